This is an optimization exercise on Yosys and OpenROAD, whose aim is small area, a short achievable clock period and few clock cycles per item, not a production implementation.
At most, simulation tests tie the RTL to the original design; equivalence was not proved.
Order is by start time. A run may have started before the one above it ended, and the first run may already hold edits.
The series may have gaps, and a smaller design here may also do less where the tests do not look.
Function not checked in runs 3 to 5, 9 and 10: the RTL went through the layout flow alone.
Power and IR drop assume default switching activity.

==> config.mk <==
export PLATFORM = sky130hd
export DESIGN_NAME = scmi_mbox_top
export DESIGN_NICKNAME = scmi_mbox_top
export VERILOG_FILES = /design/flow/design.v
export SDC_FILE = /design/flow/constraint.sdc
export NUM_CORES = 4
export LEC_CHECK = 0
export CAP_MARGIN = 20
export CORE_MARGIN = 2
export CORE_UTILIZATION = 40
export SLEW_MARGIN = 20
==> constraint.sdc <==
create_clock -name core_clock -period 5.0 [get_ports {clk_i}]
set_input_delay 1.0000 -clock core_clock [delete_from_list [all_inputs] [get_ports {clk_i}]]
set_output_delay 1.0000 -clock core_clock [all_outputs]
set_load 0.01 [all_outputs]
==> design.v <==
package scmi_mbox_pkg;
  localparam int NUM_CHANNELS = 4;
  localparam int NUM_PORTS = 2;
  localparam int CHAN_W = 2;
  localparam int WORD_W = 3;
  localparam int ADDR_W = CHAN_W + WORD_W;
  localparam int DATA_W = 32;
  typedef logic [ADDR_W-1:0]       addr_t;
  typedef logic [DATA_W-1:0]       data_t;
  typedef logic [CHAN_W-1:0]       chan_t;
  typedef logic [WORD_W-1:0]       word_off_t;
  typedef logic [NUM_CHANNELS-1:0] chan_vec_t;
  localparam word_off_t DOORBELL_OFFSET   = 3'd6;
  localparam word_off_t COMPLETION_OFFSET = 3'd7;
  localparam int NUM_PAYLOAD_WORDS = int'(DOORBELL_OFFSET);
  typedef enum logic [1:0] {
    PORT_IDLE,
    PORT_BUSY,
    PORT_DONE
  } port_state_e;
endpackage
`timescale 1ns/1ns
module scmi_mbox_port (
  input  logic                    clk_i,
  input  logic                    rst_n_i,
  input  logic                    req_i,
  input  logic                    we_i,
  input  scmi_mbox_pkg::addr_t    addr_i,
  input  scmi_mbox_pkg::data_t    wdata_i,
  output logic                    ack_o,
  output scmi_mbox_pkg::data_t    rdata_o,
  output logic                    bus_req_o,
  output logic                    bus_we_o,
  output scmi_mbox_pkg::addr_t    bus_addr_o,
  output scmi_mbox_pkg::data_t    bus_wdata_o,
  input  logic                    bus_ack_i,
  input  scmi_mbox_pkg::data_t    bus_rdata_i
);
  scmi_mbox_pkg::port_state_e state_q;
  logic                 req_q;
  logic                 ack_q;
  logic                 we_q;
  scmi_mbox_pkg::addr_t addr_q;
  scmi_mbox_pkg::data_t wdata_q;
  scmi_mbox_pkg::data_t rdata_q;
  logic accept;
  logic bus_done;
  assign accept   = (state_q == scmi_mbox_pkg::PORT_IDLE) && req_i;
  assign bus_done = (state_q == scmi_mbox_pkg::PORT_BUSY) && bus_ack_i;
  always_ff @(posedge clk_i) begin
    if (!rst_n_i) begin
      state_q <= scmi_mbox_pkg::PORT_IDLE;
      req_q   <= 1'b0;
      ack_q   <= 1'b0;
    end else begin
      case (state_q)
        scmi_mbox_pkg::PORT_IDLE: begin
          if (accept) begin
            req_q   <= 1'b1;
            state_q <= scmi_mbox_pkg::PORT_BUSY;
          end
        end
        scmi_mbox_pkg::PORT_BUSY: begin
          if (bus_done) begin
            req_q   <= 1'b0;
            ack_q   <= 1'b1;
            state_q <= scmi_mbox_pkg::PORT_DONE;
          end
        end
        scmi_mbox_pkg::PORT_DONE: begin
          if (!req_i && !bus_ack_i) begin
            ack_q   <= 1'b0;
            state_q <= scmi_mbox_pkg::PORT_IDLE;
          end
        end
        default: state_q <= scmi_mbox_pkg::PORT_IDLE;
      endcase
    end
  end
  always_ff @(posedge clk_i) begin
    if (accept) begin
      we_q    <= we_i;
      addr_q  <= addr_i;
      wdata_q <= wdata_i;
    end
    if (bus_done) begin
      rdata_q <= bus_rdata_i;
    end
  end
  assign bus_req_o = req_q;
  assign bus_we_o  = we_q;
  assign bus_addr_o = addr_q;
  assign bus_wdata_o = wdata_q;
  assign ack_o   = ack_q;
  assign rdata_o = rdata_q;
endmodule
`timescale 1ns/1ns
module scmi_mbox_arbiter (
  input  logic                clk_i,
  input  logic                rst_n_i,
  input  logic                p0_req_i,
  input  logic                p0_we_i,
  input  scmi_mbox_pkg::addr_t p0_addr_i,
  input  scmi_mbox_pkg::data_t p0_wdata_i,
  output logic                p0_ack_o,
  output scmi_mbox_pkg::data_t p0_rdata_o,
  input  logic                p1_req_i,
  input  logic                p1_we_i,
  input  scmi_mbox_pkg::addr_t p1_addr_i,
  input  scmi_mbox_pkg::data_t p1_wdata_i,
  output logic                p1_ack_o,
  output scmi_mbox_pkg::data_t p1_rdata_o,
  output logic                mem_req_o,
  output logic                mem_we_o,
  output scmi_mbox_pkg::addr_t mem_addr_o,
  output scmi_mbox_pkg::data_t mem_wdata_o,
  input  logic                mem_ack_i,
  input  scmi_mbox_pkg::data_t mem_rdata_i
);
  logic [scmi_mbox_pkg::NUM_PORTS-1:0] port_req;
  logic gnt_valid_q;
  logic gnt_idx_q;
  logic last_q;
  logic pick;
  assign port_req = {p1_req_i, p0_req_i};
  assign p0_ack_o   = gnt_valid_q && (gnt_idx_q == 1'b0) && mem_ack_i;
  assign p0_rdata_o = (gnt_valid_q && (gnt_idx_q == 1'b0)) ? mem_rdata_i : '0;
  assign p1_ack_o   = gnt_valid_q && (gnt_idx_q == 1'b1) && mem_ack_i;
  assign p1_rdata_o = (gnt_valid_q && (gnt_idx_q == 1'b1)) ? mem_rdata_i : '0;
  always_comb begin
    if (port_req[0] && port_req[1]) begin
      pick = ~last_q;
    end else begin
      pick = port_req[1];
    end
  end
  always_ff @(posedge clk_i) begin
    if (!rst_n_i) begin
      gnt_valid_q <= 1'b0;
      gnt_idx_q   <= 1'b0;
      last_q      <= 1'b1;
    end else if (!gnt_valid_q) begin
      if (|port_req) begin
        gnt_valid_q <= 1'b1;
        gnt_idx_q   <= pick;
      end
    end else if (!port_req[gnt_idx_q] && !mem_ack_i) begin
      gnt_valid_q <= 1'b0;
      last_q      <= gnt_idx_q;
    end
  end
  assign mem_req_o   = gnt_valid_q && port_req[gnt_idx_q];
  assign mem_we_o    = gnt_idx_q ? p1_we_i    : p0_we_i;
  assign mem_addr_o  = gnt_idx_q ? p1_addr_i  : p0_addr_i;
  assign mem_wdata_o = gnt_idx_q ? p1_wdata_i : p0_wdata_i;
endmodule
`timescale 1ns/1ns
module scmi_mbox_shared_mem (
  input  logic                      clk_i,
  input  logic                      rst_n_i,
  input  logic                      bus_req_i,
  input  logic                      bus_we_i,
  input  scmi_mbox_pkg::addr_t      bus_addr_i,
  input  scmi_mbox_pkg::data_t      bus_wdata_i,
  output logic                      bus_ack_o,
  output scmi_mbox_pkg::data_t      bus_rdata_o,
  output scmi_mbox_pkg::chan_vec_t  irq_doorbell_o,
  output scmi_mbox_pkg::chan_vec_t  irq_completion_o
);
  scmi_mbox_pkg::data_t
    payload_q [scmi_mbox_pkg::NUM_CHANNELS][scmi_mbox_pkg::NUM_PAYLOAD_WORDS];
  scmi_mbox_pkg::chan_vec_t  doorbell_q;
  scmi_mbox_pkg::chan_vec_t  completion_q;
  scmi_mbox_pkg::chan_t      chan;
  scmi_mbox_pkg::word_off_t  off;
  scmi_mbox_pkg::data_t      rd_word;
  scmi_mbox_pkg::data_t      rdata_q;
  logic ack_q;
  logic access;
  assign chan = bus_addr_i[scmi_mbox_pkg::ADDR_W-1:scmi_mbox_pkg::WORD_W];
  assign off  = bus_addr_i[scmi_mbox_pkg::WORD_W-1:0];
  assign access = bus_req_i && !ack_q;
  always_comb begin
    case (off)
      scmi_mbox_pkg::DOORBELL_OFFSET: begin
        rd_word = scmi_mbox_pkg::data_t'(doorbell_q[chan]);
      end
      scmi_mbox_pkg::COMPLETION_OFFSET: begin
        rd_word = scmi_mbox_pkg::data_t'(completion_q[chan]);
      end
      default: begin
        rd_word = payload_q[chan][off];
      end
    endcase
  end
  always_ff @(posedge clk_i) begin
    if (!rst_n_i) begin
      ack_q        <= 1'b0;
      doorbell_q   <= '0;
      completion_q <= '0;
      for (int c = 0; c < scmi_mbox_pkg::NUM_CHANNELS; c++) begin
        for (int w = 0; w < scmi_mbox_pkg::NUM_PAYLOAD_WORDS; w++) begin
          payload_q[c][w] <= '0;
        end
      end
    end else if (access) begin
      ack_q <= 1'b1;
      if (bus_we_i) begin
        case (off)
          scmi_mbox_pkg::DOORBELL_OFFSET: begin
            doorbell_q[chan] <= bus_wdata_i[0];
          end
          scmi_mbox_pkg::COMPLETION_OFFSET: begin
            completion_q[chan] <= bus_wdata_i[0];
          end
          default: begin
            payload_q[chan][off] <= bus_wdata_i;
          end
        endcase
      end
    end else if (!bus_req_i) begin
      ack_q <= 1'b0;
    end
  end
  always_ff @(posedge clk_i) begin
    if (access && !bus_we_i) begin
      rdata_q <= rd_word;
    end
  end
  assign bus_ack_o = ack_q;
  assign bus_rdata_o = rdata_q;
  assign irq_doorbell_o   = doorbell_q;
  assign irq_completion_o = completion_q;
endmodule
`timescale 1ns/1ns
module scmi_mbox_top (
  input  logic                      clk_i,
  input  logic                      rst_n_i,
  input  logic                      agent_req_i,
  input  logic                      agent_we_i,
  input  scmi_mbox_pkg::addr_t      agent_addr_i,
  input  scmi_mbox_pkg::data_t      agent_wdata_i,
  output logic                      agent_ack_o,
  output scmi_mbox_pkg::data_t      agent_rdata_o,
  input  logic                      platform_req_i,
  input  logic                      platform_we_i,
  input  scmi_mbox_pkg::addr_t      platform_addr_i,
  input  scmi_mbox_pkg::data_t      platform_wdata_i,
  output logic                      platform_ack_o,
  output scmi_mbox_pkg::data_t      platform_rdata_o,
  output scmi_mbox_pkg::chan_vec_t  irq_doorbell_o,
  output scmi_mbox_pkg::chan_vec_t  irq_completion_o
);
  logic                 pb_req   [scmi_mbox_pkg::NUM_PORTS];
  logic                 pb_we    [scmi_mbox_pkg::NUM_PORTS];
  scmi_mbox_pkg::addr_t pb_addr  [scmi_mbox_pkg::NUM_PORTS];
  scmi_mbox_pkg::data_t pb_wdata [scmi_mbox_pkg::NUM_PORTS];
  logic                 pb_ack   [scmi_mbox_pkg::NUM_PORTS];
  scmi_mbox_pkg::data_t pb_rdata [scmi_mbox_pkg::NUM_PORTS];
  logic                 mem_req;
  logic                 mem_we;
  scmi_mbox_pkg::addr_t mem_addr;
  scmi_mbox_pkg::data_t mem_wdata;
  logic                 mem_ack;
  scmi_mbox_pkg::data_t mem_rdata;
  scmi_mbox_port u_agent_port (
    .clk_i       (clk_i),
    .rst_n_i     (rst_n_i),
    .req_i       (agent_req_i),
    .we_i        (agent_we_i),
    .addr_i      (agent_addr_i),
    .wdata_i     (agent_wdata_i),
    .ack_o       (agent_ack_o),
    .rdata_o     (agent_rdata_o),
    .bus_req_o   (pb_req[0]),
    .bus_we_o    (pb_we[0]),
    .bus_addr_o  (pb_addr[0]),
    .bus_wdata_o (pb_wdata[0]),
    .bus_ack_i   (pb_ack[0]),
    .bus_rdata_i (pb_rdata[0])
  );
  scmi_mbox_port u_platform_port (
    .clk_i       (clk_i),
    .rst_n_i     (rst_n_i),
    .req_i       (platform_req_i),
    .we_i        (platform_we_i),
    .addr_i      (platform_addr_i),
    .wdata_i     (platform_wdata_i),
    .ack_o       (platform_ack_o),
    .rdata_o     (platform_rdata_o),
    .bus_req_o   (pb_req[1]),
    .bus_we_o    (pb_we[1]),
    .bus_addr_o  (pb_addr[1]),
    .bus_wdata_o (pb_wdata[1]),
    .bus_ack_i   (pb_ack[1]),
    .bus_rdata_i (pb_rdata[1])
  );
  scmi_mbox_arbiter u_arbiter (
    .clk_i       (clk_i),
    .rst_n_i     (rst_n_i),
    .p0_req_i    (pb_req[0]),
    .p0_we_i     (pb_we[0]),
    .p0_addr_i   (pb_addr[0]),
    .p0_wdata_i  (pb_wdata[0]),
    .p0_ack_o    (pb_ack[0]),
    .p0_rdata_o  (pb_rdata[0]),
    .p1_req_i    (pb_req[1]),
    .p1_we_i     (pb_we[1]),
    .p1_addr_i   (pb_addr[1]),
    .p1_wdata_i  (pb_wdata[1]),
    .p1_ack_o    (pb_ack[1]),
    .p1_rdata_o  (pb_rdata[1]),
    .mem_req_o   (mem_req),
    .mem_we_o    (mem_we),
    .mem_addr_o  (mem_addr),
    .mem_wdata_o (mem_wdata),
    .mem_ack_i   (mem_ack),
    .mem_rdata_i (mem_rdata)
  );
  scmi_mbox_shared_mem u_shared_mem (
    .clk_i            (clk_i),
    .rst_n_i          (rst_n_i),
    .bus_req_i        (mem_req),
    .bus_we_i         (mem_we),
    .bus_addr_i       (mem_addr),
    .bus_wdata_i      (mem_wdata),
    .bus_ack_o        (mem_ack),
    .bus_rdata_o      (mem_rdata),
    .irq_doorbell_o   (irq_doorbell_o),
    .irq_completion_o (irq_completion_o)
  );
endmodule
==> run.sh <==
#!/bin/bash
# synth_recipe.tcl (not shown) runs the flow's synth.tcl, then flattens the netlist and writes it again
# the make line also repeats each setting of config.mk as NAME=value (left out here)
make -C /OpenROAD-flow-scripts/flow DESIGN_CONFIG=/design/flow/config.mk WORK_HOME=/design/flow/orfs CLKGATE_MAP_FILE= SYNTH_SCRIPT=/design/flow/synth_recipe.tcl finish
==> results.py, run 1 <==
metrics = {
    "global_routing": {
        "antenna_found_initial": 5,
        "grt_pass1_wl_mm": 191,
        "grt_max_degree": 74,
        "grt_usage": 0.199,
        "first_global_vias": 27900,
        "grt_overflow": 0,
    },
    "hold_path": {
        "hold_start": "u_agent_port.ack_q",
        "holdPathEnd": "u_agent_port.ack_q",
        "hp-class": "register to register",
        "worstHoldPathCells": 2,
    },
    "worst_setup_path": {
        "r2r_setup_slack_ns": 0.70,
        "start_kind": "register",
        "cp.arrival_ns": 4.64,
        "endpoint_kind": "register",
        "r2r-start": "u_arbiter.gnt_idx_q",
        "reg2reg_to": "u_shared_mem.payload_q[13][5]",
        "crit_fanout": 32,
        "crit_type": "register to register",
        "r2r_cells": 10,
        "cp.required_ns": 5.34,
    },
    "route": {
        "drt_first_pass_iters": 7,
        "wl_per_cell_microns": 25.8,
        "vias": 27400,
        "drc": 0,
        "wirelength_mm": 129,
        "drtIter0Drc": 2742,
        "antenna_left": 0,
        "vias_per_cell": 5.49,
    },
    "sta": {
        "max-slew-margin-rel": 0.293,
        "clock.fmax_mhz": 233,
        "setup_viol": 0,
        "finalHoldViolations": 0,
        "period_needed_ns": 4.30,
        "period_share": 0.860,
        "drv_slew": 0,
        "rsz0062_at_grt": "false",
        "worst_slew_pin_slew_ns": 1.04,
        "fin_ws_ns": 0.699,
        "final.setup_skew_ns": 0.0479,
    },
    "die": {
        "io_pins": 154,
        "start_util": 0.403,
        "die_w_microns": 359,
        "fp.dieArea_sq_mm": 0.129,
        "placementRows": 130,
        "placeableCoreArea_sq_mm": 0.126,
        "die_y_microns": 359,
    },
    "power_and_ir_drop": {
        "p_leak_nw": 20.6,
        "max-vdd-ir-drop_mv": 0.306,
        "power_density_mw_per_mm2": 407,
    },
    "clock_tree": {
        "cts_tree": "done",
        "cts_buffers": 121,
        "hold_buffers": 0,
        "post_cts_resized": 0,
        "h-tree-depth": 3,
        "clock_latency_ns": 0.76,
        "root_buffer": "clkbuf_16",
        "clk_pin_slew_ns": 0.06,
        "cts_num_sinks": 1216,
        "cts_max_path_buffers": 3,
        "postCtsSetupRepairBufs": 0,
    },
    "cells_and_area": {
        "area.growth.synth_to_final_pct": 14.7,
        "layout_common_cells": "edfxtp_1 (1196), nor2_1 (795), mux4_2 (250)",
        "final_common_cell": "edfxtp_1",
        "utilization": 0.462,
        "drive_above_1_share": 0.191,
        "final_nets": 3334,
        "final_cells": 5000,
    },
    "yosys": {
        "syn_area_sq_mm": 0.0505,
        "synth_edf_count": 1196,
        "avgSynthCellArea_sq_um": 16.3,
        "ys_seq_area_frac": 0.718,
        "synthCells": 3106,
        "synth_flop_cell": "edfxtp_1",
        "ys_async_sr_fraction": 0,
        "yosys_register_bits": 1216,
        "yosys_warnings": 10,
        "synth.net_count": 3193,
        "synth_cell_types": 54,
    },
    "place": {
        "dp_slack_ns": 0.743,
        "place_congestion": 0.831,
        "place_inst": 4773,
        "io_buffers": 153,
        "hpwl_mm": 77.7,
    },
    "run_status": {
        "status": "timing/DRC/antenna clean",
    },
    "run": {
        "drv_cap": 0,
    },
}
## registers in the layout (all words and copies together) (netlist names), 2 cells and up
signal	count
u_platform_port.addr_q	5
u_platform_port.state_q	2
u_shared_mem.payload_q	1024
u_shared_mem.rdata_q	32
u_platform_port.rdata_q	32
u_agent_port.addr_q	5
u_agent_port.state_q	2
u_agent_port.wdata_q	32
u_shared_mem.doorbell_q	4
u_agent_port.rdata_q	32
u_shared_mem.completion_q	4
u_platform_port.wdata_q	32
## area by class of cell
type / count / area, sq um
Fill cell: 10700 / 67600
Sequential cell: 1216 / 36300
Multi-Input combinational cell: 1591 / 12900
Clock buffer: 150 / 3180
Timing Repair Buffer: 280 / 2720
Tap cell: 1650 / 2060
Clock inverter: 74 / 649
Inverter: 37 / 139
Antenna cell: 2 / 5.00
## power breakdown
part / internal, mW / total (mW) / leakage (nW) / switching, mW
logic: 1.20 / 3.19 / 6.66 / 1.99
clock network: 4.92 / 8.83 / 1.86 / 3.91
registers: 11.5 / 11.6 / 12.1 / 0.0997
## how the worst max path moves through the flow
stage                                           to           startpoint  cells after the start  slack [ns]
floorplan            u_shared_mem.payload_q[27][0]  u_arbiter.gnt_idx_q                     14       -0.75
global placement     u_shared_mem.payload_q[13][7]  u_arbiter.gnt_idx_q                     10        0.73
detailed placement        u_shared_mem.rdata_q[18]  u_arbiter.gnt_idx_q                     11        0.74
CTS                  u_shared_mem.payload_q[12][6]  u_arbiter.gnt_idx_q                     10        0.71
global route        u_shared_mem.payload_q[13][12]  u_arbiter.gnt_idx_q                     10        0.42
finish               u_shared_mem.payload_q[13][5]  u_arbiter.gnt_idx_q                     10        0.70
## logic make-up (layout without fill, tap and decap cells)
logic type,after synthesis,in the layout,synth area share
buffers and inverters,299,541,0.0334
AO/OA/AOI/OAI,195,195,0.0273
multiplexers,357,357,0.133
XOR/XNOR,1,1,0.000173
flip-flops,1216,1216,0.718
AND/OR/NAND/NOR,1030,1030,0.0859
other,0,2,0
adder cells (fa/ha/maj),8,8,0.00200
## critical path: stages, from the launching register on
cell	delay [ns]
dfxtp_4	0.36
mux2i_1	0.38
ha_1	0.41
xnor2_1	0.21
ha_4	0.21
nor2b_1	0.43
nand4_1	0.16
a21oi_1	0.32
a211o_1	0.44
nand2_1	0.16
nand2_2	0.75
## per-layer routing
layer / part of all wire / vias up / global-route usage
met2: 0.50 / 1003 / 0.333
met4: 0.029 / 10 / 0.0592
met5: 0.00060 / - / 0
li1: - / 12000 / -
met3: 0.062 / 212 / 0.0348
met1: 0.41 / 14200 / 0.266
## through the flow
step	TNS [ns]	power, mW	hold WS [ns]	instance area [sq um]
6_report	0	23.6	0.481	58000
5_1_grt	0	24.4	0.518	58000
2_1_floorplan	-164.48	13.8	0.458	50600
3_3_place_gp	0	15.0	0.461	54100
3_5_place_dp	0	15.1	0.465	54100
4_1_cts	0	23.8	0.478	58000
## synthesized netlist by cell type (all sizes together), types with 18 or more instances
library cell  instances  share of area
nand2                93         0.0093
and2                 34         0.0042
edfxtp             1196           0.71
a221oi               32         0.0058
nor2                796          0.059
mux2i               103          0.020
o21a                 31         0.0046
a22oi                32         0.0048
dfxtp                20         0.0079
a21oi                42         0.0042
inv                  37         0.0027
buf                 123          0.020
o22ai                31         0.0038
mux4                250           0.11
clkbuf              139          0.010
and3                 37         0.0046
nor2b                18         0.0022
Testbench counts, summed over its fixed seeds: cycles 20,008, items 4,000.
==> inputs of run 2 (changes only) <==
==> design.v (replaced) <==
package scmi_mbox_pkg;
  localparam int NUM_CHANNELS = 4;
  localparam int NUM_PORTS = 2;
  localparam int CHAN_W = 2;
  localparam int WORD_W = 3;
  localparam int ADDR_W = CHAN_W + WORD_W;
  localparam int DATA_W = 32;
  typedef logic [ADDR_W-1:0]       addr_t;
  typedef logic [DATA_W-1:0]       data_t;
  typedef logic [CHAN_W-1:0]       chan_t;
  typedef logic [WORD_W-1:0]       word_off_t;
  typedef logic [NUM_CHANNELS-1:0] chan_vec_t;
  localparam word_off_t DOORBELL_OFFSET   = 3'd6;
  localparam word_off_t COMPLETION_OFFSET = 3'd7;
  localparam int NUM_PAYLOAD_WORDS = int'(DOORBELL_OFFSET);
  typedef enum logic [1:0] {
    PORT_IDLE,
    PORT_BUSY,
    PORT_DONE
  } port_state_e;
endpackage
`timescale 1ns/1ns
module scmi_mbox_port (
  input  logic                    clk_i,
  input  logic                    rst_n_i,
  input  logic                    req_i,
  output logic                    pend_o,
  input  logic                    gnt_i,
  input  scmi_mbox_pkg::data_t    bus_rdata_i,
  output logic                    ack_o,
  output scmi_mbox_pkg::data_t    rdata_o
);
  logic                 ack_q;
  scmi_mbox_pkg::data_t rdata_q;
  assign pend_o = req_i && !ack_q;
  always_ff @(posedge clk_i) begin
    if (!rst_n_i) begin
      ack_q <= 1'b0;
    end else if (gnt_i) begin
      ack_q <= 1'b1;
    end else if (!req_i) begin
      ack_q <= 1'b0;
    end
  end
  always_ff @(posedge clk_i) begin
    if (gnt_i) begin
      rdata_q <= bus_rdata_i;
    end
  end
  assign ack_o   = ack_q;
  assign rdata_o = rdata_q;
endmodule
`timescale 1ns/1ns
module scmi_mbox_arbiter (
  input  logic                 p0_pend_i,
  input  logic                 p0_we_i,
  input  scmi_mbox_pkg::addr_t p0_addr_i,
  input  scmi_mbox_pkg::data_t p0_wdata_i,
  output logic                 p0_gnt_o,
  input  logic                 p1_pend_i,
  input  logic                 p1_we_i,
  input  scmi_mbox_pkg::addr_t p1_addr_i,
  input  scmi_mbox_pkg::data_t p1_wdata_i,
  output logic                 p1_gnt_o,
  output logic                 mem_req_o,
  output logic                 mem_we_o,
  output scmi_mbox_pkg::addr_t mem_addr_o,
  output scmi_mbox_pkg::data_t mem_wdata_o
);
  assign p0_gnt_o = p0_pend_i;
  assign p1_gnt_o = p1_pend_i && !p0_pend_i;
  assign mem_req_o   = p0_pend_i || p1_pend_i;
  assign mem_we_o    = p0_pend_i ? p0_we_i    : p1_we_i;
  assign mem_addr_o  = p0_pend_i ? p0_addr_i  : p1_addr_i;
  assign mem_wdata_o = p0_pend_i ? p0_wdata_i : p1_wdata_i;
endmodule
`timescale 1ns/1ns
module scmi_mbox_shared_mem (
  input  logic                      clk_i,
  input  logic                      rst_n_i,
  input  logic                      bus_req_i,
  input  logic                      bus_we_i,
  input  scmi_mbox_pkg::addr_t      bus_addr_i,
  input  scmi_mbox_pkg::data_t      bus_wdata_i,
  output scmi_mbox_pkg::data_t      bus_rdata_o,
  output scmi_mbox_pkg::chan_vec_t  irq_doorbell_o,
  output scmi_mbox_pkg::chan_vec_t  irq_completion_o
);
  localparam int NW = scmi_mbox_pkg::NUM_CHANNELS * scmi_mbox_pkg::NUM_PAYLOAD_WORDS;
  scmi_mbox_pkg::data_t      payload_q [NW];
  scmi_mbox_pkg::chan_vec_t  doorbell_q;
  scmi_mbox_pkg::chan_vec_t  completion_q;
  scmi_mbox_pkg::chan_t      chan;
  scmi_mbox_pkg::word_off_t  off;
  scmi_mbox_pkg::data_t      rd_word;
  logic          write;
  logic [NW-1:0] wsel;
  logic [NW-1:0] rsel;
  assign chan = bus_addr_i[scmi_mbox_pkg::ADDR_W-1:scmi_mbox_pkg::WORD_W];
  assign off  = bus_addr_i[scmi_mbox_pkg::WORD_W-1:0];
  assign write = bus_req_i && bus_we_i;
  always_comb begin
    for (int c = 0; c < scmi_mbox_pkg::NUM_CHANNELS; c++) begin
      for (int w = 0; w < scmi_mbox_pkg::NUM_PAYLOAD_WORDS; w++) begin
        rsel[c * scmi_mbox_pkg::NUM_PAYLOAD_WORDS + w] =
          (chan == scmi_mbox_pkg::chan_t'(c)) && (off == scmi_mbox_pkg::word_off_t'(w));
      end
    end
    wsel = write ? rsel : '0;
  end
  always_comb begin
    rd_word = '0;
    for (int i = 0; i < NW; i++) begin
      rd_word = rd_word | (rsel[i] ? payload_q[i] : '0);
    end
    if (off == scmi_mbox_pkg::DOORBELL_OFFSET) begin
      rd_word[0] = doorbell_q[chan];
    end
    if (off == scmi_mbox_pkg::COMPLETION_OFFSET) begin
      rd_word[0] = completion_q[chan];
    end
  end
  always_ff @(posedge clk_i) begin
    if (!rst_n_i) begin
      doorbell_q   <= '0;
      completion_q <= '0;
    end else if (write) begin
      if (off == scmi_mbox_pkg::DOORBELL_OFFSET) begin
        doorbell_q[chan] <= bus_wdata_i[0];
      end
      if (off == scmi_mbox_pkg::COMPLETION_OFFSET) begin
        completion_q[chan] <= bus_wdata_i[0];
      end
    end
  end
  for (genvar i = 0; i < NW; i++) begin : g_word
    logic load, keep;
    assign load = rst_n_i && wsel[i];
    assign keep = rst_n_i && !wsel[i];
    always_ff @(posedge clk_i) begin
      payload_q[i] <= ({scmi_mbox_pkg::DATA_W{load}} & bus_wdata_i)
                    | ({scmi_mbox_pkg::DATA_W{keep}} & payload_q[i]);
    end
  end
  assign bus_rdata_o = rd_word;
  assign irq_doorbell_o   = doorbell_q;
  assign irq_completion_o = completion_q;
endmodule
`timescale 1ns/1ns
module scmi_mbox_top (
  input  logic                      clk_i,
  input  logic                      rst_n_i,
  input  logic                      agent_req_i,
  input  logic                      agent_we_i,
  input  scmi_mbox_pkg::addr_t      agent_addr_i,
  input  scmi_mbox_pkg::data_t      agent_wdata_i,
  output logic                      agent_ack_o,
  output scmi_mbox_pkg::data_t      agent_rdata_o,
  input  logic                      platform_req_i,
  input  logic                      platform_we_i,
  input  scmi_mbox_pkg::addr_t      platform_addr_i,
  input  scmi_mbox_pkg::data_t      platform_wdata_i,
  output logic                      platform_ack_o,
  output scmi_mbox_pkg::data_t      platform_rdata_o,
  output scmi_mbox_pkg::chan_vec_t  irq_doorbell_o,
  output scmi_mbox_pkg::chan_vec_t  irq_completion_o
);
  logic                 agent_pend,  platform_pend;
  logic                 agent_gnt,   platform_gnt;
  logic                 mem_req;
  logic                 mem_we;
  scmi_mbox_pkg::addr_t mem_addr;
  scmi_mbox_pkg::data_t mem_wdata;
  scmi_mbox_pkg::data_t mem_rdata;
  scmi_mbox_port u_agent_port (
    .clk_i       (clk_i),
    .rst_n_i     (rst_n_i),
    .req_i       (agent_req_i),
    .pend_o      (agent_pend),
    .gnt_i       (agent_gnt),
    .bus_rdata_i (mem_rdata),
    .ack_o       (agent_ack_o),
    .rdata_o     (agent_rdata_o)
  );
  scmi_mbox_port u_platform_port (
    .clk_i       (clk_i),
    .rst_n_i     (rst_n_i),
    .req_i       (platform_req_i),
    .pend_o      (platform_pend),
    .gnt_i       (platform_gnt),
    .bus_rdata_i (mem_rdata),
    .ack_o       (platform_ack_o),
    .rdata_o     (platform_rdata_o)
  );
  scmi_mbox_arbiter u_arbiter (
    .p0_pend_i   (agent_pend),
    .p0_we_i     (agent_we_i),
    .p0_addr_i   (agent_addr_i),
    .p0_wdata_i  (agent_wdata_i),
    .p0_gnt_o    (agent_gnt),
    .p1_pend_i   (platform_pend),
    .p1_we_i     (platform_we_i),
    .p1_addr_i   (platform_addr_i),
    .p1_wdata_i  (platform_wdata_i),
    .p1_gnt_o    (platform_gnt),
    .mem_req_o   (mem_req),
    .mem_we_o    (mem_we),
    .mem_addr_o  (mem_addr),
    .mem_wdata_o (mem_wdata)
  );
  scmi_mbox_shared_mem u_shared_mem (
    .clk_i            (clk_i),
    .rst_n_i          (rst_n_i),
    .bus_req_i        (mem_req),
    .bus_we_i         (mem_we),
    .bus_addr_i       (mem_addr),
    .bus_wdata_i      (mem_wdata),
    .bus_rdata_o      (mem_rdata),
    .irq_doorbell_o   (irq_doorbell_o),
    .irq_completion_o (irq_completion_o)
  );
endmodule
==> results.py, run 2 <==
metrics = {
    "run_status": {
        "status": "timing/DRC/antenna clean",
    },
    "sta": {
        "setup_viol": 0,
        "period_needed_ns": 4.33,
        "final.setup_skew_ns": 0.0358,
        "drv_slew": 0,
        "finalHoldViolations": 0,
        "period_share": 0.866,
        "max-slew-margin-rel": 0.154,
        "final.setup.tns_ns": 0,
        "fin_ws_ns": 0.669,
        "clock.fmax_mhz": 231,
        "fin_hold_ws_ns": 0.449,
        "worst_slew_pin_slew_ns": 1.27,
        "rsz0062_at_grt": "false",
    },
    "global_routing": {
        "grt_overflow": 0,
        "grt_usage": 0.338,
        "grt_pass1_wl_mm": 202,
        "first_global_vias": 28000,
        "grt_max_degree": 46,
        "antenna_found_initial": 1,
    },
    "die": {
        "io_pins": 154,
        "placementRows": 103,
        "die_y_microns": 286,
        "placeableCoreArea_sq_mm": 0.0790,
        "start_util": 0.404,
        "die_w_microns": 286,
        "fp.dieArea_sq_mm": 0.0820,
    },
    "yosys": {
        "synthCells": 3559,
        "syn_area_sq_mm": 0.0319,
        "yosys.area.top_type_share": 0.489,
        "yosys_register_bits": 842,
        "ys_async_sr_fraction": 0,
        "ys_seq_area_frac": 0.549,
        "yosys.area.top_type": "dfxtp_1",
        "yosysMostFrequentCell": "nand2_1",
        "synth_cell_types": 76,
        "synth_flop_cell": "dfxtp_1",
        "yosys_warnings": 3,
        "avgSynthCellArea_sq_um": 8.96,
        "synth_edf_count": 64,
        "synth.net_count": 3647,
        "synth_area_leaders": "dfxtp_1 (49%), o21ai_0 (12%), nand2_1 (10%)",
        "synth_commonest_cells": "nand2_1 (865), o21ai_0 (779), dfxtp_1 (778), clkbuf_1 (258), a22oi_1 (131)",
    },
    "cells_and_area": {
        "drive_above_1_share": 0.131,
        "largest_registers": "u_shared_mem.payload_q: 768 flops, u_agent_port.rdata_q: 32 flops, u_platform_port.rdata_q: 32 flops",
        "area.growth.synth_to_final_pct": 21.6,
        "final_common_cell": "nand2_1",
        "final_nets": 3784,
        "regMostFlops": "u_shared_mem.payload_q",
        "utilization": 0.491,
        "final_cells": 4817,
        "largest_reg_flops": 768,
        "design_area_sq_mm": 0.0388,
        "layout_common_cells": "nand2_1 (855), o21ai_0 (779), dfxtp_1 (778)",
    },
    "worst_setup_path": {
        "start_kind": "primary input",
        "r2r_setup_slack_ns": 0.92,
        "r2r_cells": 12,
        "crit_type": "primary input to register",
        "path_cells": "clkdlybuf4s50_1 -> nand2b_4 -> mux2i_1 -> buf_4 -> inv_1 -> ha_2 -> buf_4 -> buf_4 -> nand2_1 -> buf_4 -> nor2_1 -> a2111oi_0 -> nand3b_1",
        "cp.required_ns": 5.29,
        "reg2reg_to": "u_platform_port.rdata_q[1]",
        "cpPeakStageDelay_ns": 0.78,
        "crit_fanout": 16,
        "startpoint": "agent_req_i",
        "slowest_stage": "a2111oi_0",
        "endpoint_kind": "register",
        "crit_top_cell": "buf_4",
        "r2r-start": "u_agent_port.ack_q",
        "cp.arrival_ns": 4.62,
        "crit_end": "u_platform_port.rdata_q[1]",
    },
    "route": {
        "antenna_left": 0,
        "vias_per_cell": 6.27,
        "wirelength_mm": 141,
        "drt_first_pass_iters": 9,
        "vias": 30200,
        "wl_per_cell_microns": 29.4,
        "drc": 0,
        "drtIter0Drc": 5055,
    },
    "run": {
        "drv_cap": 0,
    },
    "power_and_ir_drop": {
        "max-vdd-ir-drop_mv": 0.271,
        "p_leak_nw": 13.5,
        "total_power_mw": 14.9,
        "power_density_mw_per_mm2": 386,
    },
    "clock_tree": {
        "cts_max_path_buffers": 3,
        "clock_latency_ns": 0.67,
        "cts_tree": "done",
        "h-tree-depth": 3,
        "hold_buffers": 0,
        "postCtsSetupRepairBufs": 0,
        "cts_buffers": 86,
        "cts_num_sinks": 842,
        "root_buffer": "clkbuf_16",
        "clk_pin_slew_ns": 0.06,
        "post_cts_resized": 0,
    },
    "place": {
        "hpwl_mm": 86.6,
        "io_buffers": 153,
        "placed_area_sq_mm": 0.0359,
        "place_inst": 4658,
        "place_congestion": 0.907,
        "dp_slack_ns": 0.126,
    },
    "hold_path": {
        "hp-class": "register to register",
    },
}
## run 2: final cells by class
cell class | count | area, sq um
Antenna cell | 1 | 2.50
Fill cell | 7524 | 40200
Tap cell | 1050 | 1310
Clock inverter | 33 | 290
Sequential cell | 842 | 17500
Clock buffer | 125 | 2560
Inverter | 10 | 37.5
Multi-Input combinational cell | 2375 | 13400
Timing Repair Buffer | 381 | 3650
## run 2: cells by family after synthesis
| logic type | share of synthesized area |
|---|---|
| buffers and inverters | 0.0439 |
| AND/OR/NAND/NOR | 0.126 |
| AO/OA/AOI/OAI | 0.245 |
| flip-flops | 0.549 |
| adder cells (fa/ha/maj) | 0.00314 |
| multiplexers | 0.0332 |
## run 2: power breakdown
part           switching (mW)  leakage, nW  internal, mW
Combinational            1.08         5.19         0.393
Clock                    2.79         1.42          3.77
Sequential             0.0373         6.90          6.87
Total                    3.91         13.5          11.0
## run 2: layer usage
metal,global-route usage,share of wire,routed length [microns],vias up
met2,0.510,0.43,60800,2084
met5,0,0,0,-
met3,0.0734,0.12,16700,512
met4,0.185,0.061,8600,0
met1,0.451,0.39,55500,14700
li1,-,-,-,13000
## run 2: how the worst min path moves through the flow
stage                                               from                             end  slack (ns)  cells after the start
after detailed placement   u_shared_mem.payload_q[7][13]   u_shared_mem.payload_q[7][13]        0.44                      2
final                      u_shared_mem.payload_q[7][13]   u_shared_mem.payload_q[7][13]        0.45                      2
after CTS                  u_shared_mem.payload_q[7][13]   u_shared_mem.payload_q[7][13]        0.45                      2
after floorplan           u_shared_mem.payload_q[14][30]  u_shared_mem.payload_q[14][30]        0.42                      2
after global placement     u_shared_mem.payload_q[7][13]   u_shared_mem.payload_q[7][13]        0.43                      2
after global routing       u_shared_mem.payload_q[10][5]   u_shared_mem.payload_q[10][5]        0.47                      2
## run 2: worst max-delay path: cells and delay by family
family | cells | cell delay, ns
muxes | 1 | 0.23
buffers and inverters | 6 | 1.50
AOI/OAI and AO/OA | 1 | 0.78
adders and majority gates | 1 | 0.24
and+or+nand+nor | 4 | 0.83
Testbench counts for the RTL of run 2, summed over its fixed seeds: cycles 4,008, items 4,000.
==> inputs of run 3 (changes only) <==
--- a/design.v
+++ b/design.v
@@ -45,3 +45,3 @@
   always_ff @(posedge clk_i) begin
-    if (gnt_i) begin
+    if (!ack_q) begin
       rdata_q <= bus_rdata_i;
--- a/config.mk
+++ b/config.mk
@@ -10,2 +10,4 @@
 export CORE_UTILIZATION = 40
+export SETUP_SLACK_MARGIN = 2.5
 export SLEW_MARGIN = 20
+export TNS_END_PERCENT = 100
==> results.py, run 3 <==
metrics = {
    "clock_tree": {
        "cts_max_path_buffers": 3,
        "h-tree-depth": 3,
        "cts_num_sinks": 842,
        "hold_buffers": 0,
        "cts_buffers": 87,
        "root_buffer": "clkbuf_16",
    },
    "yosys": {
        "ys_async_sr_fraction": 0,
        "yosysMostFrequentCell": "nand2_1",
        "synthCells": 3583,
        "synth_edf_count": 64,
        "synth_area_leaders": "dfxtp_1 (49%), o21ai_0 (12%), nand2_1 (10%)",
        "ys_seq_area_frac": 0.548,
        "syn_area_sq_mm": 0.0320,
        "synthSimpleGateAreaFrac": 0.131,
        "synth_cell_types": 77,
        "synthAdderAreaFrac": 0.00313,
        "synth_flop_cell": "dfxtp_1",
        "yosys_warnings": 3,
        "synthMuxAreaShare": 0.0282,
        "synth-compound-area-share": 0.243,
        "synth_comb_area_leader": "compound AO/OA/AOI/OAI gates",
        "yosys.area.top_type_share": 0.487,
        "yosys.area.top_type": "dfxtp_1",
        "synth-xor-area-share": 0,
        "yosys_register_bits": 842,
        "synth.net_count": 3671,
        "synth_commonest_cells": "nand2_1 (876), o21ai_0 (781), dfxtp_1 (778), clkbuf_1 (231), a22oi_1 (124)",
        "avgSynthCellArea_sq_um": 8.92,
    },
    "die": {
        "io_pins": 154,
        "die_w_microns": 287,
        "placementRows": 103,
        "die_y_microns": 287,
        "start_util": 0.404,
    },
    "place": {
        "io_buffers": 153,
        "placed_area_sq_mm": 0.0356,
        "place_congestion": 0.878,
        "hpwl_mm": 83.9,
    },
    "run_status": {
        "error_line": "[ERROR GRT-0232] Routing congestion too high. Check the congestion heatmap in the GUI.",
        "status": "did not finish",
        "lastStage": "global routing (5_1_grt)",
    },
    "global_routing": {
        "grt_max_degree": 48,
        "grt_overflow": 6,
        "grt_usage": 0.743,
    },
}
[run 3: repair_timing]
action / CTS
setup buffers: 199
gates resized for setup: 538
endpoints found under the hold margin: 0
endpoints found under the setup margin: 914
pin swaps: 149
cloned: 51
[run 3: worst min path at each step]
stage	from	end	slack, ns	cells after the start
after global placement	u_shared_mem.payload_q[22][22]	u_shared_mem.payload_q[22][22]	0.43	2
after detailed placement	u_shared_mem.payload_q[10][27]	u_shared_mem.payload_q[10][27]	0.44	2
after floorplan	u_shared_mem.payload_q[22][22]	u_shared_mem.payload_q[22][22]	0.42	2
after CTS	u_shared_mem.payload_q[13][9]	u_shared_mem.payload_q[13][9]	0.45	2
[run 3: per-layer routing]
layer / GRT usage / GRT overflow
met2: 0.824 / 3
met5: 0.591 / 0
met1: 0.734 / 1
met3: 0.709 / 1
met4: 0.680 / 1
[run 3: metrics by stage]
stage	utilization	worst slack [ns]	cells
2_1_floorplan	-	1.38	3583
3_3_place_gp	0.450	0.220	4634
3_5_place_dp	0.451	0.232	4637
4_1_cts	0.543	2.07	5047
[run 3: cells by family after synthesis]
family / after synthesis
AOI/OAI and AO/OA: 1262
and+or+nand+nor: 1038
DFF: 842
buffers and inverters: 349
muxes: 84
adders and majority gates: 8
[run 3: power groups by stage]
stage | combinational [mW] | clock, mW | sequential [mW]
detailed placement | 1.40 | 0 | 7.06
floorplan | 0.666 | 0 | 7.07
global placement | 1.39 | 0 | 7.06
CTS | 1.91 | 6.63 | 6.91
==> inputs of run 4 (changes only) <==
--- a/design.v
+++ b/design.v
@@ -54,2 +54,4 @@
 module scmi_mbox_arbiter (
+  input  logic                 clk_i,
+  input  logic                 rst_n_i,
   input  logic                 p0_pend_i,
@@ -64,13 +66,19 @@
   output logic                 p1_gnt_o,
-  output logic                 mem_req_o,
+  output logic                 mem_turn_o,
   output logic                 mem_we_o,
-  output scmi_mbox_pkg::addr_t mem_addr_o,
   output scmi_mbox_pkg::data_t mem_wdata_o
 );
-  assign p0_gnt_o = p0_pend_i;
-  assign p1_gnt_o = p1_pend_i && !p0_pend_i;
-  assign mem_req_o   = p0_pend_i || p1_pend_i;
-  assign mem_we_o    = p0_pend_i ? p0_we_i    : p1_we_i;
-  assign mem_addr_o  = p0_pend_i ? p0_addr_i  : p1_addr_i;
-  assign mem_wdata_o = p0_pend_i ? p0_wdata_i : p1_wdata_i;
+  logic turn_q;
+  always_ff @(posedge clk_i) begin
+    if (!rst_n_i) begin
+      turn_q <= 1'b0;
+    end else begin
+      turn_q <= !turn_q;
+    end
+  end
+  assign p0_gnt_o = p0_pend_i && !turn_q;
+  assign p1_gnt_o = p1_pend_i &&  turn_q;
+  assign mem_turn_o  = turn_q;
+  assign mem_we_o    = turn_q ? (p1_pend_i && p1_we_i) : (p0_pend_i && p0_we_i);
+  assign mem_wdata_o = turn_q ? p1_wdata_i : p0_wdata_i;
 endmodule
@@ -80,5 +88,6 @@
   input  logic                      rst_n_i,
-  input  logic                      bus_req_i,
+  input  logic                      bus_turn_i,
+  input  scmi_mbox_pkg::addr_t      bus_addr0_i,
+  input  scmi_mbox_pkg::addr_t      bus_addr1_i,
   input  logic                      bus_we_i,
-  input  scmi_mbox_pkg::addr_t      bus_addr_i,
   input  scmi_mbox_pkg::data_t      bus_wdata_i,
@@ -95,8 +104,9 @@
   scmi_mbox_pkg::data_t      rd_word;
-  logic          write;
   logic [NW-1:0] wsel;
   logic [NW-1:0] rsel;
-  assign chan = bus_addr_i[scmi_mbox_pkg::ADDR_W-1:scmi_mbox_pkg::WORD_W];
-  assign off  = bus_addr_i[scmi_mbox_pkg::WORD_W-1:0];
-  assign write = bus_req_i && bus_we_i;
+  logic [NW-1:0] dec0, dec1;
+  assign chan = bus_turn_i ? bus_addr1_i[scmi_mbox_pkg::ADDR_W-1:scmi_mbox_pkg::WORD_W]
+                           : bus_addr0_i[scmi_mbox_pkg::ADDR_W-1:scmi_mbox_pkg::WORD_W];
+  assign off  = bus_turn_i ? bus_addr1_i[scmi_mbox_pkg::WORD_W-1:0]
+                           : bus_addr0_i[scmi_mbox_pkg::WORD_W-1:0];
   always_comb begin
@@ -104,7 +114,10 @@
       for (int w = 0; w < scmi_mbox_pkg::NUM_PAYLOAD_WORDS; w++) begin
-        rsel[c * scmi_mbox_pkg::NUM_PAYLOAD_WORDS + w] =
-          (chan == scmi_mbox_pkg::chan_t'(c)) && (off == scmi_mbox_pkg::word_off_t'(w));
+        dec0[c * scmi_mbox_pkg::NUM_PAYLOAD_WORDS + w] =
+          bus_addr0_i == scmi_mbox_pkg::addr_t'(c * 8 + w);
+        dec1[c * scmi_mbox_pkg::NUM_PAYLOAD_WORDS + w] =
+          bus_addr1_i == scmi_mbox_pkg::addr_t'(c * 8 + w);
       end
     end
-    wsel = write ? rsel : '0;
+    rsel = bus_turn_i ? dec1 : dec0;
+    wsel = bus_we_i ? rsel : '0;
   end
@@ -126,3 +139,3 @@
       completion_q <= '0;
-    end else if (write) begin
+    end else if (bus_we_i) begin
       if (off == scmi_mbox_pkg::DOORBELL_OFFSET) begin
@@ -169,5 +182,4 @@
   logic                 agent_gnt,   platform_gnt;
-  logic                 mem_req;
+  logic                 mem_turn;
   logic                 mem_we;
-  scmi_mbox_pkg::addr_t mem_addr;
   scmi_mbox_pkg::data_t mem_wdata;
@@ -195,2 +207,4 @@
   scmi_mbox_arbiter u_arbiter (
+    .clk_i       (clk_i),
+    .rst_n_i     (rst_n_i),
     .p0_pend_i   (agent_pend),
@@ -205,5 +219,4 @@
     .p1_gnt_o    (platform_gnt),
-    .mem_req_o   (mem_req),
+    .mem_turn_o  (mem_turn),
     .mem_we_o    (mem_we),
-    .mem_addr_o  (mem_addr),
     .mem_wdata_o (mem_wdata)
@@ -213,5 +226,6 @@
     .rst_n_i          (rst_n_i),
-    .bus_req_i        (mem_req),
+    .bus_turn_i       (mem_turn),
+    .bus_addr0_i      (agent_addr_i),
+    .bus_addr1_i      (platform_addr_i),
     .bus_we_i         (mem_we),
-    .bus_addr_i       (mem_addr),
     .bus_wdata_i      (mem_wdata),
==> results.py, run 4 <==
metrics = {
    "run_status": {
        "status": "timing/DRC/antenna clean",
    },
    "clock_tree": {
        "cts_buffers": 87,
        "root_buffer": "clkbuf_16",
        "cts_tree": "done",
        "cts_num_sinks": 843,
        "clock_latency_ns": 0.67,
        "clk_pin_slew_ns": 0.07,
        "hold_buffers": 0,
        "h-tree-depth": 3,
        "cts_max_path_buffers": 3,
    },
    "hold_path": {
        "holdPathEnd": "u_shared_mem.payload_q[16][22]",
        "hold_start": "u_shared_mem.payload_q[16][22]",
        "worstHoldPathCells": 2,
        "hp-class": "register to register",
    },
    "power_and_ir_drop": {
        "power_switching_mw": 4.22,
        "p_leak_nw": 16.7,
        "power_frac_comb": 0.126,
        "power_density_mw_per_mm2": 348,
        "pwr-share-seq": 0.443,
        "cell_internal_pwr_mw": 11.3,
        "max-vdd-ir-drop_mv": 0.254,
        "p_sw_frac": 0.272,
        "pwr-share-clk": 0.431,
    },
    "worst_setup_path": {
        "r2r_cells": 11,
        "start_kind": "register",
        "startpoint": "u_arbiter.turn_q",
        "reg2reg_to": "u_platform_port.rdata_q[18]",
        "crit_type": "register to register",
        "cp.arrival_ns": 3.43,
        "cp.required_ns": 5.36,
        "endpoint_kind": "register",
        "r2r_setup_slack_ns": 1.93,
        "r2r-start": "u_arbiter.turn_q",
        "crit_fanout": 10,
    },
    "sta": {
        "final.setup_skew_ns": 0.0316,
        "period_share": 0.614,
        "max-slew-margin-rel": 0.235,
        "drv_slew": 0,
        "period_needed_ns": 3.07,
        "clock.fmax_mhz": 326,
        "worst_slew_pin_slew_ns": 1.12,
        "finalHoldViolations": 0,
        "final.setup.tns_ns": 0,
        "rsz0062_at_grt": "true",
        "setup_viol": 0,
    },
    "cells_and_area": {
        "area.growth.synth_to_final_pct": 40.7,
        "multi_input_area_sq_mm": 0.0151,
        "final_common_cell": "nand2_1",
        "num-fill-cells": 6702,
        "seqCellArea_sq_mm": 0.0175,
        "largest_registers": "u_shared_mem.payload_q: 768 flops, u_agent_port.rdata_q: 32 flops, u_platform_port.rdata_q: 32 flops",
        "largest_reg_flops": 768,
        "drive_above_1_share": 0.252,
        "layout_common_cells": "nand2_1 (791), dfxtp_1 (778), o21ai_0 (672)",
        "final_nets": 4169,
        "design_area_sq_mm": 0.0447,
        "regMostFlops": "u_shared_mem.payload_q",
    },
    "global_routing": {
        "grt_usage": 0.401,
        "antenna_found_initial": 18,
        "first_global_vias": 30600,
        "grt_pass1_wl_mm": 233,
        "grt_overflow": 0,
        "grt_max_degree": 34,
    },
    "place": {
        "hpwl_mm": 94.5,
        "placed_area_sq_mm": 0.0357,
        "io_buffers": 153,
        "place_congestion": 0.948,
    },
    "route": {
        "drt_first_pass_iters": 14,
        "wl_per_cell_microns": 34.6,
        "drc": 0,
        "wirelength_mm": 180,
        "drtIter0Drc": 7141,
        "vias_per_cell": 6.69,
        "antenna_left": 0,
        "vias": 34900,
    },
    "die": {
        "start_util": 0.403,
        "fp.dieArea_sq_mm": 0.0818,
        "placementRows": 103,
        "die_w_microns": 286,
        "die_y_microns": 286,
        "io_pins": 154,
        "placeableCoreArea_sq_mm": 0.0789,
    },
    "yosys": {
        "avgSynthCellArea_sq_um": 8.79,
        "synth_edf_count": 64,
        "yosysMostFrequentCell": "nand2_1",
        "synth_cell_types": 75,
        "yosys.area.top_type": "dfxtp_1",
        "synth_commonest_cells": "nand2_1 (854), o21ai_0 (786), dfxtp_1 (779), clkbuf_1 (257), a22oi_1 (140)",
        "synth_flop_cell": "dfxtp_1",
        "yosys_register_bits": 843,
        "ys_async_sr_fraction": 0,
        "syn_area_sq_mm": 0.0318,
        "synthCells": 3619,
        "synth_area_leaders": "dfxtp_1 (49%), o21ai_0 (12%), nand2_1 (10%)",
        "yosys.area.top_type_share": 0.490,
        "yosys_warnings": 4,
        "ys_seq_area_frac": 0.551,
        "synth.net_count": 3703,
    },
    "run": {
        "drv_cap": 0,
    },
}
run 4: cell families after synthesis:
logic type | count (synthesis) | share of synthesized area
AO/OA/AOI/OAI | 1276 | 0.244
flip-flops | 843 | 0.551
adder cells (fa/ha/maj) | 4 | 0.00157
multiplexers | 49 | 0.0160
buffers and inverters | 351 | 0.0449
AND/OR/NAND/NOR | 1096 | 0.142
run 4: how the worst max path moves through the flow:
stage | to | slack [ns]
3_5_place_dp | u_platform_port.rdata_q[0] | 0.50
4_1_cts | u_agent_port.rdata_q[2] | 2.20
5_1_grt | u_agent_port.rdata_q[5] | 1.85
2_1_floorplan | u_agent_port.rdata_q[17] | 2.02
3_3_place_gp | u_agent_port.rdata_q[0] | 0.55
6_report | u_platform_port.rdata_q[18] | 1.93
run 4: critical path, cell delays in order (launching register included):
cell	delay (ns)
dfxtp_4	0.46
buf_4	0.20
buf_12	0.14
nand3b_1	0.24
buf_4	0.18
nand2_4	0.06
buf_4	0.22
buf_6	0.19
a22o_1	0.24
a222oi_1	0.41
and4_1	0.26
nand4_1	0.13
run 4: layer usage:
metal	global-route usage	share of wire	vias to the layer above
met4	0.301	0.10	16
met5	0.00291	0.00099	-
met1	0.493	0.34	16400
li1	-	-	13900
met3	0.159	0.17	1174
met2	0.561	0.39	3386
run 4: area by class of cell:
type	instances	area share
Clock buffer	121	0.0549
Multi-Input combinational cell	2441	0.337
Sequential cell	843	0.392
Antenna cell	16	0.000895
Timing Repair Buffer	703	0.176
Clock inverter	34	0.00923
Tap cell	1050	0.0294
Inverter	9	0.000923
run 4: stage by stage:
stage | setup WS, ns | instances | total power, mW | hold slack, ns | util
6_report | 1.93 | 5217 | 15.5 | 0.451 | 0.567
5_1_grt | 1.85 | 5201 | 15.7 | 0.469 | 0.567
4_1_cts | 2.20 | 5084 | 15.1 | 0.450 | 0.535
3_5_place_dp | 0.498 | 4698 | 8.28 | 0.437 | 0.453
3_3_place_gp | 0.548 | 4695 | 8.27 | 0.430 | 0.452
2_1_floorplan | 2.02 | 3619 | 7.54 | 0.417 | -
run 4: what timing repair did:
| item | CTS | global route |
|---|---|---|
| setup buffers | 202 | 93 |
| endpoints found under the setup margin | 914 | 637 |
| resized for setup | 465 | 369 |
| cloned | 29 | 24 |
| pin swaps | 130 | 129 |
run 4: power by group through the flow:
stage	Combinational (mW)	Clock (mW)	Sequential, mW
floorplan	0.504	0	7.04
global placement	1.23	0	7.04
detailed placement	1.23	0	7.04
CTS	1.60	6.65	6.89
global route	1.90	6.94	6.89
finish	1.95	6.70	6.89
==> inputs of run 5 (changes only) <==
==> flow/run.sh (new file) <==
#!/bin/bash
# Standard layout, with plain buffers on the ports instead of the delay
# buffers buffer_ports picks by default.
set -o pipefail
cp standard.sh standard.sh.log 2>/dev/null
export BUFFER_PORTS_ARGS="-buffer_cell sky130_fd_sc_hd__buf_2"
bash standard.sh > standard_run.log 2>&1
==> standard.sh (new file) <==
#!/bin/bash
# synth_recipe.tcl (not shown) runs the flow's synth.tcl, then flattens the netlist and writes it again
# the make line also repeats each setting of config.mk as NAME=value (left out here)
make -C /OpenROAD-flow-scripts/flow DESIGN_CONFIG=/design/flow/config.mk WORK_HOME=/design/flow/orfs CLKGATE_MAP_FILE= SYNTH_SCRIPT=/design/flow/synth_recipe.tcl "${@:-finish}"
removed: run.sh
==> results.py, run 5 <==
metrics = {
    "sta": {
        "fin_hold_ws_ns": 0.454,
        "fin_ws_ns": 1.95,
        "final.setup.tns_ns": 0,
        "worst_slew_pin_slew_ns": 1.16,
        "rsz0062_at_grt": "true",
        "finalHoldViolations": 0,
        "clock.fmax_mhz": 328,
        "setup_viol": 0,
        "period_needed_ns": 3.05,
        "max-slew-margin-rel": 0.211,
        "drv_slew": 0,
        "period_share": 0.610,
        "final.setup_skew_ns": 0.0371,
    },
    "worst_setup_path": {
        "path_cells": "buf_2 -> nor3_2 -> a22o_4 -> buf_6 -> a222oi_1 -> o221ai_4 -> or4_4",
        "cpPeakStageDelay_ns": 0.62,
        "cp.arrival_ns": 3.46,
        "crit_fanout": 12,
        "critical_path_depth": 7,
        "slowest_stage": "or4_4",
        "r2r_cells": 11,
        "crit_type": "primary input to register",
        "critical_path.top_delay_family": "compound AO/OA/AOI/OAI gates",
        "start_kind": "primary input",
        "cp.required_ns": 5.41,
        "crit_buf_inv": 2,
        "endpoint_kind": "register",
    },
    "global_routing": {
        "grt_overflow": 0,
        "grt_pass1_wl_mm": 234,
        "first_global_vias": 30800,
        "antenna_found_initial": 11,
        "grt_usage": 0.403,
        "grt_max_degree": 34,
    },
    "cells_and_area": {
        "multi_input_area_sq_mm": 0.0157,
        "num-fill-cells": 6779,
        "final_nets": 4123,
        "largest_registers": "u_shared_mem.payload_q: 768 flops, u_agent_port.rdata_q: 32 flops, u_platform_port.rdata_q: 32 flops",
        "final_cells": 5168,
        "design_area_sq_mm": 0.0441,
        "utilization": 0.559,
        "drive_above_1_share": 0.301,
        "largest_reg_flops": 768,
        "regMostFlops": "u_shared_mem.payload_q",
        "area.growth.synth_to_final_pct": 38.6,
        "seqCellArea_sq_mm": 0.0175,
        "layout_common_cells": "dfxtp_1 (778), nand2_1 (738), o21ai_0 (673)",
        "final_common_cell": "dfxtp_1",
    },
    "hold_path": {
        "worstHoldPathCells": 2,
        "hp-class": "register to register",
    },
    "die": {
        "die_w_microns": 286,
        "placeableCoreArea_sq_mm": 0.0789,
        "fp.dieArea_sq_mm": 0.0818,
        "start_util": 0.403,
        "die_y_microns": 286,
        "io_pins": 154,
        "placementRows": 103,
    },
    "yosys": {
        "synth_cell_types": 75,
        "ys_async_sr_fraction": 0,
        "yosys_register_bits": 843,
        "syn_area_sq_mm": 0.0318,
        "yosysMostFrequentCell": "nand2_1",
        "ys_seq_area_frac": 0.551,
        "synth_flop_cell": "dfxtp_1",
        "yosys_warnings": 4,
        "yosys.area.top_type_share": 0.490,
        "synth_commonest_cells": "nand2_1 (854), o21ai_0 (786), dfxtp_1 (779), clkbuf_1 (257), a22oi_1 (140)",
        "yosys.area.top_type": "dfxtp_1",
        "synth_edf_count": 64,
        "synth.net_count": 3703,
        "synth_area_leaders": "dfxtp_1 (49%), o21ai_0 (12%), nand2_1 (10%)",
        "avgSynthCellArea_sq_um": 8.79,
        "synthCells": 3619,
    },
    "clock_tree": {
        "h-tree-depth": 3,
        "clock_latency_ns": 0.68,
        "hold_buffers": 0,
        "cts_buffers": 86,
        "clk_pin_slew_ns": 0.06,
        "cts_tree": "done",
        "cts_max_path_buffers": 3,
        "cts_num_sinks": 843,
        "root_buffer": "clkbuf_16",
    },
    "power_and_ir_drop": {
        "max-vdd-ir-drop_mv": 0.300,
        "power_density_mw_per_mm2": 347,
        "total_power_mw": 15.3,
        "p_leak_nw": 16.5,
    },
    "route": {
        "drt_first_pass_iters": 12,
        "wirelength_mm": 180,
        "vias_per_cell": 6.74,
        "antenna_left": 0,
        "drc": 0,
        "vias": 34800,
        "wl_per_cell_microns": 34.8,
        "drtIter0Drc": 7437,
    },
    "run_status": {
        "status": "timing/DRC/antenna clean",
    },
    "place": {
        "hpwl_mm": 91.1,
        "dp_slack_ns": 0.796,
        "place_congestion": 0.941,
        "placed_area_sq_mm": 0.0345,
        "place_inst": 4654,
        "io_buffers": 153,
    },
    "run": {
        "drv_cap": 0,
    },
}
## run 5: cell counts after synthesis
No cell type changed its count.
## run 5: kinds of logic (layout without fill, tap and decap cells)
group | Yosys count | in the layout | synth area share
fa+ha+maj | 4 | 4 | 0.00157
flops | 843 | 843 | 0.551
mux | 49 | 50 | 0.0160
other cells | 0 | 9 | 0
buf+inv | 351 | 828 | 0.0449
compound gates | 1276 | 1279 | 0.244
simple gates | 1096 | 1105 | 0.142
## run 5: final timing paths
| kind | endpoint | slack (ns) | startpoint |
|---|---|---|---|
| setup / recovery | u_agent_port.rdata_q[10] | 1.95 | agent_addr_i[2] |
| hold / removal | u_shared_mem.payload_q[10][18] | 0.45 | u_shared_mem.payload_q[10][18] |
| setup reg to reg | u_agent_port.rdata_q[10] | 1.96 | u_arbiter.turn_q |
| hold reg to reg | u_shared_mem.payload_q[10][18] | 0.45 | u_shared_mem.payload_q[10][18] |
## run 5: metal layers
layer  vias up  global-route usage  routed length, microns
met3      1142               0.168                   30700
met4        14               0.327                   18400
li1      13800                   -                       -
met5         -                   0                     333
met1     16400               0.490                   60300
met2      3435               0.554                   70100
## run 5: cell type report
cell class,instances,area share
Sequential cell,843,0.397
Inverter,9,0.000993
Multi-Input combinational cell,2438,0.355
Clock buffer,119,0.0539
Timing Repair Buffer,661,0.154
Clock inverter,39,0.00783
Tap cell,1050,0.0298
Antenna cell,9,0.000511
## run 5: worst register-to-register path, cell delays in order, from the launching register on
cell,delay [ns]
dfxtp_4,0.38
buf_12,0.15
buf_6,0.12
buf_4,0.11
nor3_4,0.05
buf_4,0.14
a22oi_2,0.17
buf_12,0.18
buf_4,0.30
buf_4,0.31
o221ai_4,0.23
or4_4,0.62
## run 5: report_power, final
group          switching (mW)  internal [mW]
clock network            2.88           3.60
logic                    1.33          0.620
registers              0.0354           6.85
## run 5: timing repair
action                     CTS  global route
cloned                      24            18
setup buffers              215            90
pin swaps                  130           191
setup endpoints to repair  840           673
gates resized for setup    355           512
==> inputs of run 6 (changes only) <==
--- a/design.v
+++ b/design.v
@@ -66,3 +66,3 @@
   output logic                 p1_gnt_o,
-  output logic                 mem_turn_o,
+  output logic [scmi_mbox_pkg::NUM_CHANNELS-1:0] mem_turn_o,
   output logic                 mem_we_o,
@@ -70,15 +70,18 @@
 );
-  logic turn_q;
+  localparam int NT = 8;
+  logic [NT-1:0] turn_q;
   always_ff @(posedge clk_i) begin
     if (!rst_n_i) begin
-      turn_q <= 1'b0;
+      turn_q <= '0;
     end else begin
-      turn_q <= !turn_q;
-    end
-  end
-  assign p0_gnt_o = p0_pend_i && !turn_q;
-  assign p1_gnt_o = p1_pend_i &&  turn_q;
-  assign mem_turn_o  = turn_q;
-  assign mem_we_o    = turn_q ? (p1_pend_i && p1_we_i) : (p0_pend_i && p0_we_i);
-  assign mem_wdata_o = turn_q ? p1_wdata_i : p0_wdata_i;
+      turn_q <= ~turn_q;
+    end
+  end
+  assign p0_gnt_o = p0_pend_i && !turn_q[0];
+  assign p1_gnt_o = p1_pend_i &&  turn_q[0];
+  assign mem_turn_o = turn_q[scmi_mbox_pkg::NUM_CHANNELS-1:0];
+  assign mem_we_o   = turn_q[0] ? (p1_pend_i && p1_we_i) : (p0_pend_i && p0_we_i);
+  for (genvar b = 0; b < 4; b++) begin : g_wbyte
+    assign mem_wdata_o[b*8 +: 8] = turn_q[4 + b] ? p1_wdata_i[b*8 +: 8] : p0_wdata_i[b*8 +: 8];
+  end
 endmodule
@@ -88,3 +91,3 @@
   input  logic                      rst_n_i,
-  input  logic                      bus_turn_i,
+  input  scmi_mbox_pkg::chan_vec_t  bus_turn_i,
   input  scmi_mbox_pkg::addr_t      bus_addr0_i,
@@ -107,5 +110,5 @@
   logic [NW-1:0] dec0, dec1;
-  assign chan = bus_turn_i ? bus_addr1_i[scmi_mbox_pkg::ADDR_W-1:scmi_mbox_pkg::WORD_W]
+  assign chan = bus_turn_i[0] ? bus_addr1_i[scmi_mbox_pkg::ADDR_W-1:scmi_mbox_pkg::WORD_W]
                            : bus_addr0_i[scmi_mbox_pkg::ADDR_W-1:scmi_mbox_pkg::WORD_W];
-  assign off  = bus_turn_i ? bus_addr1_i[scmi_mbox_pkg::WORD_W-1:0]
+  assign off  = bus_turn_i[0] ? bus_addr1_i[scmi_mbox_pkg::WORD_W-1:0]
                            : bus_addr0_i[scmi_mbox_pkg::WORD_W-1:0];
@@ -120,3 +123,5 @@
     end
-    rsel = bus_turn_i ? dec1 : dec0;
+    for (int i = 0; i < NW; i++) begin
+      rsel[i] = bus_turn_i[i / scmi_mbox_pkg::NUM_PAYLOAD_WORDS] ? dec1[i] : dec0[i];
+    end
     wsel = bus_we_i ? rsel : '0;
@@ -182,3 +187,3 @@
   logic                 agent_gnt,   platform_gnt;
-  logic                 mem_turn;
+  scmi_mbox_pkg::chan_vec_t mem_turn;
   logic                 mem_we;
==> run.sh (new file) <==
#!/bin/bash
# synth_recipe.tcl (not shown) runs the flow's synth.tcl, then flattens the netlist and writes it again
# the make line also repeats each setting of config.mk as NAME=value (left out here)
make -C /OpenROAD-flow-scripts/flow DESIGN_CONFIG=/design/flow/config.mk WORK_HOME=/design/flow/orfs CLKGATE_MAP_FILE= SYNTH_SCRIPT=/design/flow/synth_recipe.tcl finish
--- a/config.mk
+++ b/config.mk
@@ -10,2 +10,4 @@
 export CORE_UTILIZATION = 40
+export CTS_BUF_LIST = sky130_fd_sc_hd__clkbuf_8
+export CTS_CLUSTER_SIZE = 20
 export SETUP_SLACK_MARGIN = 2.5
removed: flow/run.sh
removed: standard.sh
==> results.py, run 6 <==
metrics = {
    "cells_and_area": {
        "regMostFlops": "u_shared_mem.payload_q",
        "layout_common_cells": "nand2_1 (862), dfxtp_1 (776), o21ai_0 (543)",
        "drive_above_1_share": 0.205,
        "design_area_sq_mm": 0.0408,
        "largest_registers": "u_shared_mem.payload_q: 768 flops, u_agent_port.rdata_q: 32 flops, u_platform_port.rdata_q: 32 flops",
        "final_nets": 3931,
        "largest_reg_flops": 768,
        "final_common_cell": "nand2_1",
        "area.growth.synth_to_final_pct": 28.5,
        "num-fill-cells": 7364,
    },
    "clock_tree": {
        "h-tree-depth": 4,
        "root_buffer": "clkbuf_8",
        "cts_buffers": 142,
        "clock_latency_ns": 0.81,
        "cts_max_path_buffers": 3,
        "clk_pin_slew_ns": 0.06,
        "cts_tree": "done",
        "cts_num_sinks": 850,
    },
    "route": {
        "vias_per_cell": 5.93,
        "vias": 29700,
        "drt_first_pass_iters": 8,
        "wl_per_cell_microns": 26.2,
        "drc": 0,
        "wirelength_mm": 131,
        "antenna_left": 0,
        "drtIter0Drc": 3627,
    },
    "worst_setup_path": {
        "r2r_cells": 7,
        "startpoint": "u_arbiter.turn_q[3]",
        "critical_path_depth": 7,
        "start_kind": "register",
        "slowest_stage": "or4_4",
        "reg2reg_to": "u_platform_port.rdata_q[2]",
        "r2r_setup_slack_ns": 2.34,
        "cp.arrival_ns": 3.21,
        "crit_fanout": 10,
        "crit_buf_inv": 1,
        "endpoint_kind": "register",
        "r2r-start": "u_arbiter.turn_q[3]",
        "cp.required_ns": 5.56,
        "crit_top_cell": "a221o_1",
        "critical_path.top_delay_family": "simple AND/OR/NAND/NOR gates",
        "path_cells": "buf_6 -> and3b_2 -> or2_4 -> nor2b_4 -> a221o_1 -> a221o_1 -> or4_4",
        "crit_type": "register to register",
        "cpPeakStageDelay_ns": 0.51,
    },
    "yosys": {
        "yosys_warnings": 4,
        "ys_seq_area_frac": 0.557,
        "synth_edf_count": 64,
        "syn_area_sq_mm": 0.0317,
        "yosys.area.top_type": "dfxtp_1",
        "synth_commonest_cells": "nand2_1 (879), dfxtp_1 (786), o21ai_0 (549), clkbuf_1 (283), o21ai_1 (246)",
        "yosys.area.top_type_share": 0.496,
        "synth_cell_types": 69,
        "avgSynthCellArea_sq_um": 8.82,
        "ys_async_sr_fraction": 0,
        "synth.net_count": 3679,
        "yosysMostFrequentCell": "nand2_1",
        "synth_flop_cell": "dfxtp_1",
        "yosys_register_bits": 850,
        "synthCells": 3595,
        "synth_area_leaders": "dfxtp_1 (50%), nand2_1 (10%), o21ai_0 (8.7%)",
    },
    "power_and_ir_drop": {
        "pwr-share-clk": 0.425,
        "p_sw_frac": 0.267,
        "max-vdd-ir-drop_mv": 0.197,
        "power_switching_mw": 3.84,
        "pwr-share-seq": 0.484,
        "power_density_mw_per_mm2": 353,
        "p_leak_nw": 14.5,
        "cell_internal_pwr_mw": 10.6,
        "power_frac_comb": 0.091,
    },
    "global_routing": {
        "grt_usage": 0.310,
        "grt_max_degree": 33,
        "grt_pass1_wl_mm": 188,
        "first_global_vias": 27600,
        "antenna_found_initial": 3,
        "grt_overflow": 0,
    },
    "sta": {
        "period_share": 0.531,
        "final.setup.tns_ns": 0,
        "final.setup_skew_ns": 0.0281,
        "finalHoldViolations": 0,
        "worst_slew_pin_slew_ns": 1.19,
        "drv_slew": 0,
        "rsz0062_at_grt": "true",
        "clock.fmax_mhz": 376,
        "setup_viol": 0,
        "max-slew-margin-rel": 0.206,
        "period_needed_ns": 2.66,
    },
    "die": {
        "placeableCoreArea_sq_mm": 0.0787,
        "io_pins": 154,
        "fp.dieArea_sq_mm": 0.0816,
        "start_util": 0.403,
        "die_y_microns": 286,
        "placementRows": 103,
        "die_w_microns": 286,
    },
    "place": {
        "io_buffers": 153,
        "placed_area_sq_mm": 0.0354,
        "hpwl_mm": 80.9,
        "place_congestion": 0.907,
    },
    "run": {
        "drv_cap": 0,
    },
    "hold_path": {
        "hold_start": "u_shared_mem.payload_q[9][1]",
        "hp-class": "register to register",
        "worstHoldPathCells": 2,
        "holdPathEnd": "u_shared_mem.payload_q[9][1]",
    },
    "run_status": {
        "status": "timing/DRC/antenna clean",
    },
}
==> run 6: kinds of logic after synthesis <==
| group | count (synthesis) | synth area share |
|---|---|---|
| buffers and inverters | 330 | 0.0403 |
| AO/OA/AOI/OAI | 1283 | 0.241 |
| AND/OR/NAND/NOR | 1054 | 0.137 |
| adder cells (fa/ha/maj) | 4 | 0.00158 |
| flip-flops | 850 | 0.557 |
| multiplexers | 74 | 0.0243 |
==> run 6: routing by layer <==
metal | vias up | share of wire | routed length, microns | GRT usage
li1 | 13300 | - | - | -
met1 | 14400 | 0.40 | 52800 | 0.406
met2 | 1712 | 0.44 | 57300 | 0.474
met3 | 331 | 0.10 | 13200 | 0.0655
met4 | 2 | 0.059 | 7690 | 0.181
met5 | - | 0.000099 | 13 | 0
==> run 6: timing repair <==
| item | in CTS | in global routing |
|---|---|---|
| setup buffers | 90 | 29 |
| hold buffers | 0 | 0 |
| setup endpoints to repair | 914 | 437 |
| pin swaps | 56 | 64 |
| gates cloned | 10 | 6 |
| resized for setup | 393 | 143 |
==> run 6: through the flow <==
stage / instances / setup WS [ns] / total power, mW / utilization / hold slack, ns
2_1_floorplan: 3595 / 1.98 / 7.61 / - / 0.419
3_3_place_gp: 4613 / 0.376 / 8.16 / 0.448 / 0.431
3_5_place_dp: 4615 / 0.388 / 8.17 / 0.449 / 0.440
4_1_cts: 4966 / 2.38 / 14.3 / 0.504 / 0.449
5_1_grt: 5005 / 2.31 / 14.8 / 0.518 / 0.460
6_report: 5005 / 2.34 / 14.4 / 0.518 / 0.447
==> run 6: worst max path at each step <==
stage / slack (ns) / endpoint
detailed placement: 0.39 / u_agent_port.rdata_q[19]
CTS: 2.38 / u_agent_port.rdata_q[17]
finish: 2.34 / u_platform_port.rdata_q[2]
floorplan: 1.98 / u_agent_port.rdata_q[2]
global route: 2.31 / u_shared_mem.payload_q[6][22]
global placement: 0.38 / u_agent_port.rdata_q[19]
==> run 6: layout make-up <==
cell class                 instances  area (sq um)  area share
sequential                       850         17700       0.434
multi-input combinational       2426         14900       0.365
timing repair buffer             421          4080       0.100
clock buffer                     170          2340      0.0574
tap                             1050          1310      0.0322
clock inverter                    81           458      0.0112
inverter                           6          26.3    0.000645
antenna                            1          2.50   0.0000614
==> run 6: tightest hold or removal path: stages (launching register included) <==
cell	delay (ns)
dfxtp_1	0.32
nand2_1	0.04
o21ai_0	0.05
==> run 6: power groups by stage <==
stage	combinational, mW	sequential (mW)	clock [mW]
after floorplan	0.515	7.09	0
after global placement	1.04	7.12	0
after detailed placement	1.05	7.12	0
after CTS	1.19	6.97	6.18
after global routing	1.33	6.97	6.47
final	1.31	6.97	6.13
Testbench counts for the RTL of run 6, summed over its fixed seeds: cycles 4,008, items 4,000.
==> inputs of run 7 (changes only) <==
==> flow/run.sh (new file) <==
#!/bin/bash
# Standard layout, with plain buffers on the ports instead of the delay
# buffers buffer_ports picks by default.
set -o pipefail
cp standard.sh standard.sh.log 2>/dev/null
export BUFFER_PORTS_ARGS="-buffer_cell sky130_fd_sc_hd__buf_2"
bash standard.sh > standard_run.log 2>&1
==> standard.sh (new file) <==
#!/bin/bash
# synth_recipe.tcl (not shown) runs the flow's synth.tcl, then flattens the netlist and writes it again
# the make line also repeats each setting of config.mk as NAME=value (left out here)
make -C /OpenROAD-flow-scripts/flow DESIGN_CONFIG=/design/flow/config.mk WORK_HOME=/design/flow/orfs CLKGATE_MAP_FILE= SYNTH_SCRIPT=/design/flow/synth_recipe.tcl "${@:-finish}"
removed: run.sh
==> results.py, run 7 <==
metrics = {
    "global_routing": {
        "gr-max-usage-layer": "met2",
        "grt_overflow": 0,
        "first_global_vias": 27600,
        "antenna_found_initial": 4,
        "global_route.usage.met2": 0.465,
        "grt_use_met3": 0.0594,
        "grtUsageMet1": 0.426,
        "grt_pass1_wl_mm": 190,
        "grt_usage": 0.314,
        "grt_max_degree": 33,
    },
    "clock_tree": {
        "cts_max_path_buffers": 3,
        "clock_latency_ns": 0.84,
        "clk_pin_slew_ns": 0.06,
        "h-tree-depth": 4,
        "cts_buffers": 141,
        "root_buffer": "clkbuf_8",
        "hold_buffers": 0,
        "cts_tree": "done",
        "cts_num_sinks": 850,
    },
    "power_and_ir_drop": {
        "cell_internal_pwr_mw": 10.6,
        "p_leak_nw": 14.3,
        "max-vdd-ir-drop_mv": 0.223,
        "p_sw_frac": 0.267,
        "power_frac_comb": 0.088,
        "power_density_mw_per_mm2": 363,
        "pwr-share-clk": 0.430,
        "pwr-share-seq": 0.482,
        "power_switching_mw": 3.86,
    },
    "worst_setup_path": {
        "cp.arrival_ns": 3.19,
        "crit_fanout": 6,
        "cpPeakStageDelay_ns": 0.52,
        "r2r_cells": 7,
        "crit_type": "register to register",
        "cp.required_ns": 5.55,
        "path_cells": "buf_8 -> mux2_8 -> mux2i_2 -> o2bb2ai_2 -> a221o_1 -> a221o_1 -> or4_4",
        "r2r_setup_slack_ns": 2.36,
        "start_kind": "register",
        "endpoint_kind": "register",
        "slowest_stage": "or4_4",
        "crit_top_cell": "a221o_1",
    },
    "yosys": {
        "synth_area_leaders": "dfxtp_1 (50%), nand2_1 (10%), o21ai_0 (8.7%)",
        "synthCells": 3595,
        "synth_cell_types": 69,
        "synth_commonest_cells": "nand2_1 (879), dfxtp_1 (786), o21ai_0 (549), clkbuf_1 (283), o21ai_1 (246)",
        "yosys.area.top_type": "dfxtp_1",
        "synth_flop_cell": "dfxtp_1",
        "yosysMostFrequentCell": "nand2_1",
        "yosys_warnings": 4,
        "ys_async_sr_fraction": 0,
        "synth.net_count": 3679,
        "yosys_register_bits": 850,
        "synth_edf_count": 64,
        "ys_seq_area_frac": 0.557,
        "avgSynthCellArea_sq_um": 8.82,
        "yosys.area.top_type_share": 0.496,
        "syn_area_sq_mm": 0.0317,
    },
    "die": {
        "start_util": 0.403,
        "io_pins": 154,
        "fp.dieArea_sq_mm": 0.0816,
        "placeableCoreArea_sq_mm": 0.0787,
        "die_y_microns": 286,
        "placementRows": 103,
        "die_w_microns": 286,
    },
    "cells_and_area": {
        "layout_common_cells": "nand2_1 (873), dfxtp_1 (781), o21ai_0 (540)",
        "regMostFlops": "u_shared_mem.payload_q",
        "area.growth.synth_to_final_pct": 25.4,
        "largest_registers": "u_shared_mem.payload_q: 768 flops, u_agent_port.rdata_q: 32 flops, u_platform_port.rdata_q: 32 flops",
        "final_cells": 5010,
        "largest_reg_flops": 768,
        "final_common_cell": "nand2_1",
        "final_nets": 3935,
        "num-fill-cells": 7420,
        "drive_above_1_share": 0.223,
    },
    "route": {
        "drc": 0,
        "antenna_left": 0,
        "wl_per_cell_microns": 26.7,
        "vias": 30100,
        "wirelength_mm": 134,
        "vias_per_cell": 6.02,
        "drt_first_pass_iters": 10,
        "drtIter0Drc": 4236,
    },
    "sta": {
        "final.setup.tns_ns": 0,
        "fin_hold_ws_ns": 0.409,
        "final.setup_skew_ns": 0.0461,
        "drv_slew": 0,
        "fin_ws_ns": 2.36,
        "max-slew-margin-rel": 0.0780,
        "rsz0062_at_grt": "true",
        "clock.fmax_mhz": 379,
        "period_needed_ns": 2.64,
        "worst_slew_pin_slew_ns": 1.38,
        "finalHoldViolations": 0,
        "setup_viol": 0,
        "period_share": 0.528,
    },
    "place": {
        "dp_slack_ns": 0.865,
        "hpwl_mm": 81.9,
        "place_congestion": 0.923,
        "place_inst": 4616,
        "io_buffers": 153,
    },
    "run_status": {
        "status": "timing/DRC/antenna clean",
    },
    "run": {
        "drv_cap": 0,
    },
    "hold_path": {
        "worstHoldPathCells": 3,
        "hp-class": "primary input to register",
    },
}
==> run 7: cell count changes in the layout (fill, tap and decap cells not counted), sizes merged, moves of 2 or more <==
cell           delta
dlygate4sd2      -16
clkinv            +3
buf             +125
clkinvlp          -2
bufbuf            -2
clkdlybuf4s50    -69
clkdlybuf4s15    -37
clkbuf            +7
inv              -12
diode             +4
mux2              +2
and2              +2
==> run 7: stage by stage <==
step                       util  total power, mW  area, sq um
after floorplan               -             7.61        32500
after CTS                 0.492             14.3        38700
after global routing      0.505             14.8        39800
after detailed placement  0.439             8.12        34600
after global placement    0.438             8.11        34500
final                     0.505             14.4        39800
==> run 7: cell families (layout without fill, tap and decap cells) <==
group	count (synthesis)	count (layout)	synth area share
mux	74	79	0.0243
fa+ha+maj	4	4	0.00158
flops	850	850	0.557
other cells	0	5	0
simple gates	1054	1059	0.137
buf+inv	330	674	0.0403
compound gates	1283	1289	0.241
==> run 7: metal layers <==
| metal | vias to the layer above | part of all wire | wire, microns |
|---|---|---|---|
| li1 | 13300 | - | - |
| met1 | 14500 | 0.40 | 54100 |
| met2 | 1988 | 0.43 | 57100 |
| met3 | 364 | 0.11 | 14400 |
| met4 | 4 | 0.061 | 8110 |
| met5 | - | 0.00023 | 31 |
==> run 7: layout make-up <==
cell class / count / area, sq um / share of cell area
Multi-Input combinational cell: 2431 / 14600 / 0.366
Tap cell: 1050 / 1310 / 0.0330
Antenna cell: 5 / 12.5 / 0.000315
Timing Repair Buffer: 421 / 3350 / 0.0842
Sequential cell: 850 / 17700 / 0.444
Inverter: 6 / 22.5 / 0.000566
Clock inverter: 69 / 394 / 0.00991
Clock buffer: 178 / 2450 / 0.0616
==> run 7: worst max-delay path, delay by kind of cell, from the launching register on <==
kind            cells  cell delay, ns
compound gates      3            0.72
mux                 2            0.61
simple gates        1            0.52
flops               1            0.38
buf+inv             1            0.12
==> run 7: what timing repair did <==
action / in CTS / in global routing
gates cloned: 9 / 9
setup endpoints to repair: 771 / 351
gates resized for setup: 131 / 109
pin swaps: 35 / 55
setup buffers: 73 / 48
endpoints found under the hold margin: 0 / 0
==> run 7: power by group through the flow <==
stage	Sequential [mW]	Combinational [mW]	Clock, mW
floorplan	7.09	0.515	0
global placement	7.12	0.992	0
detailed placement	7.12	1.00	0
CTS	6.96	1.13	6.24
global route	6.97	1.29	6.56
finish	6.97	1.27	6.20
==> run 7: final timing paths <==
path                                                startpoint                        endpoint
worst max-delay path                       u_arbiter.turn_q[1]         u_agent_port.rdata_q[2]
worst min-delay path                               agent_req_i              u_agent_port.ack_q
worst max register to register             u_arbiter.turn_q[1]         u_agent_port.rdata_q[2]
worst min register to register  u_shared_mem.payload_q[17][23]  u_shared_mem.payload_q[17][23]
==> inputs of run 8 (changes only) <==
--- a/config.mk
+++ b/config.mk
@@ -10,4 +10,5 @@
 export CORE_UTILIZATION = 40
-export CTS_BUF_LIST = sky130_fd_sc_hd__clkbuf_8
-export CTS_CLUSTER_SIZE = 20
+export CTS_BUF_LIST = sky130_fd_sc_hd__clkbuf_16
+export CTS_CLUSTER_DIAMETER = 80
+export CTS_CLUSTER_SIZE = 30
 export SETUP_SLACK_MARGIN = 2.5
==> results.py, run 8 <==
metrics = {
    "global_routing": {
        "grt_usage": 0.315,
        "antenna_found_initial": 4,
        "first_global_vias": 26900,
        "grt_overflow": 0,
        "grt_pass1_wl_mm": 191,
        "grt_max_degree": 33,
    },
    "yosys": {
        "ys_async_sr_fraction": 0,
        "yosys_warnings": 4,
        "syn_area_sq_mm": 0.0317,
        "yosysMostFrequentCell": "nand2_1",
        "avgSynthCellArea_sq_um": 8.82,
        "synth-compound-area-share": 0.241,
        "synthSimpleGateAreaFrac": 0.137,
        "synth_flop_cell": "dfxtp_1",
        "synth_edf_count": 64,
        "synthMuxAreaShare": 0.0243,
        "synth_area_leaders": "dfxtp_1 (50%), nand2_1 (10%), o21ai_0 (8.7%)",
        "synthCells": 3595,
        "synth.net_count": 3679,
        "synth_comb_area_leader": "compound AO/OA/AOI/OAI gates",
        "yosys.area.top_type": "dfxtp_1",
        "ys_seq_area_frac": 0.557,
        "yosys_register_bits": 850,
        "synth_cell_types": 69,
        "yosys.area.top_type_share": 0.496,
        "synth-xor-area-share": 0,
        "synthAdderAreaFrac": 0.00158,
        "synth_commonest_cells": "nand2_1 (879), dfxtp_1 (786), o21ai_0 (549), clkbuf_1 (283), o21ai_1 (246)",
    },
    "route": {
        "drtIter0Drc": 4468,
        "drt_first_pass_iters": 8,
        "antenna_left": 0,
        "vias": 29800,
        "wl_per_cell_microns": 27.6,
        "drc": 0,
        "wirelength_mm": 134,
        "vias_per_cell": 6.12,
    },
    "cells_and_area": {
        "final_nets": 3875,
        "regMostFlops": "u_shared_mem.payload_q",
        "final_common_cell": "nand2_1",
        "area.growth.synth_to_final_pct": 23.5,
        "drive_above_1_share": 0.212,
        "num-fill-cells": 7393,
        "diodes": 0,
        "largest_reg_flops": 768,
        "utilization": 0.498,
        "layout_common_cells": "nand2_1 (870), dfxtp_1 (781), o21ai_0 (542)",
        "largest_registers": "u_shared_mem.payload_q: 768 flops, u_agent_port.rdata_q: 32 flops, u_platform_port.rdata_q: 32 flops",
    },
    "clock_tree": {
        "clk_pin_slew_ns": 0.11,
        "h-tree-depth": 2,
        "cts_num_sinks": 850,
        "hold_buffers": 0,
        "cts_buffers": 40,
        "root_buffer": "clkbuf_16",
        "cts_max_path_buffers": 3,
        "cts_tree": "done",
        "clock_latency_ns": 0.64,
    },
    "hold_path": {
        "hp-class": "register to register",
        "hold_start": "u_shared_mem.payload_q[13][5]",
        "holdPathEnd": "u_shared_mem.payload_q[13][5]",
        "worstHoldPathCells": 2,
    },
    "sta": {
        "period_needed_ns": 2.68,
        "period_share": 0.537,
        "final.setup.tns_ns": 0,
        "rsz0062_at_grt": "true",
        "clock.fmax_mhz": 372,
        "worst_slew_pin_slew_ns": 1.16,
        "drv_slew": 0,
        "setup_viol": 0,
        "max-slew-margin-rel": 0.227,
        "finalHoldViolations": 0,
        "final.setup_skew_ns": 0.0432,
    },
    "die": {
        "placementRows": 103,
        "start_util": 0.403,
        "placeableCoreArea_sq_mm": 0.0787,
        "io_pins": 154,
        "die_w_microns": 286,
        "die_y_microns": 286,
        "fp.dieArea_sq_mm": 0.0816,
    },
    "worst_setup_path": {
        "crit_type": "primary input to register",
        "reg2reg_to": "u_agent_port.rdata_q[26]",
        "crit_fanout": 10,
        "r2r-start": "u_arbiter.turn_q[3]",
        "r2r_setup_slack_ns": 2.33,
        "r2r_cells": 8,
        "cp.arrival_ns": 3.05,
        "cp.required_ns": 5.36,
        "endpoint_kind": "register",
        "start_kind": "primary input",
    },
    "power_and_ir_drop": {
        "max-vdd-ir-drop_mv": 0.223,
        "power_density_mw_per_mm2": 318,
        "p_leak_nw": 13.8,
    },
    "run_status": {
        "status": "timing/DRC/antenna clean",
    },
    "place": {
        "io_buffers": 153,
        "place_congestion": 0.923,
        "hpwl_mm": 81.9,
    },
    "run": {
        "drv_cap": 0,
    },
}
run 8: changes by cell type in the layout (fill, tap and decap cells not counted), moves of 12 or more:
cell / delta
buf_4: +17
a22oi_1: -12
inv_1: -37
a22oi_2: +12
clkbuf_16: +42
clkbuf_8: -178
buf_12: +14
run 8: routing by layer:
layer,share of wire,track usage,up-vias
li1,-,-,13100
met5,0.00028,0,-
met1,0.40,0.434,14400
met4,0.063,0.187,6
met2,0.42,0.458,1911
met3,0.11,0.0604,385
run 8: per-stage QoR:
step                hold slack (ns)  worst slack, ns  total power [mW]  area [sq um]  cells
detailed placement            0.438            0.865              8.12         34600   4616
finish                        0.453             2.32              12.5         39200   4868
global route                  0.470             2.30              12.7         39200   4868
CTS                           0.456             2.40              12.3         38000   4808
global placement              0.430            0.912              8.11         34500   4612
floorplan                     0.419             1.98              7.61         32500   3595
run 8: worst max-delay path by stage:
stage,startpoint,to,slack [ns]
4_1_cts,platform_addr_i[0],u_agent_port.rdata_q[2],2.40
2_1_floorplan,platform_addr_i[0],u_agent_port.rdata_q[2],1.98
3_3_place_gp,platform_addr_i[1],u_agent_port.rdata_q[12],0.91
6_report,agent_addr_i[4],u_agent_port.rdata_q[26],2.32
5_1_grt,platform_addr_i[0],u_platform_port.rdata_q[23],2.30
3_5_place_dp,platform_addr_i[1],u_agent_port.rdata_q[12],0.87
run 8: power breakdown:
| part | internal (mW) | switching, mW |
|---|---|---|
| registers | 6.90 | 0.0588 |
| logic | 0.410 | 0.931 |
| clock network | 1.68 | 2.46 |
run 8: final cells by class:
cell class | instances | area (sq um) | share of cell area
Tap cell | 1050 | 1310 | 0.0335
Timing Repair Buffer | 462 | 4100 | 0.105
Clock inverter | 27 | 289 | 0.00737
Clock buffer | 42 | 1050 | 0.0268
Multi-Input combinational cell | 2431 | 14700 | 0.376
Sequential cell | 850 | 17700 | 0.451
Inverter | 6 | 25.0 | 0.000638
run 8: timing repair:
action	in CTS	in global routing
pin swaps	61	75
resized for setup	197	114
cloned	18	8
hold endpoints to repair	0	0
setup buffers	105	48
endpoints found under the setup margin	741	425
run 8: worst max-delay path, stage by stage:
cell and delay, ns:
buf_6 0.14, nand4b_1 0.21, buf_4 0.17, a2bb2oi_2 0.07, buf_12 0.15, buf_12 0.13, a222oi_1 0.34, o211ai_1 0.31
or4_4 0.53
run 8: cell families after synthesis:
logic type               after synthesis
AO/OA/AOI/OAI                       1283
flip-flops                           850
adder cells (fa/ha/maj)                4
multiplexers                          74
buffers and inverters                330
AND/OR/NAND/NOR                     1054
==> inputs of run 9 (changes only) <==
--- a/design.v
+++ b/design.v
@@ -104,36 +104,24 @@
   scmi_mbox_pkg::chan_vec_t  completion_q;
-  scmi_mbox_pkg::chan_t      chan;
-  scmi_mbox_pkg::word_off_t  off;
   scmi_mbox_pkg::data_t      rd_word;
-  logic [NW-1:0] wsel;
-  logic [NW-1:0] rsel;
-  logic [NW-1:0] dec0, dec1;
-  assign chan = bus_turn_i[0] ? bus_addr1_i[scmi_mbox_pkg::ADDR_W-1:scmi_mbox_pkg::WORD_W]
-                           : bus_addr0_i[scmi_mbox_pkg::ADDR_W-1:scmi_mbox_pkg::WORD_W];
-  assign off  = bus_turn_i[0] ? bus_addr1_i[scmi_mbox_pkg::WORD_W-1:0]
-                           : bus_addr0_i[scmi_mbox_pkg::WORD_W-1:0];
+  localparam int NA = 1 << scmi_mbox_pkg::ADDR_W;
+  logic [NA-1:0] dec0, dec1;
+  logic [NA-1:0] rsel;
+  logic [NA-1:0] wsel;
   always_comb begin
+    for (int a = 0; a < NA; a++) begin
+      dec0[a] = bus_addr0_i == scmi_mbox_pkg::addr_t'(a);
+      dec1[a] = bus_addr1_i == scmi_mbox_pkg::addr_t'(a);
+      rsel[a] = bus_turn_i[a >> scmi_mbox_pkg::WORD_W] ? dec1[a] : dec0[a];
+    end
+    wsel = bus_we_i ? rsel : '0;
+  end
+  always_comb begin
+    rd_word = '0;
     for (int c = 0; c < scmi_mbox_pkg::NUM_CHANNELS; c++) begin
       for (int w = 0; w < scmi_mbox_pkg::NUM_PAYLOAD_WORDS; w++) begin
-        dec0[c * scmi_mbox_pkg::NUM_PAYLOAD_WORDS + w] =
-          bus_addr0_i == scmi_mbox_pkg::addr_t'(c * 8 + w);
-        dec1[c * scmi_mbox_pkg::NUM_PAYLOAD_WORDS + w] =
-          bus_addr1_i == scmi_mbox_pkg::addr_t'(c * 8 + w);
+        rd_word = rd_word | (rsel[c * 8 + w] ? payload_q[c * scmi_mbox_pkg::NUM_PAYLOAD_WORDS + w] : '0);
       end
-    end
-    for (int i = 0; i < NW; i++) begin
-      rsel[i] = bus_turn_i[i / scmi_mbox_pkg::NUM_PAYLOAD_WORDS] ? dec1[i] : dec0[i];
-    end
-    wsel = bus_we_i ? rsel : '0;
-  end
-  always_comb begin
-    rd_word = '0;
-    for (int i = 0; i < NW; i++) begin
-      rd_word = rd_word | (rsel[i] ? payload_q[i] : '0);
-    end
-    if (off == scmi_mbox_pkg::DOORBELL_OFFSET) begin
-      rd_word[0] = doorbell_q[chan];
-    end
-    if (off == scmi_mbox_pkg::COMPLETION_OFFSET) begin
-      rd_word[0] = completion_q[chan];
+      rd_word[0] = rd_word[0]
+                 | (rsel[c * 8 + int'(scmi_mbox_pkg::DOORBELL_OFFSET)]   && doorbell_q[c])
+                 | (rsel[c * 8 + int'(scmi_mbox_pkg::COMPLETION_OFFSET)] && completion_q[c]);
     end
@@ -144,8 +132,10 @@
       completion_q <= '0;
-    end else if (bus_we_i) begin
-      if (off == scmi_mbox_pkg::DOORBELL_OFFSET) begin
-        doorbell_q[chan] <= bus_wdata_i[0];
-      end
-      if (off == scmi_mbox_pkg::COMPLETION_OFFSET) begin
-        completion_q[chan] <= bus_wdata_i[0];
+    end else begin
+      for (int c = 0; c < scmi_mbox_pkg::NUM_CHANNELS; c++) begin
+        if (wsel[c * 8 + int'(scmi_mbox_pkg::DOORBELL_OFFSET)]) begin
+          doorbell_q[c] <= bus_wdata_i[0];
+        end
+        if (wsel[c * 8 + int'(scmi_mbox_pkg::COMPLETION_OFFSET)]) begin
+          completion_q[c] <= bus_wdata_i[0];
+        end
       end
@@ -155,4 +145,6 @@
     logic load, keep;
-    assign load = rst_n_i && wsel[i];
-    assign keep = rst_n_i && !wsel[i];
+    localparam int A = (i / scmi_mbox_pkg::NUM_PAYLOAD_WORDS) * 8
+                     + (i % scmi_mbox_pkg::NUM_PAYLOAD_WORDS);
+    assign load = rst_n_i && wsel[A];
+    assign keep = rst_n_i && !wsel[A];
     always_ff @(posedge clk_i) begin
--- a/config.mk
+++ b/config.mk
@@ -10,5 +10,4 @@
 export CORE_UTILIZATION = 40
-export CTS_BUF_LIST = sky130_fd_sc_hd__clkbuf_16
-export CTS_CLUSTER_DIAMETER = 80
-export CTS_CLUSTER_SIZE = 30
+export CTS_BUF_LIST = sky130_fd_sc_hd__clkbuf_8
+export CTS_CLUSTER_SIZE = 20
 export SETUP_SLACK_MARGIN = 2.5
==> results.py, run 9 <==
metrics = {
    "run_status": {
        "status": "timing/DRC/antenna clean",
    },
    "worst_setup_path": {
        "r2r_cells": 7,
        "r2r_setup_slack_ns": 2.36,
        "critical_path_depth": 7,
        "endpoint_kind": "register",
        "cp.arrival_ns": 3.20,
        "critical_path.top_delay_family": "simple AND/OR/NAND/NOR gates",
        "crit_type": "register to register",
        "cp.required_ns": 5.56,
        "cpPeakStageDelay_ns": 0.54,
        "crit_fanout": 7,
        "path_cells": "buf_6 -> and4b_2 -> or2_4 -> a22o_4 -> a222oi_1 -> nand3_1 -> or4_4",
        "slowest_stage": "or4_4",
        "crit_buf_inv": 1,
        "start_kind": "register",
    },
    "die": {
        "start_util": 0.404,
        "die_y_microns": 286,
        "placementRows": 103,
        "io_pins": 154,
        "placeableCoreArea_sq_mm": 0.0790,
        "die_w_microns": 286,
        "fp.dieArea_sq_mm": 0.0820,
    },
    "global_routing": {
        "first_global_vias": 28300,
        "grt_pass1_wl_mm": 201,
        "grt_overflow": 0,
        "grt_usage": 0.340,
        "grt_max_degree": 34,
        "antenna_found_initial": 9,
    },
    "route": {
        "drt_first_pass_iters": 8,
        "drtIter0Drc": 4586,
        "wl_per_cell_microns": 29.3,
        "vias_per_cell": 6.12,
        "antenna_left": 0,
        "vias": 30600,
        "drc": 0,
        "wirelength_mm": 146,
    },
    "yosys": {
        "yosys_warnings": 4,
        "ys_async_sr_fraction": 0,
        "yosys_register_bits": 850,
        "syn_area_sq_mm": 0.0319,
        "synth-compound-area-share": 0.231,
        "synth-xor-area-share": 0,
        "yosys.area.top_type_share": 0.493,
        "synth_flop_cell": "dfxtp_1",
        "synthMuxAreaShare": 0.0358,
        "synthSimpleGateAreaFrac": 0.135,
        "yosysMostFrequentCell": "nand2_1",
        "synth_comb_area_leader": "compound AO/OA/AOI/OAI gates",
        "synth_commonest_cells": "nand2_1 (857), dfxtp_1 (786), o21ai_0 (765), clkbuf_1 (243), a22oi_1 (151)",
        "synth.net_count": 3631,
        "synth_area_leaders": "dfxtp_1 (49%), o21ai_0 (12%), nand2_1 (10%)",
        "synth_edf_count": 64,
        "synthCells": 3551,
        "synth_cell_types": 72,
        "avgSynthCellArea_sq_um": 8.98,
        "ys_seq_area_frac": 0.554,
        "synthAdderAreaFrac": 0,
        "yosys.area.top_type": "dfxtp_1",
    },
    "power_and_ir_drop": {
        "p_sw_frac": 0.270,
        "power_frac_comb": 0.091,
        "p_leak_nw": 14.8,
        "power_density_mw_per_mm2": 359,
        "pwr-share-seq": 0.483,
        "max-vdd-ir-drop_mv": 0.216,
        "pwr-share-clk": 0.425,
        "power_switching_mw": 3.88,
        "cell_internal_pwr_mw": 10.5,
    },
    "clock_tree": {
        "h-tree-depth": 4,
        "clock_latency_ns": 0.82,
        "clk_pin_slew_ns": 0.06,
        "cts_num_sinks": 850,
        "root_buffer": "clkbuf_8",
        "cts_buffers": 143,
        "cts_tree": "done",
        "hold_buffers": 0,
        "cts_max_path_buffers": 3,
    },
    "place": {
        "io_buffers": 153,
        "place_congestion": 0.891,
        "hpwl_mm": 83.6,
        "placed_area_sq_mm": 0.0346,
    },
    "sta": {
        "fin_hold_ws_ns": 0.417,
        "period_needed_ns": 2.64,
        "finalHoldViolations": 0,
        "rsz0062_at_grt": "true",
        "clock.fmax_mhz": 379,
        "final.setup.tns_ns": 0,
        "worst_slew_pin_slew_ns": 1.02,
        "drv_slew": 0,
        "setup_viol": 0,
        "max-slew-margin-rel": 0.317,
        "final.setup_skew_ns": 0.0299,
        "period_share": 0.528,
    },
    "cells_and_area": {
        "final_common_cell": "nand2_1",
        "num-fill-cells": 7401,
        "utilization": 0.507,
        "area.growth.synth_to_final_pct": 25.6,
        "design_area_sq_mm": 0.0400,
        "layout_common_cells": "nand2_1 (848), dfxtp_1 (782), o21ai_0 (756)",
        "regMostFlops": "u_shared_mem.payload_q",
        "drive_above_1_share": 0.221,
        "largest_registers": "u_shared_mem.payload_q: 768 flops, u_agent_port.rdata_q: 32 flops, u_platform_port.rdata_q: 32 flops",
        "largest_reg_flops": 768,
        "final_nets": 3911,
    },
    "hold_path": {
        "worstHoldPathCells": 3,
        "hp-class": "primary input to register",
    },
    "run": {
        "drv_cap": 0,
    },
}
## run 9: worst paths after layout
check                                 startpoint                             end
hold / removal                       agent_req_i              u_agent_port.ack_q
setup / recovery             u_arbiter.turn_q[1]         u_agent_port.rdata_q[0]
hold reg to reg   u_shared_mem.payload_q[13][16]  u_shared_mem.payload_q[13][16]
setup reg to reg             u_arbiter.turn_q[1]         u_agent_port.rdata_q[0]
## run 9: through the flow
| step | worst slack [ns] | cells | total power [mW] |
|---|---|---|---|
| after global routing | 2.36 | 4984 | 14.7 |
| after detailed placement | 0.821 | 4586 | 8.12 |
| after CTS | 2.34 | 4913 | 14.2 |
| final | 2.36 | 4988 | 14.4 |
| after global placement | 0.917 | 4583 | 8.10 |
| after floorplan | 2.07 | 3551 | 7.57 |
## run 9: kinds of logic after synthesis
logic type             after synthesis
AO/OA/AOI/OAI                     1226
AND/OR/NAND/NOR                   1032
multiplexers                       112
buffers and inverters              331
flip-flops                         850
## run 9: routing by layer
metal / routed length, microns / vias to the layer above / GRT usage
met1: 54000 / 14700 / 0.417
li1: - / 13200 / -
met5: 41 / - / 0
met3: 17800 / 545 / 0.0960
met2: 63300 / 2099 / 0.520
met4: 11000 / 6 / 0.230
## run 9: worst register-to-register path, stage by stage (launching register included)
cell and delay, ns:
dfxtp_4 0.37, buf_6 0.14, and4b_2 0.27, or2_4 0.27
a22o_4 0.25, a222oi_1 0.42, nand3_1 0.13, or4_4 0.54
## run 9: timing repair
action | 4_1_cts | 5_1_grt
endpoints found under the setup margin | 838 | 401
gates cloned | 6 | 7
resized for setup | 98 | 143
pin swaps | 31 | 50
setup buffers | 74 | 63
## run 9: final cells by class
| type | instances | area [sq um] | share of cell area |
|---|---|---|---|
| multi-input combinational | 2379 | 14300 | 0.358 |
| tap | 1050 | 1310 | 0.0328 |
| antenna | 5 | 12.5 | 0.000312 |
| clock buffer | 169 | 2330 | 0.0581 |
| timing repair buffer | 453 | 3920 | 0.0980 |
| clock inverter | 78 | 442 | 0.0110 |
| inverter | 4 | 16.3 | 0.000406 |
| sequential | 850 | 17700 | 0.441 |
## run 9: power by group through the flow
stage / clock network (mW) / logic, mW / registers [mW]
detailed placement: 0 / 1.01 / 7.11
finish: 6.12 / 1.32 / 6.95
floorplan: 0 / 0.478 / 7.09
global route: 6.45 / 1.31 / 6.96
global placement: 0 / 0.997 / 7.11
CTS: 6.13 / 1.12 / 6.96
==> inputs of run 10 (changes only) <==
--- a/config.mk
+++ b/config.mk
@@ -9,3 +9,3 @@
 export CORE_MARGIN = 2
-export CORE_UTILIZATION = 40
+export CORE_UTILIZATION = 50
 export CTS_BUF_LIST = sky130_fd_sc_hd__clkbuf_8
==> results.py, run 10 <==
metrics = {
    "power_and_ir_drop": {
        "cell_internal_pwr_mw": 10.7,
        "total_power_mw": 14.5,
        "p_sw_frac": 0.262,
        "max-vdd-ir-drop_mv": 0.258,
        "power_density_mw_per_mm2": 363,
        "pwr-share-seq": 0.480,
        "power_frac_comb": 0.089,
        "p_leak_nw": 15.0,
        "power_switching_mw": 3.79,
        "pwr-share-clk": 0.431,
    },
    "clock_tree": {
        "cts_num_sinks": 850,
        "hold_buffers": 0,
        "cts_buffers": 139,
        "root_buffer": "clkbuf_8",
        "cts_tree": "done",
        "clock_latency_ns": 0.81,
        "h-tree-depth": 4,
        "cts_max_path_buffers": 3,
        "clk_pin_slew_ns": 0.06,
    },
    "die": {
        "start_util": 0.506,
        "die_y_microns": 257,
        "fp.dieArea_sq_mm": 0.0658,
        "placeableCoreArea_sq_mm": 0.0631,
        "io_pins": 154,
        "die_w_microns": 257,
        "placementRows": 92,
    },
    "worst_setup_path": {
        "reg2reg_to": "u_agent_port.rdata_q[0]",
        "path_cells": "buf_6 -> and4b_2 -> or2_4 -> a22o_4 -> a222oi_1 -> nand3_1 -> or4_4",
        "crit_fanout": 6,
        "crit_buf_inv": 1,
        "cpPeakStageDelay_ns": 0.60,
        "cp.arrival_ns": 3.22,
        "r2r_setup_slack_ns": 2.32,
        "r2r-start": "u_arbiter.turn_q[1]",
        "critical_path.top_delay_family": "simple AND/OR/NAND/NOR gates",
        "endpoint_kind": "register",
        "cp.required_ns": 5.53,
        "start_kind": "register",
        "r2r_cells": 7,
        "crit_type": "register to register",
        "slowest_stage": "or4_4",
    },
    "yosys": {
        "synth.net_count": 3631,
        "yosys_warnings": 4,
        "synth_edf_count": 64,
        "yosys.area.top_type": "dfxtp_1",
        "synth_flop_cell": "dfxtp_1",
        "synth_cell_types": 72,
        "synthCells": 3551,
        "syn_area_sq_mm": 0.0319,
        "ys_seq_area_frac": 0.554,
        "yosysMostFrequentCell": "nand2_1",
        "synth_commonest_cells": "nand2_1 (857), dfxtp_1 (786), o21ai_0 (765), clkbuf_1 (243), a22oi_1 (151)",
        "ys_async_sr_fraction": 0,
        "synth_area_leaders": "dfxtp_1 (49%), o21ai_0 (12%), nand2_1 (10%)",
        "avgSynthCellArea_sq_um": 8.98,
        "yosys_register_bits": 850,
        "yosys.area.top_type_share": 0.493,
    },
    "global_routing": {
        "antenna_found_initial": 5,
        "grt_pass1_wl_mm": 194,
        "grtUsageMet1": 0.518,
        "grt_usage": 0.404,
        "gr-max-usage-layer": "met2",
        "grt_overflow": 0,
        "first_global_vias": 28400,
        "grt_max_degree": 44,
        "global_route.usage.met2": 0.602,
        "grt_use_met3": 0.118,
    },
    "route": {
        "drtIter0Drc": 4706,
        "vias": 30800,
        "drc": 0,
        "drt_first_pass_iters": 9,
        "wirelength_mm": 142,
        "vias_per_cell": 6.46,
        "antenna_left": 0,
        "wl_per_cell_microns": 29.8,
    },
    "sta": {
        "period_needed_ns": 2.68,
        "max-slew-margin-rel": 0.186,
        "period_share": 0.537,
        "finalHoldViolations": 0,
        "fin_hold_ws_ns": 0.447,
        "rsz0062_at_grt": "true",
        "final.setup.tns_ns": 0,
        "worst_slew_pin_slew_ns": 1.22,
        "clock.fmax_mhz": 372,
        "drv_slew": 0,
        "setup_viol": 0,
        "final.setup_skew_ns": 0.0413,
    },
    "cells_and_area": {
        "drive_above_1_share": 0.219,
        "multi_input_area_sq_mm": 0.0143,
        "area.growth.synth_to_final_pct": 25.0,
        "largest_registers": "u_shared_mem.payload_q: 768 flops, u_agent_port.rdata_q: 32 flops, u_platform_port.rdata_q: 32 flops",
        "regMostFlops": "u_shared_mem.payload_q",
        "utilization": 0.632,
        "num-fill-cells": 5423,
        "layout_common_cells": "nand2_1 (845), dfxtp_1 (782), o21ai_0 (758)",
        "seqCellArea_sq_mm": 0.0177,
        "final_common_cell": "nand2_1",
        "largest_reg_flops": 768,
        "final_nets": 3895,
    },
    "place": {
        "hpwl_mm": 81.9,
        "io_buffers": 153,
        "place_congestion": 0.905,
    },
    "hold_path": {
        "worstHoldPathCells": 2,
        "holdPathEnd": "u_shared_mem.payload_q[7][29]",
        "hold_start": "u_shared_mem.payload_q[7][29]",
        "hp-class": "register to register",
    },
    "run_status": {
        "status": "timing/DRC/antenna clean",
    },
    "run": {
        "drv_cap": 0,
    },
}
-- run 10: changes by cell type in the layout (fill, tap and decap cells not counted), sizes merged --
cell	before	now
inv	59	46
mux2	16	17
o22a	16	15
clkinvlp	6	4
clkbuf	175	193
a21oi	46	49
bufbuf	1	0
a22o	44	42
buf	446	430
clkinv	14	16
diode	5	7
or2	9	8
-- run 10: kinds of logic after synthesis --
group / after synthesis / synth area share
AO/OA/AOI/OAI: 1226 / 0.231
AND/OR/NAND/NOR: 1032 / 0.135
flip-flops: 850 / 0.554
buffers and inverters: 331 / 0.0443
multiplexers: 112 / 0.0358
-- run 10: power by group through the flow --
stage / Clock, mW / Sequential (mW) / Combinational [mW]
floorplan: 0 / 7.09 / 0.478
global placement: 0 / 7.10 / 0.954
detailed placement: 0 / 7.11 / 0.969
CTS: 6.23 / 6.95 / 1.07
global route: 6.56 / 6.96 / 1.27
finish: 6.24 / 6.95 / 1.28
-- run 10: per-layer routing --
metal,share of wire,up-vias
met5,0,-
met3,0.14,591
li1,-,13100
met4,0.072,0
met1,0.37,14800
met2,0.42,2339
-- run 10: cell type report --
type	instances	area share
flip-flops and latches	850	0.443
multi-input cells	2379	0.359
repair buffers	441	0.0982
clock buffers	182	0.0628
well taps	846	0.0266
clock inverters	65	0.00920
diodes	7	0.000439
inverters	4	0.000408
-- run 10: worst max path at each step --
stage,slack [ns],startpoint,cells after the start,end
CTS,2.34,agent_addr_i[1],9,u_agent_port.rdata_q[3]
floorplan,2.07,agent_addr_i[3],7,u_agent_port.rdata_q[0]
global route,2.29,u_arbiter.turn_q[1],7,u_agent_port.rdata_q[0]
detailed placement,0.89,agent_addr_i[2],9,u_shared_mem.payload_q[13][28]
global placement,0.89,agent_addr_i[2],9,u_shared_mem.payload_q[13][28]
finish,2.32,u_arbiter.turn_q[1],7,u_agent_port.rdata_q[0]
-- run 10: metrics by stage --
stage          instance area (sq um)  instances  worst slack, ns
2_1_floorplan                  32300       3551             2.07
3_3_place_gp                   34100       4354            0.892
3_5_place_dp                   34200       4356            0.892
4_1_cts                        38300       4679             2.34
5_1_grt                        39800       4768             2.29
6_report                       39900       4774             2.32
-- run 10: worst min-delay path: stages (launching register included) --
cell	delay (ns)
dfxtp_1	0.32
nand2_1	0.04
o21ai_0	0.05
-- run 10: timing repair --
item	4_1_cts	5_1_grt
setup endpoints to repair	832	422
cloned	5	11
endpoints found under the hold margin	0	0
setup buffers	71	77
gates resized for setup	104	139
pin swaps	32	51
==> inputs of run 11 (changes only) <==
==> design.v: back to that of run 6 <==
--- a/config.mk
+++ b/config.mk
@@ -9,6 +9,6 @@
 export CORE_MARGIN = 2
-export CORE_UTILIZATION = 50
+export CORE_UTILIZATION = 40
 export CTS_BUF_LIST = sky130_fd_sc_hd__clkbuf_8
 export CTS_CLUSTER_SIZE = 20
-export SETUP_SLACK_MARGIN = 2.5
+export SETUP_SLACK_MARGIN = 2.3
 export SLEW_MARGIN = 20
==> results.py, run 11 <==
metrics = {
    "die": {
        "io_pins": 154,
        "placementRows": 103,
        "placeableCoreArea_sq_mm": 0.0787,
        "die_y_microns": 286,
        "start_util": 0.403,
        "die_w_microns": 286,
        "fp.dieArea_sq_mm": 0.0816,
    },
    "sta": {
        "worst_slew_pin_slew_ns": 1.23,
        "finalHoldViolations": 0,
        "period_share": 0.555,
        "max-slew-margin-rel": 0.177,
        "period_needed_ns": 2.78,
        "setup_viol": 0,
        "final.setup_skew_ns": 0.0351,
        "rsz0062_at_grt": "true",
        "clock.fmax_mhz": 360,
        "drv_slew": 0,
        "final.setup.tns_ns": 0,
    },
    "worst_setup_path": {
        "r2r_cells": 7,
        "cpPeakStageDelay_ns": 0.46,
        "cp.required_ns": 5.56,
        "r2r_setup_slack_ns": 2.25,
        "crit_buf_inv": 2,
        "endpoint_kind": "register",
        "cp.arrival_ns": 3.33,
        "crit_type": "primary input to register",
        "critical_path.top_delay_family": "simple AND/OR/NAND/NOR gates",
        "critical_path_depth": 8,
        "path_cells": "buf_4 -> and3b_1 -> or2_4 -> buf_4 -> a222oi_1 -> nor2_1 -> a2111o_1 -> or4_1",
        "r2r-start": "u_arbiter.turn_q[0]",
        "crit_top_cell": "buf_4",
        "reg2reg_to": "u_agent_port.rdata_q[4]",
        "slowest_stage": "or4_1",
        "crit_fanout": 27,
        "start_kind": "primary input",
    },
    "place": {
        "hpwl_mm": 80.1,
        "place_inst": 4609,
        "io_buffers": 153,
        "place_congestion": 0.925,
    },
    "route": {
        "drtIter0Drc": 3975,
        "wl_per_cell_microns": 25.9,
        "vias_per_cell": 5.98,
        "antenna_left": 0,
        "drc": 0,
        "drt_first_pass_iters": 7,
        "vias": 29300,
        "wirelength_mm": 127,
    },
    "yosys": {
        "syn_area_sq_mm": 0.0317,
        "yosys_register_bits": 850,
        "synth_flop_cell": "dfxtp_1",
        "yosys.area.top_type": "dfxtp_1",
        "synth_cell_types": 69,
        "synth_area_leaders": "dfxtp_1 (50%), nand2_1 (10%), o21ai_0 (8.7%)",
        "synth.net_count": 3679,
        "yosys.area.top_type_share": 0.496,
        "avgSynthCellArea_sq_um": 8.82,
        "ys_seq_area_frac": 0.557,
        "synth_commonest_cells": "nand2_1 (879), dfxtp_1 (786), o21ai_0 (549), clkbuf_1 (283), o21ai_1 (246)",
        "yosysMostFrequentCell": "nand2_1",
        "yosys_warnings": 4,
        "ys_async_sr_fraction": 0,
        "synthCells": 3595,
        "synth_edf_count": 64,
    },
    "clock_tree": {
        "cts_buffers": 138,
        "hold_buffers": 0,
        "clock_latency_ns": 0.83,
        "cts_tree": "done",
        "root_buffer": "clkbuf_8",
        "cts_num_sinks": 850,
        "h-tree-depth": 4,
        "cts_max_path_buffers": 3,
        "clk_pin_slew_ns": 0.06,
    },
    "power_and_ir_drop": {
        "pwr-share-seq": 0.500,
        "max-vdd-ir-drop_mv": 0.248,
        "pwr-share-clk": 0.420,
        "power_switching_mw": 3.75,
        "total_power_mw": 13.9,
        "p_leak_nw": 13.6,
        "power_frac_comb": 0.080,
        "p_sw_frac": 0.269,
        "power_density_mw_per_mm2": 367,
        "cell_internal_pwr_mw": 10.2,
    },
    "cells_and_area": {
        "area.growth.synth_to_final_pct": 19.6,
        "final_nets": 3827,
        "largest_reg_flops": 768,
        "regMostFlops": "u_shared_mem.payload_q",
        "layout_common_cells": "nand2_1 (872), dfxtp_1 (782), o21ai_0 (547)",
        "final_common_cell": "nand2_1",
        "largest_registers": "u_shared_mem.payload_q: 768 flops, u_agent_port.rdata_q: 32 flops, u_platform_port.rdata_q: 32 flops",
        "drive_above_1_share": 0.181,
        "final_cells": 4896,
    },
    "hold_path": {
        "holdPathEnd": "u_agent_port.ack_q",
        "worstHoldPathCells": 3,
        "hold_start": "agent_req_i",
        "hp-class": "primary input to register",
    },
    "run_status": {
        "status": "timing/DRC/antenna clean",
    },
    "run": {
        "drv_cap": 0,
    },
    "global_routing": {
        "grt_usage": 0.302,
        "antenna_found_initial": 2,
        "grt_max_degree": 34,
        "grt_overflow": 0,
        "grt_pass1_wl_mm": 183,
        "first_global_vias": 26800,
    },
}
==> run 11: cell types whose count changed after synthesis, sizes merged, moves of 26 or more <==
cell / previous run / this run
a22o: 42 / 16
a22oi: 151 / 182
a21oi: 45 / 90
buf: 83 / 41
clkbuf: 244 / 283
mux2i: 98 / 69
==> run 11: worst min-delay path, delay by kind of cell <==
kind / cells / cell delay (ns)
compound gates: 1 / 0.03
buf+inv: 1 / 0.10
simple gates: 1 / 0.05
==> run 11: per-layer routing <==
layer | share of wire | global-route usage | up-vias | routed length (microns)
li1 | - | - | 13000 | -
met1 | 0.41 | 0.414 | 14200 | 52200
met2 | 0.44 | 0.455 | 1724 | 56000
met3 | 0.10 | 0.0649 | 298 | 13200
met4 | 0.043 | 0.138 | 2 | 5500
met5 | 0.00010 | 0 | - | 13
==> run 11: timing repair <==
action,in CTS,in global routing
endpoints found under the hold margin,0,0
setup endpoints to repair,649,189
cloned,4,3
resized for setup,75,48
setup buffers,15,18
pin swaps,12,24
==> run 11: layout make-up <==
class / count / area (sq um)
Multi-Input combinational cell: 2421 / 13900
Fill cell: 7605 / 40800
Timing Repair Buffer: 326 / 2340
Tap cell: 1050 / 1310
Clock buffer: 164 / 2260
Clock inverter: 78 / 383
Sequential cell: 850 / 17700
Antenna cell: 1 / 2.50
Inverter: 6 / 23.8
==> run 11: through the flow <==
step	utilization	worst slack (ns)	area (sq um)	hold WS (ns)
floorplan	-	1.98	32100	0.419
global placement	0.435	0.974	34300	0.432
detailed placement	0.436	0.937	34300	0.440
CTS	0.475	2.26	37400	0.393
global route	0.482	2.25	37900	0.436
finish	0.482	2.22	37900	0.425
==> run 11: worst max-delay path by stage <==
stage	start	endpoint	slack [ns]
floorplan	platform_addr_i[0]	u_agent_port.rdata_q[2]	1.98
global placement	platform_addr_i[0]	u_agent_port.rdata_q[6]	0.97
detailed placement	agent_addr_i[0]	u_agent_port.rdata_q[6]	0.94
CTS	platform_addr_i[0]	u_platform_port.rdata_q[22]	2.26
global route	platform_addr_i[0]	u_agent_port.rdata_q[23]	2.25
finish	platform_addr_i[0]	u_agent_port.rdata_q[23]	2.22
==> run 11: cell families after synthesis <==
logic type               share of synthesized area
buffers and inverters                       0.0403
multiplexers                                0.0243
AND/OR/NAND/NOR                              0.137
adder cells (fa/ha/maj)                    0.00158
AO/OA/AOI/OAI                                0.241
flip-flops                                   0.557
==> run 11: power by group through the flow <==
stage	Combinational (mW)	Clock, mW	Sequential (mW)
2_1_floorplan	0.483	0	7.09
5_1_grt	1.14	6.19	6.96
6_report	1.12	5.85	6.96
4_1_cts	1.03	5.87	6.96
3_5_place_dp	0.982	0	7.10
3_3_place_gp	0.982	0	7.10
Testbench counts for the RTL of run 11, summed over its fixed seeds: cycles 4,008, items 4,000.
==> inputs of run 12 (changes only) <==
--- a/config.mk
+++ b/config.mk
@@ -12,3 +12,3 @@
 export CTS_CLUSTER_SIZE = 20
-export SETUP_SLACK_MARGIN = 2.3
+export SETUP_SLACK_MARGIN = 2.7
 export SLEW_MARGIN = 20
==> results.py, run 12 <==
metrics = {
    "yosys": {
        "ys_seq_area_frac": 0.557,
        "synth_edf_count": 64,
        "synth_area_leaders": "dfxtp_1 (50%), nand2_1 (10%), o21ai_0 (8.7%)",
        "ys_async_sr_fraction": 0,
        "synth.net_count": 3679,
        "yosys_register_bits": 850,
        "yosys.area.top_type": "dfxtp_1",
        "avgSynthCellArea_sq_um": 8.82,
        "synth_commonest_cells": "nand2_1 (879), dfxtp_1 (786), o21ai_0 (549), clkbuf_1 (283), o21ai_1 (246)",
        "yosysMostFrequentCell": "nand2_1",
        "yosys_warnings": 4,
        "synth_flop_cell": "dfxtp_1",
        "synthCells": 3595,
        "yosys.area.top_type_share": 0.496,
        "synth_cell_types": 69,
        "syn_area_sq_mm": 0.0317,
    },
    "die": {
        "placementRows": 103,
        "fp.dieArea_sq_mm": 0.0816,
        "die_y_microns": 286,
        "start_util": 0.403,
        "placeableCoreArea_sq_mm": 0.0787,
        "io_pins": 154,
        "die_w_microns": 286,
    },
    "place": {
        "placed_area_sq_mm": 0.0346,
        "io_buffers": 153,
        "hpwl_mm": 79.9,
        "place_congestion": 0.898,
    },
    "sta": {
        "period_needed_ns": 2.71,
        "rsz0062_at_grt": "true",
        "final.setup_skew_ns": 0.0398,
        "max-slew-margin-rel": 0.263,
        "setup_viol": 0,
        "final.setup.tns_ns": 0,
        "drv_slew": 0,
        "clock.fmax_mhz": 369,
        "period_share": 0.541,
        "finalHoldViolations": 0,
        "worst_slew_pin_slew_ns": 1.10,
    },
    "worst_setup_path": {
        "crit_buf_inv": 1,
        "startpoint": "u_arbiter.turn_q[2]",
        "r2r_cells": 6,
        "r2r_setup_slack_ns": 2.29,
        "cp.required_ns": 5.55,
        "start_kind": "register",
        "crit_end": "u_agent_port.rdata_q[10]",
        "crit_type": "register to register",
        "slowest_stage": "a222oi_1",
        "crit_fanout": 8,
        "endpoint_kind": "register",
        "r2r-start": "u_arbiter.turn_q[2]",
        "cpPeakStageDelay_ns": 0.63,
        "reg2reg_to": "u_agent_port.rdata_q[10]",
        "critical_path.top_delay_family": "simple AND/OR/NAND/NOR gates",
        "cp.arrival_ns": 3.26,
        "path_cells": "buf_6 -> and3b_2 -> or2_4 -> a222oi_1 -> o21bai_1 -> or4b_4",
        "critical_path_depth": 6,
    },
    "clock_tree": {
        "clk_pin_slew_ns": 0.06,
        "hold_buffers": 0,
        "clock_latency_ns": 0.82,
        "cts_max_path_buffers": 3,
        "cts_buffers": 138,
        "cts_num_sinks": 850,
        "cts_tree": "done",
        "root_buffer": "clkbuf_8",
        "h-tree-depth": 4,
    },
    "cells_and_area": {
        "largest_registers": "u_shared_mem.payload_q: 768 flops, u_agent_port.rdata_q: 32 flops, u_platform_port.rdata_q: 32 flops",
        "design_area_sq_mm": 0.0420,
        "regMostFlops": "u_shared_mem.payload_q",
        "final_common_cell": "nand2_1",
        "largest_reg_flops": 768,
        "area.growth.synth_to_final_pct": 32.3,
        "drive_above_1_share": 0.263,
        "layout_common_cells": "nand2_1 (861), dfxtp_1 (772), o21ai_1 (520)",
        "final_nets": 4061,
    },
    "global_routing": {
        "grt_pass1_wl_mm": 201,
        "grt_usage": 0.335,
        "grt_overflow": 0,
        "grt_max_degree": 49,
        "antenna_found_initial": 2,
        "first_global_vias": 28600,
    },
    "route": {
        "wl_per_cell_microns": 28.1,
        "drt_first_pass_iters": 9,
        "vias": 31600,
        "wirelength_mm": 144,
        "antenna_left": 0,
        "vias_per_cell": 6.15,
        "drc": 0,
        "drtIter0Drc": 5056,
    },
    "hold_path": {
        "hp-class": "primary input to register",
    },
    "run_status": {
        "status": "timing/DRC/antenna clean",
    },
    "power_and_ir_drop": {
        "max-vdd-ir-drop_mv": 0.271,
        "power_density_mw_per_mm2": 346,
        "p_leak_nw": 15.4,
    },
    "run": {
        "drv_cap": 0,
    },
}
==> run 12: cell count changes in the layout (fill, tap and decap cells not counted), moves of 33 or more <==
cell     delta
buf_12     +33
a22oi_2    +35
buf_6      +76
o21ai_0   -283
o21ai_1   +278
a22oi_1    -35
buf_4     +105
==> run 12: worst register-to-register path: cells and delay by family, from the launching register on <==
| family | cells | cell delay [ns] |
|---|---|---|
| AOI/OAI and AO/OA | 2 | 0.79 |
| buffers and inverters | 1 | 0.13 |
| DFF | 1 | 0.36 |
| and+or+nand+nor | 3 | 1.16 |
==> run 12: what timing repair did <==
item / 4_1_cts / 5_1_grt
resized for setup: 303 / 132
pin swaps: 96 / 98
setup buffers: 157 / 84
setup endpoints to repair: 914 / 555
gates cloned: 27 / 10
==> run 12: power breakdown <==
part	switching, mW	total [mW]	leakage (nW)	internal [mW]
registers	0.0498	6.96	7.08	6.91
logic	1.03	1.51	6.67	0.484
clock network	2.91	6.07	1.60	3.16
==> run 12: cell families after synthesis <==
family	count (synthesis)	share of synthesized area
multiplexers	74	0.0243
adder cells (fa/ha/maj)	4	0.00158
buffers and inverters	330	0.0403
AND/OR/NAND/NOR	1054	0.137
AO/OA/AOI/OAI	1283	0.241
flip-flops	850	0.557
==> run 12: per-stage QoR <==
stage / setup slack, ns / utilization / hold WS [ns] / power [mW] / instances
after floorplan: 1.98 / - / 0.419 / 7.68 / 3595
after global placement: 0.835 / 0.439 / 0.433 / 8.13 / 4609
after detailed placement: 0.858 / 0.439 / 0.439 / 8.13 / 4609
after CTS: 2.41 / 0.514 / 0.371 / 14.3 / 5042
after global routing: 2.38 / 0.533 / 0.425 / 14.9 / 5137
final: 2.29 / 0.533 / 0.407 / 14.5 / 5138
==> run 12: final cells by class <==
type                       count  area [sq um]
clock buffer                 165          2270
tap                         1050          1310
timing repair buffer         541          4930
fill                        6989         36800
clock inverter                84           470
sequential                   850         17700
antenna                        2          5.00
multi-input combinational   2440         15300
inverter                       6          27.5
==> run 12: worst min path at each step <==
| stage | depth (start not counted) | start | end |
|---|---|---|---|
| floorplan | 2 | u_shared_mem.payload_q[2][0] | u_shared_mem.payload_q[2][0] |
| global placement | 2 | u_shared_mem.payload_q[3][26] | u_shared_mem.payload_q[3][26] |
| detailed placement | 2 | u_shared_mem.payload_q[3][26] | u_shared_mem.payload_q[3][26] |
| CTS | 3 | agent_req_i | u_agent_port.ack_q |
| global route | 3 | agent_req_i | u_agent_port.ack_q |
| finish | 3 | agent_req_i | u_agent_port.ack_q |
==> run 12: layer usage <==
layer / share of wire / routed length, microns / global-route usage / up-vias
li1: - / - / - / 13600
met1: 0.38 / 55000 / 0.436 / 15200
met2: 0.43 / 62100 / 0.501 / 2307
met3: 0.12 / 17400 / 0.0828 / 525
met4: 0.068 / 9790 / 0.203 / 2
met5: 0.000062 / 9 / 0 / -
==> inputs of run 13 (changes only) <==
==> flow/run.sh (replaced) <==
#!/bin/bash
# Standard layout, with two changes made through the variables the ORFS
# scripts read: plain buffers on the ports instead of the delay buffers
# buffer_ports picks by default, and clock tree synthesis without dummy
# loads (its other arguments as the standard flow passes them).
set -o pipefail
cp standard.sh standard.sh.log 2>/dev/null
export BUFFER_PORTS_ARGS="-buffer_cell sky130_fd_sc_hd__buf_1"
export CTS_ARGS="-sink_clustering_enable -repair_clock_nets -sink_clustering_size 20 -buf_list sky130_fd_sc_hd__clkbuf_8 -dont_use_dummy_load"
bash standard.sh > standard_run.log 2>&1
--- a/config.mk
+++ b/config.mk
@@ -9,6 +9,6 @@
 export CORE_MARGIN = 2
-export CORE_UTILIZATION = 40
+export CORE_UTILIZATION = 35
 export CTS_BUF_LIST = sky130_fd_sc_hd__clkbuf_8
 export CTS_CLUSTER_SIZE = 20
-export SETUP_SLACK_MARGIN = 2.7
+export SETUP_SLACK_MARGIN = 2.5
 export SLEW_MARGIN = 20
==> results.py, run 13 <==
metrics = {
    "run_status": {
        "status": "timing/DRC/antenna clean",
    },
    "sta": {
        "period_share": 0.533,
        "rsz0062_at_grt": "true",
        "finalHoldViolations": 0,
        "drv_slew": 0,
        "setup_viol": 0,
        "final.setup_skew_ns": 0.0610,
        "worst_slew_pin_slew_ns": 1.21,
        "clock.fmax_mhz": 376,
        "final.setup.tns_ns": 0,
        "max-slew-margin-rel": 0.193,
        "period_needed_ns": 2.66,
    },
    "yosys": {
        "syn_area_sq_mm": 0.0317,
        "yosysMostFrequentCell": "nand2_1",
        "avgSynthCellArea_sq_um": 8.82,
        "synth_edf_count": 64,
        "ys_seq_area_frac": 0.557,
        "ys_async_sr_fraction": 0,
        "synth_flop_cell": "dfxtp_1",
        "yosys.area.top_type_share": 0.496,
        "yosys.area.top_type": "dfxtp_1",
        "yosys_warnings": 4,
        "synthCells": 3595,
        "synth_cell_types": 69,
        "yosys_register_bits": 850,
        "synth.net_count": 3679,
        "synth_commonest_cells": "nand2_1 (879), dfxtp_1 (786), o21ai_0 (549), clkbuf_1 (283), o21ai_1 (246)",
        "synth_area_leaders": "dfxtp_1 (50%), nand2_1 (10%), o21ai_0 (8.7%)",
    },
    "worst_setup_path": {
        "crit_fanout": 18,
        "crit_buf_inv": 2,
        "critical_path.top_delay_family": "compound AO/OA/AOI/OAI gates",
        "cp.arrival_ns": 3.30,
        "path_cells": "buf_6 -> nand2_1 -> o21ai_2 -> buf_4 -> a22oi_1 -> a21oi_1 -> nor4_4 -> nand3_2",
        "cpPeakStageDelay_ns": 0.58,
        "slowest_stage": "a21oi_1",
        "crit_type": "primary input to register",
        "cp.required_ns": 5.64,
        "endpoint_kind": "register",
        "start_kind": "primary input",
    },
    "power_and_ir_drop": {
        "pwr-share-seq": 0.522,
        "pwr-share-clk": 0.377,
        "cell_internal_pwr_mw": 9.76,
        "power_switching_mw": 3.57,
        "power_frac_comb": 0.100,
        "p_sw_frac": 0.268,
        "p_leak_nw": 13.5,
        "power_density_mw_per_mm2": 338,
        "max-vdd-ir-drop_mv": 0.220,
    },
    "cells_and_area": {
        "final_cells": 5066,
        "largest_registers": "u_shared_mem.payload_q: 768 flops, u_agent_port.rdata_q: 32 flops, u_platform_port.rdata_q: 32 flops",
        "layout_common_cells": "nand2_1 (865), dfxtp_1 (782), o21ai_0 (541)",
        "final_nets": 3975,
        "largest_reg_flops": 768,
        "final_common_cell": "nand2_1",
        "utilization": 0.438,
        "drive_above_1_share": 0.191,
        "regMostFlops": "u_shared_mem.payload_q",
        "num-fill-cells": 8826,
        "area.growth.synth_to_final_pct": 24.2,
    },
    "clock_tree": {
        "cts_buffers": 140,
        "clock_latency_ns": 0.81,
        "cts_max_path_buffers": 3,
        "h-tree-depth": 4,
        "cts_tree": "done",
        "root_buffer": "clkbuf_8",
        "clk_pin_slew_ns": 0.05,
        "cts_num_sinks": 850,
    },
    "die": {
        "fp.dieArea_sq_mm": 0.0931,
        "start_util": 0.353,
        "placeableCoreArea_sq_mm": 0.0899,
        "placementRows": 110,
        "die_w_microns": 305,
        "io_pins": 154,
        "die_y_microns": 305,
    },
    "hold_path": {
        "hp-class": "primary input to register",
    },
    "route": {
        "drc": 0,
        "vias": 30200,
        "wirelength_mm": 136,
        "vias_per_cell": 5.96,
        "drt_first_pass_iters": 9,
        "antenna_left": 0,
        "drtIter0Drc": 4726,
        "wl_per_cell_microns": 26.9,
    },
    "place": {
        "hpwl_mm": 83.3,
        "place_inst": 4748,
        "io_buffers": 153,
        "place_congestion": 0.916,
    },
    "global_routing": {
        "grt_overflow": 0,
        "grt_pass1_wl_mm": 193,
        "grt_max_degree": 33,
        "antenna_found_initial": 1,
        "grt_usage": 0.280,
        "first_global_vias": 27500,
    },
    "run": {
        "drv_cap": 0,
    },
}
-- run 13: cell counts after synthesis --
No cell type changed its count.
-- run 13: tightest hold or removal path, cell delays in order --
cell and delay, ns:
buf_1 0.08, nand2_1 0.06, a21oi_1 0.03
-- run 13: repair_timing --
| action | 4_1_cts | 5_1_grt |
|---|---|---|
| setup buffers | 90 | 67 |
| endpoints found under the setup margin | 821 | 547 |
| gates cloned | 15 | 4 |
| pin swaps | 47 | 61 |
| hold buffers | 0 | 0 |
| resized for setup | 163 | 127 |
-- run 13: final cells by class --
type	count	area, sq um	area share
flip-flops and latches	850	17700	0.449
multi-input cells	2430	14700	0.372
repair buffers	463	3630	0.0921
clock buffers	140	1930	0.0489
well taps	1176	1470	0.0373
inverters	6	28.8	0.000730
diodes	1	2.50	0.0000635
-- run 13: path summary, 6_finish.rpt --
check / from / endpoint / slack, ns / cells past startpoint
setup / recovery: agent_addr_i[1] / u_platform_port.rdata_q[21] / 2.34 / 8
hold / removal: agent_req_i / u_agent_port.ack_q / 0.43 / 3
setup reg to reg: u_arbiter.turn_q[0] / u_platform_port.rdata_q[28] / 2.36 / 8
hold reg to reg: u_shared_mem.payload_q[15][14] / u_shared_mem.payload_q[15][14] / 0.45 / 2
-- run 13: routing by layer --
metal	vias up	part of all wire	track usage
met4	2	0.055	0.148
met5	-	0.000095	0
li1	13300	-	-
met2	1984	0.42	0.411
met1	14600	0.40	0.380
met3	354	0.12	0.0652
-- run 13: logic make-up after synthesis --
family | share of synthesized area
compound gates | 0.241
fa+ha+maj | 0.00158
buf+inv | 0.0403
flops | 0.557
mux | 0.0243
simple gates | 0.137
-- run 13: metrics by stage --
stage	cell area, sq um	power (mW)	hold slack [ns]	setup WS, ns
final	39400	13.3	0.433	2.34
after detailed placement	34600	8.11	0.441	0.700
after CTS	38200	13.2	0.395	2.36
after global routing	39400	13.7	0.445	2.27
after floorplan	32500	7.61	0.419	1.98
after global placement	34500	8.11	0.430	0.692
-- run 13: power by group through the flow --
| stage | registers (mW) | logic, mW | clock network, mW |
|---|---|---|---|
| 2_1_floorplan | 7.09 | 0.515 | 0 |
| 5_1_grt | 6.96 | 1.35 | 5.34 |
| 3_5_place_dp | 7.11 | 1.00 | 0 |
| 6_report | 6.96 | 1.34 | 5.03 |
| 4_1_cts | 6.96 | 1.18 | 5.05 |
| 3_3_place_gp | 7.11 | 0.998 | 0 |
==> inputs of run 14 (changes only) <==
--- a/config.mk
+++ b/config.mk
@@ -9,3 +9,3 @@
 export CORE_MARGIN = 2
-export CORE_UTILIZATION = 35
+export CORE_UTILIZATION = 40
 export CTS_BUF_LIST = sky130_fd_sc_hd__clkbuf_8
==> results.py, run 14 <==
metrics = {
    "place": {
        "hpwl_mm": 82.7,
        "dp_slack_ns": 0.717,
        "io_buffers": 153,
        "placed_area_sq_mm": 0.0343,
        "place_congestion": 0.904,
    },
    "route": {
        "vias_per_cell": 6.12,
        "vias": 29900,
        "wirelength_mm": 134,
        "wl_per_cell_microns": 27.4,
        "drc": 0,
        "drtIter0Drc": 4345,
        "drt_first_pass_iters": 7,
        "antenna_left": 0,
    },
    "worst_setup_path": {
        "crit_fanout": 7,
        "cpPeakStageDelay_ns": 0.47,
        "start_kind": "register",
        "cp.arrival_ns": 3.22,
        "path_cells": "buf_6 -> nor3b_2 -> or2_4 -> nor2b_4 -> buf_4 -> a221o_1 -> a21oi_1 -> a31oi_1",
        "cp.required_ns": 5.58,
        "slowest_stage": "nor3b_2",
        "endpoint_kind": "register",
        "crit_type": "register to register",
    },
    "yosys": {
        "yosys_warnings": 4,
        "synth_comb_area_leader": "compound AO/OA/AOI/OAI gates",
        "yosys.area.top_type": "dfxtp_1",
        "synthMuxAreaShare": 0.0243,
        "ys_seq_area_frac": 0.557,
        "synth_cell_types": 69,
        "synthCells": 3595,
        "synthAdderAreaFrac": 0.00158,
        "ys_async_sr_fraction": 0,
        "synth_edf_count": 64,
        "syn_area_sq_mm": 0.0317,
        "yosysMostFrequentCell": "nand2_1",
        "yosys_register_bits": 850,
        "synth.net_count": 3679,
        "synthSimpleGateAreaFrac": 0.137,
        "avgSynthCellArea_sq_um": 8.82,
        "synth_flop_cell": "dfxtp_1",
        "yosys.area.top_type_share": 0.496,
        "synth_commonest_cells": "nand2_1 (879), dfxtp_1 (786), o21ai_0 (549), clkbuf_1 (283), o21ai_1 (246)",
        "synth_area_leaders": "dfxtp_1 (50%), nand2_1 (10%), o21ai_0 (8.7%)",
        "synth-xor-area-share": 0,
        "synth-compound-area-share": 0.241,
    },
    "global_routing": {
        "grt_overflow": 0,
        "antenna_found_initial": 2,
        "grt_usage": 0.314,
        "grt_max_degree": 41,
        "grt_pass1_wl_mm": 190,
        "first_global_vias": 27400,
    },
    "sta": {
        "worst_slew_pin_slew_ns": 1.12,
        "final.setup.tns_ns": 0,
        "max-slew-margin-rel": 0.256,
        "fin_hold_ws_ns": 0.421,
        "clock.fmax_mhz": 378,
        "setup_viol": 0,
        "period_needed_ns": 2.64,
        "drv_slew": 0,
        "rsz0062_at_grt": "true",
        "final.setup_skew_ns": 0.0520,
        "fin_ws_ns": 2.36,
        "finalHoldViolations": 0,
        "period_share": 0.529,
    },
    "cells_and_area": {
        "largest_reg_flops": 768,
        "num-fill-cells": 7646,
        "final_nets": 3922,
        "design_area_sq_mm": 0.0386,
        "regMostFlops": "u_shared_mem.payload_q",
        "utilization": 0.490,
        "largest_registers": "u_shared_mem.payload_q: 768 flops, u_agent_port.rdata_q: 32 flops, u_platform_port.rdata_q: 32 flops",
        "final_common_cell": "nand2_1",
        "multi_input_area_sq_mm": 0.0144,
        "area.growth.synth_to_final_pct": 21.6,
        "seqCellArea_sq_mm": 0.0177,
        "layout_common_cells": "nand2_1 (868), dfxtp_1 (782), o21ai_0 (541)",
        "drive_above_1_share": 0.170,
    },
    "run_status": {
        "status": "timing/DRC/antenna clean",
    },
    "clock_tree": {
        "cts_max_path_buffers": 3,
        "clock_latency_ns": 0.80,
        "cts_num_sinks": 850,
        "cts_buffers": 139,
        "root_buffer": "clkbuf_8",
        "h-tree-depth": 4,
        "hold_buffers": 0,
        "cts_tree": "done",
        "clk_pin_slew_ns": 0.05,
    },
    "hold_path": {
        "hp-class": "primary input to register",
    },
    "die": {
        "placementRows": 103,
        "die_w_microns": 286,
        "io_pins": 154,
        "fp.dieArea_sq_mm": 0.0816,
        "die_y_microns": 286,
        "placeableCoreArea_sq_mm": 0.0787,
        "start_util": 0.403,
    },
    "power_and_ir_drop": {
        "p_leak_nw": 13.2,
        "power_density_mw_per_mm2": 342,
        "max-vdd-ir-drop_mv": 0.246,
    },
    "run": {
        "drv_cap": 0,
    },
}
run 14: cell counts after synthesis:
Identical to the previous run, type by type.
run 14: cell families after synthesis:
kind of cell,after synthesis
adders and majority gates,4
AOI/OAI and AO/OA,1283
muxes,74
and+or+nand+nor,1054
buffers and inverters,330
DFF,850
run 14: critical path, delay by kind of cell (launching register included):
| family | cells | cell delay (ns) |
|---|---|---|
| flip-flops | 1 | 0.37 |
| AND/OR/NAND/NOR | 3 | 1.11 |
| AO/OA/AOI/OAI | 3 | 0.62 |
| buffers and inverters | 2 | 0.32 |
run 14: cell type report:
cell class / instances / area share
multi-input cells: 2426 / 0.374
clock buffers: 139 / 0.0496
flip-flops and latches: 850 / 0.458
inverters: 6 / 0.000584
diodes: 5 / 0.000324
repair buffers: 415 / 0.0839
well taps: 1050 / 0.0340
run 14: timing repair:
item | 4_1_cts | 5_1_grt
pin swaps | 41 | 43
hold endpoints to repair | 0 | 0
gates cloned | 6 | 7
setup buffers | 55 | 65
resized for setup | 142 | 88
setup endpoints to repair | 836 | 354
run 14: path summary, 6_finish.rpt:
kind                                               startpoint                            end  slack (ns)  cells after the start
worst max-delay path                      u_arbiter.turn_q[3]        u_agent_port.rdata_q[0]        2.36                      8
worst min-delay path                              agent_req_i             u_agent_port.ack_q        0.42                      3
worst max register to register            u_arbiter.turn_q[3]        u_agent_port.rdata_q[0]        2.36                      8
worst min register to register  u_shared_mem.payload_q[18][5]  u_shared_mem.payload_q[18][5]        0.45                      2
run 14: metrics by stage:
step / std cells / power, mW
finish: 4891 / 13.2
global route: 4888 / 13.5
CTS: 4809 / 13.1
detailed placement: 4609 / 8.10
global placement: 4606 / 8.09
floorplan: 3595 / 7.61
run 14: where the power goes:
part | internal [mW] | switching (mW)
clock network | 2.45 | 2.55
registers | 6.92 | 0.0557
logic | 0.338 | 0.901
total | 9.70 | 3.50
run 14: layer usage:
| layer | up-vias | share of wire | track usage |
|---|---|---|---|
| met2 | 1941 | 0.43 | 0.471 |
| met1 | 14500 | 0.40 | 0.421 |
| met3 | 387 | 0.11 | 0.0632 |
| met4 | 2 | 0.058 | 0.177 |
| li1 | 13200 | - | - |
| met5 | - | 0.00010 | 0 |
==> inputs of run 15 (changes only) <==
--- a/config.mk
+++ b/config.mk
@@ -12,3 +12,3 @@
 export CTS_CLUSTER_SIZE = 20
-export SETUP_SLACK_MARGIN = 2.5
+export SETUP_SLACK_MARGIN = 2.6
 export SLEW_MARGIN = 20
==> results.py, run 15 <==
metrics = {
    "yosys": {
        "ys_seq_area_frac": 0.557,
        "synth_cell_types": 69,
        "synth_edf_count": 64,
        "yosys_register_bits": 850,
        "avgSynthCellArea_sq_um": 8.82,
        "synth.net_count": 3679,
        "synth_area_leaders": "dfxtp_1 (50%), nand2_1 (10%), o21ai_0 (8.7%)",
        "syn_area_sq_mm": 0.0317,
        "yosysMostFrequentCell": "nand2_1",
        "synthCells": 3595,
        "yosys_warnings": 4,
        "synth_commonest_cells": "nand2_1 (879), dfxtp_1 (786), o21ai_0 (549), clkbuf_1 (283), o21ai_1 (246)",
        "ys_async_sr_fraction": 0,
        "yosys.area.top_type_share": 0.496,
        "synth_flop_cell": "dfxtp_1",
        "yosys.area.top_type": "dfxtp_1",
    },
    "worst_setup_path": {
        "endpoint_kind": "register",
        "cp.required_ns": 5.51,
        "cpPeakStageDelay_ns": 0.53,
        "reg2reg_to": "u_platform_port.rdata_q[26]",
        "cp.arrival_ns": 3.17,
        "crit_fanout": 9,
        "r2r_cells": 7,
        "r2r_setup_slack_ns": 2.38,
        "crit_type": "primary input to register",
        "r2r-start": "u_arbiter.turn_q[3]",
        "path_cells": "buf_2 -> nand4_1 -> a22oi_2 -> buf_12 -> a222oi_1 -> o211ai_1 -> or4_4",
        "slowest_stage": "or4_4",
        "start_kind": "primary input",
    },
    "cells_and_area": {
        "final_nets": 3997,
        "regMostFlops": "u_shared_mem.payload_q",
        "layout_common_cells": "nand2_1 (862), dfxtp_1 (781), o21ai_0 (480)",
        "seqCellArea_sq_mm": 0.0177,
        "multi_input_area_sq_mm": 0.0149,
        "final_common_cell": "nand2_1",
        "drive_above_1_share": 0.209,
        "largest_reg_flops": 768,
        "largest_registers": "u_shared_mem.payload_q: 768 flops, u_agent_port.rdata_q: 32 flops, u_platform_port.rdata_q: 32 flops",
        "final_cells": 4962,
        "area.growth.synth_to_final_pct": 25.3,
        "num-fill-cells": 7433,
        "design_area_sq_mm": 0.0397,
        "utilization": 0.505,
    },
    "hold_path": {
        "worstHoldPathCells": 3,
        "hp-class": "primary input to register",
        "holdPathEnd": "u_agent_port.ack_q",
        "hold_start": "agent_req_i",
    },
    "sta": {
        "clock.fmax_mhz": 376,
        "final.setup.tns_ns": 0,
        "drv_slew": 0,
        "fin_hold_ws_ns": 0.434,
        "period_share": 0.531,
        "worst_slew_pin_slew_ns": 1.10,
        "final.setup_skew_ns": 0.0516,
        "finalHoldViolations": 0,
        "setup_viol": 0,
        "max-slew-margin-rel": 0.263,
        "fin_ws_ns": 2.34,
        "period_needed_ns": 2.66,
        "rsz0062_at_grt": "true",
    },
    "die": {
        "start_util": 0.403,
        "placeableCoreArea_sq_mm": 0.0787,
        "die_y_microns": 286,
        "io_pins": 154,
        "placementRows": 103,
        "die_w_microns": 286,
        "fp.dieArea_sq_mm": 0.0816,
    },
    "route": {
        "antenna_left": 0,
        "vias_per_cell": 6.10,
        "drc": 0,
        "drtIter0Drc": 3948,
        "wirelength_mm": 135,
        "vias": 30300,
        "wl_per_cell_microns": 27.3,
        "drt_first_pass_iters": 6,
    },
    "clock_tree": {
        "cts_tree": "done",
        "hold_buffers": 0,
        "cts_buffers": 140,
        "clk_pin_slew_ns": 0.05,
        "root_buffer": "clkbuf_8",
        "h-tree-depth": 4,
        "cts_num_sinks": 850,
        "clock_latency_ns": 0.79,
        "cts_max_path_buffers": 3,
    },
    "place": {
        "dp_slack_ns": 0.711,
        "io_buffers": 153,
        "place_congestion": 0.920,
        "hpwl_mm": 80.6,
        "placed_area_sq_mm": 0.0343,
        "place_inst": 4609,
    },
    "power_and_ir_drop": {
        "total_power_mw": 13.3,
        "p_leak_nw": 13.8,
        "max-vdd-ir-drop_mv": 0.224,
        "power_density_mw_per_mm2": 335,
    },
    "global_routing": {
        "grt_overflow": 0,
        "grt_pass1_wl_mm": 190,
        "grt_usage": 0.314,
        "grt_max_degree": 38,
        "first_global_vias": 28000,
        "antenna_found_initial": 4,
    },
    "run": {
        "drv_cap": 0,
    },
    "run_status": {
        "status": "timing/DRC/antenna clean",
    },
}
[run 15: worst max-delay path by stage]
stage / startpoint / slack [ns] / end
after floorplan: platform_addr_i[0] / 1.98 / u_agent_port.rdata_q[2]
after global placement: agent_addr_i[1] / 0.78 / u_agent_port.rdata_q[24]
after detailed placement: agent_addr_i[1] / 0.71 / u_agent_port.rdata_q[24]
after CTS: u_arbiter.turn_q[1] / 2.41 / u_platform_port.rdata_q[17]
after global routing: u_arbiter.turn_q[1] / 2.37 / u_agent_port.rdata_q[2]
final: platform_addr_i[4] / 2.34 / u_platform_port.rdata_q[26]
[run 15: critical path, delay by kind of cell]
kind / cells / cell delay, ns
compound gates: 3 / 0.94
buf+inv: 2 / 0.40
simple gates: 2 / 0.80
[run 15: logic make-up after synthesis]
| kind of cell | after synthesis | share of synthesized area |
|---|---|---|
| simple gates | 1054 | 0.137 |
| fa+ha+maj | 4 | 0.00158 |
| flops | 850 | 0.557 |
| mux | 74 | 0.0243 |
| buf+inv | 330 | 0.0403 |
| compound gates | 1283 | 0.241 |
[run 15: timing repair]
action | in CTS | in global routing
setup buffers | 114 | 78
resized for setup | 206 | 172
pin swaps | 56 | 85
setup endpoints to repair | 858 | 473
gates cloned | 9 | 9
[run 15: area by class of cell]
class                   instances  share of cell area
well taps                    1050              0.0331
repair buffers                484              0.0972
flip-flops and latches        850               0.445
multi-input cells            2431               0.376
clock buffers                 140              0.0485
diodes                          1           0.0000630
inverters                       6            0.000567
[run 15: layer usage]
metal | global-route usage | vias to the layer above | routed length (microns)
met4 | 0.184 | 6 | 8270
met2 | 0.476 | 1851 | 58700
met1 | 0.412 | 14700 | 53600
met5 | 0 | - | 41
li1 | - | 13300 | -
met3 | 0.0695 | 393 | 14800
[run 15: report_power, final]
part / switching [mW] / internal [mW] / leakage, nW
Sequential: 0.0524 / 6.92 / 7.08
Clock: 2.54 / 2.46 / 1.01
Combinational: 0.942 / 0.395 / 5.73
Total: 3.53 / 9.78 / 13.8
==> inputs of run 16 (changes only) <==
--- a/config.mk
+++ b/config.mk
@@ -12,3 +12,4 @@
 export CTS_CLUSTER_SIZE = 20
-export SETUP_SLACK_MARGIN = 2.6
+export GPL_TIMING_DRIVEN = 0
+export SETUP_SLACK_MARGIN = 2.5
 export SLEW_MARGIN = 20
==> results.py, run 16 <==
metrics = {
    "die": {
        "die_w_microns": 286,
        "start_util": 0.403,
        "io_pins": 154,
        "placementRows": 103,
        "placeableCoreArea_sq_mm": 0.0787,
        "fp.dieArea_sq_mm": 0.0816,
        "die_y_microns": 286,
    },
    "yosys": {
        "synth.net_count": 3679,
        "synth_cell_types": 69,
        "synth_edf_count": 64,
        "avgSynthCellArea_sq_um": 8.82,
        "synth_commonest_cells": "nand2_1 (879), dfxtp_1 (786), o21ai_0 (549), clkbuf_1 (283), o21ai_1 (246)",
        "synth_flop_cell": "dfxtp_1",
        "yosys_register_bits": 850,
        "ys_seq_area_frac": 0.557,
        "yosysMostFrequentCell": "nand2_1",
        "yosys_warnings": 4,
        "yosys.area.top_type": "dfxtp_1",
        "ys_async_sr_fraction": 0,
        "synthCells": 3595,
        "synth_area_leaders": "dfxtp_1 (50%), nand2_1 (10%), o21ai_0 (8.7%)",
        "syn_area_sq_mm": 0.0317,
        "yosys.area.top_type_share": 0.496,
    },
    "worst_setup_path": {
        "r2r_setup_slack_ns": 2.17,
        "crit_type": "primary input to register",
        "crit_fanout": 7,
        "reg2reg_to": "u_platform_port.rdata_q[6]",
        "r2r_cells": 12,
        "endpoint_kind": "register",
        "r2r-start": "u_arbiter.turn_q[2]",
        "start_kind": "primary input",
        "cp.arrival_ns": 3.27,
        "cp.required_ns": 5.43,
    },
    "power_and_ir_drop": {
        "power_frac_comb": 0.104,
        "p_leak_nw": 14.1,
        "power_density_mw_per_mm2": 333,
        "pwr-share-clk": 0.380,
        "p_sw_frac": 0.266,
        "power_switching_mw": 3.59,
        "cell_internal_pwr_mw": 9.87,
        "max-vdd-ir-drop_mv": 0.216,
        "pwr-share-seq": 0.516,
        "total_power_mw": 13.5,
    },
    "global_routing": {
        "grt_usage": 0.333,
        "grt_pass1_wl_mm": 196,
        "grt_max_degree": 27,
        "antenna_found_initial": 8,
        "first_global_vias": 28400,
        "grt_overflow": 0,
    },
    "cells_and_area": {
        "layout_common_cells": "nand2_1 (867), dfxtp_1 (782), o21ai_0 (537)",
        "design_area_sq_mm": 0.0404,
        "final_common_cell": "nand2_1",
        "largest_registers": "u_shared_mem.payload_q: 768 flops, u_agent_port.rdata_q: 32 flops, u_platform_port.rdata_q: 32 flops",
        "regMostFlops": "u_shared_mem.payload_q",
        "largest_reg_flops": 768,
        "drive_above_1_share": 0.206,
        "utilization": 0.513,
        "area.growth.synth_to_final_pct": 27.2,
        "final_nets": 4144,
    },
    "sta": {
        "finalHoldViolations": 0,
        "rsz0062_at_grt": "true",
        "drv_slew": 0,
        "max-slew-margin-rel": 0.286,
        "clock.fmax_mhz": 352,
        "period_needed_ns": 2.84,
        "setup_viol": 0,
        "period_share": 0.569,
        "fin_hold_ws_ns": 0.440,
        "worst_slew_pin_slew_ns": 1.07,
        "final.setup_skew_ns": 0.0752,
        "final.setup.tns_ns": 0,
    },
    "route": {
        "drt_first_pass_iters": 9,
        "vias": 30700,
        "antenna_left": 0,
        "drc": 0,
        "met2WireLength_mm": 58.1,
        "routedLengthMet1_mm": 55.0,
        "route.met3.wl_mm": 14.5,
        "wirelength_mm": 140,
        "drtIter0Drc": 4129,
        "wl_per_cell_microns": 27.3,
        "dr.max_layer_used": "met4",
        "vias_per_cell": 6.01,
    },
    "clock_tree": {
        "cts_max_path_buffers": 3,
        "h-tree-depth": 4,
        "cts_buffers": 143,
        "clk_pin_slew_ns": 0.06,
        "cts_tree": "done",
        "clock_latency_ns": 0.80,
        "root_buffer": "clkbuf_8",
        "cts_num_sinks": 850,
    },
    "hold_path": {
        "holdPathEnd": "u_agent_port.ack_q",
        "hold_start": "agent_req_i",
        "worstHoldPathCells": 3,
        "hp-class": "primary input to register",
    },
    "place": {
        "io_buffers": 150,
        "hpwl_mm": 99.5,
        "placed_area_sq_mm": 0.0345,
        "place_congestion": 1.00,
    },
    "run_status": {
        "status": "timing/DRC/antenna clean",
    },
    "run": {
        "drv_cap": 0,
    },
}
run 16: layer usage:
layer  vias up  GRT usage
met5         -          0
li1      13600          -
met1     14900      0.439
met3       456     0.0687
met4         0      0.245
met2      1792      0.483
run 16: worst max path at each step:
| stage | end | from | cells after the start |
|---|---|---|---|
| finish | u_platform_port.rdata_q[6] | platform_addr_i[1] | 13 |
| global route | u_agent_port.rdata_q[27] | u_arbiter.turn_q[2] | 12 |
| CTS | u_agent_port.rdata_q[6] | u_arbiter.turn_q[0] | 9 |
| detailed placement | u_agent_port.rdata_q[6] | platform_addr_i[4] | 7 |
| global placement | u_agent_port.rdata_q[6] | platform_addr_i[4] | 7 |
| floorplan | u_agent_port.rdata_q[2] | platform_addr_i[0] | 8 |
run 16: worst max-delay path, cell delays in order:
cell,delay [ns]
buf_8,0.11
and3b_1,0.20
or2_4,0.28
clkbuf_16,0.15
clkbuf_16,0.15
buf_8,0.12
buf_12,0.12
buf_8,0.12
buf_4,0.13
a22oi_2,0.18
o221ai_2,0.15
a2111oi_4,0.38
nand2_2,0.17
run 16: area by class of cell:
cell class | instances | area (sq um)
Tap cell | 1050 | 1310
Inverter | 6 | 26.3
Clock buffer | 143 | 1970
Buffer | 324 | 2540
Multi-Input combinational cell | 2415 | 14500
Sequential cell | 850 | 17700
Fill cell | 7537 | 38400
Timing Repair Buffer | 320 | 2370
Antenna cell | 5 | 12.5
run 16: cell families after synthesis:
family,after synthesis,share of synthesized area
muxes,74,0.0243
AOI/OAI and AO/OA,1283,0.241
adders and majority gates,4,0.00158
and+or+nand+nor,1054,0.137
buffers and inverters,330,0.0403
DFF,850,0.557
run 16: per-stage QoR:
step / worst slack [ns] / instances
floorplan: 1.98 / 3595
global placement: -0.187 / 4795
detailed placement: -0.199 / 4802
CTS: 2.16 / 5065
global route: 2.12 / 5109
finish: 2.16 / 5113
run 16: timing repair:
item                       4_1_cts  5_1_grt
gates cloned                     2        0
pin swaps                      112       87
setup buffers                  118       43
gates resized for setup        455      315
hold buffers                     0        0
setup endpoints to repair      833      778
run 16: power groups by stage:
stage,logic [mW],clock network (mW),registers (mW)
2_1_floorplan,0.515,0,7.09
3_3_place_gp,1.02,0,7.09
3_5_place_dp,1.04,0,7.09
4_1_cts,1.28,5.12,6.94
5_1_grt,1.43,5.40,6.94
6_report,1.40,5.11,6.94
==> inputs of run 17 (changes only) <==
--- a/config.mk
+++ b/config.mk
@@ -7,2 +7,3 @@
 export LEC_CHECK = 0
+export ABC_AREA = 1
 export CAP_MARGIN = 20
@@ -12,3 +13,2 @@
 export CTS_CLUSTER_SIZE = 20
-export GPL_TIMING_DRIVEN = 0
 export SETUP_SLACK_MARGIN = 2.5
==> results.py, run 17 <==
metrics = {
    "yosys": {
        "yosys.area.top_type": "dfxtp_1",
        "synthCells": 3870,
        "synth.net_count": 3954,
        "synth_commonest_cells": "o22ai_1 (960), dfxtp_1 (786), inv_1 (744), nand2_1 (407), nor2_1 (221)",
        "synth_area_leaders": "dfxtp_1 (48%), o22ai_1 (18%), inv_1 (8.5%)",
        "yosys_warnings": 4,
        "syn_area_sq_mm": 0.0330,
        "avgSynthCellArea_sq_um": 8.52,
        "ys_seq_area_frac": 0.536,
        "yosysMostFrequentCell": "o22ai_1",
        "synth_cell_types": 35,
        "synth_flop_cell": "dfxtp_1",
        "yosys.area.top_type_share": 0.477,
        "synth_edf_count": 64,
        "yosys_register_bits": 850,
        "ys_async_sr_fraction": 0,
    },
    "cells_and_area": {
        "layout_common_cells": "o22ai_1 (958), dfxtp_1 (781), inv_1 (740)",
        "regMostFlops": "u_shared_mem.payload_q",
        "largest_reg_flops": 768,
        "final_common_cell": "o22ai_1",
        "final_nets": 4145,
        "area.growth.synth_to_final_pct": 16.1,
        "final_cells": 5133,
        "largest_registers": "u_shared_mem.payload_q: 768 flops, u_agent_port.rdata_q: 32 flops, u_platform_port.rdata_q: 32 flops",
        "drive_above_1_share": 0.125,
        "utilization": 0.468,
        "design_area_sq_mm": 0.0383,
    },
    "sta": {
        "fin_hold_ws_ns": 0.442,
        "clock.fmax_mhz": 383,
        "period_needed_ns": 2.61,
        "setup_viol": 0,
        "max-slew-margin-rel": 0.296,
        "period_share": 0.522,
        "final.setup_skew_ns": 0.0397,
        "worst_slew_pin_slew_ns": 1.03,
        "drv_slew": 0,
        "final.setup.tns_ns": 0,
        "fin_ws_ns": 2.39,
        "finalHoldViolations": 0,
        "rsz0062_at_grt": "true",
    },
    "worst_setup_path": {
        "endpoint_kind": "register",
        "cp.required_ns": 5.50,
        "crit_type": "primary input to register",
        "cpPeakStageDelay_ns": 0.38,
        "path_cells": "buf_1 -> inv_2 -> o21ai_2 -> nor2_2 -> nand2_4 -> buf_4 -> o22ai_1 -> nor2_1 -> nand2_1 -> nor2_1 -> nand2_1",
        "r2r_cells": 9,
        "crit_fanout": 14,
        "r2r-start": "u_arbiter.turn_q[3]",
        "cp.arrival_ns": 3.11,
        "reg2reg_to": "u_platform_port.rdata_q[27]",
        "slowest_stage": "buf_4",
        "r2r_setup_slack_ns": 2.46,
        "start_kind": "primary input",
    },
    "global_routing": {
        "grt_max_degree": 37,
        "grt_overflow": 0,
        "grt_pass1_wl_mm": 201,
        "grt_usage": 0.323,
        "first_global_vias": 28700,
        "antenna_found_initial": 2,
    },
    "die": {
        "start_util": 0.403,
        "die_w_microns": 291,
        "placeableCoreArea_sq_mm": 0.0818,
        "placementRows": 105,
        "io_pins": 154,
        "fp.dieArea_sq_mm": 0.0847,
        "die_y_microns": 291,
    },
    "hold_path": {
        "holdPathEnd": "u_agent_port.ack_q",
        "hp-class": "primary input to register",
        "hold_start": "agent_req_i",
        "worstHoldPathCells": 3,
    },
    "place": {
        "place_congestion": 0.886,
        "place_inst": 4899,
        "placed_area_sq_mm": 0.0346,
        "dp_slack_ns": 0.983,
        "io_buffers": 153,
        "hpwl_mm": 77.1,
    },
    "power_and_ir_drop": {
        "power_density_mw_per_mm2": 340,
        "max-vdd-ir-drop_mv": 0.153,
        "total_power_mw": 13.0,
        "p_leak_nw": 13.1,
    },
    "clock_tree": {
        "cts_max_path_buffers": 3,
        "clk_pin_slew_ns": 0.05,
        "cts_tree": "done",
        "clock_latency_ns": 0.80,
        "cts_buffers": 136,
        "root_buffer": "clkbuf_8",
        "h-tree-depth": 4,
        "cts_num_sinks": 850,
    },
    "route": {
        "wl_per_cell_microns": 27.8,
        "vias_per_cell": 6.07,
        "vias": 31200,
        "drtIter0Drc": 4637,
        "wirelength_mm": 143,
        "drc": 0,
        "antenna_left": 0,
        "drt_first_pass_iters": 6,
    },
    "run": {
        "drv_cap": 0,
    },
    "run_status": {
        "status": "timing/DRC/antenna clean",
    },
}
-- run 17: changes by cell type after synthesis, sizes merged, moves of 75 or more --
cell | before | now
o21ai | 795 | 100
nand3 | 19 | 115
a21oi | 90 | 15
clkbuf | 283 | 86
nand2 | 879 | 422
a22oi | 182 | 0
buf | 41 | 210
nor2 | 53 | 236
inv | 6 | 765
o22ai | 42 | 960
-- run 17: worst max-delay path by stage --
stage               cells past startpoint           startpoint                              to
finish                                 11      agent_addr_i[1]     u_platform_port.rdata_q[27]
global route                           11      agent_addr_i[1]     u_platform_port.rdata_q[27]
CTS                                    13  u_arbiter.turn_q[0]        u_agent_port.rdata_q[27]
detailed placement                      8      agent_addr_i[0]  u_shared_mem.payload_q[22][28]
global placement                        8      agent_addr_i[0]  u_shared_mem.payload_q[11][26]
floorplan                              12      agent_addr_i[4]         u_agent_port.rdata_q[3]
-- run 17: cell families after synthesis --
group | share of synthesized area
adder cells (fa/ha/maj) | 0.00152
multiplexers | 0.00941
AO/OA/AOI/OAI | 0.211
AND/OR/NAND/NOR | 0.109
flip-flops | 0.536
buffers and inverters | 0.133
-- run 17: layer usage --
metal  track usage  wire length (microns)  vias to the layer above
met3        0.0812                  17400                      597
met1         0.415                  54000                    14800
li1              -                      -                    13500
met2         0.490                  61600                     2231
met5             0                      0                        -
met4         0.193                   9810                        0
-- run 17: area by class of cell --
cell class              count  area (sq um)
diodes                      4          10.0
clock buffers             136          1870
fillers                  7936         43600
inverters                 766          2910
multi-input cells        1979         12000
flip-flops and latches    850         17700
well taps                1070          1340
repair buffers            328          2470
-- run 17: repair_timing --
action | CTS | global route
hold buffers | 0 | 0
pin swaps | 26 | 11
setup buffers | 49 | 24
gates resized for setup | 105 | 46
cloned | 18 | 3
setup endpoints to repair | 825 | 483
-- run 17: power breakdown --
part / switching, mW / total (mW) / internal, mW
clock: 2.54 / 4.94 / 2.40
combinational: 0.861 / 1.12 / 0.263
sequential: 0.0435 / 6.96 / 6.92
total: 3.45 / 13.0 / 9.58
-- run 17: worst max-delay path: cells and delay by family --
kind | cells | cell delay (ns)
and+or+nand+nor | 6 | 1.04
buffers and inverters | 3 | 0.71
AOI/OAI and AO/OA | 2 | 0.35

## afterwards: timing with drivers on the ports
The results above use ideal ports. As a check the final layouts listed here were re-extracted and re-timed, cells and wires unchanged.
Step 1: set_driving_cell puts a clkbuf_16 on clk_i and a buf_2 on each other input, an assumption about the parent block.
Step 2, shift: input delay + t, output delay - t, t = (earliest + latest rising clock arrival at the registers) / 2. This alone moves slack from input paths to output paths.
Slacks: ideal ports / drivers / drivers and shift; pairs: ideal ports / drivers.
run	t (ns)	setup WS [ns]	worst register clock-pin slew, ns	worst data-port slew with drivers (ns)
run 1	0.819	0.699 / 0.699 / 0.699	0.07 / 0.07	0.06
run 2	0.717	0.669 / 0.716 / -0.001	0.07 / 0.07	0.06
run 4	0.725	1.931 / 1.931 / 1.335	0.08 / 0.08	0.10
run 5	0.731	1.950 / 1.877 / 1.146	0.07 / 0.07	0.13
run 6	0.869	2.343 / 2.343 / 1.522	0.07 / 0.07	0.05
run 7	0.874	2.361 / 2.361 / 1.531	0.07 / 0.07	0.06
run 8	0.685	2.315 / 2.258 / 1.573	0.12 / 0.12	0.21
run 9	0.875	2.361 / 2.361 / 1.553	0.07 / 0.07	0.06
run 10	0.849	2.315 / 2.315 / 1.522	0.07 / 0.07	0.04
run 11	0.873	2.223 / 2.251 / 1.389	0.07 / 0.07	0.05
run 12	0.875	2.293 / 2.293 / 1.540	0.07 / 0.07	0.05
run 13	0.846	2.337 / 2.352 / 1.506	0.07 / 0.07	0.08
run 14	0.834	2.357 / 2.357 / 1.559	0.07 / 0.07	0.06
run 15	0.830	2.343 / 2.380 / 1.550	0.07 / 0.07	0.09
run 16	0.822	2.157 / 2.161 / 1.339	0.07 / 0.07	0.06
run 17	0.844	2.391 / 2.429 / 1.585	0.06 / 0.06	0.05
Met with ideal ports but missed after step 2: setup timing in run 2. The setup slack of run 11, which loses most, moves by +0.028 ns with the drivers and by -0.834 ns with both steps.
